This is an optimization exercise on Yosys and OpenROAD, whose aim is small area and a short achievable clock period, not a production implementation.
At most, simulation tests tie the RTL to the original design; equivalence was not proved.
The runs stand in the order in which they began. Some may have run side by side, so a run need not build on the results above it, and the first need not be the original design.
The series may have gaps, and a smaller design here may also do less where the tests do not look.
No functional check of the RTL was part of runs 2 to 4 and 8 to 12.
Power figures rest on the tool's default switching activity, not on a simulated workload.

File: flow/config.mk
export PLATFORM = sky130hd
export DESIGN_NAME = trig_support_top
export DESIGN_NICKNAME = trig_support_top
export VERILOG_FILES = /design/flow/design.v
export SDC_FILE = /design/flow/constraint.sdc
export NUM_CORES = 4
export LEC_CHECK = 0
export CAP_MARGIN = 20
export CORE_MARGIN = 2
export CORE_UTILIZATION = 40
export SETUP_SLACK_MARGIN = 0.2
export SLEW_MARGIN = 20
File: flow/constraint.sdc
create_clock -name core_clock -period 5.5 [get_ports {in_support_if}]
set_input_delay 1.1000 -clock core_clock [delete_from_list [all_inputs] [get_ports {in_support_if}]]
set_output_delay 1.1000 -clock core_clock [all_outputs]
set_load 0.01 [all_outputs]
File: flow/design.v
`timescale 1ns/1ps
package trig_pkg;
  localparam int NUM_TRIGGERS = 4;
  localparam int TRIG_IDX_W = 2;
  localparam int XLEN = 32;
  localparam int ACCESS_BYTES = 4;
  localparam int ATTR_FIFO_DEPTH = 4;
  localparam int ATTR_PTR_W = $clog2(ATTR_FIFO_DEPTH);
  localparam int ATTR_CNT_W = $clog2(ATTR_FIFO_DEPTH + 1);
  typedef logic [XLEN-1:0] addr_t;
  typedef logic [NUM_TRIGGERS-1:0] trig_vec_t;
  typedef enum logic [3:0] {
    MATCH_EQ = 4'd0,
    MATCH_GE = 4'd2,
    MATCH_LT = 4'd3
  } match_kind_t;
  localparam addr_t TDATA1_DEFAULT = 32'hF800_0000;
  localparam int TDATA1_LOAD = 0;
  localparam int TDATA1_STORE = 1;
  localparam int TDATA1_EXECUTE = 2;
  localparam int TDATA1_U_MODE = 3;
  localparam int TDATA1_M_MODE = 6;
  localparam int TDATA1_MATCH_LSB = 7;
  localparam int TDATA1_MATCH_MSB = 10;
  localparam int TDATA1_TYPE_LSB = 28;
  localparam int TDATA1_TYPE_MSB = 31;
  localparam logic [3:0] TYPE_MCONTROL = 4'd2;
  localparam logic [3:0] TYPE_MCONTROL6 = 4'd6;
endpackage
`timescale 1ns/1ps
module trig_csr_regs (
  input  logic                                            in_support_if,
  input  logic                                            arst_n_i,
  input  logic                                            wb_cyc_i,
  input  logic                                            wb_stb_i,
  input  logic                                            wb_we_i,
  input  logic [2:0]                                      wb_adr_i,
  input  trig_pkg::addr_t                                 wb_dat_i,
  output logic                                            wb_ack_o,
  output trig_pkg::addr_t                                 wb_dat_o,
  output trig_pkg::addr_t [trig_pkg::NUM_TRIGGERS-1:0]    tdata1_o,
  output trig_pkg::addr_t [trig_pkg::NUM_TRIGGERS-1:0]    tdata2_o
);
  logic                           access;
  logic [trig_pkg::TRIG_IDX_W-1:0] sel;
  assign access = wb_cyc_i && wb_stb_i && !wb_ack_o;
  assign sel    = wb_adr_i[trig_pkg::TRIG_IDX_W:1];
  always_ff @(posedge in_support_if or negedge arst_n_i) begin
    if (!arst_n_i) begin
      wb_ack_o <= 1'b0;
    end else begin
      wb_ack_o <= access;
    end
  end
  always_ff @(posedge in_support_if or negedge arst_n_i) begin
    if (!arst_n_i) begin
      tdata1_o <= {trig_pkg::NUM_TRIGGERS{trig_pkg::TDATA1_DEFAULT}};
      tdata2_o <= '0;
    end else if (access && wb_we_i) begin
      if (wb_adr_i[0]) begin
        tdata2_o[sel] <= wb_dat_i;
      end else begin
        tdata1_o[sel] <= wb_dat_i;
      end
    end
  end
  always_ff @(posedge in_support_if) begin
    if (access) begin
      wb_dat_o <= wb_adr_i[0] ? tdata2_o[sel] : tdata1_o[sel];
    end
  end
endmodule
`timescale 1ns/1ps
module trig_decode (
  input  trig_pkg::addr_t [trig_pkg::NUM_TRIGGERS-1:0]     tdata1_i,
  input  logic                                             retire_valid_i,
  input  logic                                             retire_mmode_i,
  output trig_pkg::trig_vec_t                              exec_en_o,
  output trig_pkg::trig_vec_t                              load_en_o,
  output trig_pkg::trig_vec_t                              store_en_o,
  output trig_pkg::match_kind_t [trig_pkg::NUM_TRIGGERS-1:0] match_kind_o
);
  logic [3:0]          trig_type [trig_pkg::NUM_TRIGGERS];
  trig_pkg::trig_vec_t type_ok;
  trig_pkg::trig_vec_t mode_ok;
  trig_pkg::trig_vec_t general_en;
  always_comb begin
    for (int t = 0; t < trig_pkg::NUM_TRIGGERS; t++) begin
      trig_type[t] = tdata1_i[t][trig_pkg::TDATA1_TYPE_MSB:trig_pkg::TDATA1_TYPE_LSB];
      type_ok[t] = (trig_type[t] == trig_pkg::TYPE_MCONTROL) ||
                   (trig_type[t] == trig_pkg::TYPE_MCONTROL6);
      mode_ok[t] = retire_mmode_i ? tdata1_i[t][trig_pkg::TDATA1_M_MODE]
                                  : tdata1_i[t][trig_pkg::TDATA1_U_MODE];
      general_en[t] = retire_valid_i && type_ok[t] && mode_ok[t];
      exec_en_o[t]  = general_en[t] && tdata1_i[t][trig_pkg::TDATA1_EXECUTE];
      load_en_o[t]  = general_en[t] && tdata1_i[t][trig_pkg::TDATA1_LOAD];
      store_en_o[t] = general_en[t] && tdata1_i[t][trig_pkg::TDATA1_STORE];
      match_kind_o[t] = trig_pkg::match_kind_t'(
        tdata1_i[t][trig_pkg::TDATA1_MATCH_MSB:trig_pkg::TDATA1_MATCH_LSB]);
    end
  end
endmodule
`timescale 1ns/1ps
module trig_execute (
  input  trig_pkg::addr_t [trig_pkg::NUM_TRIGGERS-1:0]       tdata2_i,
  input  trig_pkg::match_kind_t [trig_pkg::NUM_TRIGGERS-1:0] match_kind_i,
  input  trig_pkg::addr_t                                    retire_pc_i,
  input  trig_pkg::addr_t                                    retire_mem_addr_i,
  input  logic [trig_pkg::ACCESS_BYTES-1:0]                  retire_rmask_i,
  input  logic [trig_pkg::ACCESS_BYTES-1:0]                  retire_wmask_i,
  output trig_pkg::trig_vec_t                                pc_match_o,
  output trig_pkg::trig_vec_t                                load_match_o,
  output trig_pkg::trig_vec_t                                store_match_o
);
  trig_pkg::addr_t [trig_pkg::ACCESS_BYTES-1:0]                            byte_addr;
  logic [trig_pkg::NUM_TRIGGERS-1:0][trig_pkg::ACCESS_BYTES-1:0]           byte_match;
  function automatic logic addr_match(input logic [trig_pkg::XLEN-1:0] addr,
                                      input logic [trig_pkg::XLEN-1:0] thresh,
                                      input logic [3:0]                kind);
    case (kind)
      trig_pkg::MATCH_EQ: addr_match = (addr == thresh);
      trig_pkg::MATCH_GE: addr_match = (addr >= thresh);
      trig_pkg::MATCH_LT: addr_match = (addr < thresh);
      default:            addr_match = 1'b0;
    endcase
  endfunction
  always_comb begin
    for (int b = 0; b < trig_pkg::ACCESS_BYTES; b++) begin
      byte_addr[b] = retire_mem_addr_i + trig_pkg::addr_t'(b);
    end
    for (int t = 0; t < trig_pkg::NUM_TRIGGERS; t++) begin
      pc_match_o[t] = addr_match(retire_pc_i, tdata2_i[t], match_kind_i[t]);
      for (int b = 0; b < trig_pkg::ACCESS_BYTES; b++) begin
        byte_match[t][b] = addr_match(byte_addr[b], tdata2_i[t], match_kind_i[t]);
      end
      load_match_o[t]  = |(byte_match[t] & retire_rmask_i);
      store_match_o[t] = |(byte_match[t] & retire_wmask_i);
    end
  end
endmodule
`timescale 1ns/1ps
module trig_result (
  input  logic                in_support_if,
  input  logic                arst_n_i,
  input  logic                retire_valid_i,
  input  trig_pkg::trig_vec_t exec_en_i,
  input  trig_pkg::trig_vec_t load_en_i,
  input  trig_pkg::trig_vec_t store_en_i,
  input  trig_pkg::trig_vec_t pc_match_i,
  input  trig_pkg::trig_vec_t load_match_i,
  input  trig_pkg::trig_vec_t store_match_i,
  output logic                match_valid_o,
  output trig_pkg::trig_vec_t hit_exec_o,
  output trig_pkg::trig_vec_t hit_load_o,
  output trig_pkg::trig_vec_t hit_store_o,
  output logic                any_exec_o,
  output logic                any_load_o,
  output logic                any_store_o
);
  trig_pkg::trig_vec_t exec_hit;
  trig_pkg::trig_vec_t load_hit;
  trig_pkg::trig_vec_t store_hit;
  assign exec_hit  = exec_en_i & pc_match_i;
  assign load_hit  = (|exec_hit) ? '0 : (load_en_i & load_match_i);
  assign store_hit = (|exec_hit) ? '0 : (store_en_i & store_match_i);
  always_ff @(posedge in_support_if or negedge arst_n_i) begin
    if (!arst_n_i) begin
      match_valid_o <= 1'b0;
      hit_exec_o    <= '0;
      hit_load_o    <= '0;
      hit_store_o   <= '0;
      any_exec_o    <= 1'b0;
      any_load_o    <= 1'b0;
      any_store_o   <= 1'b0;
    end else begin
      match_valid_o <= retire_valid_i;
      hit_exec_o    <= exec_hit;
      hit_load_o    <= load_hit;
      hit_store_o   <= store_hit;
      any_exec_o    <= |exec_hit;
      any_load_o    <= |load_hit;
      any_store_o   <= |store_hit;
    end
  end
endmodule
`timescale 1ns/1ps
module obi_attr_fifo #(
  parameter int WIDTH = 1
) (
  input  logic     in_support_if,
  input  logic     arst_n_i,
  input  logic     req_i,
  input  logic     gnt_i,
  input  logic     rvalid_i,
  input  logic [WIDTH-1:0] attr_i,
  output logic [WIDTH-1:0] attr_o
);
  logic [WIDTH-1:0]                  mem [trig_pkg::ATTR_FIFO_DEPTH];
  logic [trig_pkg::ATTR_PTR_W-1:0]   wr_ptr;
  logic [trig_pkg::ATTR_PTR_W-1:0]   rd_ptr;
  logic [trig_pkg::ATTR_CNT_W-1:0]   count;
  logic                              push;
  logic                              pop;
  assign push = req_i && gnt_i && (count != trig_pkg::ATTR_CNT_W'(trig_pkg::ATTR_FIFO_DEPTH));
  assign pop  = rvalid_i && (count != '0);
  assign attr_o = pop ? mem[rd_ptr] : '0;
  always_ff @(posedge in_support_if or negedge arst_n_i) begin
    if (!arst_n_i) begin
      wr_ptr <= '0;
      rd_ptr <= '0;
      count  <= '0;
    end else begin
      if (push) begin
        wr_ptr <= (wr_ptr == trig_pkg::ATTR_PTR_W'(trig_pkg::ATTR_FIFO_DEPTH - 1)) ?
                  '0 : wr_ptr + 1'b1;
      end
      if (pop) begin
        rd_ptr <= (rd_ptr == trig_pkg::ATTR_PTR_W'(trig_pkg::ATTR_FIFO_DEPTH - 1)) ?
                  '0 : rd_ptr + 1'b1;
      end
      count <= count + trig_pkg::ATTR_CNT_W'(push) - trig_pkg::ATTR_CNT_W'(pop);
    end
  end
  always_ff @(posedge in_support_if) begin
    if (push) begin
      mem[wr_ptr] <= attr_i;
    end
  end
endmodule
`timescale 1ns/1ps
module trig_support_top (
  input  logic                              in_support_if,
  input  logic                              arst_n_i,
  input  logic                              wb_cyc_i,
  input  logic                              wb_stb_i,
  input  logic                              wb_we_i,
  input  logic [2:0]                        wb_adr_i,
  input  trig_pkg::addr_t                   wb_dat_i,
  output logic                              wb_ack_o,
  output trig_pkg::addr_t                   wb_dat_o,
  input  logic                              retire_valid_i,
  input  trig_pkg::addr_t                   retire_pc_i,
  input  trig_pkg::addr_t                   retire_mem_addr_i,
  input  logic [trig_pkg::ACCESS_BYTES-1:0] retire_rmask_i,
  input  logic [trig_pkg::ACCESS_BYTES-1:0] retire_wmask_i,
  input  logic                              retire_mmode_i,
  output logic                              match_valid_o,
  output trig_pkg::trig_vec_t               hit_exec_o,
  output trig_pkg::trig_vec_t               hit_load_o,
  output trig_pkg::trig_vec_t               hit_store_o,
  output logic                              any_exec_o,
  output logic                              any_load_o,
  output logic                              any_store_o,
  input  logic                              data_req_i,
  input  logic                              data_gnt_i,
  input  logic                              data_rvalid_i,
  input  logic                              data_we_i,
  output logic                              data_resp_was_store_o,
  input  logic                              instr_req_i,
  input  logic                              instr_gnt_i,
  input  logic                              instr_rvalid_i,
  input  trig_pkg::addr_t                   instr_addr_i,
  output trig_pkg::addr_t                   instr_resp_pc_o
);
  trig_pkg::addr_t [trig_pkg::NUM_TRIGGERS-1:0]       tdata1;
  trig_pkg::addr_t [trig_pkg::NUM_TRIGGERS-1:0]       tdata2;
  trig_pkg::match_kind_t [trig_pkg::NUM_TRIGGERS-1:0] match_kind;
  trig_pkg::trig_vec_t exec_en, load_en, store_en;
  trig_pkg::trig_vec_t pc_match, load_match, store_match;
  trig_csr_regs trig_csr_regs_i (
    .in_support_if (in_support_if), .arst_n_i (arst_n_i),
    .wb_cyc_i (wb_cyc_i), .wb_stb_i (wb_stb_i), .wb_we_i (wb_we_i),
    .wb_adr_i (wb_adr_i), .wb_dat_i (wb_dat_i),
    .wb_ack_o (wb_ack_o), .wb_dat_o (wb_dat_o),
    .tdata1_o (tdata1), .tdata2_o (tdata2)
  );
  trig_decode trig_decode_i (
    .tdata1_i (tdata1), .retire_valid_i (retire_valid_i), .retire_mmode_i (retire_mmode_i),
    .exec_en_o (exec_en), .load_en_o (load_en), .store_en_o (store_en),
    .match_kind_o (match_kind)
  );
  trig_execute trig_execute_i (
    .tdata2_i (tdata2), .match_kind_i (match_kind),
    .retire_pc_i (retire_pc_i), .retire_mem_addr_i (retire_mem_addr_i),
    .retire_rmask_i (retire_rmask_i), .retire_wmask_i (retire_wmask_i),
    .pc_match_o (pc_match), .load_match_o (load_match), .store_match_o (store_match)
  );
  trig_result trig_result_i (
    .in_support_if (in_support_if), .arst_n_i (arst_n_i), .retire_valid_i (retire_valid_i),
    .exec_en_i (exec_en), .load_en_i (load_en), .store_en_i (store_en),
    .pc_match_i (pc_match), .load_match_i (load_match), .store_match_i (store_match),
    .match_valid_o (match_valid_o), .hit_exec_o (hit_exec_o),
    .hit_load_o (hit_load_o), .hit_store_o (hit_store_o),
    .any_exec_o (any_exec_o), .any_load_o (any_load_o), .any_store_o (any_store_o)
  );
  obi_attr_fifo #(.WIDTH (1)) data_store_fifo (
    .in_support_if (in_support_if), .arst_n_i (arst_n_i),
    .req_i (data_req_i), .gnt_i (data_gnt_i), .rvalid_i (data_rvalid_i),
    .attr_i (data_we_i), .attr_o (data_resp_was_store_o)
  );
  obi_attr_fifo #(.WIDTH (trig_pkg::XLEN)) instr_pc_fifo (
    .in_support_if (in_support_if), .arst_n_i (arst_n_i),
    .req_i (instr_req_i), .gnt_i (instr_gnt_i), .rvalid_i (instr_rvalid_i),
    .attr_i (instr_addr_i), .attr_o (instr_resp_pc_o)
  );
endmodule
File: flow/run.sh
#!/bin/bash
# synth_recipe.tcl (not shown) runs the flow's synth.tcl, then flattens the netlist and writes it again
# the make line also repeats each setting of config.mk as NAME=value (left out here)
make -C /OpenROAD-flow-scripts/flow DESIGN_CONFIG=/design/flow/config.mk WORK_HOME=/design/flow/orfs CLKGATE_MAP_FILE= SYNTH_SCRIPT=/design/flow/synth_recipe.tcl finish
==> flow_summary.html, run 1 <==
<table>
<tr><th>Metric</th><th>Value</th></tr>
<tr><th colspan="2">Run status</th></tr>
<tr><td>Result of the run</td><td>no timing/DRC/antenna violations</td></tr>
<tr><th colspan="2">Timing</th></tr>
<tr><td>Maximum clock frequency</td><td>194.5 MHz</td></tr>
<tr><td>Clock period minus worst slack</td><td>5.141 ns</td></tr>
<tr><td>Slew at the pin closest to its max-slew limit</td><td>1.138 ns</td></tr>
<tr><td>Setup WS post-layout</td><td>0.3594 ns</td></tr>
<tr><td>Hold_ws</td><td>0.4973 ns</td></tr>
<tr><td>Final setup vio count</td><td>0</td></tr>
<tr><td>RSZ-0062 raised after global routing</td><td>true</td></tr>
<tr><td>Rel. slew slack</td><td>0.2394</td></tr>
<tr><td>Fraction of the cycle the final worst path needs</td><td>0.9346</td></tr>
<tr><td>Clock skew after layout</td><td>0.03164 ns</td></tr>
<tr><td>Number of hold violations in the final report</td><td>0</td></tr>
<tr><td>Final count of pins violating max slew</td><td>0</td></tr>
<tr><th colspan="2">Floorplanning</th></tr>
<tr><td>Effective utilization at floorplan</td><td>0.4020</td></tr>
<tr><td>I/O pin count</td><td>235</td></tr>
<tr><td>Die Footprint</td><td>89,160 µm²</td></tr>
<tr><td>Standard cell core area</td><td>86,350 µm²</td></tr>
<tr><td>Chip width</td><td>298.6 µm</td></tr>
<tr><td>Floorplan row count</td><td>108</td></tr>
<tr><td>Chip Height</td><td>298.6 µm</td></tr>
<tr><th colspan="2">Critical path</th></tr>
<tr><td>Data arrival time at the worst-slack endpoint</td><td>5.66 ns</td></tr>
<tr><td>Crit-path leading delay family</td><td>simple AND/OR/NAND/NOR gates</td></tr>
<tr><td>Type of the worst setup path</td><td>primary input to flop</td></tr>
<tr><td>Buf+Inv Stages, Crit Path</td><td>4</td></tr>
<tr><td>Reg-to-reg startpoint</td><td>trig_csr_regs_i.tdata2_o[14]</td></tr>
<tr><td>CP max stage delay</td><td>0.63 ns</td></tr>
<tr><td>Depth of the most critical reg-to-reg path</td><td>11</td></tr>
<tr><td>Reg2reg end</td><td>trig_result_i.any_store_o</td></tr>
<tr><td>Cells along the critical path</td><td>clkdlybuf4s50_1 -&gt; and4_1 -&gt; and3_1 -&gt; nand3_1 -&gt; nor2_4 -&gt; nand3_1 -&gt; buf_4 -&gt; nor2_1 -&gt; buf_4 -&gt; nand2_1 -&gt; xnor2_1 -&gt; buf_4 -&gt; ha_1 -&gt; nand4_1 -&gt; or4_1 -&gt; nor4_1 -&gt; nor2_1 -&gt; mux2_2 -&gt; o22ai_1 -&gt; o2111ai_1 -&gt; nand4_1</td></tr>
<tr><td>Start point of the critical path</td><td>retire_mem_addr_i[14]</td></tr>
<tr><td>Startpoint class of the critical path</td><td>primary input</td></tr>
<tr><td>Cell occurring most often along the worst timing path</td><td>sky130_fd_sc_hd__buf_4</td></tr>
<tr><td>Timing endpoint of the critical path</td><td>trig_result_i.any_store_o</td></tr>
<tr><td>WP data required</td><td>6.02 ns</td></tr>
<tr><td>Crit-path slowest cell</td><td>sky130_fd_sc_hd__or4_1</td></tr>
<tr><td>CP Depth</td><td>21</td></tr>
<tr><td>Worst reg-to-reg setup slack</td><td>1.67 ns</td></tr>
<tr><td>CP max FO</td><td>3</td></tr>
<tr><td>Critical Path End Type</td><td>flop</td></tr>
<tr><th colspan="2">Power</th></tr>
<tr><td>Post-layout total power</td><td>12.29 mW</td></tr>
<tr><td>VDD IR max</td><td>0.2387 mV</td></tr>
<tr><td>Static leakage</td><td>18.07 nW</td></tr>
<tr><td>Power density relative to cell area</td><td>290.4 nW/µm²</td></tr>
<tr><th colspan="2">Place</th></tr>
<tr><td>Setup slack after placement</td><td>-0.4670 ns</td></tr>
<tr><td>Routability congestion estimate from global placement</td><td>0.9983</td></tr>
<tr><td>Placed wire-length estimate</td><td>104.1 mm</td></tr>
<tr><td>Count of port buffers added during placement</td><td>234</td></tr>
<tr><td>Placed cell areas</td><td>40,630 µm²</td></tr>
<tr><th colspan="2">GRT</th></tr>
<tr><td>Vias in the first global route</td><td>29,149</td></tr>
<tr><td>Initial antenna violation count</td><td>7</td></tr>
<tr><td>First-pass GRT wire length</td><td>193.5 mm</td></tr>
<tr><td>Sum of overflow across all layers after global routing</td><td>0</td></tr>
<tr><td>GRT Util Overall</td><td>0.2927</td></tr>
<tr><td>Pin count of the biggest net entering global routing</td><td>104</td></tr>
<tr><th colspan="2">Job</th></tr>
<tr><td>Number of max-capacitance violations reported</td><td>0</td></tr>
<tr><th colspan="2">Synthesis</th></tr>
<tr><td>Post-Syn Instances</td><td>3,326</td></tr>
<tr><td>Top flip-flop cell by instance count after synthesis</td><td>sky130_fd_sc_hd__dfrtp_1</td></tr>
<tr><td>Mean post-synth cell area</td><td>10.44 µm²</td></tr>
<tr><td>Number of enable-type register cells in the synthesized netlist</td><td>164</td></tr>
<tr><td>Register bit count reported by yosys</td><td>451</td></tr>
<tr><td>Mapped cell area</td><td>34,710 µm²</td></tr>
<tr><td>Share of synthesized registers carrying an async set or reset</td><td>0.6364</td></tr>
<tr><td>Number of distinct library cells after synthesis</td><td>77</td></tr>
<tr><td>Synthesis warning total</td><td>7</td></tr>
<tr><td>Fraction of the yosys area taken by sequential cells</td><td>0.3495</td></tr>
<tr><td>Post-synthesis net count</td><td>4,135</td></tr>
<tr><th colspan="2">CTS</th></tr>
<tr><td>Clock slew at the register clock pins of the worst setup and hold paths</td><td>0.06 ns</td></tr>
<tr><td>Maximum level of the CTS H-tree</td><td>2</td></tr>
<tr><td>Clock latency at the later pin of the worst-skew pair</td><td>0.62 ns</td></tr>
<tr><td>Largest buffer count on any clock path</td><td>3</td></tr>
<tr><td>Clock root buffer</td><td>sky130_fd_sc_hd__clkbuf_16</td></tr>
<tr><td>Clock buffer count from CTS</td><td>50</td></tr>
<tr><td>Clock tree from TritonCTS</td><td>built</td></tr>
<tr><td>Number of clock sinks</td><td>451</td></tr>
<tr><th colspan="2">Route</th></tr>
<tr><td>Routed wire per std cell</td><td>26.65 µm</td></tr>
<tr><td>DRC Markers</td><td>0</td></tr>
<tr><td>Via density</td><td>6.063</td></tr>
<tr><td>Drt first-iter violations</td><td>3,139</td></tr>
<tr><td>Post-detailed-routing wire length</td><td>133.6 mm</td></tr>
<tr><td>DR vias</td><td>30,386</td></tr>
<tr><td>Iteration count of the initial detailed-routing pass</td><td>6</td></tr>
<tr><td>Antenna Nets Post-Route</td><td>0</td></tr>
<tr><th colspan="2">Worst hold path</th></tr>
<tr><td>Path class of the lowest-slack min-delay path</td><td>flop to flop</td></tr>
<tr><th colspan="2">Cells and area</th></tr>
<tr><td>Area delta synth-&gt;final</td><td>21.93%</td></tr>
<tr><td>Final core occ</td><td>0.4902</td></tr>
<tr><td>Post-layout instance area</td><td>42,330 µm²</td></tr>
<tr><td>NumNets Final</td><td>4,626</td></tr>
<tr><td>Ratio of cells with drive above 1 in the final layout</td><td>0.1510</td></tr>
</table>
cells in the mapped netlist, types with 19 or more instances:
| library cell | number | area share |
|---|---|---|
| sky130_fd_sc_hd__dfstp_2 | 20 | 0.015 |
| sky130_fd_sc_hd__xor2_1 | 21 | 0.0053 |
| sky130_fd_sc_hd__a221o_1 | 19 | 0.0055 |
| sky130_fd_sc_hd__nor3_1 | 39 | 0.0056 |
| sky130_fd_sc_hd__nand4_1 | 125 | 0.023 |
| sky130_fd_sc_hd__nor4_1 | 31 | 0.0056 |
| sky130_fd_sc_hd__nor2b_1 | 50 | 0.0090 |
| sky130_fd_sc_hd__dfrtp_1 | 267 | 0.19 |
| sky130_fd_sc_hd__nand3_1 | 102 | 0.015 |
| sky130_fd_sc_hd__clkbuf_1 | 84 | 0.0091 |
| sky130_fd_sc_hd__nor2_1 | 114 | 0.012 |
| sky130_fd_sc_hd__ha_1 | 654 | 0.24 |
| sky130_fd_sc_hd__nand2_1 | 357 | 0.039 |
| sky130_fd_sc_hd__edfxtp_1 | 164 | 0.14 |
| sky130_fd_sc_hd__o211ai_1 | 26 | 0.0056 |
| sky130_fd_sc_hd__buf_1 | 44 | 0.0048 |
| sky130_fd_sc_hd__o21ai_0 | 78 | 0.011 |
| sky130_fd_sc_hd__mux4_2 | 97 | 0.063 |
| sky130_fd_sc_hd__xnor2_1 | 72 | 0.018 |
| sky130_fd_sc_hd__inv_1 | 171 | 0.018 |
| sky130_fd_sc_hd__a211oi_1 | 22 | 0.0048 |
| sky130_fd_sc_hd__a22o_1 | 257 | 0.065 |
| sky130_fd_sc_hd__a21oi_1 | 257 | 0.037 |
| sky130_fd_sc_hd__a21o_1 | 45 | 0.0097 |
worst min-delay path by stage:
stage                             startpoint                       endpoint  slack, ns  depth (start not counted)
2_1_floorplan  trig_csr_regs_i.tdata1_o[100]  trig_csr_regs_i.tdata1_o[100]       0.47                          1
3_3_place_gp    trig_csr_regs_i.tdata1_o[45]   trig_csr_regs_i.tdata1_o[45]       0.48                          1
3_5_place_dp   trig_csr_regs_i.tdata1_o[118]  trig_csr_regs_i.tdata1_o[118]       0.49                          1
4_1_cts        trig_csr_regs_i.tdata1_o[109]  trig_csr_regs_i.tdata1_o[109]       0.50                          1
5_1_grt         trig_csr_regs_i.tdata1_o[57]   trig_csr_regs_i.tdata1_o[57]       0.51                          1
6_report        trig_csr_regs_i.tdata1_o[54]   trig_csr_regs_i.tdata1_o[54]       0.50                          1
logic make-up (layout without fill, tap and decap cells):
kind of cell    after synthesis  in the layout  share of synthesized area
simple gates                918            918                     0.1297
compound gates              792            792                     0.1605
fa+ha+maj                   656            656                     0.2369
flops                       451            451                     0.3495
buf+inv                     307            836                    0.03348
mux                         109            109                    0.06650
xor+xnor                     93             93                    0.02346
other cells                   0              2                          0
power breakdown:
group	total, mW	switching [mW]	internal, mW
Sequential	4.33	0.365	3.96
Clock	3.30	1.42	1.88
Combinational	4.66	2.57	2.09
per-layer routing:
layer  global-route usage  vias up  part of all wire
li1                     -    13735                 -
met1               0.4321    15080              0.45
met2               0.4494     1396              0.44
met3              0.03984      169             0.082
met4              0.07861        6             0.027
met5                    0        -           0.00026
registers in the layout, indices dropped and copies added (netlist names), 2 cells and up:
register / count
instr_pc_fifo.count: 3
data_store_fifo.count: 3
instr_pc_fifo.rd_ptr: 2
data_store_fifo.rd_ptr: 2
trig_result_i.hit_exec_o: 4
trig_csr_regs_i.tdata1_o: 128
trig_result_i.hit_load_o: 4
trig_csr_regs_i.wb_dat_o: 32
instr_pc_fifo.mem: 128
data_store_fifo.mem: 4
trig_result_i.hit_store_o: 4
trig_csr_regs_i.tdata2_o: 128
data_store_fifo.wr_ptr: 2
instr_pc_fifo.wr_ptr: 2
layout by cell type, fill, tap and decap left out, types with 39 or more instances in the layout:
master,instances
sky130_fd_sc_hd__xnor2_1,70
sky130_fd_sc_hd__nand2_1,357
sky130_fd_sc_hd__a21oi_1,257
sky130_fd_sc_hd__clkdlybuf4s50_1,230
sky130_fd_sc_hd__nand4_1,125
sky130_fd_sc_hd__buf_4,340
sky130_fd_sc_hd__mux4_2,97
sky130_fd_sc_hd__nor2_1,102
sky130_fd_sc_hd__ha_1,654
sky130_fd_sc_hd__nand3_1,102
sky130_fd_sc_hd__a21o_1,45
sky130_fd_sc_hd__clkbuf_16,52
sky130_fd_sc_hd__o21ai_0,77
sky130_fd_sc_hd__a22o_1,257
sky130_fd_sc_hd__nor3_1,39
sky130_fd_sc_hd__nor2b_1,49
sky130_fd_sc_hd__inv_1,171
sky130_fd_sc_hd__edfxtp_1,164
sky130_fd_sc_hd__dfrtp_1,266
metrics by stage:
stage | std cells | setup TNS, ns
after detailed placement | 4919 | -3.438
final | 5012 | 0
after global routing | 5012 | 0
after floorplan | 3326 | 0
after global placement | 4919 | -2.604
after CTS | 5009 | 0
repair_timing:
action	in CTS	in global routing
pin swaps	0	3
hold buffers	0	0
cloned	0	0
endpoints found under the setup margin	4	10
resized for setup	1	18
setup buffers	0	1
layout make-up:
cell class / instances / area (µm²)
repair buffers: 575 / 4935
diodes: 2 / 5.005
well taps: 1155 / 1445
multi-input cells: 2568 / 21570
clock inverters: 18 / 152.6
flip-flops and latches: 451 / 12130
clock buffers: 72 / 1446
inverters: 171 / 641.9
fillers: 7964 / 44020
==> run 2: changes to the inputs <==
--- a/flow/design.v
+++ b/flow/design.v
@@ -43,6 +43,8 @@
 );
   logic                           access;
   logic [trig_pkg::TRIG_IDX_W-1:0] sel;
+  logic [7:0]                     onehot;
+  trig_pkg::addr_t                rdata;
   assign access = wb_cyc_i && wb_stb_i && !wb_ack_o;
   assign sel    = wb_adr_i[trig_pkg::TRIG_IDX_W:1];
   always_ff @(posedge in_support_if or negedge arst_n_i) begin
@@ -64,11 +66,19 @@
       end
     end
   end
-  always_ff @(posedge in_support_if) begin
-    if (access) begin
-      wb_dat_o <= wb_adr_i[0] ? tdata2_o[sel] : tdata1_o[sel];
+  always_comb begin
+    for (int r = 0; r < 8; r++) begin
+      onehot[r] = wb_adr_i == 3'(r);
+    end
+    rdata = '0;
+    for (int t = 0; t < trig_pkg::NUM_TRIGGERS; t++) begin
+      rdata = rdata | ({trig_pkg::XLEN{onehot[2*t]}}   & tdata1_o[t])
+                    | ({trig_pkg::XLEN{onehot[2*t+1]}} & tdata2_o[t]);
     end
   end
+  always_ff @(posedge in_support_if) begin
+    wb_dat_o <= rdata;
+  end
 endmodule
 `timescale 1ns/1ps
 module trig_decode (
@@ -112,29 +122,64 @@
   output trig_pkg::trig_vec_t                                load_match_o,
   output trig_pkg::trig_vec_t                                store_match_o
 );
-  trig_pkg::addr_t [trig_pkg::ACCESS_BYTES-1:0]                            byte_addr;
-  logic [trig_pkg::NUM_TRIGGERS-1:0][trig_pkg::ACCESS_BYTES-1:0]           byte_match;
-  function automatic logic addr_match(input logic [trig_pkg::XLEN-1:0] addr,
-                                      input logic [trig_pkg::XLEN-1:0] thresh,
-                                      input logic [3:0]                kind);
-    case (kind)
-      trig_pkg::MATCH_EQ: addr_match = (addr == thresh);
-      trig_pkg::MATCH_GE: addr_match = (addr >= thresh);
-      trig_pkg::MATCH_LT: addr_match = (addr < thresh);
-      default:            addr_match = 1'b0;
-    endcase
-  endfunction
+  logic [29:0] word;
+  logic [1:0]  low;
+  logic        word_top;
+  assign word     = retire_mem_addr_i[31:2];
+  assign low      = retire_mem_addr_i[1:0];
+  assign word_top = &word;
   always_comb begin
-    for (int b = 0; b < trig_pkg::ACCESS_BYTES; b++) begin
-      byte_addr[b] = retire_mem_addr_i + trig_pkg::addr_t'(b);
-    end
     for (int t = 0; t < trig_pkg::NUM_TRIGGERS; t++) begin
-      pc_match_o[t] = addr_match(retire_pc_i, tdata2_i[t], match_kind_i[t]);
+      logic        k_eq, k_ge, k_lt;
+      logic        pc_eq, pc_ge;
+      logic [29:0] th;
+      logic [1:0]  tl;
+      logic [29:0] bit_eq, bit_gt, next_ok;
+      logic        eq0, ge0, gt0, lt0, eq1, gt1, lt1;
+      logic        r0, r1, w0, w1, re0, re1, we0, we1;
+      logic [2:0]  s;
+      logic        lsel;
+      k_eq = match_kind_i[t] == trig_pkg::MATCH_EQ;
+      k_ge = match_kind_i[t] == trig_pkg::MATCH_GE;
+      k_lt = match_kind_i[t] == trig_pkg::MATCH_LT;
+      pc_eq = retire_pc_i == tdata2_i[t];
+      pc_ge = retire_pc_i >= tdata2_i[t];
+      pc_match_o[t] = (k_eq & pc_eq) | (k_ge & pc_ge) | (k_lt & ~pc_ge);
+      th = tdata2_i[t][31:2];
+      tl = tdata2_i[t][1:0];
+      eq0 = word == th;
+      ge0 = word >= th;
+      gt0 = ge0 & ~eq0;
+      lt0 = ~ge0;
+      bit_eq = ~(word ^ th);
+      bit_gt = word & ~th;
+      next_ok = {bit_eq[29:1] ^ bit_gt[28:0], ~bit_eq[0]};
+      eq1 = &next_ok;
+      gt1 = ge0 & ~word_top;
+      lt1 = ~gt1 & ~eq1;
+      r0 = 1'b0; r1 = 1'b0; w0 = 1'b0; w1 = 1'b0;
+      re0 = 1'b0; re1 = 1'b0; we0 = 1'b0; we1 = 1'b0;
       for (int b = 0; b < trig_pkg::ACCESS_BYTES; b++) begin
-        byte_match[t][b] = addr_match(byte_addr[b], tdata2_i[t], match_kind_i[t]);
+        s = {1'b0, low} + 3'(b);
+        lsel = (k_eq & (s[1:0] == tl)) | (k_ge & (s[1:0] >= tl)) | (k_lt & (s[1:0] < tl));
+        if (s[2]) begin
+          r1  = r1  | retire_rmask_i[b];
+          w1  = w1  | retire_wmask_i[b];
+          re1 = re1 | (retire_rmask_i[b] & lsel);
+          we1 = we1 | (retire_wmask_i[b] & lsel);
+        end else begin
+          r0  = r0  | retire_rmask_i[b];
+          w0  = w0  | retire_wmask_i[b];
+          re0 = re0 | (retire_rmask_i[b] & lsel);
+          we0 = we0 | (retire_wmask_i[b] & lsel);
+        end
       end
-      load_match_o[t]  = |(byte_match[t] & retire_rmask_i);
-      store_match_o[t] = |(byte_match[t] & retire_wmask_i);
+      load_match_o[t]  = (eq0 & re0) | (eq1 & re1) |
+                         (k_ge & ((gt0 & r0) | (gt1 & r1))) |
+                         (k_lt & ((lt0 & r0) | (lt1 & r1)));
+      store_match_o[t] = (eq0 & we0) | (eq1 & we1) |
+                         (k_ge & ((gt0 & w0) | (gt1 & w1))) |
+                         (k_lt & ((lt0 & w0) | (lt1 & w1)));
     end
   end
 endmodule
@@ -163,23 +208,20 @@
   assign exec_hit  = exec_en_i & pc_match_i;
   assign load_hit  = (|exec_hit) ? '0 : (load_en_i & load_match_i);
   assign store_hit = (|exec_hit) ? '0 : (store_en_i & store_match_i);
+  assign any_exec_o  = |hit_exec_o;
+  assign any_load_o  = |hit_load_o;
+  assign any_store_o = |hit_store_o;
   always_ff @(posedge in_support_if or negedge arst_n_i) begin
     if (!arst_n_i) begin
       match_valid_o <= 1'b0;
       hit_exec_o    <= '0;
       hit_load_o    <= '0;
       hit_store_o   <= '0;
-      any_exec_o    <= 1'b0;
-      any_load_o    <= 1'b0;
-      any_store_o   <= 1'b0;
     end else begin
       match_valid_o <= retire_valid_i;
       hit_exec_o    <= exec_hit;
       hit_load_o    <= load_hit;
       hit_store_o   <= store_hit;
-      any_exec_o    <= |exec_hit;
-      any_load_o    <= |load_hit;
-      any_store_o   <= |store_hit;
     end
   end
 endmodule
@@ -195,15 +237,25 @@
   input  logic [WIDTH-1:0] attr_i,
   output logic [WIDTH-1:0] attr_o
 );
-  logic [WIDTH-1:0]                  mem [trig_pkg::ATTR_FIFO_DEPTH];
+  localparam int DEPTH = trig_pkg::ATTR_FIFO_DEPTH;
+  logic [WIDTH-1:0]                  mem [DEPTH];
   logic [trig_pkg::ATTR_PTR_W-1:0]   wr_ptr;
   logic [trig_pkg::ATTR_PTR_W-1:0]   rd_ptr;
   logic [trig_pkg::ATTR_CNT_W-1:0]   count;
   logic                              push;
   logic                              pop;
-  assign push = req_i && gnt_i && (count != trig_pkg::ATTR_CNT_W'(trig_pkg::ATTR_FIFO_DEPTH));
+  logic [DEPTH-1:0]                  rd_sel;
+  assign push = req_i && gnt_i && (count != trig_pkg::ATTR_CNT_W'(DEPTH));
   assign pop  = rvalid_i && (count != '0);
-  assign attr_o = pop ? mem[rd_ptr] : '0;
+  always_comb begin
+    for (int i = 0; i < DEPTH; i++) begin
+      rd_sel[i] = pop && (rd_ptr == trig_pkg::ATTR_PTR_W'(i));
+    end
+    attr_o = '0;
+    for (int i = 0; i < DEPTH; i++) begin
+      attr_o = attr_o | ({WIDTH{rd_sel[i]}} & mem[i]);
+    end
+  end
   always_ff @(posedge in_support_if or negedge arst_n_i) begin
     if (!arst_n_i) begin
       wr_ptr <= '0;
@@ -211,12 +263,10 @@
       count  <= '0;
     end else begin
       if (push) begin
-        wr_ptr <= (wr_ptr == trig_pkg::ATTR_PTR_W'(trig_pkg::ATTR_FIFO_DEPTH - 1)) ?
-                  '0 : wr_ptr + 1'b1;
+        wr_ptr <= wr_ptr + 1'b1;
       end
       if (pop) begin
-        rd_ptr <= (rd_ptr == trig_pkg::ATTR_PTR_W'(trig_pkg::ATTR_FIFO_DEPTH - 1)) ?
-                  '0 : rd_ptr + 1'b1;
+        rd_ptr <= rd_ptr + 1'b1;
       end
       count <= count + trig_pkg::ATTR_CNT_W'(push) - trig_pkg::ATTR_CNT_W'(pop);
     end
--- a/flow/config.mk
+++ b/flow/config.mk
@@ -8,5 +8,5 @@
 export CAP_MARGIN = 20
 export CORE_MARGIN = 2
 export CORE_UTILIZATION = 40
-export SETUP_SLACK_MARGIN = 0.2
+export SETUP_SLACK_MARGIN = 2.5
 export SLEW_MARGIN = 20
==> run 2 against run 1 <==
Sequential power about the same. Non-clock buffer count decreased by 234. First-iteration DRC count decreased by 25%. Largest power group is now registers. Clock power increased by 4%. Design area decreased by 20%. Area after synthesis decreased by 23%. Clock skew increased by 0.0063 ns. Utilization increased by 2.3 points. Critical path type is now flop to output port. Critical endpoint is now instr_resp_pc_o[23]. Highest routed layer unchanged. Hold slack got worse by 0.024 ns. Largest cell class unchanged.
==> flow_summary.html, run 2 <==
<table>
<tr><th>Metric</th><th>Value</th></tr>
<tr><th colspan="2">Run status</th></tr>
<tr><td>Result of the run</td><td>no timing/DRC/antenna violations</td></tr>
<tr><th colspan="2">Timing</th></tr>
<tr><td>Clock skew after layout</td><td>0.03797 ns (+0.006326 ns)</td></tr>
<tr><td>Final count of pins violating max slew</td><td>0 (unchanged)</td></tr>
<tr><td>Setup WS post-layout</td><td>2.057 ns (+1.698 ns)</td></tr>
<tr><td>Number of hold violations in the final report</td><td>0 (unchanged)</td></tr>
<tr><td>Final setup vio count</td><td>0 (unchanged)</td></tr>
<tr><td>Clock period minus worst slack</td><td>3.443 ns (-1.698 ns)</td></tr>
<tr><td>Fraction of the cycle the final worst path needs</td><td>0.6260 (-0.3087)</td></tr>
<tr><td>RSZ-0062 raised after global routing</td><td>true</td></tr>
<tr><td>Slew at the pin closest to its max-slew limit</td><td>0.9986 ns (-0.1396 ns)</td></tr>
<tr><td>Final TNS setup</td><td>0 ns (unchanged)</td></tr>
<tr><td>Maximum clock frequency</td><td>290.5 MHz (+49%)</td></tr>
<tr><td>Rel. slew slack</td><td>0.3319 (+0.09250)</td></tr>
<tr><th colspan="2">Power</th></tr>
<tr><td>VDD IR max</td><td>0.2675 mV (+12%)</td></tr>
<tr><td>Post-layout total power</td><td>11.76 mW (-4.3%)</td></tr>
<tr><td>Power density relative to cell area</td><td>346.6 nW/µm² (+19%)</td></tr>
<tr><td>Static leakage</td><td>13.68 nW (-24%)</td></tr>
<tr><th colspan="2">CTS</th></tr>
<tr><td>Clock root buffer</td><td>sky130_fd_sc_hd__clkbuf_16</td></tr>
<tr><td>Maximum level of the CTS H-tree</td><td>2 (unchanged)</td></tr>
<tr><td>Clock slew at the register clock pins of the worst setup and hold paths</td><td>0.06 ns (about the same)</td></tr>
<tr><td>Largest buffer count on any clock path</td><td>3 (unchanged)</td></tr>
<tr><td>Number of hold-repair buffers added at the cts stage</td><td>0 (unchanged)</td></tr>
<tr><td>Clock buffer count from CTS</td><td>50 (unchanged)</td></tr>
<tr><td>Number of clock sinks</td><td>448 (-0.67%)</td></tr>
<tr><td>Clock tree from TritonCTS</td><td>built</td></tr>
<tr><td>Clock latency at the later pin of the worst-skew pair</td><td>0.62 ns (about the same)</td></tr>
<tr><th colspan="2">Synthesis</th></tr>
<tr><td>Share of synthesized registers carrying an async set or reset</td><td>0.6339 (-0.002435)</td></tr>
<tr><td>Mapped cell area</td><td>26,840 µm² (-23%)</td></tr>
<tr><td>Number of enable-type register cells in the synthesized netlist</td><td>132 (-20%)</td></tr>
<tr><td>Register bit count reported by yosys</td><td>448 (-0.67%)</td></tr>
<tr><td>Mean post-synth cell area</td><td>11.09 µm² (+6.3%)</td></tr>
<tr><td>Most frequent cell after synthesis</td><td>sky130_fd_sc_hd__ha_1</td></tr>
<tr><td>Top flip-flop cell by instance count after synthesis</td><td>sky130_fd_sc_hd__dfrtp_1</td></tr>
<tr><td>Largest cells by area after synthesis</td><td>sky130_fd_sc_hd__dfrtp_1 (25%), sky130_fd_sc_hd__edfxtp_1 (15%), sky130_fd_sc_hd__ha_1 (14%), sky130_fd_sc_hd__a22o_1 (8.5%), sky130_fd_sc_hd__a22oi_1 (5.8%)</td></tr>
<tr><td>Number of distinct library cells after synthesis</td><td>79 (+2.6%)</td></tr>
<tr><td>Largest area contributor in the netlist</td><td>sky130_fd_sc_hd__dfrtp_1</td></tr>
<tr><td>Post-synth top area share</td><td>0.2461 (+0.01038)</td></tr>
<tr><td>Fraction of the yosys area taken by sequential cells</td><td>0.4372 (+0.08773)</td></tr>
<tr><td>Top post-synthesis cells by count</td><td>sky130_fd_sc_hd__ha_1 (302), sky130_fd_sc_hd__dfrtp_1 (264), sky130_fd_sc_hd__a22o_1 (259)</td></tr>
<tr><td>Post-Syn Instances</td><td>2,420 (-27%)</td></tr>
<tr><td>Post-synthesis net count</td><td>2,933 (-29%)</td></tr>
<tr><td>Synthesis warning total</td><td>7 (unchanged)</td></tr>
<tr><th colspan="2">Cells and area</th></tr>
<tr><td>NumNets Final</td><td>3,194 (-31%)</td></tr>
<tr><td>Filler instances</td><td>5,896 (-26%)</td></tr>
<tr><td>Ratio of cells with drive above 1 in the final layout</td><td>0.2057 (+0.05468)</td></tr>
<tr><td>Largest registers</td><td>instr_pc_fifo.mem x128, trig_csr_regs_i.tdata1_o x128, trig_csr_regs_i.tdata2_o x128</td></tr>
<tr><td>Highest-count cells in the layout ignoring fill and taps</td><td>sky130_fd_sc_hd__ha_1 (263), sky130_fd_sc_hd__a22o_1 (259), sky130_fd_sc_hd__dfrtp_1 (258), sky130_fd_sc_hd__inv_1 (161), sky130_fd_sc_hd__a22oi_1 (140)</td></tr>
<tr><td>Final core occ</td><td>0.5132 (+0.02304)</td></tr>
<tr><td>Area delta synth-&gt;final</td><td>26.37%</td></tr>
<tr><td>Most frequent standard cell in the layout excluding fill and tap cells</td><td>sky130_fd_sc_hd__ha_1</td></tr>
<tr><td>Post-layout instance area</td><td>33,920 µm² (-20%)</td></tr>
<tr><th colspan="2">Route</th></tr>
<tr><td>Antenna Nets Post-Route</td><td>0 (unchanged)</td></tr>
<tr><td>Iteration count of the initial detailed-routing pass</td><td>6 (unchanged)</td></tr>
<tr><td>DRC Markers</td><td>0 (unchanged)</td></tr>
<tr><td>Post-detailed-routing wire length</td><td>108.1 mm (-19%)</td></tr>
<tr><td>DR vias</td><td>22,806 (-25%)</td></tr>
<tr><td>Routed wire per std cell</td><td>30.12 µm (+13%)</td></tr>
<tr><td>Drt first-iter violations</td><td>2,361 (-25%)</td></tr>
<tr><td>Via density</td><td>6.354 (+4.8%)</td></tr>
<tr><th colspan="2">GRT</th></tr>
<tr><td>Sum of overflow across all layers after global routing</td><td>0 (unchanged)</td></tr>
<tr><td>First-pass GRT wire length</td><td>157.3 mm (-19%)</td></tr>
<tr><td>Peak-usage layer in the global routing report</td><td>met2</td></tr>
<tr><td>Met2 track utilization from global routing</td><td>0.4967 (+0.04731)</td></tr>
<tr><td>GRT Util Overall</td><td>0.3065 (+0.01377)</td></tr>
<tr><td>Routing usage on met1</td><td>0.4105 (-0.02163)</td></tr>
<tr><td>Initial antenna violation count</td><td>7 (unchanged)</td></tr>
<tr><td>Met3 layer usage reported by global route</td><td>0.06819 (+0.02835)</td></tr>
<tr><td>Vias in the first global route</td><td>22,890 (-21%)</td></tr>
<tr><td>Pin count of the biggest net entering global routing</td><td>111 (+6.7%)</td></tr>
<tr><th colspan="2">Job</th></tr>
<tr><td>Number of max-capacitance violations reported</td><td>0 (unchanged)</td></tr>
<tr><th colspan="2">Floorplanning</th></tr>
<tr><td>I/O pin count</td><td>235 (unchanged)</td></tr>
<tr><td>Chip Height</td><td>263.1 µm (-12%)</td></tr>
<tr><td>Die Footprint</td><td>69,200 µm² (-22%)</td></tr>
<tr><td>Chip width</td><td>263.1 µm (-12%)</td></tr>
<tr><td>Floorplan row count</td><td>94 (-13%)</td></tr>
<tr><td>Standard cell core area</td><td>66,100 µm² (-23%)</td></tr>
<tr><td>Effective utilization at floorplan</td><td>0.4061 (+0.004093)</td></tr>
<tr><th colspan="2">Critical path</th></tr>
<tr><td>CP max FO</td><td>8 (+5)</td></tr>
<tr><td>Startpoint class of the critical path</td><td>flop</td></tr>
<tr><td>Start point of the critical path</td><td>instr_pc_fifo.count[1]</td></tr>
<tr><td>Critical Path End Type</td><td>output port</td></tr>
<tr><td>Data arrival time at the worst-slack endpoint</td><td>2.34 ns (-3.32 ns)</td></tr>
<tr><td>Reg-to-reg startpoint</td><td>trig_csr_regs_i.tdata2_o[109]</td></tr>
<tr><td>Type of the worst setup path</td><td>flop to output port</td></tr>
<tr><td>WP data required</td><td>4.40 ns (-1.62 ns)</td></tr>
<tr><th colspan="2">Worst hold path</th></tr>
<tr><td>Hold path startpoint</td><td>trig_csr_regs_i.wb_ack_o</td></tr>
<tr><td>Path class of the lowest-slack min-delay path</td><td>flop to flop</td></tr>
<tr><th colspan="2">Place</th></tr>
<tr><td>Placed wire-length estimate</td><td>78.42 mm (-25%)</td></tr>
<tr><td>Count of port buffers added during placement</td><td>234 (unchanged)</td></tr>
<tr><td>Placed cell areas</td><td>30,630 µm² (-25%)</td></tr>
<tr><td>Routability congestion estimate from global placement</td><td>1.008 (+0.96%)</td></tr>
<tr><td>Setup slack after placement</td><td>0.8798 ns (+1.347 ns)</td></tr>
</table>
run 2: changes by cell type after synthesis, sizes merged, moves of 72 or more:
cell,previous run,this run
a22oi,8,206
nand3,102,30
nand2,357,138
a21oi,257,78
mux4,97,0
ha,654,302
run 2: metal layers:
| layer | part of all wire | wire (µm) | up-vias |
|---|---|---|---|
| met4 | 0.034 | 3719 | 8 |
| met1 | 0.41 | 44740 | 11683 |
| li1 | - | - | 9766 |
| met3 | 0.091 | 9841 | 207 |
| met2 | 0.46 | 49760 | 1142 |
| met5 | 0.00053 | 57 | - |
run 2: final timing paths:
| kind | end | slack [ns] | cells after the start |
|---|---|---|---|
| max | instr_resp_pc_o[23] | 2.06 | 8 |
| min | trig_csr_regs_i.wb_ack_o | 0.47 | 1 |
| max reg2reg | trig_result_i.hit_store_o[0] | 2.19 | 11 |
| min reg2reg | trig_csr_regs_i.wb_ack_o | 0.47 | 1 |
| max in group asynchronous | trig_result_i.hit_store_o[0] | 3.81 | 2 |
| min in group asynchronous | trig_csr_regs_i.tdata1_o[81] | 0.54 | 1 |
run 2: kinds of logic (layout without fill, tap and decap cells):
group	after synthesis	after routing	share of synthesized area
buffers and inverters	305	608	0.04302
XOR/XNOR	73	73	0.02410
AO/OA/AOI/OAI	704	704	0.2023
AND/OR/NAND/NOR	516	516	0.1040
adder cells (fa/ha/maj)	360	360	0.1840
other	0	2	0
multiplexers	14	14	0.005314
flip-flops	448	448	0.4372
run 2: through the flow:
step	instances	hold slack, ns
6_report	3589	0.4730
5_1_grt	3589	0.5100
4_1_cts	3570	0.4826
3_5_place_dp	3423	0.4767
3_3_place_gp	3423	0.4597
2_1_floorplan	2420	0.4669
run 2: area by class of cell:
type	instances	area, µm²	area share
antenna	2	5.005	0.0001475
clock buffer	61	1353	0.03987
clock inverter	33	342.8	0.01011
inverter	173	671.9	0.01981
multi-input combinational	1667	15550	0.4585
sequential	448	11740	0.3462
tap	864	1081	0.03187
timing repair buffer	341	3173	0.09354
run 2: power by group:
part / internal, mW / switching [mW]
Clock: 1.96 / 1.47
Combinational: 1.74 / 2.24
Sequential: 3.92 / 0.419
run 2: repair_timing:
item,in CTS,in global routing
cloned,4,0
pin swaps,92,63
setup buffers,49,17
setup endpoints to repair,159,252
endpoints found under the hold margin,0,0
resized for setup,510,136
run 2: critical path, stage by stage (launching register included):
cell                      delay (ns)
sky130_fd_sc_hd__dfrtp_1        0.39
sky130_fd_sc_hd__o31a_1         0.38
sky130_fd_sc_hd__and2_4         0.21
sky130_fd_sc_hd__buf_6          0.12
sky130_fd_sc_hd__buf_12         0.11
sky130_fd_sc_hd__buf_16         0.14
sky130_fd_sc_hd__a22oi_1        0.18
sky130_fd_sc_hd__nand2_1        0.08
sky130_fd_sc_hd__buf_2          0.14
==> run 3: changes to the inputs <==
--- a/flow/config.mk
+++ b/flow/config.mk
@@ -8,5 +8,5 @@
 export CAP_MARGIN = 20
 export CORE_MARGIN = 2
 export CORE_UTILIZATION = 40
-export SETUP_SLACK_MARGIN = 2.5
+export SETUP_SLACK_MARGIN = 0.2
 export SLEW_MARGIN = 20
==> run 3 against run 2 <==
Clock skew shrank 0.017 ns. Wire length fell by 4.6%. Maximum frequency is 22% lower. Critical path type is now primary input to output port. Still clean. Combinational power shrank 13%. Power down 4.1%. Sequential power down 1%. Die area unchanged. First-iteration DRC count decreased by 12%. Hold slack gained 0.028 ns. Utilization shrank 3.0 points. Register-to-register slack worse by 0.23 ns.
==> flow_summary.html, run 3 <==
<table>
<tr><th>Metric</th><th>Value</th></tr>
<tr><th colspan="2">Synthesis</th></tr>
<tr><td>Compound-gate portion of the synthesized area</td><td>0.2023 (unchanged)</td></tr>
<tr><td>Post-synthesis net count</td><td>2,933 (unchanged)</td></tr>
<tr><td>Adder-cell share of the synthesized area</td><td>0.1840 (unchanged)</td></tr>
<tr><td>Number of enable-type register cells in the synthesized netlist</td><td>132 (unchanged)</td></tr>
<tr><td>Largest area contributor in the netlist</td><td>sky130_fd_sc_hd__dfrtp_1</td></tr>
<tr><td>Post-Syn Instances</td><td>2,420 (unchanged)</td></tr>
<tr><td>Fraction of synthesized area in multiplexers</td><td>0.005314 (unchanged)</td></tr>
<tr><td>Dominant combinational cell family by area after synthesis</td><td>compound AO/OA/AOI/OAI gates</td></tr>
<tr><td>Simple-gate share of the synthesized area</td><td>0.1040 (unchanged)</td></tr>
<tr><td>Top post-synthesis cells by count</td><td>sky130_fd_sc_hd__ha_1 (302), sky130_fd_sc_hd__dfrtp_1 (264), sky130_fd_sc_hd__a22o_1 (259)</td></tr>
<tr><td>Fraction of the yosys area taken by sequential cells</td><td>0.4372 (unchanged)</td></tr>
<tr><td>Number of distinct library cells after synthesis</td><td>79 (unchanged)</td></tr>
<tr><td>Mapped cell area</td><td>26,840 µm² (unchanged)</td></tr>
<tr><td>Post-synth top area share</td><td>0.2461 (unchanged)</td></tr>
<tr><td>Top flip-flop cell by instance count after synthesis</td><td>sky130_fd_sc_hd__dfrtp_1</td></tr>
<tr><td>Post-synthesis xor/xnor area fraction</td><td>0.02410 (unchanged)</td></tr>
<tr><td>Mean post-synth cell area</td><td>11.09 µm² (unchanged)</td></tr>
<tr><td>Most frequent cell after synthesis</td><td>sky130_fd_sc_hd__ha_1</td></tr>
<tr><td>Share of synthesized registers carrying an async set or reset</td><td>0.6339 (unchanged)</td></tr>
<tr><td>Synthesis warning total</td><td>7 (unchanged)</td></tr>
<tr><td>Largest cells by area after synthesis</td><td>sky130_fd_sc_hd__dfrtp_1 (25%), sky130_fd_sc_hd__edfxtp_1 (15%), sky130_fd_sc_hd__ha_1 (14%), sky130_fd_sc_hd__a22o_1 (8.5%), sky130_fd_sc_hd__a22oi_1 (5.8%)</td></tr>
<tr><td>Register bit count reported by yosys</td><td>448 (unchanged)</td></tr>
<tr><th colspan="2">Critical path</th></tr>
<tr><td>WP data required</td><td>4.40 ns (about the same)</td></tr>
<tr><td>Crit-path slowest cell</td><td>sky130_fd_sc_hd__clkdlybuf4s50_1</td></tr>
<tr><td>Worst reg-to-reg setup slack</td><td>1.96 ns (-0.23 ns)</td></tr>
<tr><td>Critical Path End Type</td><td>output port</td></tr>
<tr><td>Cell occurring most often along the worst timing path</td><td>sky130_fd_sc_hd__clkdlybuf4s50_1</td></tr>
<tr><td>Reg2reg end</td><td>trig_result_i.hit_load_o[0]</td></tr>
<tr><td>Depth of the most critical reg-to-reg path</td><td>11 (unchanged)</td></tr>
<tr><td>Startpoint class of the critical path</td><td>primary input</td></tr>
<tr><td>Cells along the critical path</td><td>clkdlybuf4s50_1 -&gt; o31a_1 -&gt; and2_1 -&gt; buf_4 -&gt; a22oi_1 -&gt; nand2_1 -&gt; clkdlybuf4s50_1</td></tr>
<tr><td>Data arrival time at the worst-slack endpoint</td><td>3.31 ns (+0.97 ns)</td></tr>
<tr><td>CP max stage delay</td><td>0.55 ns (+0.16 ns)</td></tr>
<tr><td>Type of the worst setup path</td><td>primary input to output port</td></tr>
<tr><td>CP max FO</td><td>32 (+24)</td></tr>
<tr><td>Reg-to-reg startpoint</td><td>trig_csr_regs_i.tdata2_o[31]</td></tr>
<tr><th colspan="2">Route</th></tr>
<tr><td>Via density</td><td>6.203 (-2.4%)</td></tr>
<tr><td>Post-detailed-routing wire length</td><td>103.1 mm (-4.6%)</td></tr>
<tr><td>Detailed-routing wirelength on met1</td><td>42.40 mm (-5.2%)</td></tr>
<tr><td>Iteration count of the initial detailed-routing pass</td><td>6 (unchanged)</td></tr>
<tr><td>DRC Markers</td><td>0 (unchanged)</td></tr>
<tr><td>Highest routed layer</td><td>met4</td></tr>
<tr><td>DR vias</td><td>21,902 (-4.0%)</td></tr>
<tr><td>Antenna Nets Post-Route</td><td>0 (unchanged)</td></tr>
<tr><td>Drt first-iter violations</td><td>2,085 (-12%)</td></tr>
<tr><td>Routed wire per std cell</td><td>29.21 µm (-3.0%)</td></tr>
<tr><td>Met3 routed wirelength</td><td>6.467 mm (-34%)</td></tr>
<tr><td>Metal2 WL</td><td>48.46 mm (-2.6%)</td></tr>
<tr><th colspan="2">CTS</th></tr>
<tr><td>Count of instances resized after the clock tree is built</td><td>0 (-100%)</td></tr>
<tr><td>Number of hold-repair buffers added at the cts stage</td><td>0 (unchanged)</td></tr>
<tr><td>Clock slew at the register clock pins of the worst setup and hold paths</td><td>0.05 ns (about the same)</td></tr>
<tr><td>Clock buffer count from CTS</td><td>50 (unchanged)</td></tr>
<tr><td>Number of clock sinks</td><td>448 (unchanged)</td></tr>
<tr><td>Clock root buffer</td><td>sky130_fd_sc_hd__clkbuf_16</td></tr>
<tr><td>Largest buffer count on any clock path</td><td>3 (unchanged)</td></tr>
<tr><td>Clock tree from TritonCTS</td><td>built</td></tr>
<tr><td>Buffers inserted by post-CTS timing repair</td><td>0 (-100%)</td></tr>
<tr><td>Clock latency at the later pin of the worst-skew pair</td><td>0.62 ns (about the same)</td></tr>
<tr><td>Maximum level of the CTS H-tree</td><td>2 (unchanged)</td></tr>
<tr><th colspan="2">Cells and area</th></tr>
<tr><td>Most frequent standard cell in the layout excluding fill and tap cells</td><td>sky130_fd_sc_hd__ha_1</td></tr>
<tr><td>Final core occ</td><td>0.4837 (-0.02953)</td></tr>
<tr><td>Post-layout instance area</td><td>31,970 µm² (-5.8%)</td></tr>
<tr><td>FF/Latch Area</td><td>11,740 µm² (about the same)</td></tr>
<tr><td>Highest-count cells in the layout ignoring fill and taps</td><td>sky130_fd_sc_hd__ha_1 (302), sky130_fd_sc_hd__dfrtp_1 (264), sky130_fd_sc_hd__a22o_1 (259), sky130_fd_sc_hd__clkdlybuf4s50_1 (233), sky130_fd_sc_hd__a22oi_1 (206)</td></tr>
<tr><td>Largest registers</td><td>instr_pc_fifo.mem x128, trig_csr_regs_i.tdata1_o x128, trig_csr_regs_i.tdata2_o x128</td></tr>
<tr><td>Area delta synth-&gt;final</td><td>19.10%</td></tr>
<tr><td>NumNets Final</td><td>3,136 (-1.8%)</td></tr>
<tr><td>Number of cells in the finished layout apart from fillers</td><td>3,531 (-1.6%)</td></tr>
<tr><td>Area occupied by multi-input gates</td><td>14,010 µm² (-9.9%)</td></tr>
<tr><td>Ratio of cells with drive above 1 in the final layout</td><td>0.07542 (-0.1302)</td></tr>
<tr><td>Filler instances</td><td>5,989 (+1.6%)</td></tr>
<tr><th colspan="2">Floorplanning</th></tr>
<tr><td>Effective utilization at floorplan</td><td>0.4061 (unchanged)</td></tr>
<tr><td>Standard cell core area</td><td>66,100 µm² (unchanged)</td></tr>
<tr><td>Die Footprint</td><td>69,200 µm² (unchanged)</td></tr>
<tr><td>Chip Height</td><td>263.1 µm (unchanged)</td></tr>
<tr><td>Chip width</td><td>263.1 µm (unchanged)</td></tr>
<tr><td>I/O pin count</td><td>235 (unchanged)</td></tr>
<tr><td>Floorplan row count</td><td>94 (unchanged)</td></tr>
<tr><th colspan="2">GRT</th></tr>
<tr><td>Pin count of the biggest net entering global routing</td><td>125 (+13%)</td></tr>
<tr><td>Initial antenna violation count</td><td>3 (-4)</td></tr>
<tr><td>Vias in the first global route</td><td>21,923 (-4.2%)</td></tr>
<tr><td>GRT Util Overall</td><td>0.2932 (-0.01326)</td></tr>
<tr><td>First-pass GRT wire length</td><td>150.4 mm (-4.4%)</td></tr>
<tr><td>Sum of overflow across all layers after global routing</td><td>0 (unchanged)</td></tr>
<tr><th colspan="2">Worst hold path</th></tr>
<tr><td>Hold path startpoint</td><td>data_store_fifo.count[2]</td></tr>
<tr><td>Worst hold endpoint</td><td>data_store_fifo.count[2]</td></tr>
<tr><td>Number of cells traversed by the worst hold path</td><td>1 (unchanged)</td></tr>
<tr><td>Path class of the lowest-slack min-delay path</td><td>flop to flop</td></tr>
<tr><th colspan="2">Power</th></tr>
<tr><td>VDD IR max</td><td>0.2704 mV (+1.1%)</td></tr>
<tr><td>Post-layout total power</td><td>11.28 mW (-4.1%)</td></tr>
<tr><td>Static leakage</td><td>12.97 nW (-5.2%)</td></tr>
<tr><td>Power density relative to cell area</td><td>352.7 nW/µm² (+1.8%)</td></tr>
<tr><th colspan="2">Place</th></tr>
<tr><td>Placed cell areas</td><td>30,200 µm² (-1.4%)</td></tr>
<tr><td>Placed wire-length estimate</td><td>77.10 mm (-1.7%)</td></tr>
<tr><td>Count of port buffers added during placement</td><td>234 (unchanged)</td></tr>
<tr><td>Placed cell count</td><td>3,435 (+0.35%)</td></tr>
<tr><td>Setup slack after placement</td><td>0.5770 ns (-0.3028 ns)</td></tr>
<tr><td>Routability congestion estimate from global placement</td><td>1.051 (+4.2%)</td></tr>
<tr><th colspan="2">Run status</th></tr>
<tr><td>Result of the run</td><td>no timing/DRC/antenna violations</td></tr>
<tr><th colspan="2">Timing</th></tr>
<tr><td>Clock period minus worst slack</td><td>4.410 ns (+0.9668 ns)</td></tr>
<tr><td>RSZ-0062 raised after global routing</td><td>false</td></tr>
<tr><td>Setup WS post-layout</td><td>1.090 ns (-0.9668 ns)</td></tr>
<tr><td>Final TNS setup</td><td>0 ns (unchanged)</td></tr>
<tr><td>Slew at the pin closest to its max-slew limit</td><td>1.128 ns (+0.1299 ns)</td></tr>
<tr><td>Final count of pins violating max slew</td><td>0 (unchanged)</td></tr>
<tr><td>Clock skew after layout</td><td>0.02073 ns (-0.01724 ns)</td></tr>
<tr><td>Maximum clock frequency</td><td>226.8 MHz (-22%)</td></tr>
<tr><td>Rel. slew slack</td><td>0.2477 (-0.08421)</td></tr>
<tr><td>Number of hold violations in the final report</td><td>0 (unchanged)</td></tr>
<tr><td>Fraction of the cycle the final worst path needs</td><td>0.8018 (+0.1758)</td></tr>
<tr><td>Final setup vio count</td><td>0 (unchanged)</td></tr>
<tr><td>Hold_ws</td><td>0.5006 ns (+0.02752 ns)</td></tr>
<tr><th colspan="2">Job</th></tr>
<tr><td>Number of max-capacitance violations reported</td><td>0 (unchanged)</td></tr>
</table>
-- run 3: area by class of cell --
class                      instances  area share
sequential                       448      0.3671
tap                              864     0.03381
inverter                         173     0.02031
timing repair buffer             283     0.08532
multi-input combinational       1667      0.4381
clock inverter                    35     0.01378
clock buffer                      59     0.04144
antenna                            2   0.0001565
-- run 3: logic make-up after synthesis --
kind of cell / count (synthesis)
fa+ha+maj: 360
xor+xnor: 73
buf+inv: 305
compound gates: 704
mux: 14
simple gates: 516
flops: 448
-- run 3: worst max path at each step --
| stage | start | endpoint |
|---|---|---|
| after floorplan | retire_mem_addr_i[28] | trig_result_i.hit_load_o[0] |
| after global placement | retire_mem_addr_i[1] | trig_result_i.hit_store_o[1] |
| after detailed placement | retire_mem_addr_i[1] | trig_result_i.hit_store_o[1] |
| after CTS | instr_rvalid_i | instr_resp_pc_o[15] |
| after global routing | retire_mem_addr_i[1] | trig_result_i.hit_store_o[1] |
| final | instr_rvalid_i | instr_resp_pc_o[19] |
-- run 3: critical path: cells and delay by family --
kind / cells / cell delay [ns]
AO/OA/AOI/OAI: 2 / 0.46
buffers and inverters: 3 / 1.41
AND/OR/NAND/NOR: 2 / 0.31
-- run 3: power by group --
| part | switching [mW] | internal [mW] |
|---|---|---|
| Clock | 1.48 | 2.04 |
| Combinational | 1.99 | 1.48 |
| Sequential | 0.366 | 3.92 |
-- run 3: per-layer routing --
layer,vias to the layer above,track usage
met4,0,0.1483
met3,210,0.04209
met1,11111,0.3807
met5,-,0
met2,949,0.4792
li1,9632,-
==> run 4: changes to the inputs <==
--- a/flow/design.v
+++ b/flow/design.v
@@ -203,27 +203,28 @@
   output logic                any_store_o
 );
   trig_pkg::trig_vec_t exec_hit;
-  trig_pkg::trig_vec_t load_hit;
-  trig_pkg::trig_vec_t store_hit;
-  assign exec_hit  = exec_en_i & pc_match_i;
-  assign load_hit  = (|exec_hit) ? '0 : (load_en_i & load_match_i);
-  assign store_hit = (|exec_hit) ? '0 : (store_en_i & store_match_i);
-  assign any_exec_o  = |hit_exec_o;
-  assign any_load_o  = |hit_load_o;
-  assign any_store_o = |hit_store_o;
+  trig_pkg::trig_vec_t load_raw_q;
+  trig_pkg::trig_vec_t store_raw_q;
+  assign exec_hit = exec_en_i & pc_match_i;
   always_ff @(posedge in_support_if or negedge arst_n_i) begin
     if (!arst_n_i) begin
       match_valid_o <= 1'b0;
       hit_exec_o    <= '0;
-      hit_load_o    <= '0;
-      hit_store_o   <= '0;
+      any_exec_o    <= 1'b0;
+      load_raw_q    <= '0;
+      store_raw_q   <= '0;
     end else begin
       match_valid_o <= retire_valid_i;
       hit_exec_o    <= exec_hit;
-      hit_load_o    <= load_hit;
-      hit_store_o   <= store_hit;
+      any_exec_o    <= |exec_hit;
+      load_raw_q    <= load_en_i & load_match_i;
+      store_raw_q   <= store_en_i & store_match_i;
     end
   end
+  assign hit_load_o  = any_exec_o ? '0 : load_raw_q;
+  assign hit_store_o = any_exec_o ? '0 : store_raw_q;
+  assign any_load_o  = ~any_exec_o & (|load_raw_q);
+  assign any_store_o = ~any_exec_o & (|store_raw_q);
 endmodule
 `timescale 1ns/1ps
 module obi_attr_fifo #(
@@ -240,35 +241,37 @@
   localparam int DEPTH = trig_pkg::ATTR_FIFO_DEPTH;
   logic [WIDTH-1:0]                  mem [DEPTH];
   logic [trig_pkg::ATTR_PTR_W-1:0]   wr_ptr;
-  logic [trig_pkg::ATTR_PTR_W-1:0]   rd_ptr;
-  logic [trig_pkg::ATTR_CNT_W-1:0]   count;
+  logic [DEPTH-1:0]                  rd_onehot;
+  logic [DEPTH-1:0]                  fill;
   logic                              push;
   logic                              pop;
-  logic [DEPTH-1:0]                  rd_sel;
-  assign push = req_i && gnt_i && (count != trig_pkg::ATTR_CNT_W'(DEPTH));
-  assign pop  = rvalid_i && (count != '0);
+  logic [WIDTH-1:0]                  head;
+  assign push = req_i && gnt_i && !fill[DEPTH-1];
+  assign pop  = rvalid_i && fill[0];
   always_comb begin
+    head = '0;
     for (int i = 0; i < DEPTH; i++) begin
-      rd_sel[i] = pop && (rd_ptr == trig_pkg::ATTR_PTR_W'(i));
-    end
-    attr_o = '0;
-    for (int i = 0; i < DEPTH; i++) begin
-      attr_o = attr_o | ({WIDTH{rd_sel[i]}} & mem[i]);
+      head = head | ({WIDTH{rd_onehot[i]}} & mem[i]);
     end
   end
+  assign attr_o = {WIDTH{pop}} & head;
   always_ff @(posedge in_support_if or negedge arst_n_i) begin
     if (!arst_n_i) begin
-      wr_ptr <= '0;
-      rd_ptr <= '0;
-      count  <= '0;
+      wr_ptr    <= '0;
+      rd_onehot <= DEPTH'(1);
+      fill      <= '0;
     end else begin
+      if (push && !pop) begin
+        fill <= {fill[DEPTH-2:0], 1'b1};
+      end else if (pop && !push) begin
+        fill <= {1'b0, fill[DEPTH-1:1]};
+      end
       if (push) begin
         wr_ptr <= wr_ptr + 1'b1;
       end
       if (pop) begin
-        rd_ptr <= rd_ptr + 1'b1;
+        rd_onehot <= {rd_onehot[DEPTH-2:0], rd_onehot[DEPTH-1]};
       end
-      count <= count + trig_pkg::ATTR_CNT_W'(push) - trig_pkg::ATTR_CNT_W'(pop);
     end
   end
   always_ff @(posedge in_support_if) begin
--- a/flow/config.mk
+++ b/flow/config.mk
@@ -7,6 +7,6 @@
 export LEC_CHECK = 0
 export CAP_MARGIN = 20
 export CORE_MARGIN = 2
-export CORE_UTILIZATION = 40
-export SETUP_SLACK_MARGIN = 0.2
+export CORE_UTILIZATION = 60
+export SETUP_SLACK_MARGIN = 2.7
 export SLEW_MARGIN = 20
==> run 4 against run 3 <==
Clock skew is 0.00093 ns higher. Combinational power is 9.5% lower. Critical path type is now primary input to flop. Final cell count is 5.5% lower. Largest cell class unchanged.
==> flow_summary.html, run 4 <==
<table>
<tr><th>Metric</th><th>Value</th></tr>
<tr><th colspan="2">Synthesis</th></tr>
<tr><td>Top post-synthesis cells by count</td><td>sky130_fd_sc_hd__ha_1 (292), sky130_fd_sc_hd__dfrtp_1 (269), sky130_fd_sc_hd__a22o_1 (258)</td></tr>
<tr><td>Post-synth top area share</td><td>0.2505 (+0.004393)</td></tr>
<tr><td>Most frequent cell after synthesis</td><td>sky130_fd_sc_hd__ha_1</td></tr>
<tr><td>Number of distinct library cells after synthesis</td><td>72 (-8.9%)</td></tr>
<tr><td>Top flip-flop cell by instance count after synthesis</td><td>sky130_fd_sc_hd__dfrtp_1</td></tr>
<tr><td>Post-Syn Instances</td><td>2,445 (+1.0%)</td></tr>
<tr><td>Mapped cell area</td><td>26,870 µm² (+0.11%)</td></tr>
<tr><td>Largest area contributor in the netlist</td><td>sky130_fd_sc_hd__dfrtp_1</td></tr>
<tr><td>Register bit count reported by yosys</td><td>455 (+1.6%)</td></tr>
<tr><td>Number of enable-type register cells in the synthesized netlist</td><td>132 (unchanged)</td></tr>
<tr><td>Mean post-synth cell area</td><td>10.99 µm² (-0.92%)</td></tr>
<tr><td>Largest cells by area after synthesis</td><td>sky130_fd_sc_hd__dfrtp_1 (25%), sky130_fd_sc_hd__edfxtp_1 (15%), sky130_fd_sc_hd__ha_1 (14%), sky130_fd_sc_hd__a22o_1 (8.4%), sky130_fd_sc_hd__a22oi_1 (5.8%)</td></tr>
<tr><td>Share of synthesized registers carrying an async set or reset</td><td>0.6396 (+0.005632)</td></tr>
<tr><td>Synthesis warning total</td><td>7 (unchanged)</td></tr>
<tr><td>Post-synthesis net count</td><td>2,946 (+0.44%)</td></tr>
<tr><td>Fraction of the yosys area taken by sequential cells</td><td>0.4434 (+0.006144)</td></tr>
<tr><th colspan="2">Timing</th></tr>
<tr><td>Slew at the pin closest to its max-slew limit</td><td>0.9071 ns (-0.2214 ns)</td></tr>
<tr><td>Maximum clock frequency</td><td>322.8 MHz (+42%)</td></tr>
<tr><td>Clock skew after layout</td><td>0.02166 ns (+0.0009335 ns)</td></tr>
<tr><td>Fraction of the cycle the final worst path needs</td><td>0.5632 (-0.2385)</td></tr>
<tr><td>Clock period minus worst slack</td><td>3.098 ns (-1.312 ns)</td></tr>
<tr><td>Final TNS setup</td><td>0 ns (unchanged)</td></tr>
<tr><td>Number of hold violations in the final report</td><td>0 (unchanged)</td></tr>
<tr><td>RSZ-0062 raised after global routing</td><td>true</td></tr>
<tr><td>Rel. slew slack</td><td>0.3953 (+0.1476)</td></tr>
<tr><td>Final count of pins violating max slew</td><td>0 (unchanged)</td></tr>
<tr><td>Final setup vio count</td><td>0 (unchanged)</td></tr>
<tr><th colspan="2">Critical path</th></tr>
<tr><td>Cells along the critical path</td><td>buf_12 -&gt; ha_4 -&gt; a21o_1 -&gt; a221o_2 -&gt; a221o_1 -&gt; a211o_4 -&gt; or4_1 -&gt; o211ai_1 -&gt; a211oi_2 -&gt; nand4b_1</td></tr>
<tr><td>Crit-path slowest cell</td><td>sky130_fd_sc_hd__a221o_2</td></tr>
<tr><td>CP max FO</td><td>2 (-94%)</td></tr>
<tr><td>Startpoint class of the critical path</td><td>primary input</td></tr>
<tr><td>Critical Path End Type</td><td>flop</td></tr>
<tr><td>Type of the worst setup path</td><td>primary input to flop</td></tr>
<tr><td>Data arrival time at the worst-slack endpoint</td><td>3.60 ns (+0.29 ns)</td></tr>
<tr><td>WP data required</td><td>6.01 ns (+1.61 ns)</td></tr>
<tr><td>CP max stage delay</td><td>0.43 ns (-0.12 ns)</td></tr>
<tr><td>Depth of the most critical reg-to-reg path</td><td>10 (-1)</td></tr>
<tr><td>Worst reg-to-reg setup slack</td><td>2.44 ns (+0.48 ns)</td></tr>
<tr><th colspan="2">GRT</th></tr>
<tr><td>Met2 track utilization from global routing</td><td>0.7090 (+0.2298)</td></tr>
<tr><td>Vias in the first global route</td><td>23,943 (+9.2%)</td></tr>
<tr><td>Peak-usage layer in the global routing report</td><td>met2</td></tr>
<tr><td>Routing usage on met1</td><td>0.5624 (+0.1817)</td></tr>
<tr><td>First-pass GRT wire length</td><td>151.7 mm (+0.88%)</td></tr>
<tr><td>Met3 layer usage reported by global route</td><td>0.1006 (+0.05854)</td></tr>
<tr><td>Pin count of the biggest net entering global routing</td><td>108 (-14%)</td></tr>
<tr><td>GRT Util Overall</td><td>0.4361 (+0.1429)</td></tr>
<tr><td>Sum of overflow across all layers after global routing</td><td>0 (unchanged)</td></tr>
<tr><td>Initial antenna violation count</td><td>3 (unchanged)</td></tr>
<tr><th colspan="2">Floorplanning</th></tr>
<tr><td>Chip width</td><td>215.6 µm (-18%)</td></tr>
<tr><td>I/O pin count</td><td>235 (unchanged)</td></tr>
<tr><td>Die Footprint</td><td>46,500 µm² (-33%)</td></tr>
<tr><td>Chip Height</td><td>215.6 µm (-18%)</td></tr>
<tr><td>Standard cell core area</td><td>44,220 µm² (-33%)</td></tr>
<tr><td>Floorplan row count</td><td>77 (-18%)</td></tr>
<tr><td>Effective utilization at floorplan</td><td>0.6077 (+0.2016)</td></tr>
<tr><th colspan="2">Power</th></tr>
<tr><td>Cell-internal power</td><td>7.028 mW (-5.5%)</td></tr>
<tr><td>Share of total power in combinational logic</td><td>0.296 (-0.011)</td></tr>
<tr><td>Sequential group share of total power</td><td>0.407 (+0.027)</td></tr>
<tr><td>Power density relative to cell area</td><td>315.2 nW/µm² (-11%)</td></tr>
<tr><td>Static leakage</td><td>13.51 nW (+4.1%)</td></tr>
<tr><td>Net Sw Frac</td><td>0.3373 (-0.002797)</td></tr>
<tr><td>Share of total power in the clock network</td><td>0.297 (-0.015)</td></tr>
<tr><td>VDD IR max</td><td>0.3223 mV (+19%)</td></tr>
<tr><td>Switching Power</td><td>3.578 mW (-6.7%)</td></tr>
<tr><th colspan="2">CTS</th></tr>
<tr><td>Clock buffer count from CTS</td><td>45 (-10%)</td></tr>
<tr><td>Maximum level of the CTS H-tree</td><td>2 (unchanged)</td></tr>
<tr><td>Clock root buffer</td><td>sky130_fd_sc_hd__clkbuf_16</td></tr>
<tr><td>Clock latency at the later pin of the worst-skew pair</td><td>0.61 ns (about the same)</td></tr>
<tr><td>Number of clock sinks</td><td>455 (+1.6%)</td></tr>
<tr><td>Number of hold-repair buffers added at the cts stage</td><td>0 (unchanged)</td></tr>
<tr><td>Clock tree from TritonCTS</td><td>built</td></tr>
<tr><td>Clock slew at the register clock pins of the worst setup and hold paths</td><td>0.06 ns (about the same)</td></tr>
<tr><td>Largest buffer count on any clock path</td><td>3 (unchanged)</td></tr>
<tr><th colspan="2">Cells and area</th></tr>
<tr><td>NumNets Final</td><td>3,202 (+2.1%)</td></tr>
<tr><td>Most frequent standard cell in the layout excluding fill and tap cells</td><td>sky130_fd_sc_hd__dfrtp_1</td></tr>
<tr><td>Largest registers</td><td>instr_pc_fifo.mem x128, trig_csr_regs_i.tdata1_o x128, trig_csr_regs_i.tdata2_o x128</td></tr>
<tr><td>FF/Latch Area</td><td>11,920 µm² (+1.6%)</td></tr>
<tr><td>Area occupied by multi-input gates</td><td>15,500 µm² (+11%)</td></tr>
<tr><td>Highest-count cells in the layout ignoring fill and taps</td><td>sky130_fd_sc_hd__dfrtp_1 (266), sky130_fd_sc_hd__a22o_1 (258), sky130_fd_sc_hd__ha_1 (227), sky130_fd_sc_hd__a22oi_1 (176), sky130_fd_sc_hd__inv_1 (153)</td></tr>
<tr><td>Ratio of cells with drive above 1 in the final layout</td><td>0.2061 (+0.1307)</td></tr>
<tr><td>Area delta synth-&gt;final</td><td>25.20%</td></tr>
<tr><td>Filler instances</td><td>2,809 (-53%)</td></tr>
<tr><td>Post-layout instance area</td><td>33,640 µm² (+5.2%)</td></tr>
<tr><th colspan="2">Job</th></tr>
<tr><td>Number of max-capacitance violations reported</td><td>0 (unchanged)</td></tr>
<tr><th colspan="2">Place</th></tr>
<tr><td>Placed wire-length estimate</td><td>69.82 mm (-9.4%)</td></tr>
<tr><td>Placed cell areas</td><td>30,090 µm² (-0.36%)</td></tr>
<tr><td>Count of port buffers added during placement</td><td>234 (unchanged)</td></tr>
<tr><td>Routability congestion estimate from global placement</td><td>1.070 (+1.8%)</td></tr>
<tr><th colspan="2">Run status</th></tr>
<tr><td>Result of the run</td><td>no timing/DRC/antenna violations</td></tr>
<tr><th colspan="2">Route</th></tr>
<tr><td>Drt first-iter violations</td><td>3,219 (+54%)</td></tr>
<tr><td>Post-detailed-routing wire length</td><td>104.2 mm (+1.0%)</td></tr>
<tr><td>Routed wire per std cell</td><td>31.23 µm (+6.9%)</td></tr>
<tr><td>DR vias</td><td>23,995 (+9.6%)</td></tr>
<tr><td>DRC Markers</td><td>0 (unchanged)</td></tr>
<tr><td>Iteration count of the initial detailed-routing pass</td><td>9 (+3)</td></tr>
<tr><td>Via density</td><td>7.193 (+16%)</td></tr>
<tr><td>Antenna Nets Post-Route</td><td>0 (unchanged)</td></tr>
<tr><th colspan="2">Worst hold path</th></tr>
<tr><td>Path class of the lowest-slack min-delay path</td><td>flop to flop</td></tr>
<tr><td>Number of cells traversed by the worst hold path</td><td>1 (unchanged)</td></tr>
</table>
## run 4: changes by cell type after synthesis, moves of 10 or more
cell	before	now
sky130_fd_sc_hd__a21oi_1	78	123
sky130_fd_sc_hd__ha_1	302	292
sky130_fd_sc_hd__inv_1	173	163
sky130_fd_sc_hd__mux2_2	2	14
sky130_fd_sc_hd__nand2_1	138	126
sky130_fd_sc_hd__nand2b_1	38	19
sky130_fd_sc_hd__nand3_1	30	40
sky130_fd_sc_hd__o22ai_1	26	15
sky130_fd_sc_hd__xnor2_1	35	19
## run 4: routing by layer
layer	up-vias	part of all wire
met3	422	0.11
met5	-	0
met2	1905	0.47
li1	9876	-
met4	0	0.055
met1	11792	0.37
## run 4: power by group through the flow
stage	clock network, mW	registers (mW)	logic [mW]
3_3_place_gp	0	4.29	2.60
3_5_place_dp	0	4.32	2.68
5_1_grt	3.27	4.35	3.36
4_1_cts	3.10	4.28	2.92
6_report	3.15	4.32	3.14
2_1_floorplan	0	4.21	1.67
## run 4: worst paths after layout
kind	start	to
hold / removal	trig_csr_regs_i.wb_ack_o	trig_csr_regs_i.wb_ack_o
setup reg to reg	trig_csr_regs_i.tdata2_o[49]	trig_result_i.any_exec_o
min in group asynchronous	arst_n_i	trig_csr_regs_i.tdata1_o[53]
max in group asynchronous	arst_n_i	trig_csr_regs_i.tdata1_o[103]
setup / recovery	retire_pc_i[17]	trig_result_i.any_exec_o
hold reg to reg	trig_csr_regs_i.wb_ack_o	trig_csr_regs_i.wb_ack_o
## run 4: cell families after synthesis
logic type / after synthesis / synth area share
multiplexers: 29 / 0.01150
adder cells (fa/ha/maj): 348 / 0.1777
buffers and inverters: 303 / 0.04232
flip-flops: 455 / 0.4434
XOR/XNOR: 63 / 0.02053
AND/OR/NAND/NOR: 498 / 0.09811
AO/OA/AOI/OAI: 749 / 0.2065
## run 4: worst max-delay path: cells and delay by family
kind	cells	cell delay [ns]
AND/OR/NAND/NOR	2	0.56
adder cells (fa/ha/maj)	1	0.23
buffers and inverters	1	0.11
AO/OA/AOI/OAI	6	1.59
## run 4: area by class of cell
| class | instances | area share |
|---|---|---|
| Timing Repair Buffer | 347 | 0.09933 |
| Inverter | 165 | 0.01886 |
| Clock inverter | 21 | 0.007178 |
| Sequential cell | 455 | 0.3544 |
| Tap cell | 592 | 0.02202 |
| Clock buffer | 61 | 0.03674 |
| Antenna cell | 8 | 0.0005950 |
| Multi-Input combinational cell | 1687 | 0.4609 |
## run 4: metrics by stage
| stage | hold WS (ns) | util | setup slack (ns) | total power [mW] | std cells |
|---|---|---|---|---|---|
| after floorplan | 0.4684 | - | 2.254 | 5.878 | 2445 |
| final | 0.4715 | 0.7608 | 2.402 | 10.61 | 3336 |
| after detailed placement | 0.4643 | 0.6805 | 0.7175 | 7.005 | 3163 |
| after global routing | 0.5055 | 0.7604 | 2.384 | 10.98 | 3329 |
| after CTS | 0.4632 | 0.7448 | 2.416 | 10.30 | 3306 |
| after global placement | 0.4537 | 0.6805 | 0.7876 | 6.894 | 3163 |
## run 4: what timing repair did
item	CTS	global route
resized for setup	624	142
setup endpoints to repair	244	279
pin swaps	127	72
gates cloned	6	0
setup buffers	55	22
==> run 5: changes to the inputs <==
--- a/flow/design.v
+++ b/flow/design.v
@@ -42,11 +42,10 @@
   output trig_pkg::addr_t [trig_pkg::NUM_TRIGGERS-1:0]    tdata2_o
 );
   logic                           access;
-  logic [trig_pkg::TRIG_IDX_W-1:0] sel;
   logic [7:0]                     onehot;
+  logic [7:0]                     wr_en;
   trig_pkg::addr_t                rdata;
   assign access = wb_cyc_i && wb_stb_i && !wb_ack_o;
-  assign sel    = wb_adr_i[trig_pkg::TRIG_IDX_W:1];
   always_ff @(posedge in_support_if or negedge arst_n_i) begin
     if (!arst_n_i) begin
       wb_ack_o <= 1'b0;
@@ -54,22 +53,30 @@
       wb_ack_o <= access;
     end
   end
+  always_comb begin
+    for (int r = 0; r < 8; r++) begin
+      onehot[r] = (r[2] ? wb_adr_i[2] : ~wb_adr_i[2]) &
+                  (r[1] ? wb_adr_i[1] : ~wb_adr_i[1]) &
+                  (r[0] ? wb_adr_i[0] : ~wb_adr_i[0]);
+      wr_en[r]  = access & wb_we_i & onehot[r];
+    end
+  end
   always_ff @(posedge in_support_if or negedge arst_n_i) begin
     if (!arst_n_i) begin
       tdata1_o <= {trig_pkg::NUM_TRIGGERS{trig_pkg::TDATA1_DEFAULT}};
       tdata2_o <= '0;
-    end else if (access && wb_we_i) begin
-      if (wb_adr_i[0]) begin
-        tdata2_o[sel] <= wb_dat_i;
-      end else begin
-        tdata1_o[sel] <= wb_dat_i;
+    end else begin
+      for (int t = 0; t < trig_pkg::NUM_TRIGGERS; t++) begin
+        if (wr_en[2*t]) begin
+          tdata1_o[t] <= wb_dat_i;
+        end
+        if (wr_en[2*t+1]) begin
+          tdata2_o[t] <= wb_dat_i;
+        end
       end
     end
   end
   always_comb begin
-    for (int r = 0; r < 8; r++) begin
-      onehot[r] = wb_adr_i == 3'(r);
-    end
     rdata = '0;
     for (int t = 0; t < trig_pkg::NUM_TRIGGERS; t++) begin
       rdata = rdata | ({trig_pkg::XLEN{onehot[2*t]}}   & tdata1_o[t])
@@ -128,6 +135,18 @@
   assign word     = retire_mem_addr_i[31:2];
   assign low      = retire_mem_addr_i[1:0];
   assign word_top = &word;
+  function automatic logic [1:0] cmp32(input logic [31:0] a, input logic [31:0] b);
+    logic [31:0] g, p;
+    g = a & ~b;
+    p = a | ~b;
+    for (int w = 16; w >= 1; w = w / 2) begin
+      for (int k = 0; k < w; k++) begin
+        g[k] = g[2*k+1] | (p[2*k+1] & g[2*k]);
+        p[k] = p[2*k+1] & p[2*k];
+      end
+    end
+    cmp32 = {g[0] | p[0], p[0] & ~g[0]};
+  endfunction
   always_comb begin
     for (int t = 0; t < trig_pkg::NUM_TRIGGERS; t++) begin
       logic        k_eq, k_ge, k_lt;
@@ -142,8 +161,7 @@
       k_eq = match_kind_i[t] == trig_pkg::MATCH_EQ;
       k_ge = match_kind_i[t] == trig_pkg::MATCH_GE;
       k_lt = match_kind_i[t] == trig_pkg::MATCH_LT;
-      pc_eq = retire_pc_i == tdata2_i[t];
-      pc_ge = retire_pc_i >= tdata2_i[t];
+      {pc_ge, pc_eq} = cmp32(retire_pc_i, tdata2_i[t]);
       pc_match_o[t] = (k_eq & pc_eq) | (k_ge & pc_ge) | (k_lt & ~pc_ge);
       th = tdata2_i[t][31:2];
       tl = tdata2_i[t][1:0];
@@ -242,12 +260,14 @@
   logic [WIDTH-1:0]                  mem [DEPTH];
   logic [trig_pkg::ATTR_PTR_W-1:0]   wr_ptr;
   logic [DEPTH-1:0]                  rd_onehot;
+  logic [DEPTH-1:0]                  rd_state;
   logic [DEPTH-1:0]                  fill;
   logic                              push;
   logic                              pop;
   logic [WIDTH-1:0]                  head;
   assign push = req_i && gnt_i && !fill[DEPTH-1];
   assign pop  = rvalid_i && fill[0];
+  assign rd_onehot = {rd_state[DEPTH-1:1], ~rd_state[0]};
   always_comb begin
     head = '0;
     for (int i = 0; i < DEPTH; i++) begin
@@ -258,7 +278,7 @@
   always_ff @(posedge in_support_if or negedge arst_n_i) begin
     if (!arst_n_i) begin
       wr_ptr    <= '0;
-      rd_onehot <= DEPTH'(1);
+      rd_state  <= '0;
       fill      <= '0;
     end else begin
       if (push && !pop) begin
@@ -270,7 +290,7 @@
         wr_ptr <= wr_ptr + 1'b1;
       end
       if (pop) begin
-        rd_onehot <= {rd_onehot[DEPTH-2:0], rd_onehot[DEPTH-1]};
+        rd_state <= {rd_onehot[DEPTH-2:0], ~rd_onehot[DEPTH-1]};
       end
     end
   end
==> flow/flow/run.sh (new file) <==
#!/bin/bash
# Standard layout, with every port buffered by the smallest buffer cell
# instead of the resizer's default choice, and a clock tree built from
# clkbuf_8 cells without dummy loads
export BUFFER_PORTS_ARGS="-buffer_cell sky130_fd_sc_hd__buf_1"
export CTS_ARGS="-sink_clustering_enable -repair_clock_nets -dont_use_dummy_load -buf_list sky130_fd_sc_hd__clkbuf_8"
bash standard.sh > standard.log 2>&1
==> flow/standard.sh (new file) <==
#!/bin/bash
# synth_recipe.tcl (not shown) runs the flow's synth.tcl, then flattens the netlist and writes it again
# the make line also repeats each setting of config.mk as NAME=value (left out here)
make -C /OpenROAD-flow-scripts/flow DESIGN_CONFIG=/design/flow/config.mk WORK_HOME=/design/flow/orfs CLKGATE_MAP_FILE= SYNTH_SCRIPT=/design/flow/synth_recipe.tcl "${@:-finish}"
--- a/flow/config.mk
+++ b/flow/config.mk
@@ -8,5 +8,5 @@
 export CAP_MARGIN = 20
 export CORE_MARGIN = 2
 export CORE_UTILIZATION = 60
-export SETUP_SLACK_MARGIN = 2.7
+export SETUP_SLACK_MARGIN = 2.4
 export SLEW_MARGIN = 20
removed: flow/run.sh
==> run 5 against run 4 <==
Critical path type unchanged. Worst setup slack better by 0.0057 ns. Area after synthesis down 3.5%. Power grew 3.4%. Clock skew is 0.066 ns higher. Clock power decreased by 23%.
==> flow_summary.html, run 5 <==
<table>
<tr><th>Metric</th><th>Value</th></tr>
<tr><th colspan="2">Worst hold path</th></tr>
<tr><td>Path class of the lowest-slack min-delay path</td><td>primary input to asynchronous set/reset pin</td></tr>
<tr><th colspan="2">Timing</th></tr>
<tr><td>Number of hold violations in the final report</td><td>0 (unchanged)</td></tr>
<tr><td>RSZ-0062 raised after global routing</td><td>true</td></tr>
<tr><td>Slew at the pin closest to its max-slew limit</td><td>1.250 ns (+0.3433 ns)</td></tr>
<tr><td>Clock period minus worst slack</td><td>3.092 ns (-0.005750 ns)</td></tr>
<tr><td>Hold_ws</td><td>0.2297 ns (-0.2418 ns)</td></tr>
<tr><td>Rel. slew slack</td><td>0.1600 (-0.2353)</td></tr>
<tr><td>Final setup vio count</td><td>0 (unchanged)</td></tr>
<tr><td>Clock skew after layout</td><td>0.08766 ns (+0.06600 ns)</td></tr>
<tr><td>Final TNS setup</td><td>0 ns (unchanged)</td></tr>
<tr><td>Setup WS post-layout</td><td>2.408 ns (+0.005750 ns)</td></tr>
<tr><td>Fraction of the cycle the final worst path needs</td><td>0.5622 (-0.001045)</td></tr>
<tr><td>Maximum clock frequency</td><td>323.4 MHz (+0.19%)</td></tr>
<tr><td>Final count of pins violating max slew</td><td>0 (unchanged)</td></tr>
<tr><th colspan="2">Synthesis</th></tr>
<tr><td>Number of enable-type register cells in the synthesized netlist</td><td>132 (unchanged)</td></tr>
<tr><td>Mean post-synth cell area</td><td>10.52 µm² (-4.3%)</td></tr>
<tr><td>Register bit count reported by yosys</td><td>455 (unchanged)</td></tr>
<tr><td>Fraction of the yosys area taken by sequential cells</td><td>0.4592 (+0.01586)</td></tr>
<tr><td>Largest cells by area after synthesis</td><td>sky130_fd_sc_hd__dfrtp_1 (26%), sky130_fd_sc_hd__edfxtp_1 (15%), sky130_fd_sc_hd__ha_1 (7.7%), sky130_fd_sc_hd__a22oi_1 (6.2%), sky130_fd_sc_hd__mux2_2 (5.7%)</td></tr>
<tr><td>Post-synthesis net count</td><td>2,834 (-3.8%)</td></tr>
<tr><td>Synthesis warning total</td><td>7 (unchanged)</td></tr>
<tr><td>Post-synth top area share</td><td>0.2614 (+0.01094)</td></tr>
<tr><td>Top post-synthesis cells by count</td><td>sky130_fd_sc_hd__dfrtp_1 (271), sky130_fd_sc_hd__nand2_1 (265), sky130_fd_sc_hd__a22oi_1 (214)</td></tr>
<tr><td>Post-Syn Instances</td><td>2,465 (+0.82%)</td></tr>
<tr><td>Number of distinct library cells after synthesis</td><td>76 (+5.6%)</td></tr>
<tr><td>Mapped cell area</td><td>25,940 µm² (-3.5%)</td></tr>
<tr><td>Share of synthesized registers carrying an async set or reset</td><td>0.6396 (unchanged)</td></tr>
<tr><td>Top flip-flop cell by instance count after synthesis</td><td>sky130_fd_sc_hd__dfrtp_1</td></tr>
<tr><td>Largest area contributor in the netlist</td><td>sky130_fd_sc_hd__dfrtp_1</td></tr>
<tr><td>Most frequent cell after synthesis</td><td>sky130_fd_sc_hd__dfrtp_1</td></tr>
<tr><th colspan="2">Route</th></tr>
<tr><td>DRC Markers</td><td>0 (unchanged)</td></tr>
<tr><td>Drt first-iter violations</td><td>2,939 (-8.7%)</td></tr>
<tr><td>Iteration count of the initial detailed-routing pass</td><td>9 (unchanged)</td></tr>
<tr><td>Routed wire per std cell</td><td>26.65 µm (-15%)</td></tr>
<tr><td>Post-detailed-routing wire length</td><td>88.60 mm (-15%)</td></tr>
<tr><td>Antenna Nets Post-Route</td><td>0 (unchanged)</td></tr>
<tr><td>DR vias</td><td>21,996 (-8.3%)</td></tr>
<tr><td>Via density</td><td>6.617 (-8.0%)</td></tr>
<tr><th colspan="2">Cells and area</th></tr>
<tr><td>Largest registers</td><td>instr_pc_fifo.mem x128, trig_csr_regs_i.tdata1_o x128, trig_csr_regs_i.tdata2_o x128</td></tr>
<tr><td>Area delta synth-&gt;final</td><td>13.05%</td></tr>
<tr><td>FF/Latch Area</td><td>11,910 µm² (about the same)</td></tr>
<tr><td>Filler instances</td><td>3,401 (+21%)</td></tr>
<tr><td>Final core occ</td><td>0.6837 (-0.07706)</td></tr>
<tr><td>Highest-count cells in the layout ignoring fill and taps</td><td>sky130_fd_sc_hd__dfrtp_1 (269), sky130_fd_sc_hd__nand2_1 (263), sky130_fd_sc_hd__a22oi_1 (207), sky130_fd_sc_hd__buf_1 (199), sky130_fd_sc_hd__inv_1 (189)</td></tr>
<tr><td>NumNets Final</td><td>3,100 (-3.2%)</td></tr>
<tr><td>Ratio of cells with drive above 1 in the final layout</td><td>0.1532 (-0.05297)</td></tr>
<tr><td>Most frequent standard cell in the layout excluding fill and tap cells</td><td>sky130_fd_sc_hd__dfrtp_1</td></tr>
<tr><td>Post-layout instance area</td><td>29,320 µm² (-13%)</td></tr>
<tr><td>Area occupied by multi-input gates</td><td>13,440 µm² (-13%)</td></tr>
<tr><td>Number of cells in the finished layout apart from fillers</td><td>3,324 (-0.36%)</td></tr>
<tr><th colspan="2">CTS</th></tr>
<tr><td>Largest buffer count on any clock path</td><td>3 (unchanged)</td></tr>
<tr><td>Clock root buffer</td><td>sky130_fd_sc_hd__clkbuf_8</td></tr>
<tr><td>Maximum level of the CTS H-tree</td><td>3 (+1)</td></tr>
<tr><td>Number of clock sinks</td><td>455 (unchanged)</td></tr>
<tr><td>Clock tree from TritonCTS</td><td>built</td></tr>
<tr><td>Clock buffer count from CTS</td><td>76 (+69%)</td></tr>
<tr><td>Clock slew at the register clock pins of the worst setup and hold paths</td><td>0.06 ns (about the same)</td></tr>
<tr><td>Number of hold-repair buffers added at the cts stage</td><td>0 (unchanged)</td></tr>
<tr><td>Clock latency at the later pin of the worst-skew pair</td><td>0.69 ns (+0.08 ns)</td></tr>
<tr><th colspan="2">Critical path</th></tr>
<tr><td>CP max stage delay</td><td>0.34 ns (-0.09 ns)</td></tr>
<tr><td>Cells along the critical path</td><td>buf_8 -&gt; ha_2 -&gt; fa_2 -&gt; a31o_2 -&gt; a31oi_4 -&gt; nor2_1 -&gt; o311ai_2 -&gt; o211ai_1 -&gt; o31ai_4 -&gt; mux2i_2 -&gt; nand2_1 -&gt; a31oi_1</td></tr>
<tr><td>Type of the worst setup path</td><td>primary input to flop</td></tr>
<tr><td>Critical Path End Type</td><td>flop</td></tr>
<tr><td>Startpoint class of the critical path</td><td>primary input</td></tr>
<tr><td>Data arrival time at the worst-slack endpoint</td><td>3.66 ns (+0.06 ns)</td></tr>
<tr><td>Crit-path slowest cell</td><td>sky130_fd_sc_hd__fa_2</td></tr>
<tr><td>CP max FO</td><td>5 (+3)</td></tr>
<tr><td>Depth of the most critical reg-to-reg path</td><td>12 (+2)</td></tr>
<tr><td>WP data required</td><td>6.06 ns (+0.05 ns)</td></tr>
<tr><th colspan="2">Job</th></tr>
<tr><td>Number of max-capacitance violations reported</td><td>0 (unchanged)</td></tr>
<tr><th colspan="2">Place</th></tr>
<tr><td>Count of port buffers added during placement</td><td>234 (unchanged)</td></tr>
<tr><td>Placed cell areas</td><td>27,560 µm² (-8.4%)</td></tr>
<tr><td>Placed cell count</td><td>3,217 (+1.7%)</td></tr>
<tr><td>Placed wire-length estimate</td><td>64.89 mm (-7.1%)</td></tr>
<tr><td>Routability congestion estimate from global placement</td><td>1.039 (-2.9%)</td></tr>
<tr><td>Setup slack after placement</td><td>1.048 ns (+0.3303 ns)</td></tr>
<tr><th colspan="2">Floorplanning</th></tr>
<tr><td>Die Footprint</td><td>44,910 µm² (-3.4%)</td></tr>
<tr><td>Chip Height</td><td>211.9 µm (-1.7%)</td></tr>
<tr><td>Standard cell core area</td><td>42,890 µm² (-3.0%)</td></tr>
<tr><td>Chip width</td><td>211.9 µm (-1.7%)</td></tr>
<tr><td>I/O pin count</td><td>235 (unchanged)</td></tr>
<tr><td>Effective utilization at floorplan</td><td>0.6048 (-0.002848)</td></tr>
<tr><td>Floorplan row count</td><td>76 (-1.3%)</td></tr>
<tr><th colspan="2">GRT</th></tr>
<tr><td>Met2 track utilization from global routing</td><td>0.6280 (-0.08096)</td></tr>
<tr><td>Met3 layer usage reported by global route</td><td>0.08945 (-0.01118)</td></tr>
<tr><td>Pin count of the biggest net entering global routing</td><td>165 (+53%)</td></tr>
<tr><td>Vias in the first global route</td><td>21,728 (-9.3%)</td></tr>
<tr><td>Initial antenna violation count</td><td>11 (+8)</td></tr>
<tr><td>Routing usage on met1</td><td>0.5390 (-0.02343)</td></tr>
<tr><td>First-pass GRT wire length</td><td>132.8 mm (-12%)</td></tr>
<tr><td>Peak-usage layer in the global routing report</td><td>met2</td></tr>
<tr><td>GRT Util Overall</td><td>0.4002 (-0.03587)</td></tr>
<tr><td>Sum of overflow across all layers after global routing</td><td>0 (unchanged)</td></tr>
<tr><th colspan="2">Power</th></tr>
<tr><td>Power density relative to cell area</td><td>374.1 nW/µm² (+19%)</td></tr>
<tr><td>Static leakage</td><td>12.03 nW (-11%)</td></tr>
<tr><td>VDD IR max</td><td>0.3520 mV (+9.2%)</td></tr>
<tr><td>Post-layout total power</td><td>10.97 mW (+3.4%)</td></tr>
<tr><th colspan="2">Run status</th></tr>
<tr><td>Result of the run</td><td>no timing/DRC/antenna violations</td></tr>
</table>
[run 5: final timing paths]
| check | end | slack [ns] | start |
|---|---|---|---|
| setup / recovery | trig_result_i.store_raw_q[1] | 2.41 | retire_mem_addr_i[16] |
| hold / removal | instr_pc_fifo.rd_state[2] | 0.23 | arst_n_i |
| setup reg to reg | trig_result_i.store_raw_q[1] | 2.45 | trig_csr_regs_i.tdata2_o[50] |
| hold reg to reg | trig_csr_regs_i.wb_dat_o[20] | 0.47 | trig_csr_regs_i.tdata1_o[116] |
| max in group asynchronous | trig_csr_regs_i.tdata2_o[26] | 4.03 | arst_n_i |
| min in group core_clock | trig_csr_regs_i.wb_dat_o[20] | 0.47 | trig_csr_regs_i.tdata1_o[116] |
[run 5: kinds of logic after synthesis]
| kind of cell | synth area share |
|---|---|
| AOI/OAI and AO/OA | 0.1695 |
| and+or+nand+nor | 0.1102 |
| DFF | 0.4592 |
| buffers and inverters | 0.04283 |
| adders and majority gates | 0.1331 |
| muxes | 0.06387 |
| xor gates and xnor gates | 0.02127 |
[run 5: routing by layer]
layer,share of wire,vias up
met4,0.046,2
met2,0.46,1299
met5,0.00016,-
met3,0.10,266
li1,-,9596
met1,0.39,10833
[run 5: power breakdown]
part	switching, mW	internal (mW)
Sequential	0.523	4.12
Combinational	2.45	1.46
Clock	1.20	1.21
Total	4.17	6.80
[run 5: critical path: cells and delay by family]
| family | cells | cell delay [ns] |
|---|---|---|
| AOI/OAI and AO/OA | 6 | 1.42 |
| adders and majority gates | 2 | 0.54 |
| and+or+nand+nor | 2 | 0.16 |
| buffers and inverters | 1 | 0.12 |
| muxes | 1 | 0.30 |
[run 5: layout make-up]
type / count / share of cell area
clock buffer: 76 / 0.03567
inverter: 202 / 0.02611
timing repair buffer: 280 / 0.04779
multi-input combinational: 1716 / 0.4583
tap: 585 / 0.02496
sequential: 455 / 0.4063
antenna: 10 / 0.0008534
[run 5: repair_timing]
action,in CTS,in global routing
endpoints found under the setup margin,72,39
cloned,0,1
endpoints found under the hold margin,0,0
pin swaps,19,24
setup buffers,7,13
resized for setup,94,53
==> run 6: changes to the inputs <==
==> flow/flow/run.sh (replaced) <==
#!/bin/bash
# Standard layout, with every port buffered by the smallest buffer cell
# instead of the resizer's default choice, and a clock tree with larger
# sink clusters and no dummy loads
export BUFFER_PORTS_ARGS="-buffer_cell sky130_fd_sc_hd__buf_1"
export CTS_ARGS="-sink_clustering_enable -repair_clock_nets -dont_use_dummy_load -sink_clustering_size 30 -sink_clustering_max_diameter 100"
bash standard.sh > standard.log 2>&1
--- a/flow/config.mk
+++ b/flow/config.mk
@@ -5,6 +5,7 @@
 export SDC_FILE = /design/flow/constraint.sdc
 export NUM_CORES = 4
 export LEC_CHECK = 0
+export ABC_AREA = 1
 export CAP_MARGIN = 20
 export CORE_MARGIN = 2
 export CORE_UTILIZATION = 60
==> run 6 against run 5 <==
Clock skew shrank 0.056 ns. Hold slack gained 0.22 ns. First-iteration DRC count grew 8.4%. Clock-buffer cell count shrank 57. Clock power shrank 32%. Power shrank 6.3%. Worst setup slack gained 0.085 ns. Global-route usage shrank 0.25 points. Critical endpoint is now trig_csr_regs_i.wb_dat_o[9]. Largest power group unchanged.
==> flow_summary.html, run 6 <==
<table>
<tr><th>Metric</th><th>Value</th></tr>
<tr><th colspan="2">Run status</th></tr>
<tr><td>Result of the run</td><td>no timing/DRC/antenna violations</td></tr>
<tr><th colspan="2">Route</th></tr>
<tr><td>Post-detailed-routing wire length</td><td>94.36 mm (+6.5%)</td></tr>
<tr><td>Iteration count of the initial detailed-routing pass</td><td>6 (-3)</td></tr>
<tr><td>DRC Markers</td><td>0 (unchanged)</td></tr>
<tr><td>Drt first-iter violations</td><td>3,185 (+8.4%)</td></tr>
<tr><td>Routed wire per std cell</td><td>22.94 µm (-14%)</td></tr>
<tr><td>Via density</td><td>6.145 (-7.1%)</td></tr>
<tr><td>Antenna Nets Post-Route</td><td>0 (unchanged)</td></tr>
<tr><td>DR vias</td><td>25,273 (+15%)</td></tr>
<tr><th colspan="2">Cells and area</th></tr>
<tr><td>Ratio of cells with drive above 1 in the final layout</td><td>0.03412 (-0.1190)</td></tr>
<tr><td>Number of cells in the finished layout apart from fillers</td><td>4,113 (+24%)</td></tr>
<tr><td>Largest registers</td><td>instr_pc_fifo.mem x128, trig_csr_regs_i.tdata1_o x128, trig_csr_regs_i.tdata2_o x128</td></tr>
<tr><td>Area occupied by multi-input gates</td><td>13,300 µm² (-1.0%)</td></tr>
<tr><td>Most frequent standard cell in the layout excluding fill and tap cells</td><td>sky130_fd_sc_hd__nand2_1</td></tr>
<tr><td>NumNets Final</td><td>3,888 (+25%)</td></tr>
<tr><td>Filler instances</td><td>3,775 (+11%)</td></tr>
<tr><td>FF/Latch Area</td><td>11,910 µm² (about the same)</td></tr>
<tr><td>Highest-count cells in the layout ignoring fill and taps</td><td>sky130_fd_sc_hd__nand2_1 (918), sky130_fd_sc_hd__inv_1 (440), sky130_fd_sc_hd__o21ai_0 (296), sky130_fd_sc_hd__dfrtp_1 (271), sky130_fd_sc_hd__buf_1 (226)</td></tr>
<tr><td>Area delta synth-&gt;final</td><td>7.834%</td></tr>
<tr><th colspan="2">Timing</th></tr>
<tr><td>Clock period minus worst slack</td><td>3.007 ns (-0.08526 ns)</td></tr>
<tr><td>Fraction of the cycle the final worst path needs</td><td>0.5467 (-0.01550)</td></tr>
<tr><td>Maximum clock frequency</td><td>332.6 MHz (+2.8%)</td></tr>
<tr><td>Final setup vio count</td><td>0 (unchanged)</td></tr>
<tr><td>Final TNS setup</td><td>0 ns (unchanged)</td></tr>
<tr><td>Clock skew after layout</td><td>0.03153 ns (-0.05612 ns)</td></tr>
<tr><td>RSZ-0062 raised after global routing</td><td>true</td></tr>
<tr><td>Rel. slew slack</td><td>0.1942 (+0.03423)</td></tr>
<tr><td>Slew at the pin closest to its max-slew limit</td><td>1.178 ns (-0.07219 ns)</td></tr>
<tr><td>Final count of pins violating max slew</td><td>0 (unchanged)</td></tr>
<tr><td>Number of hold violations in the final report</td><td>0 (unchanged)</td></tr>
<tr><th colspan="2">Place</th></tr>
<tr><td>Placed cell count</td><td>4,087 (+27%)</td></tr>
<tr><td>Routability congestion estimate from global placement</td><td>1.065 (+2.5%)</td></tr>
<tr><td>Count of port buffers added during placement</td><td>234 (unchanged)</td></tr>
<tr><td>Placed wire-length estimate</td><td>70.48 mm (+8.6%)</td></tr>
<tr><th colspan="2">CTS</th></tr>
<tr><td>Clock tree from TritonCTS</td><td>built</td></tr>
<tr><td>Clock root buffer</td><td>sky130_fd_sc_hd__clkbuf_16</td></tr>
<tr><td>Clock slew at the register clock pins of the worst setup and hold paths</td><td>0.10 ns (+0.04 ns)</td></tr>
<tr><td>Maximum level of the CTS H-tree</td><td>1 (-2)</td></tr>
<tr><td>Number of clock sinks</td><td>455 (unchanged)</td></tr>
<tr><td>Largest buffer count on any clock path</td><td>3 (unchanged)</td></tr>
<tr><td>Clock buffer count from CTS</td><td>19 (-75%)</td></tr>
<tr><td>Clock latency at the later pin of the worst-skew pair</td><td>0.57 ns (-0.12 ns)</td></tr>
<tr><th colspan="2">Critical path</th></tr>
<tr><td>Type of the worst setup path</td><td>primary input to flop</td></tr>
<tr><td>Worst reg-to-reg setup slack</td><td>2.68 ns (+0.23 ns)</td></tr>
<tr><td>Critical Path End Type</td><td>flop</td></tr>
<tr><td>CP max FO</td><td>18 (+13)</td></tr>
<tr><td>Data arrival time at the worst-slack endpoint</td><td>3.41 ns (-0.25 ns)</td></tr>
<tr><td>Startpoint class of the critical path</td><td>primary input</td></tr>
<tr><td>WP data required</td><td>5.90 ns (-0.16 ns)</td></tr>
<tr><th colspan="2">GRT</th></tr>
<tr><td>Vias in the first global route</td><td>24,370 (+12%)</td></tr>
<tr><td>Pin count of the biggest net entering global routing</td><td>108 (-35%)</td></tr>
<tr><td>GRT Util Overall</td><td>0.3978 (-0.002477)</td></tr>
<tr><td>First-pass GRT wire length</td><td>141.4 mm (+6.5%)</td></tr>
<tr><td>Initial antenna violation count</td><td>5 (-6)</td></tr>
<tr><td>Sum of overflow across all layers after global routing</td><td>0 (unchanged)</td></tr>
<tr><th colspan="2">Synthesis</th></tr>
<tr><td>Post-synthesis net count</td><td>3,692 (+30%)</td></tr>
<tr><td>Top flip-flop cell by instance count after synthesis</td><td>sky130_fd_sc_hd__dfrtp_1</td></tr>
<tr><td>Largest cells by area after synthesis</td><td>sky130_fd_sc_hd__dfrtp_1 (25%), sky130_fd_sc_hd__edfxtp_1 (15%), sky130_fd_sc_hd__nand2_1 (13%), sky130_fd_sc_hd__ha_1 (7.4%), sky130_fd_sc_hd__inv_1 (6.1%)</td></tr>
<tr><td>Share of synthesized registers carrying an async set or reset</td><td>0.6396 (unchanged)</td></tr>
<tr><td>Fraction of the yosys area taken by sequential cells</td><td>0.4382 (-0.02101)</td></tr>
<tr><td>Register bit count reported by yosys</td><td>455 (unchanged)</td></tr>
<tr><td>Post-Syn Instances</td><td>3,323 (+35%)</td></tr>
<tr><td>Synthesis warning total</td><td>7 (unchanged)</td></tr>
<tr><td>Most frequent cell after synthesis</td><td>sky130_fd_sc_hd__nand2_1</td></tr>
<tr><td>Mapped cell area</td><td>27,180 µm² (+4.8%)</td></tr>
<tr><td>Top post-synthesis cells by count</td><td>sky130_fd_sc_hd__nand2_1 (920), sky130_fd_sc_hd__inv_1 (442), sky130_fd_sc_hd__o21ai_0 (296)</td></tr>
<tr><td>Post-synth top area share</td><td>0.2495 (-0.01196)</td></tr>
<tr><td>Number of enable-type register cells in the synthesized netlist</td><td>132 (unchanged)</td></tr>
<tr><td>Largest area contributor in the netlist</td><td>sky130_fd_sc_hd__dfrtp_1</td></tr>
<tr><td>Number of distinct library cells after synthesis</td><td>45 (-41%)</td></tr>
<tr><td>Mean post-synth cell area</td><td>8.180 µm² (-22%)</td></tr>
<tr><th colspan="2">Power</th></tr>
<tr><td>Static leakage</td><td>13.45 nW (+12%)</td></tr>
<tr><td>VDD IR max</td><td>0.4234 mV (+20%)</td></tr>
<tr><td>Power density relative to cell area</td><td>350.8 nW/µm² (-6.2%)</td></tr>
<tr><th colspan="2">Floorplanning</th></tr>
<tr><td>Die Footprint</td><td>47,020 µm² (+4.7%)</td></tr>
<tr><td>Effective utilization at floorplan</td><td>0.6107 (+0.005873)</td></tr>
<tr><td>Floorplan row count</td><td>77 (+1.3%)</td></tr>
<tr><td>Chip width</td><td>216.8 µm (+2.3%)</td></tr>
<tr><td>Standard cell core area</td><td>44,510 µm² (+3.8%)</td></tr>
<tr><td>Chip Height</td><td>216.8 µm (+2.3%)</td></tr>
<tr><td>I/O pin count</td><td>235 (unchanged)</td></tr>
<tr><th colspan="2">Job</th></tr>
<tr><td>Number of max-capacitance violations reported</td><td>0 (unchanged)</td></tr>
<tr><th colspan="2">Worst hold path</th></tr>
<tr><td>Path class of the lowest-slack min-delay path</td><td>flop to flop</td></tr>
</table>
==> run 6: cell types whose count changed after synthesis, moves of 26 or more <==
cell                       delta
sky130_fd_sc_hd__nand2_1    +655
sky130_fd_sc_hd__inv_1      +248
sky130_fd_sc_hd__nor2_1     +164
sky130_fd_sc_hd__a22oi_1    -161
sky130_fd_sc_hd__mux2_2     -131
sky130_fd_sc_hd__o21ai_0    +109
sky130_fd_sc_hd__nand3_1    +106
sky130_fd_sc_hd__a21oi_1     +52
sky130_fd_sc_hd__nor2b_1     -35
sky130_fd_sc_hd__maj3_1      -33
sky130_fd_sc_hd__buf_2       +29
sky130_fd_sc_hd__clkbuf_1    -28
sky130_fd_sc_hd__a221oi_1    +26
==> run 6: area by class of cell <==
class | instances | share of cell area
antenna | 4 | 0.0003415
clock buffer | 19 | 0.01622
inverter | 450 | 0.05792
multi-input combinational | 2329 | 0.4539
sequential | 455 | 0.4064
tap | 592 | 0.02527
timing repair buffer | 264 | 0.04000
==> run 6: worst max-delay path, cell delays in order <==
cell and delay (ns):
sky130_fd_sc_hd__buf_1 0.38, sky130_fd_sc_hd__inv_2 0.16, sky130_fd_sc_hd__nand2_2 0.58, sky130_fd_sc_hd__inv_2 0.34, sky130_fd_sc_hd__nand2_1 0.13, sky130_fd_sc_hd__o221ai_1 0.11, sky130_fd_sc_hd__a21oi_1 0.16, sky130_fd_sc_hd__o221ai_1 0.13
sky130_fd_sc_hd__a21oi_1 0.17, sky130_fd_sc_hd__o21ai_0 0.10
==> run 6: routing by layer <==
layer | vias to the layer above | track usage | part of all wire
met5 | - | 0 | 0.000074
met4 | 2 | 0.1968 | 0.059
met3 | 311 | 0.05674 | 0.095
met2 | 1510 | 0.6456 | 0.46
met1 | 12067 | 0.5268 | 0.39
li1 | 11383 | - | -
==> run 6: per-stage QoR <==
step	utilization	instance area, µm²	hold WS, ns	worst slack [ns]	power [mW]
after global routing	0.6584	29310	0.4718	2.400	10.85
after floorplan	-	27180	0.4527	2.416	7.034
after global placement	0.6456	28740	0.4315	1.752	8.406
after CTS	0.6564	29220	0.4522	2.436	10.16
after detailed placement	0.6456	28740	0.4398	1.650	8.543
final	0.6585	29310	0.4514	2.493	10.28
==> run 6: what timing repair did <==
item / 4_1_cts / 5_1_grt
gates resized for setup: 3 / 19
pin swaps: 0 / 2
endpoints found under the setup margin: 19 / 45
hold buffers: 0 / 0
cloned: 0 / 1
setup buffers: 0 / 2
==> run 6: cells by family after synthesis <==
| logic type | synth area share |
|---|---|
| AO/OA/AOI/OAI | 0.1426 |
| XOR/XNOR | 0.01998 |
| adder cells (fa/ha/maj) | 0.1149 |
| buffers and inverters | 0.07604 |
| flip-flops | 0.4382 |
| AND/OR/NAND/NOR | 0.2083 |
==> run 6: path summary, 6_finish.rpt <==
kind	start	to	cells after the start
max	wb_adr_i[0]	trig_csr_regs_i.wb_dat_o[9]	10
min	trig_csr_regs_i.wb_ack_o	trig_csr_regs_i.wb_ack_o	1
max reg2reg	trig_csr_regs_i.tdata2_o[104]	trig_result_i.load_raw_q[3]	11
min reg2reg	trig_csr_regs_i.wb_ack_o	trig_csr_regs_i.wb_ack_o	1
max in group asynchronous	arst_n_i	data_store_fifo.rd_state[3]	2
min in group asynchronous	arst_n_i	trig_csr_regs_i.tdata1_o[78]	1
==> run 6: where the power goes <==
| group | total [mW] | switching [mW] | internal [mW] |
|---|---|---|---|
| clock | 1.65 | 1.02 | 0.626 |
| sequential | 4.60 | 0.450 | 4.15 |
| combinational | 4.03 | 2.74 | 1.29 |
==> run 7: changes to the inputs <==
==> flow/flow/run.sh (replaced) <==
#!/bin/bash
# Standard layout, with every port buffered by the smallest buffer cell
# instead of the resizer's default choice, and a clock tree with larger
# sink clusters and no dummy loads
export BUFFER_PORTS_ARGS="-buffer_cell sky130_fd_sc_hd__buf_1"
export CTS_ARGS="-sink_clustering_enable -repair_clock_nets -dont_use_dummy_load -sink_clustering_size 20 -sink_clustering_max_diameter 80"
bash standard.sh > standard.log 2>&1
==> run 7 against run 6 <==
Still clean on timing, DRC and antenna. Sequential power about the same. Global-route usage up 0.17 points. Utilization increased by 0.62 points. Clock-buffer cell count rose by 11. Final cell count up 0.29%. Via count rose by 0.19%. Maximum frequency is essentially flat. Largest power group unchanged. Highest routed layer unchanged.
==> flow_summary.html, run 7 <==
<table>
<tr><th>Metric</th><th>Value</th></tr>
<tr><th colspan="2">Timing</th></tr>
<tr><td>Setup WS post-layout</td><td>2.491 ns (-0.002190 ns)</td></tr>
<tr><td>Slew at the pin closest to its max-slew limit</td><td>1.168 ns (-0.01020 ns)</td></tr>
<tr><td>Final setup vio count</td><td>0 (unchanged)</td></tr>
<tr><td>Rel. slew slack</td><td>0.2012 (+0.006975)</td></tr>
<tr><td>Final TNS setup</td><td>0 ns (unchanged)</td></tr>
<tr><td>Clock skew after layout</td><td>0.05618 ns (+0.02464 ns)</td></tr>
<tr><td>Fraction of the cycle the final worst path needs</td><td>0.5471 (about the same)</td></tr>
<tr><td>RSZ-0062 raised after global routing</td><td>true</td></tr>
<tr><td>Maximum clock frequency</td><td>332.4 MHz (about the same)</td></tr>
<tr><td>Number of hold violations in the final report</td><td>0 (unchanged)</td></tr>
<tr><td>Clock period minus worst slack</td><td>3.009 ns (+0.002190 ns)</td></tr>
<tr><td>Final count of pins violating max slew</td><td>0 (unchanged)</td></tr>
<tr><th colspan="2">Synthesis</th></tr>
<tr><td>Post-Syn Instances</td><td>3,323 (unchanged)</td></tr>
<tr><td>Post-synthesis net count</td><td>3,692 (unchanged)</td></tr>
<tr><td>Synthesis warning total</td><td>7 (unchanged)</td></tr>
<tr><td>Number of distinct library cells after synthesis</td><td>45 (unchanged)</td></tr>
<tr><td>Largest area contributor in the netlist</td><td>sky130_fd_sc_hd__dfrtp_1</td></tr>
<tr><td>Post-synth top area share</td><td>0.2495 (unchanged)</td></tr>
<tr><td>Top post-synthesis cells by count</td><td>sky130_fd_sc_hd__nand2_1 (920), sky130_fd_sc_hd__inv_1 (442), sky130_fd_sc_hd__o21ai_0 (296)</td></tr>
<tr><td>Fraction of the yosys area taken by sequential cells</td><td>0.4382 (unchanged)</td></tr>
<tr><td>Largest cells by area after synthesis</td><td>sky130_fd_sc_hd__dfrtp_1 (25%), sky130_fd_sc_hd__edfxtp_1 (15%), sky130_fd_sc_hd__nand2_1 (13%), sky130_fd_sc_hd__ha_1 (7.4%), sky130_fd_sc_hd__inv_1 (6.1%)</td></tr>
<tr><td>Mapped cell area</td><td>27,180 µm² (unchanged)</td></tr>
<tr><td>Mean post-synth cell area</td><td>8.180 µm² (unchanged)</td></tr>
<tr><td>Share of synthesized registers carrying an async set or reset</td><td>0.6396 (unchanged)</td></tr>
<tr><td>Number of enable-type register cells in the synthesized netlist</td><td>132 (unchanged)</td></tr>
<tr><td>Top flip-flop cell by instance count after synthesis</td><td>sky130_fd_sc_hd__dfrtp_1</td></tr>
<tr><td>Most frequent cell after synthesis</td><td>sky130_fd_sc_hd__nand2_1</td></tr>
<tr><td>Register bit count reported by yosys</td><td>455 (unchanged)</td></tr>
<tr><th colspan="2">CTS</th></tr>
<tr><td>Largest buffer count on any clock path</td><td>3 (unchanged)</td></tr>
<tr><td>Clock root buffer</td><td>sky130_fd_sc_hd__clkbuf_16</td></tr>
<tr><td>Clock buffer count from CTS</td><td>30 (+11)</td></tr>
<tr><td>Clock tree from TritonCTS</td><td>built</td></tr>
<tr><td>Maximum level of the CTS H-tree</td><td>1 (unchanged)</td></tr>
<tr><td>Number of clock sinks</td><td>455 (unchanged)</td></tr>
<tr><td>Clock latency at the later pin of the worst-skew pair</td><td>0.60 ns (+0.03 ns)</td></tr>
<tr><td>Clock slew at the register clock pins of the worst setup and hold paths</td><td>0.08 ns (-0.02 ns)</td></tr>
<tr><th colspan="2">Critical path</th></tr>
<tr><td>CP max FO</td><td>33 (+15)</td></tr>
<tr><td>WP data required</td><td>5.94 ns (+0.04 ns)</td></tr>
<tr><td>Startpoint class of the critical path</td><td>primary input</td></tr>
<tr><td>Critical Path End Type</td><td>flop</td></tr>
<tr><td>Depth of the most critical reg-to-reg path</td><td>11 (unchanged)</td></tr>
<tr><td>Data arrival time at the worst-slack endpoint</td><td>3.45 ns (+0.04 ns)</td></tr>
<tr><td>Reg-to-reg startpoint</td><td>trig_csr_regs_i.tdata2_o[104]</td></tr>
<tr><td>Reg2reg end</td><td>trig_result_i.load_raw_q[3]</td></tr>
<tr><td>Worst reg-to-reg setup slack</td><td>2.70 ns (+0.02 ns)</td></tr>
<tr><td>Start point of the critical path</td><td>wb_adr_i[0]</td></tr>
<tr><td>Type of the worst setup path</td><td>primary input to flop</td></tr>
<tr><th colspan="2">Route</th></tr>
<tr><td>Routed wire per std cell</td><td>22.93 µm (about the same)</td></tr>
<tr><td>Iteration count of the initial detailed-routing pass</td><td>6 (unchanged)</td></tr>
<tr><td>DRC Markers</td><td>0 (unchanged)</td></tr>
<tr><td>Post-detailed-routing wire length</td><td>94.57 mm (+0.22%)</td></tr>
<tr><td>Drt first-iter violations</td><td>3,113 (-2.3%)</td></tr>
<tr><td>DR vias</td><td>25,322 (+0.19%)</td></tr>
<tr><td>Antenna Nets Post-Route</td><td>0 (unchanged)</td></tr>
<tr><td>Via density</td><td>6.139 (about the same)</td></tr>
<tr><th colspan="2">Power</th></tr>
<tr><td>Power density relative to cell area</td><td>362.2 nW/µm² (+3.3%)</td></tr>
<tr><td>VDD IR max</td><td>0.3713 mV (-12%)</td></tr>
<tr><td>Post-layout total power</td><td>10.72 mW (+4.2%)</td></tr>
<tr><td>Static leakage</td><td>13.58 nW (+0.98%)</td></tr>
<tr><th colspan="2">GRT</th></tr>
<tr><td>GRT Util Overall</td><td>0.3995 (+0.001708)</td></tr>
<tr><td>Vias in the first global route</td><td>24,652 (+1.2%)</td></tr>
<tr><td>First-pass GRT wire length</td><td>142.3 mm (+0.62%)</td></tr>
<tr><td>Initial antenna violation count</td><td>7 (+2)</td></tr>
<tr><td>Sum of overflow across all layers after global routing</td><td>0 (unchanged)</td></tr>
<tr><td>Pin count of the biggest net entering global routing</td><td>108 (unchanged)</td></tr>
<tr><th colspan="2">Worst hold path</th></tr>
<tr><td>Path class of the lowest-slack min-delay path</td><td>flop to flop</td></tr>
<tr><td>Worst hold endpoint</td><td>trig_csr_regs_i.wb_ack_o</td></tr>
<tr><td>Number of cells traversed by the worst hold path</td><td>1 (unchanged)</td></tr>
<tr><td>Hold path startpoint</td><td>trig_csr_regs_i.wb_ack_o</td></tr>
<tr><th colspan="2">Run status</th></tr>
<tr><td>Result of the run</td><td>no timing/DRC/antenna violations</td></tr>
<tr><th colspan="2">Cells and area</th></tr>
<tr><td>Most frequent standard cell in the layout excluding fill and tap cells</td><td>sky130_fd_sc_hd__nand2_1</td></tr>
<tr><td>Number of cells in the finished layout apart from fillers</td><td>4,125 (+0.29%)</td></tr>
<tr><td>Area occupied by multi-input gates</td><td>13,290 µm² (about the same)</td></tr>
<tr><td>FF/Latch Area</td><td>11,910 µm² (unchanged)</td></tr>
<tr><td>Largest registers</td><td>instr_pc_fifo.mem x128, trig_csr_regs_i.tdata1_o x128, trig_csr_regs_i.tdata2_o x128</td></tr>
<tr><td>Area delta synth-&gt;final</td><td>8.842%</td></tr>
<tr><td>Ratio of cells with drive above 1 in the final layout</td><td>0.03629 (+0.002171)</td></tr>
<tr><td>Highest-count cells in the layout ignoring fill and taps</td><td>sky130_fd_sc_hd__nand2_1 (918), sky130_fd_sc_hd__inv_1 (440), sky130_fd_sc_hd__o21ai_0 (296), sky130_fd_sc_hd__dfrtp_1 (271), sky130_fd_sc_hd__buf_1 (227)</td></tr>
<tr><td>Filler instances</td><td>3,750 (-0.66%)</td></tr>
<tr><td>NumNets Final</td><td>3,898 (+0.26%)</td></tr>
<tr><th colspan="2">Floorplanning</th></tr>
<tr><td>Chip Height</td><td>216.8 µm (unchanged)</td></tr>
<tr><td>Effective utilization at floorplan</td><td>0.6107 (unchanged)</td></tr>
<tr><td>I/O pin count</td><td>235 (unchanged)</td></tr>
<tr><td>Chip width</td><td>216.8 µm (unchanged)</td></tr>
<tr><td>Standard cell core area</td><td>44,510 µm² (unchanged)</td></tr>
<tr><td>Die Footprint</td><td>47,020 µm² (unchanged)</td></tr>
<tr><td>Floorplan row count</td><td>77 (unchanged)</td></tr>
<tr><th colspan="2">Place</th></tr>
<tr><td>Placed cell count</td><td>4,087 (unchanged)</td></tr>
<tr><td>Routability congestion estimate from global placement</td><td>1.065 (unchanged)</td></tr>
<tr><td>Count of port buffers added during placement</td><td>234 (unchanged)</td></tr>
<tr><td>Placed wire-length estimate</td><td>70.48 mm (unchanged)</td></tr>
<tr><td>Setup slack after placement</td><td>1.650 ns (unchanged)</td></tr>
<tr><th colspan="2">Job</th></tr>
<tr><td>Number of max-capacitance violations reported</td><td>0 (unchanged)</td></tr>
</table>
run 7: worst max path at each step:
stage | to | cells past startpoint
floorplan | instr_pc_fifo.mem[0][0] | 2
global placement | trig_result_i.load_raw_q[0] | 15
detailed placement | trig_result_i.load_raw_q[0] | 15
CTS | instr_resp_pc_o[28] | 5
global route | trig_result_i.store_raw_q[1] | 11
finish | trig_csr_regs_i.tdata2_o[105] | 7
run 7: routing by layer:
layer	part of all wire	GRT usage	vias to the layer above
met5	0.00026	0	-
met4	0.058	0.1911	4
met3	0.097	0.06583	341
met2	0.46	0.6522	1520
met1	0.39	0.5223	12048
li1	-	-	11409
run 7: cell families (layout without fill, tap and decap cells):
kind of cell,after synthesis,after routing,synth area share
compound gates,667,667,0.1426
xor+xnor,62,62,0.01998
fa+ha+maj,216,216,0.1149
buf+inv,540,744,0.07604
flops,455,455,0.4382
other cells,0,6,0
simple gates,1383,1383,0.2083
run 7: what timing repair did:
| item | CTS | global route |
|---|---|---|
| setup buffers | 0 | 2 |
| endpoints found under the setup margin | 37 | 45 |
| hold buffers | 0 | 0 |
| cloned | 0 | 0 |
| pin swaps | 0 | 1 |
| resized for setup | 3 | 19 |
run 7: critical path: stages:
cell	delay (ns)
sky130_fd_sc_hd__buf_1	0.38
sky130_fd_sc_hd__inv_2	0.17
sky130_fd_sc_hd__nor3_4	0.41
sky130_fd_sc_hd__nand2_2	0.61
sky130_fd_sc_hd__buf_4	0.52
sky130_fd_sc_hd__nand2_1	0.13
sky130_fd_sc_hd__o21ai_0	0.10
run 7: power by group:
group / internal (mW) / switching (mW) / leakage, nW
registers: 4.16 / 0.455 / 4.91
clock network: 0.958 / 1.11 / 0.370
logic: 1.29 / 2.74 / 8.30
total: 6.41 / 4.31 / 13.6
run 7: final cells by class:
type / instances / area share
flip-flops and latches: 455 / 0.4026
clock buffers: 30 / 0.02537
well taps: 592 / 0.02504
inverters: 450 / 0.05747
repair buffers: 264 / 0.03971
diodes: 6 / 0.0005075
multi-input cells: 2328 / 0.4493
run 7: through the flow:
step / util / area (µm²) / hold slack [ns]
floorplan: - / 27180 / 0.4527
global placement: 0.6456 / 28740 / 0.4315
detailed placement: 0.6456 / 28740 / 0.4398
CTS: 0.6626 / 29490 / 0.4501
global route: 0.6645 / 29580 / 0.4699
finish: 0.6647 / 29590 / 0.4509
==> run 8: changes to the inputs <==
--- a/flow/design.v
+++ b/flow/design.v
@@ -257,41 +257,28 @@
   output logic [WIDTH-1:0] attr_o
 );
   localparam int DEPTH = trig_pkg::ATTR_FIFO_DEPTH;
+  localparam int LANE  = (WIDTH > 8) ? 8 : WIDTH;
+  localparam int NLANE = (WIDTH + LANE - 1) / LANE;
   logic [WIDTH-1:0]                  mem [DEPTH];
   logic [trig_pkg::ATTR_PTR_W-1:0]   wr_ptr;
-  logic [DEPTH-1:0]                  rd_onehot;
-  logic [DEPTH-1:0]                  rd_state;
   logic [DEPTH-1:0]                  fill;
   logic                              push;
   logic                              pop;
-  logic [WIDTH-1:0]                  head;
   assign push = req_i && gnt_i && !fill[DEPTH-1];
   assign pop  = rvalid_i && fill[0];
-  assign rd_onehot = {rd_state[DEPTH-1:1], ~rd_state[0]};
-  always_comb begin
-    head = '0;
-    for (int i = 0; i < DEPTH; i++) begin
-      head = head | ({WIDTH{rd_onehot[i]}} & mem[i]);
-    end
-  end
-  assign attr_o = {WIDTH{pop}} & head;
   always_ff @(posedge in_support_if or negedge arst_n_i) begin
     if (!arst_n_i) begin
-      wr_ptr    <= '0;
-      rd_state  <= '0;
-      fill      <= '0;
+      wr_ptr <= '0;
+      fill   <= '0;
     end else begin
+      if (push) begin
+        wr_ptr <= wr_ptr + 1'b1;
+      end
       if (push && !pop) begin
         fill <= {fill[DEPTH-2:0], 1'b1};
       end else if (pop && !push) begin
         fill <= {1'b0, fill[DEPTH-1:1]};
       end
-      if (push) begin
-        wr_ptr <= wr_ptr + 1'b1;
-      end
-      if (pop) begin
-        rd_state <= {rd_onehot[DEPTH-2:0], ~rd_onehot[DEPTH-1]};
-      end
     end
   end
   always_ff @(posedge in_support_if) begin
@@ -299,6 +286,28 @@
       mem[wr_ptr] <= attr_i;
     end
   end
+  for (genvar l = 0; l < NLANE; l++) begin : g_lane
+    localparam int LO = l * LANE;
+    localparam int HI = (LO + LANE > WIDTH) ? WIDTH - 1 : LO + LANE - 1;
+    logic [DEPTH-1:0] rd_state;
+    logic [DEPTH-1:0] rd_onehot;
+    logic [HI-LO:0]   head;
+    assign rd_onehot = {rd_state[DEPTH-1:1], ~rd_state[0]};
+    always_ff @(posedge in_support_if or negedge arst_n_i) begin
+      if (!arst_n_i) begin
+        rd_state <= '0;
+      end else if (pop) begin
+        rd_state <= {rd_onehot[DEPTH-2:0], ~rd_onehot[DEPTH-1]};
+      end
+    end
+    always_comb begin
+      head = '0;
+      for (int i = 0; i < DEPTH; i++) begin
+        head = head | ({(HI-LO+1){rd_onehot[i]}} & mem[i][HI:LO]);
+      end
+    end
+    assign attr_o[HI:LO] = {(HI-LO+1){pop}} & head;
+  end
 endmodule
 `timescale 1ns/1ps
 module trig_support_top (
==> flow/flow/run.sh (replaced) <==
#!/bin/bash
# Standard layout, with every port buffered by the smallest buffer cell
# instead of the resizer's default choice, and a clock tree with larger
# sink clusters and no dummy loads
export BUFFER_PORTS_ARGS="-buffer_cell sky130_fd_sc_hd__buf_1"
export CTS_ARGS="-sink_clustering_enable -repair_clock_nets -dont_use_dummy_load -sink_clustering_size 24 -sink_clustering_max_diameter 60"
bash standard.sh > standard.log 2>&1
--- a/flow/config.mk
+++ b/flow/config.mk
@@ -9,5 +9,5 @@
 export CAP_MARGIN = 20
 export CORE_MARGIN = 2
 export CORE_UTILIZATION = 60
-export SETUP_SLACK_MARGIN = 2.4
+export SETUP_SLACK_MARGIN = 2.7
 export SLEW_MARGIN = 20
==> run 8 against run 7 <==
Non-clock buffer count up 32. Utilization up 3.8 points. Global-route usage up 1.7 points. Worst setup slack better by 0.063 ns. Maximum frequency up 2.1%. Design area up 7.9%. Sequential power up 6.7%. Hold slack better by 0.047 ns. Final cell count up 1.6%. Critical path depth down 2. Critical path type is now primary input to output port. Largest power group unchanged.
==> flow_summary.html, run 8 <==
<table>
<tr><th>Metric</th><th>Value</th></tr>
<tr><th colspan="2">Run status</th></tr>
<tr><td>Result of the run</td><td>no timing/DRC/antenna violations</td></tr>
<tr><th colspan="2">GRT</th></tr>
<tr><td>GRT Util Overall</td><td>0.4160 (+0.01654)</td></tr>
<tr><td>Vias in the first global route</td><td>25,286 (+2.6%)</td></tr>
<tr><td>First-pass GRT wire length</td><td>148.6 mm (+4.4%)</td></tr>
<tr><td>Pin count of the biggest net entering global routing</td><td>142 (+31%)</td></tr>
<tr><td>Sum of overflow across all layers after global routing</td><td>0 (unchanged)</td></tr>
<tr><td>Initial antenna violation count</td><td>5 (-2)</td></tr>
<tr><th colspan="2">Power</th></tr>
<tr><td>Share of total power in the clock network</td><td>0.198 (+0.005)</td></tr>
<tr><td>Post-layout total power</td><td>11.87 mW (+11%)</td></tr>
<tr><td>Cell-internal power</td><td>7.087 mW (+11%)</td></tr>
<tr><td>Net Sw Frac</td><td>0.4029 (+0.001029)</td></tr>
<tr><td>Switching Power</td><td>4.783 mW (+11%)</td></tr>
<tr><td>Share of total power in combinational logic</td><td>0.387 (+0.010)</td></tr>
<tr><td>Static leakage</td><td>14.24 nW (+4.8%)</td></tr>
<tr><td>Sequential group share of total power</td><td>0.415 (-0.016)</td></tr>
<tr><td>Power density relative to cell area</td><td>372.0 nW/µm² (+2.7%)</td></tr>
<tr><td>VDD IR max</td><td>0.4026 mV (+8.4%)</td></tr>
<tr><th colspan="2">CTS</th></tr>
<tr><td>Number of hold-repair buffers added at the cts stage</td><td>0 (unchanged)</td></tr>
<tr><td>Clock slew at the register clock pins of the worst setup and hold paths</td><td>0.07 ns (about the same)</td></tr>
<tr><td>Clock root buffer</td><td>sky130_fd_sc_hd__clkbuf_16</td></tr>
<tr><td>Largest buffer count on any clock path</td><td>3 (unchanged)</td></tr>
<tr><td>Clock latency at the later pin of the worst-skew pair</td><td>0.59 ns (about the same)</td></tr>
<tr><td>Maximum level of the CTS H-tree</td><td>2 (+1)</td></tr>
<tr><td>Clock buffer count from CTS</td><td>36 (+20%)</td></tr>
<tr><td>Number of clock sinks</td><td>467 (+2.6%)</td></tr>
<tr><td>Clock tree from TritonCTS</td><td>built</td></tr>
<tr><th colspan="2">Critical path</th></tr>
<tr><td>WP data required</td><td>4.40 ns (-1.54 ns)</td></tr>
<tr><td>Data arrival time at the worst-slack endpoint</td><td>1.85 ns (-1.60 ns)</td></tr>
<tr><td>Type of the worst setup path</td><td>primary input to output port</td></tr>
<tr><td>Depth of the most critical reg-to-reg path</td><td>13 (+2)</td></tr>
<tr><td>Startpoint class of the critical path</td><td>primary input</td></tr>
<tr><td>CP max FO</td><td>8 (-76%)</td></tr>
<tr><td>Critical Path End Type</td><td>output port</td></tr>
<tr><th colspan="2">Floorplanning</th></tr>
<tr><td>Standard cell core area</td><td>45,380 µm² (+2.0%)</td></tr>
<tr><td>Chip width</td><td>218.3 µm (+0.65%)</td></tr>
<tr><td>Chip Height</td><td>218.3 µm (+0.65%)</td></tr>
<tr><td>Die Footprint</td><td>47,630 µm² (+1.3%)</td></tr>
<tr><td>Effective utilization at floorplan</td><td>0.6069 (-0.003806)</td></tr>
<tr><td>I/O pin count</td><td>235 (unchanged)</td></tr>
<tr><td>Floorplan row count</td><td>78 (+1.3%)</td></tr>
<tr><th colspan="2">Timing</th></tr>
<tr><td>RSZ-0062 raised after global routing</td><td>true</td></tr>
<tr><td>Clock period minus worst slack</td><td>2.946 ns (-0.06304 ns)</td></tr>
<tr><td>Clock skew after layout</td><td>0.07778 ns (+0.02160 ns)</td></tr>
<tr><td>Final setup vio count</td><td>0 (unchanged)</td></tr>
<tr><td>Rel. slew slack</td><td>0.3001 (+0.09885)</td></tr>
<tr><td>Fraction of the cycle the final worst path needs</td><td>0.5356 (-0.01146)</td></tr>
<tr><td>Final TNS setup</td><td>0 ns (unchanged)</td></tr>
<tr><td>Maximum clock frequency</td><td>339.5 MHz (+2.1%)</td></tr>
<tr><td>Slew at the pin closest to its max-slew limit</td><td>1.049 ns (-0.1192 ns)</td></tr>
<tr><td>Final count of pins violating max slew</td><td>0 (unchanged)</td></tr>
<tr><td>Number of hold violations in the final report</td><td>0 (unchanged)</td></tr>
<tr><th colspan="2">Cells and area</th></tr>
<tr><td>Filler instances</td><td>3,490 (-6.9%)</td></tr>
<tr><td>Post-layout instance area</td><td>31,910 µm² (+7.9%)</td></tr>
<tr><td>Highest-count cells in the layout ignoring fill and taps</td><td>sky130_fd_sc_hd__nand2_1 (846), sky130_fd_sc_hd__inv_1 (460), sky130_fd_sc_hd__o21ai_0 (303), sky130_fd_sc_hd__dfrtp_1 (274), sky130_fd_sc_hd__nor2_1 (192)</td></tr>
<tr><td>Most frequent standard cell in the layout excluding fill and tap cells</td><td>sky130_fd_sc_hd__nand2_1</td></tr>
<tr><td>NumNets Final</td><td>3,958 (+1.5%)</td></tr>
<tr><td>Largest registers</td><td>instr_pc_fifo.mem x128, trig_csr_regs_i.tdata1_o x128, trig_csr_regs_i.tdata2_o x128</td></tr>
<tr><td>Area delta synth-&gt;final</td><td>15.86%</td></tr>
<tr><td>Ratio of cells with drive above 1 in the final layout</td><td>0.1065 (+0.07020)</td></tr>
<tr><th colspan="2">Route</th></tr>
<tr><td>Detailed-routing wirelength on met1</td><td>38.87 mm (+6.2%)</td></tr>
<tr><td>Drt first-iter violations</td><td>3,712 (+19%)</td></tr>
<tr><td>Post-detailed-routing wire length</td><td>101.0 mm (+6.8%)</td></tr>
<tr><td>DRC Markers</td><td>0 (unchanged)</td></tr>
<tr><td>Via density</td><td>6.256 (+1.9%)</td></tr>
<tr><td>Iteration count of the initial detailed-routing pass</td><td>6 (unchanged)</td></tr>
<tr><td>Routed wire per std cell</td><td>24.08 µm (+5.0%)</td></tr>
<tr><td>Antenna Nets Post-Route</td><td>0 (unchanged)</td></tr>
<tr><td>Highest routed layer</td><td>met5</td></tr>
<tr><td>Metal2 WL</td><td>45.88 mm (+6.0%)</td></tr>
<tr><td>Met3 routed wirelength</td><td>10.62 mm (+16%)</td></tr>
<tr><td>DR vias</td><td>26,232 (+3.6%)</td></tr>
<tr><th colspan="2">Synthesis</th></tr>
<tr><td>Top flip-flop cell by instance count after synthesis</td><td>sky130_fd_sc_hd__dfrtp_1</td></tr>
<tr><td>Post-synthesis net count</td><td>3,705 (+0.35%)</td></tr>
<tr><td>Fraction of the yosys area taken by sequential cells</td><td>0.4434 (+0.005190)</td></tr>
<tr><td>Share of synthesized registers carrying an async set or reset</td><td>0.6488 (+0.009262)</td></tr>
<tr><td>Mean post-synth cell area</td><td>8.256 µm² (+0.93%)</td></tr>
<tr><td>Number of enable-type register cells in the synthesized netlist</td><td>132 (unchanged)</td></tr>
<tr><td>Most frequent cell after synthesis</td><td>sky130_fd_sc_hd__nand2_1</td></tr>
<tr><td>Largest cells by area after synthesis</td><td>sky130_fd_sc_hd__dfrtp_1 (26%), sky130_fd_sc_hd__edfxtp_1 (14%), sky130_fd_sc_hd__nand2_1 (12%), sky130_fd_sc_hd__ha_1 (7.3%), sky130_fd_sc_hd__inv_1 (6.4%)</td></tr>
<tr><td>Largest area contributor in the netlist</td><td>sky130_fd_sc_hd__dfrtp_1</td></tr>
<tr><td>Post-synth top area share</td><td>0.2571 (+0.007650)</td></tr>
<tr><td>Top post-synthesis cells by count</td><td>sky130_fd_sc_hd__nand2_1 (852), sky130_fd_sc_hd__inv_1 (471), sky130_fd_sc_hd__o21ai_0 (306)</td></tr>
<tr><td>Synthesis warning total</td><td>7 (unchanged)</td></tr>
<tr><td>Register bit count reported by yosys</td><td>467 (+2.6%)</td></tr>
<tr><td>Post-Syn Instances</td><td>3,336 (+0.39%)</td></tr>
<tr><td>Number of distinct library cells after synthesis</td><td>45 (unchanged)</td></tr>
<tr><td>Mapped cell area</td><td>27,540 µm² (+1.3%)</td></tr>
<tr><th colspan="2">Place</th></tr>
<tr><td>Placed wire-length estimate</td><td>71.53 mm (+1.5%)</td></tr>
<tr><td>Routability congestion estimate from global placement</td><td>1.020 (-4.3%)</td></tr>
<tr><td>Count of port buffers added during placement</td><td>234 (unchanged)</td></tr>
<tr><td>Placed cell areas</td><td>29,540 µm² (+2.8%)</td></tr>
<tr><th colspan="2">Worst hold path</th></tr>
<tr><td>Number of cells traversed by the worst hold path</td><td>2 (+1)</td></tr>
<tr><td>Path class of the lowest-slack min-delay path</td><td>flop to flop</td></tr>
<tr><th colspan="2">Job</th></tr>
<tr><td>Number of max-capacitance violations reported</td><td>0 (unchanged)</td></tr>
</table>
[run 8: layer usage]
layer,track usage,vias to the layer above
li1,-,11630
met1,0.5596,12578
met2,0.6553,1676
met3,0.07460,346
met4,0.1977,2
met5,0,-
[run 8: power by group through the flow]
stage          combinational, mW  sequential, mW  clock, mW
2_1_floorplan               2.73            4.65          0
3_3_place_gp                3.85            4.87          0
3_5_place_dp                3.95            4.90          0
4_1_cts                     4.22            4.88       2.32
5_1_grt                     5.00            4.98       2.46
6_report                    4.60            4.92       2.35
[run 8: worst paths after layout]
kind	slack [ns]	end	startpoint
worst max register to register	2.78	trig_result_i.load_raw_q[3]	trig_csr_regs_i.tdata2_o[124]
worst max-delay path	2.55	instr_resp_pc_o[4]	instr_rvalid_i
worst min-delay path	0.50	trig_csr_regs_i.tdata1_o[116]	trig_csr_regs_i.tdata1_o[116]
worst min register to register	0.50	trig_csr_regs_i.tdata1_o[116]	trig_csr_regs_i.tdata1_o[116]
max in group asynchronous	3.72	trig_csr_regs_i.tdata2_o[71]	arst_n_i
min in group asynchronous	0.53	trig_csr_regs_i.tdata2_o[81]	arst_n_i
[run 8: what timing repair did]
item                                   in CTS  in global routing
endpoints found under the hold margin       0                  0
gates resized for setup                   124                180
setup buffers                              20                 11
setup endpoints to repair                 145                 57
gates cloned                               11                  0
pin swaps                                  15                 53
[run 8: cell families after synthesis]
family | after synthesis | share of synthesized area
XOR/XNOR | 62 | 0.01972
AO/OA/AOI/OAI | 692 | 0.1452
buffers and inverters | 568 | 0.07850
adder cells (fa/ha/maj) | 216 | 0.1134
flip-flops | 467 | 0.4434
AND/OR/NAND/NOR | 1331 | 0.1998
[run 8: cell type report]
cell class                      instances  area, µm²  area share
Timing Repair Buffer                  296       1794     0.05623
Multi-Input combinational cell       2311      14420      0.4520
Inverter                              477       1799     0.05639
Antenna cell                            6      15.01   0.0004705
Sequential cell                       467      12230      0.3831
Tap cell                              600      750.7     0.02353
Clock buffer                           36      900.9     0.02823
[run 8: through the flow]
stage                       util  hold WS, ns  setup slack (ns)  instances
after CTS                 0.6863       0.4806             2.550       4176
after global routing      0.7030       0.5172             2.557       4190
after floorplan                -       0.4533             2.416       3336
final                     0.7031       0.4979             2.554       4193
after detailed placement  0.6510       0.4610             1.755       4109
after global placement    0.6510       0.4680             1.746       4109
[run 8: worst max-delay path, cell delays in order]
cell and delay (ns):
sky130_fd_sc_hd__buf_16 0.13, sky130_fd_sc_hd__nand2_8 0.10, sky130_fd_sc_hd__buf_12 0.18, sky130_fd_sc_hd__a31oi_4 0.19
sky130_fd_sc_hd__buf_6 0.13
==> run 9: changes to the inputs <==
--- a/flow/config.mk
+++ b/flow/config.mk
@@ -9,5 +9,5 @@
 export CAP_MARGIN = 20
 export CORE_MARGIN = 2
 export CORE_UTILIZATION = 60
-export SETUP_SLACK_MARGIN = 2.7
+export SETUP_SLACK_MARGIN = 2.4
 export SLEW_MARGIN = 20
==> run 9 against run 8 <==
Final cell count shrank 0.79%. Utilization is 3.4 points lower. Sequential cell count unchanged. Wire length is 2.5% lower. Register-to-register slack got worse by 0.11 ns. Largest cell class unchanged. Sequential share of layout area is 1.9 points higher. Clock power about the same. Combinational power decreased by 12%. Via count shrank 0.81%. Critical path depth decreased by 1. Non-clock buffer count decreased by 26. Still clean on timing, DRC and antenna.
==> flow_summary.html, run 9 <==
<table>
<tr><th>Metric</th><th>Value</th></tr>
<tr><th colspan="2">CTS</th></tr>
<tr><td>Clock buffer count from CTS</td><td>37 (+2.8%)</td></tr>
<tr><td>Largest buffer count on any clock path</td><td>3 (unchanged)</td></tr>
<tr><td>Maximum level of the CTS H-tree</td><td>2 (unchanged)</td></tr>
<tr><td>Clock tree from TritonCTS</td><td>built</td></tr>
<tr><td>Clock latency at the later pin of the worst-skew pair</td><td>0.60 ns (about the same)</td></tr>
<tr><td>Number of clock sinks</td><td>467 (unchanged)</td></tr>
<tr><td>Clock root buffer</td><td>sky130_fd_sc_hd__clkbuf_16</td></tr>
<tr><td>Number of hold-repair buffers added at the cts stage</td><td>0 (unchanged)</td></tr>
<tr><td>Clock slew at the register clock pins of the worst setup and hold paths</td><td>0.09 ns (+0.02 ns)</td></tr>
<tr><th colspan="2">Timing</th></tr>
<tr><td>Final count of pins violating max slew</td><td>0 (unchanged)</td></tr>
<tr><td>Rel. slew slack</td><td>0.3037 (+0.003637)</td></tr>
<tr><td>Clock period minus worst slack</td><td>3.071 ns (+0.1256 ns)</td></tr>
<tr><td>Hold_ws</td><td>0.4753 ns (-0.02266 ns)</td></tr>
<tr><td>Final TNS setup</td><td>0 ns (unchanged)</td></tr>
<tr><td>Final setup vio count</td><td>0 (unchanged)</td></tr>
<tr><td>Fraction of the cycle the final worst path needs</td><td>0.5584 (+0.02284)</td></tr>
<tr><td>Number of hold violations in the final report</td><td>0 (unchanged)</td></tr>
<tr><td>Maximum clock frequency</td><td>325.6 MHz (-4.1%)</td></tr>
<tr><td>Setup WS post-layout</td><td>2.429 ns (-0.1256 ns)</td></tr>
<tr><td>Clock skew after layout</td><td>0.08494 ns (+0.007162 ns)</td></tr>
<tr><td>RSZ-0062 raised after global routing</td><td>true</td></tr>
<tr><td>Slew at the pin closest to its max-slew limit</td><td>1.043 ns (-0.005448 ns)</td></tr>
<tr><th colspan="2">GRT</th></tr>
<tr><td>First-pass GRT wire length</td><td>148.3 mm (-0.18%)</td></tr>
<tr><td>Vias in the first global route</td><td>25,266 (-0.079%)</td></tr>
<tr><td>Pin count of the biggest net entering global routing</td><td>156 (+9.9%)</td></tr>
<tr><td>Initial antenna violation count</td><td>3 (-2)</td></tr>
<tr><td>GRT Util Overall</td><td>0.4156 (about the same)</td></tr>
<tr><td>Sum of overflow across all layers after global routing</td><td>0 (unchanged)</td></tr>
<tr><th colspan="2">Floorplanning</th></tr>
<tr><td>Chip width</td><td>218.3 µm (unchanged)</td></tr>
<tr><td>Chip Height</td><td>218.3 µm (unchanged)</td></tr>
<tr><td>Effective utilization at floorplan</td><td>0.6069 (unchanged)</td></tr>
<tr><td>I/O pin count</td><td>235 (unchanged)</td></tr>
<tr><td>Standard cell core area</td><td>45,380 µm² (unchanged)</td></tr>
<tr><td>Die Footprint</td><td>47,630 µm² (unchanged)</td></tr>
<tr><td>Floorplan row count</td><td>78 (unchanged)</td></tr>
<tr><th colspan="2">Critical path</th></tr>
<tr><td>CP max FO</td><td>17 (+9)</td></tr>
<tr><td>Crit-path slowest cell</td><td>sky130_fd_sc_hd__a31oi_2</td></tr>
<tr><td>Reg2reg end</td><td>trig_result_i.load_raw_q[3]</td></tr>
<tr><td>CP max stage delay</td><td>0.27 ns (+0.08 ns)</td></tr>
<tr><td>CP Depth</td><td>4 (-1)</td></tr>
<tr><td>Start point of the critical path</td><td>instr_rvalid_i</td></tr>
<tr><td>WP data required</td><td>4.40 ns (about the same)</td></tr>
<tr><td>Critical Path End Type</td><td>output port</td></tr>
<tr><td>Cells along the critical path</td><td>clkbuf_4 -&gt; nand2_8 -&gt; a31oi_2 -&gt; buf_1</td></tr>
<tr><td>Timing endpoint of the critical path</td><td>instr_resp_pc_o[29]</td></tr>
<tr><td>Reg-to-reg startpoint</td><td>trig_csr_regs_i.tdata2_o[120]</td></tr>
<tr><td>Type of the worst setup path</td><td>primary input to output port</td></tr>
<tr><td>Data arrival time at the worst-slack endpoint</td><td>1.97 ns (+0.12 ns)</td></tr>
<tr><td>Depth of the most critical reg-to-reg path</td><td>10 (-3)</td></tr>
<tr><td>Worst reg-to-reg setup slack</td><td>2.67 ns (-0.11 ns)</td></tr>
<tr><td>Buf+Inv Stages, Crit Path</td><td>2 (-1)</td></tr>
<tr><td>Crit-path leading delay family</td><td>buffers and inverters</td></tr>
<tr><td>Startpoint class of the critical path</td><td>primary input</td></tr>
<tr><th colspan="2">Synthesis</th></tr>
<tr><td>Top post-synthesis cells by count</td><td>sky130_fd_sc_hd__nand2_1 (852), sky130_fd_sc_hd__inv_1 (471), sky130_fd_sc_hd__o21ai_0 (306)</td></tr>
<tr><td>Mapped cell area</td><td>27,540 µm² (unchanged)</td></tr>
<tr><td>Largest cells by area after synthesis</td><td>sky130_fd_sc_hd__dfrtp_1 (26%), sky130_fd_sc_hd__edfxtp_1 (14%), sky130_fd_sc_hd__nand2_1 (12%), sky130_fd_sc_hd__ha_1 (7.3%), sky130_fd_sc_hd__inv_1 (6.4%)</td></tr>
<tr><td>Synthesis warning total</td><td>7 (unchanged)</td></tr>
<tr><td>Register bit count reported by yosys</td><td>467 (unchanged)</td></tr>
<tr><td>Number of enable-type register cells in the synthesized netlist</td><td>132 (unchanged)</td></tr>
<tr><td>Largest area contributor in the netlist</td><td>sky130_fd_sc_hd__dfrtp_1</td></tr>
<tr><td>Top flip-flop cell by instance count after synthesis</td><td>sky130_fd_sc_hd__dfrtp_1</td></tr>
<tr><td>Mean post-synth cell area</td><td>8.256 µm² (unchanged)</td></tr>
<tr><td>Most frequent cell after synthesis</td><td>sky130_fd_sc_hd__nand2_1</td></tr>
<tr><td>Fraction of the yosys area taken by sequential cells</td><td>0.4434 (unchanged)</td></tr>
<tr><td>Post-synthesis net count</td><td>3,705 (unchanged)</td></tr>
<tr><td>Number of distinct library cells after synthesis</td><td>45 (unchanged)</td></tr>
<tr><td>Post-synth top area share</td><td>0.2571 (unchanged)</td></tr>
<tr><td>Post-Syn Instances</td><td>3,336 (unchanged)</td></tr>
<tr><td>Share of synthesized registers carrying an async set or reset</td><td>0.6488 (unchanged)</td></tr>
<tr><th colspan="2">Route</th></tr>
<tr><td>Via density</td><td>6.255 (about the same)</td></tr>
<tr><td>DR vias</td><td>26,019 (-0.81%)</td></tr>
<tr><td>Antenna Nets Post-Route</td><td>0 (unchanged)</td></tr>
<tr><td>Drt first-iter violations</td><td>3,450 (-7.1%)</td></tr>
<tr><td>Routed wire per std cell</td><td>23.68 µm (-1.7%)</td></tr>
<tr><td>Post-detailed-routing wire length</td><td>98.49 mm (-2.5%)</td></tr>
<tr><td>Iteration count of the initial detailed-routing pass</td><td>6 (unchanged)</td></tr>
<tr><td>DRC Markers</td><td>0 (unchanged)</td></tr>
<tr><th colspan="2">Worst hold path</th></tr>
<tr><td>Path class of the lowest-slack min-delay path</td><td>flop to flop</td></tr>
<tr><th colspan="2">Cells and area</th></tr>
<tr><td>Highest-count cells in the layout ignoring fill and taps</td><td>sky130_fd_sc_hd__nand2_1 (849), sky130_fd_sc_hd__inv_1 (467), sky130_fd_sc_hd__o21ai_0 (305), sky130_fd_sc_hd__dfrtp_1 (282), sky130_fd_sc_hd__buf_1 (224)</td></tr>
<tr><td>Ratio of cells with drive above 1 in the final layout</td><td>0.04637 (-0.06012)</td></tr>
<tr><td>Most frequent standard cell in the layout excluding fill and tap cells</td><td>sky130_fd_sc_hd__nand2_1</td></tr>
<tr><td>Largest registers</td><td>instr_pc_fifo.mem x128, trig_csr_regs_i.tdata1_o x128, trig_csr_regs_i.tdata2_o x128</td></tr>
<tr><td>NumNets Final</td><td>3,929 (-0.73%)</td></tr>
<tr><td>Area delta synth-&gt;final</td><td>10.20%</td></tr>
<tr><th colspan="2">Power</th></tr>
<tr><td>Power density relative to cell area</td><td>371.0 nW/µm² (-0.27%)</td></tr>
<tr><td>VDD IR max</td><td>0.4306 mV (+7.0%)</td></tr>
<tr><td>Share of total power in combinational logic</td><td>0.358 (-0.029)</td></tr>
<tr><td>Net Sw Frac</td><td>0.3958 (-0.007119)</td></tr>
<tr><td>Switching Power</td><td>4.457 mW (-6.8%)</td></tr>
<tr><td>Sequential group share of total power</td><td>0.434 (+0.019)</td></tr>
<tr><td>Share of total power in the clock network</td><td>0.209 (+0.011)</td></tr>
<tr><td>Cell-internal power</td><td>6.802 mW (-4.0%)</td></tr>
<tr><td>Static leakage</td><td>13.74 nW (-3.5%)</td></tr>
<tr><th colspan="2">Place</th></tr>
<tr><td>Routability congestion estimate from global placement</td><td>1.080 (+5.9%)</td></tr>
<tr><td>Setup slack after placement</td><td>1.454 ns (-0.3012 ns)</td></tr>
<tr><td>Placed wire-length estimate</td><td>72.68 mm (+1.6%)</td></tr>
<tr><td>Count of port buffers added during placement</td><td>234 (unchanged)</td></tr>
<tr><th colspan="2">Job</th></tr>
<tr><td>Number of max-capacitance violations reported</td><td>0 (unchanged)</td></tr>
<tr><th colspan="2">Run status</th></tr>
<tr><td>Result of the run</td><td>no timing/DRC/antenna violations</td></tr>
</table>
run 9: cell counts after synthesis:
No cell type changed its count.
run 9: repair_timing:
action / CTS / global route
setup buffers: 2 / 9
setup endpoints to repair: 106 / 71
cloned: 5 / 1
pin swaps: 4 / 4
gates resized for setup: 18 / 28
run 9: final cells by class:
class	count	area, µm²
tap	600	750.7
sequential	467	12210
inverter	477	1804
multi-input combinational	2307	13430
antenna	2	5.005
timing repair buffer	270	1221
clock buffer	37	925.9
fill	3637	15030
run 9: cells by family after synthesis:
family                     after synthesis  share of synthesized area
adders and majority gates              216                     0.1134
and+or+nand+nor                       1331                     0.1998
xor gates and xnor gates                62                    0.01972
AOI/OAI and AO/OA                      692                     0.1452
buffers and inverters                  568                    0.07850
DFF                                    467                     0.4434
run 9: metrics by stage:
step                      cells  instance area, µm²  power [mW]  utilization
after floorplan            3336               27540       7.210            -
final                      4160               30350       11.26       0.6688
after global routing       4160               30350       11.85       0.6688
after CTS                  4147               30150       11.10       0.6644
after detailed placement   4103               29090       8.716       0.6409
after global placement     4103               29080       8.590       0.6408
run 9: layer usage:
layer | track usage | share of wire
met4 | 0.1712 | 0.047
met1 | 0.5526 | 0.39
met2 | 0.6581 | 0.45
met3 | 0.09631 | 0.12
met5 | 0 | 0.00048
run 9: how the worst min path moves through the flow:
stage	from	endpoint	depth (start not counted)
floorplan	trig_csr_regs_i.tdata1_o[117]	trig_csr_regs_i.tdata1_o[117]	2
global placement	trig_csr_regs_i.wb_ack_o	trig_csr_regs_i.wb_ack_o	1
detailed placement	trig_csr_regs_i.wb_ack_o	trig_csr_regs_i.wb_ack_o	1
CTS	trig_csr_regs_i.wb_ack_o	trig_csr_regs_i.wb_ack_o	1
global route	trig_csr_regs_i.wb_ack_o	trig_csr_regs_i.wb_ack_o	1
finish	trig_csr_regs_i.wb_ack_o	trig_csr_regs_i.wb_ack_o	1
run 9: power by group through the flow:
stage / registers, mW / logic (mW) / clock network (mW)
after CTS: 4.85 / 3.90 / 2.35
after global routing: 4.95 / 4.43 / 2.47
after detailed placement: 4.89 / 3.82 / 0
after floorplan: 4.65 / 2.56 / 0
final: 4.88 / 4.03 / 2.35
after global placement: 4.86 / 3.73 / 0
run 9: worst register-to-register path, cell delays in order (launching register included):
cell and delay (ns):
sky130_fd_sc_hd__dfrtp_1 0.49, sky130_fd_sc_hd__inv_1 0.08, sky130_fd_sc_hd__ha_1 0.20, sky130_fd_sc_hd__fa_1 0.58
sky130_fd_sc_hd__nand4_1 0.19, sky130_fd_sc_hd__nor4_2 0.44, sky130_fd_sc_hd__nand4_1 0.30, sky130_fd_sc_hd__nand3_1 0.16
sky130_fd_sc_hd__nand2_1 0.07, sky130_fd_sc_hd__nand2_1 0.07, sky130_fd_sc_hd__a21oi_1 0.08
==> run 10: changes to the inputs <==
--- a/flow/design.v
+++ b/flow/design.v
@@ -147,6 +147,27 @@
     end
     cmp32 = {g[0] | p[0], p[0] & ~g[0]};
   endfunction
+  logic [3:0] rmask0, rmask1, wmask0, wmask1;
+  logic       r0, r1, w0, w1;
+  always_comb begin
+    rmask0 = '0; rmask1 = '0; wmask0 = '0; wmask1 = '0;
+    for (int b = 0; b < trig_pkg::ACCESS_BYTES; b++) begin
+      for (int j = 0; j < 4; j++) begin
+        if (32'(low) + b == j) begin
+          rmask0[j] = retire_rmask_i[b];
+          wmask0[j] = retire_wmask_i[b];
+        end
+        if (32'(low) + b == j + 4) begin
+          rmask1[j] = retire_rmask_i[b];
+          wmask1[j] = retire_wmask_i[b];
+        end
+      end
+    end
+    r0 = |rmask0;
+    r1 = |rmask1;
+    w0 = |wmask0;
+    w1 = |wmask1;
+  end
   always_comb begin
     for (int t = 0; t < trig_pkg::NUM_TRIGGERS; t++) begin
       logic        k_eq, k_ge, k_lt;
@@ -155,9 +176,8 @@
       logic [1:0]  tl;
       logic [29:0] bit_eq, bit_gt, next_ok;
       logic        eq0, ge0, gt0, lt0, eq1, gt1, lt1;
-      logic        r0, r1, w0, w1, re0, re1, we0, we1;
-      logic [2:0]  s;
-      logic        lsel;
+      logic [3:0]  lsel;
+      logic        re0, re1, we0, we1;
       k_eq = match_kind_i[t] == trig_pkg::MATCH_EQ;
       k_ge = match_kind_i[t] == trig_pkg::MATCH_GE;
       k_lt = match_kind_i[t] == trig_pkg::MATCH_LT;
@@ -175,23 +195,13 @@
       eq1 = &next_ok;
       gt1 = ge0 & ~word_top;
       lt1 = ~gt1 & ~eq1;
-      r0 = 1'b0; r1 = 1'b0; w0 = 1'b0; w1 = 1'b0;
-      re0 = 1'b0; re1 = 1'b0; we0 = 1'b0; we1 = 1'b0;
-      for (int b = 0; b < trig_pkg::ACCESS_BYTES; b++) begin
-        s = {1'b0, low} + 3'(b);
-        lsel = (k_eq & (s[1:0] == tl)) | (k_ge & (s[1:0] >= tl)) | (k_lt & (s[1:0] < tl));
-        if (s[2]) begin
-          r1  = r1  | retire_rmask_i[b];
-          w1  = w1  | retire_wmask_i[b];
-          re1 = re1 | (retire_rmask_i[b] & lsel);
-          we1 = we1 | (retire_wmask_i[b] & lsel);
-        end else begin
-          r0  = r0  | retire_rmask_i[b];
-          w0  = w0  | retire_wmask_i[b];
-          re0 = re0 | (retire_rmask_i[b] & lsel);
-          we0 = we0 | (retire_wmask_i[b] & lsel);
-        end
+      for (int j = 0; j < 4; j++) begin
+        lsel[j] = (k_eq & (2'(j) == tl)) | (k_ge & (2'(j) >= tl)) | (k_lt & (2'(j) < tl));
       end
+      re0 = |(rmask0 & lsel);
+      re1 = |(rmask1 & lsel);
+      we0 = |(wmask0 & lsel);
+      we1 = |(wmask1 & lsel);
       load_match_o[t]  = (eq0 & re0) | (eq1 & re1) |
                          (k_ge & ((gt0 & r0) | (gt1 & r1))) |
                          (k_lt & ((lt0 & r0) | (lt1 & r1)));
--- a/flow/config.mk
+++ b/flow/config.mk
@@ -9,5 +9,5 @@
 export CAP_MARGIN = 20
 export CORE_MARGIN = 2
 export CORE_UTILIZATION = 60
-export SETUP_SLACK_MARGIN = 2.4
+export SETUP_SLACK_MARGIN = 2.7
 export SLEW_MARGIN = 20
==> run 10 against run 9 <==
Still clean on timing, DRC and antenna. Non-clock buffer count increased by 13. Via count down 2.3%. Area after synthesis down 1.7%. Sequential power grew 1%. Critical path depth unchanged. First-iteration DRC count is 11% lower. Clock power decreased by 2%. Sequential cell count stayed put. Synthesized cell count decreased by 3.0%. Combinational power rose by 6.9%. Critical path type is now flop to output port.
==> flow_summary.html, run 10 <==
<table>
<tr><th>Metric</th><th>Value</th></tr>
<tr><th colspan="2">Critical path</th></tr>
<tr><td>CP max stage delay</td><td>0.41 ns (+0.14 ns)</td></tr>
<tr><td>Cells along the critical path</td><td>inv_1 -&gt; a22oi_1 -&gt; a31oi_4 -&gt; buf_2</td></tr>
<tr><td>Critical Path End Type</td><td>output port</td></tr>
<tr><td>Buf+Inv Stages, Crit Path</td><td>2 (unchanged)</td></tr>
<tr><td>WP data required</td><td>4.40 ns (about the same)</td></tr>
<tr><td>Crit-path leading delay family</td><td>buffers and inverters</td></tr>
<tr><td>Data arrival time at the worst-slack endpoint</td><td>1.87 ns (-0.10 ns)</td></tr>
<tr><td>Crit-path slowest cell</td><td>sky130_fd_sc_hd__dfrtp_1</td></tr>
<tr><td>CP max FO</td><td>8 (-9)</td></tr>
<tr><td>Startpoint class of the critical path</td><td>flop</td></tr>
<tr><td>Type of the worst setup path</td><td>flop to output port</td></tr>
<tr><th colspan="2">Cells and area</th></tr>
<tr><td>Ratio of cells with drive above 1 in the final layout</td><td>0.09599 (+0.04962)</td></tr>
<tr><td>Area delta synth-&gt;final</td><td>14.37%</td></tr>
<tr><td>Most frequent standard cell in the layout excluding fill and tap cells</td><td>sky130_fd_sc_hd__nand2_1</td></tr>
<tr><td>Filler instances</td><td>3,572 (-1.8%)</td></tr>
<tr><td>Highest-count cells in the layout ignoring fill and taps</td><td>sky130_fd_sc_hd__nand2_1 (792), sky130_fd_sc_hd__inv_1 (425), sky130_fd_sc_hd__o21ai_0 (323), sky130_fd_sc_hd__dfrtp_1 (277), sky130_fd_sc_hd__nor2_1 (207)</td></tr>
<tr><td>Post-layout instance area</td><td>30,950 µm² (+2.0%)</td></tr>
<tr><td>Area occupied by multi-input gates</td><td>13,830 µm² (+3.0%)</td></tr>
<tr><td>FF/Latch Area</td><td>12,220 µm² (about the same)</td></tr>
<tr><td>Largest registers</td><td>instr_pc_fifo.mem x128, trig_csr_regs_i.tdata1_o x128, trig_csr_regs_i.tdata2_o x128</td></tr>
<tr><td>NumNets Final</td><td>3,814 (-2.9%)</td></tr>
<tr><th colspan="2">GRT</th></tr>
<tr><td>Sum of overflow across all layers after global routing</td><td>0 (unchanged)</td></tr>
<tr><td>Vias in the first global route</td><td>24,439 (-3.3%)</td></tr>
<tr><td>GRT Util Overall</td><td>0.4073 (-0.008340)</td></tr>
<tr><td>First-pass GRT wire length</td><td>143.5 mm (-3.2%)</td></tr>
<tr><td>Pin count of the biggest net entering global routing</td><td>154 (-1.3%)</td></tr>
<tr><td>Initial antenna violation count</td><td>17 (+14)</td></tr>
<tr><th colspan="2">Route</th></tr>
<tr><td>Antenna Nets Post-Route</td><td>0 (unchanged)</td></tr>
<tr><td>Routed wire per std cell</td><td>23.76 µm (+0.36%)</td></tr>
<tr><td>DR vias</td><td>25,429 (-2.3%)</td></tr>
<tr><td>DRC Markers</td><td>0 (unchanged)</td></tr>
<tr><td>Via density</td><td>6.240 (-0.23%)</td></tr>
<tr><td>Drt first-iter violations</td><td>3,056 (-11%)</td></tr>
<tr><td>Iteration count of the initial detailed-routing pass</td><td>8 (+2)</td></tr>
<tr><td>Post-detailed-routing wire length</td><td>96.82 mm (-1.7%)</td></tr>
<tr><th colspan="2">CTS</th></tr>
<tr><td>Maximum level of the CTS H-tree</td><td>2 (unchanged)</td></tr>
<tr><td>Clock root buffer</td><td>sky130_fd_sc_hd__clkbuf_16</td></tr>
<tr><td>Clock slew at the register clock pins of the worst setup and hold paths</td><td>0.09 ns (about the same)</td></tr>
<tr><td>Number of clock sinks</td><td>467 (unchanged)</td></tr>
<tr><td>Clock buffer count from CTS</td><td>35 (-5.4%)</td></tr>
<tr><td>Clock latency at the later pin of the worst-skew pair</td><td>0.58 ns (-0.02 ns)</td></tr>
<tr><td>Clock tree from TritonCTS</td><td>built</td></tr>
<tr><td>Largest buffer count on any clock path</td><td>3 (unchanged)</td></tr>
<tr><th colspan="2">Power</th></tr>
<tr><td>Sequential group share of total power</td><td>0.428 (-0.006)</td></tr>
<tr><td>Power density relative to cell area</td><td>373.5 nW/µm² (+0.67%)</td></tr>
<tr><td>Share of total power in the clock network</td><td>0.200 (-0.009)</td></tr>
<tr><td>Switching Power</td><td>4.652 mW (+4.4%)</td></tr>
<tr><td>VDD IR max</td><td>0.4221 mV (-2.0%)</td></tr>
<tr><td>Static leakage</td><td>13.70 nW (-0.33%)</td></tr>
<tr><td>Post-layout total power</td><td>11.56 mW (+2.7%)</td></tr>
<tr><td>Cell-internal power</td><td>6.908 mW (+1.6%)</td></tr>
<tr><td>Net Sw Frac</td><td>0.4024 (+0.006583)</td></tr>
<tr><td>Share of total power in combinational logic</td><td>0.373 (+0.015)</td></tr>
<tr><th colspan="2">Synthesis</th></tr>
<tr><td>Synthesis warning total</td><td>7 (unchanged)</td></tr>
<tr><td>Register bit count reported by yosys</td><td>467 (unchanged)</td></tr>
<tr><td>Largest cells by area after synthesis</td><td>sky130_fd_sc_hd__dfrtp_1 (26%), sky130_fd_sc_hd__edfxtp_1 (15%), sky130_fd_sc_hd__nand2_1 (11%), sky130_fd_sc_hd__ha_1 (6.2%), sky130_fd_sc_hd__o21ai_0 (6.0%)</td></tr>
<tr><td>Post-synthesis net count</td><td>3,579 (-3.4%)</td></tr>
<tr><td>Top post-synthesis cells by count</td><td>sky130_fd_sc_hd__nand2_1 (798), sky130_fd_sc_hd__inv_1 (430), sky130_fd_sc_hd__o21ai_0 (326)</td></tr>
<tr><td>Most frequent cell after synthesis</td><td>sky130_fd_sc_hd__nand2_1</td></tr>
<tr><td>Fraction of the yosys area taken by sequential cells</td><td>0.4512 (+0.007789)</td></tr>
<tr><td>Share of synthesized registers carrying an async set or reset</td><td>0.6488 (unchanged)</td></tr>
<tr><td>Mapped cell area</td><td>27,070 µm² (-1.7%)</td></tr>
<tr><td>Post-synth top area share</td><td>0.2616 (+0.004517)</td></tr>
<tr><td>Number of enable-type register cells in the synthesized netlist</td><td>132 (unchanged)</td></tr>
<tr><td>Mean post-synth cell area</td><td>8.364 µm² (+1.3%)</td></tr>
<tr><td>Post-Syn Instances</td><td>3,236 (-3.0%)</td></tr>
<tr><td>Top flip-flop cell by instance count after synthesis</td><td>sky130_fd_sc_hd__dfrtp_1</td></tr>
<tr><td>Largest area contributor in the netlist</td><td>sky130_fd_sc_hd__dfrtp_1</td></tr>
<tr><td>Number of distinct library cells after synthesis</td><td>51 (+13%)</td></tr>
<tr><th colspan="2">Timing</th></tr>
<tr><td>Clock period minus worst slack</td><td>2.974 ns (-0.09767 ns)</td></tr>
<tr><td>RSZ-0062 raised after global routing</td><td>true</td></tr>
<tr><td>Fraction of the cycle the final worst path needs</td><td>0.5407 (-0.01776)</td></tr>
<tr><td>Rel. slew slack</td><td>0.2515 (-0.05225)</td></tr>
<tr><td>Number of hold violations in the final report</td><td>0 (unchanged)</td></tr>
<tr><td>Maximum clock frequency</td><td>336.3 MHz (+3.3%)</td></tr>
<tr><td>Slew at the pin closest to its max-slew limit</td><td>1.122 ns (+0.07829 ns)</td></tr>
<tr><td>Final TNS setup</td><td>0 ns (unchanged)</td></tr>
<tr><td>Final setup vio count</td><td>0 (unchanged)</td></tr>
<tr><td>Clock skew after layout</td><td>0.04997 ns (-0.03497 ns)</td></tr>
<tr><td>Final count of pins violating max slew</td><td>0 (unchanged)</td></tr>
<tr><th colspan="2">Floorplanning</th></tr>
<tr><td>Chip width</td><td>216.4 µm (-0.85%)</td></tr>
<tr><td>I/O pin count</td><td>235 (unchanged)</td></tr>
<tr><td>Standard cell core area</td><td>44,410 µm² (-2.1%)</td></tr>
<tr><td>Floorplan row count</td><td>77 (-1.3%)</td></tr>
<tr><td>Die Footprint</td><td>46,820 µm² (-1.7%)</td></tr>
<tr><td>Effective utilization at floorplan</td><td>0.6094 (+0.002511)</td></tr>
<tr><td>Chip Height</td><td>216.4 µm (-0.85%)</td></tr>
<tr><th colspan="2">Place</th></tr>
<tr><td>Placed cell areas</td><td>28,770 µm² (-1.1%)</td></tr>
<tr><td>Count of port buffers added during placement</td><td>234 (unchanged)</td></tr>
<tr><td>Placed wire-length estimate</td><td>67.09 mm (-7.7%)</td></tr>
<tr><td>Routability congestion estimate from global placement</td><td>1.039 (-3.8%)</td></tr>
<tr><th colspan="2">Worst hold path</th></tr>
<tr><td>Path class of the lowest-slack min-delay path</td><td>flop to flop</td></tr>
<tr><th colspan="2">Job</th></tr>
<tr><td>Number of max-capacitance violations reported</td><td>0 (unchanged)</td></tr>
<tr><th colspan="2">Run status</th></tr>
<tr><td>Result of the run</td><td>no timing/DRC/antenna violations</td></tr>
</table>
[run 10: changes by cell type after synthesis, sizes merged, moves of 25 or more]
| cell | before | now |
|---|---|---|
| inv | 477 | 436 |
| ha | 160 | 134 |
| nand3 | 148 | 117 |
| a221oi | 6 | 31 |
| nand2 | 853 | 802 |
| a21oi | 92 | 131 |
[run 10: power by group through the flow]
stage | Sequential [mW] | Clock [mW] | Combinational, mW
after floorplan | 4.68 | 0 | 2.60
after detailed placement | 4.93 | 0 | 3.79
final | 4.94 | 2.31 | 4.31
after global placement | 4.90 | 0 | 3.68
after global routing | 5.01 | 2.41 | 4.71
after CTS | 4.89 | 2.30 | 4.03
[run 10: area by class of cell]
type | count | share of cell area
flip-flops and latches | 467 | 0.3948
clock buffers | 35 | 0.02829
diodes | 14 | 0.001132
multi-input cells | 2248 | 0.4468
well taps | 592 | 0.02393
inverters | 436 | 0.05295
repair buffers | 283 | 0.05210
[run 10: path summary, 6_finish.rpt]
check                           cells past startpoint                                  end  slack, ns                                start
worst min-delay path                                1             trig_csr_regs_i.wb_ack_o       0.48             trig_csr_regs_i.wb_ack_o
worst max register to register                     11          trig_result_i.load_raw_q[3]       2.91        trig_csr_regs_i.tdata2_o[118]
max in group asynchronous                           2  instr_pc_fifo.g_lane[3].rd_state[1]       3.61                             arst_n_i
worst max-delay path                                4                   instr_resp_pc_o[4]       2.53  instr_pc_fifo.g_lane[0].rd_state[0]
worst min register to register                      1             trig_csr_regs_i.wb_ack_o       0.48             trig_csr_regs_i.wb_ack_o
min in group asynchronous                           1         trig_csr_regs_i.tdata1_o[90]       0.52                             arst_n_i
[run 10: what timing repair did]
| action | CTS | global route |
|---|---|---|
| resized for setup | 110 | 135 |
| pin swaps | 18 | 36 |
| setup buffers | 22 | 3 |
| cloned | 10 | 1 |
| hold buffers | 0 | 0 |
| endpoints found under the setup margin | 225 | 85 |
[run 10: per-layer routing]
| metal | global-route usage | share of wire |
|---|---|---|
| met1 | 0.5265 | 0.37 |
| met2 | 0.6481 | 0.46 |
| met3 | 0.08000 | 0.11 |
| met4 | 0.2258 | 0.063 |
| met5 | 0 | 0.00037 |
[run 10: cells by family after synthesis]
group | share of synthesized area
buffers and inverters | 0.07526
DFF | 0.4512
AOI/OAI and AO/OA | 0.1543
and+or+nand+nor | 0.1968
adders and majority gates | 0.1034
xor gates and xnor gates | 0.01909
[run 10: stage by stage]
step / hold slack, ns / setup slack (ns) / util / std cells
after floorplan: 0.4527 / 2.416 / - / 3236
after global placement: 0.4296 / 1.563 / 0.6479 / 3990
after detailed placement: 0.4414 / 1.447 / 0.6479 / 3990
after CTS: 0.4493 / 2.544 / 0.6851 / 4057
after global routing: 0.4912 / 2.455 / 0.6968 / 4072
final: 0.4793 / 2.526 / 0.6970 / 4075
==> run 11: changes to the inputs <==
--- a/flow/design.v
+++ b/flow/design.v
@@ -267,28 +267,41 @@
   output logic [WIDTH-1:0] attr_o
 );
   localparam int DEPTH = trig_pkg::ATTR_FIFO_DEPTH;
-  localparam int LANE  = (WIDTH > 8) ? 8 : WIDTH;
-  localparam int NLANE = (WIDTH + LANE - 1) / LANE;
   logic [WIDTH-1:0]                  mem [DEPTH];
   logic [trig_pkg::ATTR_PTR_W-1:0]   wr_ptr;
+  logic [DEPTH-1:0]                  rd_onehot;
+  logic [DEPTH-1:0]                  rd_state;
   logic [DEPTH-1:0]                  fill;
   logic                              push;
   logic                              pop;
+  logic [WIDTH-1:0]                  head;
   assign push = req_i && gnt_i && !fill[DEPTH-1];
   assign pop  = rvalid_i && fill[0];
+  assign rd_onehot = {rd_state[DEPTH-1:1], ~rd_state[0]};
+  always_comb begin
+    head = '0;
+    for (int i = 0; i < DEPTH; i++) begin
+      head = head | ({WIDTH{rd_onehot[i]}} & mem[i]);
+    end
+  end
+  assign attr_o = {WIDTH{pop}} & head;
   always_ff @(posedge in_support_if or negedge arst_n_i) begin
     if (!arst_n_i) begin
-      wr_ptr <= '0;
-      fill   <= '0;
+      wr_ptr    <= '0;
+      rd_state  <= '0;
+      fill      <= '0;
     end else begin
-      if (push) begin
-        wr_ptr <= wr_ptr + 1'b1;
-      end
       if (push && !pop) begin
         fill <= {fill[DEPTH-2:0], 1'b1};
       end else if (pop && !push) begin
         fill <= {1'b0, fill[DEPTH-1:1]};
       end
+      if (push) begin
+        wr_ptr <= wr_ptr + 1'b1;
+      end
+      if (pop) begin
+        rd_state <= {rd_onehot[DEPTH-2:0], ~rd_onehot[DEPTH-1]};
+      end
     end
   end
   always_ff @(posedge in_support_if) begin
@@ -296,28 +309,6 @@
       mem[wr_ptr] <= attr_i;
     end
   end
-  for (genvar l = 0; l < NLANE; l++) begin : g_lane
-    localparam int LO = l * LANE;
-    localparam int HI = (LO + LANE > WIDTH) ? WIDTH - 1 : LO + LANE - 1;
-    logic [DEPTH-1:0] rd_state;
-    logic [DEPTH-1:0] rd_onehot;
-    logic [HI-LO:0]   head;
-    assign rd_onehot = {rd_state[DEPTH-1:1], ~rd_state[0]};
-    always_ff @(posedge in_support_if or negedge arst_n_i) begin
-      if (!arst_n_i) begin
-        rd_state <= '0;
-      end else if (pop) begin
-        rd_state <= {rd_onehot[DEPTH-2:0], ~rd_onehot[DEPTH-1]};
-      end
-    end
-    always_comb begin
-      head = '0;
-      for (int i = 0; i < DEPTH; i++) begin
-        head = head | ({(HI-LO+1){rd_onehot[i]}} & mem[i][HI:LO]);
-      end
-    end
-    assign attr_o[HI:LO] = {(HI-LO+1){pop}} & head;
-  end
 endmodule
 `timescale 1ns/1ps
 module trig_support_top (
--- a/flow/config.mk
+++ b/flow/config.mk
@@ -9,5 +9,5 @@
 export CAP_MARGIN = 20
 export CORE_MARGIN = 2
 export CORE_UTILIZATION = 60
-export SETUP_SLACK_MARGIN = 2.7
+export SETUP_SLACK_MARGIN = 2.4
 export SLEW_MARGIN = 20
==> run 11 against run 10 <==
Still clean. Maximum frequency decreased by 3.5%. Non-clock buffer count fell by 16. Combinational power shrank 7.7%. Clock skew grew 0.012 ns. Hold slack improved by 0.0035 ns. Register-to-register slack worse by 0.20 ns. Utilization down 2.8 points. Worst setup slack got worse by 0.11 ns. Power shrank 5.1%. Via count shrank 1.2%. Critical path type is now primary input to flop. Critical endpoint is now trig_result_i.store_raw_q[0].
==> flow_summary.html, run 11 <==
<table>
<tr><th>Metric</th><th>Value</th></tr>
<tr><th colspan="2">Route</th></tr>
<tr><td>DRC Markers</td><td>0 (unchanged)</td></tr>
<tr><td>Drt first-iter violations</td><td>3,237 (+5.9%)</td></tr>
<tr><td>Met3 routed wirelength</td><td>10.20 mm (about the same)</td></tr>
<tr><td>Routed wire per std cell</td><td>23.11 µm (-2.8%)</td></tr>
<tr><td>Via density</td><td>6.138 (-1.6%)</td></tr>
<tr><td>Iteration count of the initial detailed-routing pass</td><td>6 (-2)</td></tr>
<tr><td>Post-detailed-routing wire length</td><td>94.59 mm (-2.3%)</td></tr>
<tr><td>Detailed-routing wirelength on met1</td><td>36.40 mm (+0.38%)</td></tr>
<tr><td>Metal2 WL</td><td>42.25 mm (-4.6%)</td></tr>
<tr><td>DR vias</td><td>25,129 (-1.2%)</td></tr>
<tr><td>Highest routed layer</td><td>met5</td></tr>
<tr><td>Antenna Nets Post-Route</td><td>0 (unchanged)</td></tr>
<tr><th colspan="2">Critical path</th></tr>
<tr><td>Reg-to-reg startpoint</td><td>trig_csr_regs_i.tdata2_o[28]</td></tr>
<tr><td>Depth of the most critical reg-to-reg path</td><td>12 (+1)</td></tr>
<tr><td>Crit-path slowest cell</td><td>sky130_fd_sc_hd__fa_1</td></tr>
<tr><td>WP data required</td><td>5.93 ns (+1.53 ns)</td></tr>
<tr><td>Worst reg-to-reg setup slack</td><td>2.71 ns (-0.20 ns)</td></tr>
<tr><td>CP max FO</td><td>5 (-3)</td></tr>
<tr><td>CP max stage delay</td><td>0.53 ns (+0.12 ns)</td></tr>
<tr><td>Cell occurring most often along the worst timing path</td><td>sky130_fd_sc_hd__nand2_1</td></tr>
<tr><td>Type of the worst setup path</td><td>primary input to flop</td></tr>
<tr><td>Start point of the critical path</td><td>retire_mem_addr_i[10]</td></tr>
<tr><td>Data arrival time at the worst-slack endpoint</td><td>3.51 ns (+1.64 ns)</td></tr>
<tr><td>Critical Path End Type</td><td>flop</td></tr>
<tr><td>Startpoint class of the critical path</td><td>primary input</td></tr>
<tr><td>Cells along the critical path</td><td>buf_1 -&gt; ha_1 -&gt; fa_1 -&gt; nand4_1 -&gt; nor2_1 -&gt; nand2_1 -&gt; nor4_1 -&gt; nand4_1 -&gt; nand3_1 -&gt; nand2_1 -&gt; nand2_1 -&gt; a21oi_1</td></tr>
<tr><td>Reg2reg end</td><td>trig_result_i.store_raw_q[0]</td></tr>
<tr><th colspan="2">Timing</th></tr>
<tr><td>Final setup vio count</td><td>0 (unchanged)</td></tr>
<tr><td>Final count of pins violating max slew</td><td>0 (unchanged)</td></tr>
<tr><td>RSZ-0062 raised after global routing</td><td>true</td></tr>
<tr><td>Rel. slew slack</td><td>0.1934 (-0.05802)</td></tr>
<tr><td>Clock period minus worst slack</td><td>3.082 ns (+0.1078 ns)</td></tr>
<tr><td>Final TNS setup</td><td>0 ns (unchanged)</td></tr>
<tr><td>Number of hold violations in the final report</td><td>0 (unchanged)</td></tr>
<tr><td>Maximum clock frequency</td><td>324.5 MHz (-3.5%)</td></tr>
<tr><td>Clock skew after layout</td><td>0.06179 ns (+0.01182 ns)</td></tr>
<tr><td>Fraction of the cycle the final worst path needs</td><td>0.5603 (+0.01959)</td></tr>
<tr><td>Slew at the pin closest to its max-slew limit</td><td>1.209 ns (+0.08690 ns)</td></tr>
<tr><th colspan="2">CTS</th></tr>
<tr><td>Clock root buffer</td><td>sky130_fd_sc_hd__clkbuf_16</td></tr>
<tr><td>Clock tree from TritonCTS</td><td>built</td></tr>
<tr><td>Number of hold-repair buffers added at the cts stage</td><td>0 (unchanged)</td></tr>
<tr><td>Clock latency at the later pin of the worst-skew pair</td><td>0.58 ns (about the same)</td></tr>
<tr><td>Largest buffer count on any clock path</td><td>3 (unchanged)</td></tr>
<tr><td>Clock buffer count from CTS</td><td>37 (+5.7%)</td></tr>
<tr><td>Number of clock sinks</td><td>455 (-2.6%)</td></tr>
<tr><td>Clock slew at the register clock pins of the worst setup and hold paths</td><td>0.07 ns (-0.02 ns)</td></tr>
<tr><td>Maximum level of the CTS H-tree</td><td>2 (unchanged)</td></tr>
<tr><th colspan="2">Worst hold path</th></tr>
<tr><td>Number of cells traversed by the worst hold path</td><td>1 (unchanged)</td></tr>
<tr><td>Worst hold endpoint</td><td>trig_csr_regs_i.wb_ack_o</td></tr>
<tr><td>Hold path startpoint</td><td>trig_csr_regs_i.wb_ack_o</td></tr>
<tr><td>Path class of the lowest-slack min-delay path</td><td>flop to flop</td></tr>
<tr><th colspan="2">Place</th></tr>
<tr><td>Routability congestion estimate from global placement</td><td>1.052 (+1.2%)</td></tr>
<tr><td>Placed wire-length estimate</td><td>71.12 mm (+6.0%)</td></tr>
<tr><td>Count of port buffers added during placement</td><td>234 (unchanged)</td></tr>
<tr><td>Placed cell count</td><td>4,050 (+1.5%)</td></tr>
<tr><th colspan="2">Floorplanning</th></tr>
<tr><td>Floorplan row count</td><td>77 (unchanged)</td></tr>
<tr><td>Standard cell core area</td><td>44,320 µm² (-0.22%)</td></tr>
<tr><td>Chip width</td><td>216.2 µm (-0.10%)</td></tr>
<tr><td>I/O pin count</td><td>235 (unchanged)</td></tr>
<tr><td>Chip Height</td><td>216.2 µm (-0.10%)</td></tr>
<tr><td>Die Footprint</td><td>46,730 µm² (-0.20%)</td></tr>
<tr><td>Effective utilization at floorplan</td><td>0.6095 (about the same)</td></tr>
<tr><th colspan="2">Synthesis</th></tr>
<tr><td>Top post-synthesis cells by count</td><td>sky130_fd_sc_hd__nand2_1 (877), sky130_fd_sc_hd__inv_1 (447), sky130_fd_sc_hd__o21ai_0 (331)</td></tr>
<tr><td>Mean post-synth cell area</td><td>8.212 µm² (-1.8%)</td></tr>
<tr><td>Number of enable-type register cells in the synthesized netlist</td><td>132 (unchanged)</td></tr>
<tr><td>Most frequent cell after synthesis</td><td>sky130_fd_sc_hd__nand2_1</td></tr>
<tr><td>Mapped cell area</td><td>27,010 µm² (-0.21%)</td></tr>
<tr><td>Largest cells by area after synthesis</td><td>sky130_fd_sc_hd__dfrtp_1 (25%), sky130_fd_sc_hd__edfxtp_1 (15%), sky130_fd_sc_hd__nand2_1 (12%), sky130_fd_sc_hd__inv_1 (6.2%), sky130_fd_sc_hd__ha_1 (6.2%)</td></tr>
<tr><td>Top flip-flop cell by instance count after synthesis</td><td>sky130_fd_sc_hd__dfrtp_1</td></tr>
<tr><td>Post-synth top area share</td><td>0.2511 (-0.01057)</td></tr>
<tr><td>Share of synthesized registers carrying an async set or reset</td><td>0.6396 (-0.009262)</td></tr>
<tr><td>Synthesis warning total</td><td>7 (unchanged)</td></tr>
<tr><td>Post-Syn Instances</td><td>3,289 (+1.6%)</td></tr>
<tr><td>Register bit count reported by yosys</td><td>455 (-2.6%)</td></tr>
<tr><td>Largest area contributor in the netlist</td><td>sky130_fd_sc_hd__dfrtp_1</td></tr>
<tr><td>Post-synthesis net count</td><td>3,632 (+1.5%)</td></tr>
<tr><td>Number of distinct library cells after synthesis</td><td>50 (-2.0%)</td></tr>
<tr><td>Fraction of the yosys area taken by sequential cells</td><td>0.4410 (-0.01018)</td></tr>
<tr><th colspan="2">GRT</th></tr>
<tr><td>GRT Util Overall</td><td>0.4042 (-0.003100)</td></tr>
<tr><td>Sum of overflow across all layers after global routing</td><td>0 (unchanged)</td></tr>
<tr><td>Vias in the first global route</td><td>24,301 (-0.56%)</td></tr>
<tr><td>First-pass GRT wire length</td><td>142.8 mm (-0.49%)</td></tr>
<tr><td>Initial antenna violation count</td><td>4 (-13)</td></tr>
<tr><td>Pin count of the biggest net entering global routing</td><td>133 (-14%)</td></tr>
<tr><th colspan="2">Power</th></tr>
<tr><td>Static leakage</td><td>13.44 nW (-1.9%)</td></tr>
<tr><td>VDD IR max</td><td>0.3802 mV (-9.9%)</td></tr>
<tr><td>Power density relative to cell area</td><td>370.4 nW/µm² (-0.82%)</td></tr>
<tr><th colspan="2">Cells and area</th></tr>
<tr><td>Highest-count cells in the layout ignoring fill and taps</td><td>sky130_fd_sc_hd__nand2_1 (875), sky130_fd_sc_hd__inv_1 (446), sky130_fd_sc_hd__o21ai_0 (331), sky130_fd_sc_hd__dfrtp_1 (269), sky130_fd_sc_hd__buf_1 (226)</td></tr>
<tr><td>Filler instances</td><td>3,743 (+4.8%)</td></tr>
<tr><td>Largest registers</td><td>instr_pc_fifo.mem x128, trig_csr_regs_i.tdata1_o x128, trig_csr_regs_i.tdata2_o x128</td></tr>
<tr><td>Area delta synth-&gt;final</td><td>9.705%</td></tr>
<tr><td>Ratio of cells with drive above 1 in the final layout</td><td>0.05286 (-0.04314)</td></tr>
<tr><td>NumNets Final</td><td>3,845 (+0.81%)</td></tr>
<tr><td>Number of cells in the finished layout apart from fillers</td><td>4,094 (+0.47%)</td></tr>
<tr><td>Most frequent standard cell in the layout excluding fill and tap cells</td><td>sky130_fd_sc_hd__nand2_1</td></tr>
<tr><th colspan="2">Run status</th></tr>
<tr><td>Result of the run</td><td>no timing/DRC/antenna violations</td></tr>
<tr><th colspan="2">Job</th></tr>
<tr><td>Number of max-capacitance violations reported</td><td>0 (unchanged)</td></tr>
</table>
==> run 11: cell type report <==
cell class | instances | area, µm² | share of cell area
clock buffer | 37 | 925.9 | 0.03125
antenna | 2 | 5.005 | 0.0001689
timing repair buffer | 267 | 1191 | 0.04020
multi-input combinational | 2276 | 13100 | 0.4421
sequential | 455 | 11910 | 0.4021
inverter | 465 | 1753 | 0.05916
tap | 592 | 740.7 | 0.02500
==> run 11: repair_timing <==
item / 4_1_cts / 5_1_grt
gates cloned: 1 / 1
setup endpoints to repair: 66 / 54
hold endpoints to repair: 0 / 0
setup buffers: 2 / 1
pin swaps: 3 / 3
gates resized for setup: 7 / 25
==> run 11: where the power goes <==
part	switching, mW	internal, mW	total (mW)
logic	2.69	1.29	3.98
registers	0.503	4.16	4.66
clock network	1.15	1.19	2.34
total	4.34	6.64	11.0
==> run 11: worst max-delay path by stage <==
stage,slack (ns),to,cells after the start
detailed placement,1.52,trig_result_i.store_raw_q[0],9
CTS,2.40,instr_resp_pc_o[31],5
global route,2.37,trig_csr_regs_i.tdata1_o[16],7
global placement,1.64,trig_result_i.store_raw_q[2],9
floorplan,2.42,instr_pc_fifo.mem[0][0],2
finish,2.42,trig_result_i.store_raw_q[0],12
==> run 11: cells by family (layout without fill, tap and decap cells) <==
| kind of cell | after synthesis | count (layout) | synth area share |
|---|---|---|---|
| other cells | 0 | 2 | 0 |
| compound gates | 679 | 679 | 0.1474 |
| fa+ha+maj | 190 | 190 | 0.1036 |
| buf+inv | 560 | 769 | 0.07931 |
| flops | 455 | 455 | 0.4410 |
| simple gates | 1343 | 1345 | 0.2086 |
| xor+xnor | 62 | 62 | 0.02010 |
==> run 11: worst max-delay path: cells and delay by family <==
kind,cells,cell delay [ns]
AND/OR/NAND/NOR,8,1.37
adder cells (fa/ha/maj),2,0.79
buffers and inverters,1,0.18
AO/OA/AOI/OAI,1,0.06
==> run 11: routing by layer <==
layer,track usage,up-vias
li1,-,11323
met1,0.5382,11860
met2,0.6256,1619
met3,0.08449,321
met4,0.2142,6
met5,0,-
==> run 11: per-stage QoR <==
step	util	power, mW	area (µm²)	worst slack [ns]	hold WS (ns)
6_report	0.6686	10.98	29630	2.418	0.4828
5_1_grt	0.6685	11.54	29630	2.374	0.5051
4_1_cts	0.6661	10.82	29520	2.404	0.4851
3_5_place_dp	0.6442	8.498	28550	1.525	0.4528
3_3_place_gp	0.6442	8.378	28550	1.640	0.4297
2_1_floorplan	-	7.016	27010	2.416	0.4530
==> run 12: changes to the inputs <==
--- a/flow/config.mk
+++ b/flow/config.mk
@@ -5,7 +5,6 @@
 export SDC_FILE = /design/flow/constraint.sdc
 export NUM_CORES = 4
 export LEC_CHECK = 0
-export ABC_AREA = 1
 export CAP_MARGIN = 20
 export CORE_MARGIN = 2
 export CORE_UTILIZATION = 60
==> run 12 against run 11 <==
Clock-buffer cell count down 1. Design area down 2.1%. Synthesized cell count down 26%.
==> flow_summary.html, run 12 <==
<table>
<tr><th>Metric</th><th>Value</th></tr>
<tr><th colspan="2">Synthesis</th></tr>
<tr><td>Most frequent cell after synthesis</td><td>sky130_fd_sc_hd__dfrtp_1</td></tr>
<tr><td>Register bit count reported by yosys</td><td>455 (unchanged)</td></tr>
<tr><td>Fraction of the yosys area taken by sequential cells</td><td>0.4642 (+0.02320)</td></tr>
<tr><td>Post-Syn Instances</td><td>2,431 (-26%)</td></tr>
<tr><td>Largest area contributor in the netlist</td><td>sky130_fd_sc_hd__dfrtp_1</td></tr>
<tr><td>Number of enable-type register cells in the synthesized netlist</td><td>132 (unchanged)</td></tr>
<tr><td>Post-synth top area share</td><td>0.2643 (+0.01321)</td></tr>
<tr><td>Top post-synthesis cells by count</td><td>sky130_fd_sc_hd__dfrtp_1 (271), sky130_fd_sc_hd__nand2_1 (238), sky130_fd_sc_hd__a22oi_1 (210)</td></tr>
<tr><td>Share of synthesized registers carrying an async set or reset</td><td>0.6396 (unchanged)</td></tr>
<tr><td>Post-synthesis net count</td><td>2,774 (-24%)</td></tr>
<tr><td>Synthesis warning total</td><td>7 (unchanged)</td></tr>
<tr><td>Mean post-synth cell area</td><td>10.56 µm² (+29%)</td></tr>
<tr><td>Top flip-flop cell by instance count after synthesis</td><td>sky130_fd_sc_hd__dfrtp_1</td></tr>
<tr><td>Largest cells by area after synthesis</td><td>sky130_fd_sc_hd__dfrtp_1 (26%), sky130_fd_sc_hd__edfxtp_1 (15%), sky130_fd_sc_hd__ha_1 (6.5%), sky130_fd_sc_hd__a22oi_1 (6.1%), sky130_fd_sc_hd__mux2_2 (6.1%)</td></tr>
<tr><td>Number of distinct library cells after synthesis</td><td>77 (+54%)</td></tr>
<tr><td>Mapped cell area</td><td>25,660 µm² (-5.0%)</td></tr>
<tr><th colspan="2">GRT</th></tr>
<tr><td>Met2 track utilization from global routing</td><td>0.6114 (-0.01428)</td></tr>
<tr><td>Pin count of the biggest net entering global routing</td><td>105 (-21%)</td></tr>
<tr><td>GRT Util Overall</td><td>0.3984 (-0.005815)</td></tr>
<tr><td>Initial antenna violation count</td><td>9 (+5)</td></tr>
<tr><td>Peak-usage layer in the global routing report</td><td>met2</td></tr>
<tr><td>Sum of overflow across all layers after global routing</td><td>0 (unchanged)</td></tr>
<tr><td>Met3 layer usage reported by global route</td><td>0.08133 (-0.003165)</td></tr>
<tr><td>First-pass GRT wire length</td><td>132.3 mm (-7.4%)</td></tr>
<tr><td>Vias in the first global route</td><td>21,342 (-12%)</td></tr>
<tr><td>Routing usage on met1</td><td>0.5465 (+0.008307)</td></tr>
<tr><th colspan="2">Place</th></tr>
<tr><td>Routability congestion estimate from global placement</td><td>1.062 (+1.0%)</td></tr>
<tr><td>Placed wire-length estimate</td><td>64.48 mm (-9.3%)</td></tr>
<tr><td>Placed cell areas</td><td>27,170 µm² (-4.8%)</td></tr>
<tr><td>Count of port buffers added during placement</td><td>234 (unchanged)</td></tr>
<tr><th colspan="2">Critical path</th></tr>
<tr><td>Worst reg-to-reg setup slack</td><td>2.18 ns (-0.53 ns)</td></tr>
<tr><td>CP max FO</td><td>5 (unchanged)</td></tr>
<tr><td>Depth of the most critical reg-to-reg path</td><td>9 (-3)</td></tr>
<tr><td>Data arrival time at the worst-slack endpoint</td><td>3.90 ns (+0.39 ns)</td></tr>
<tr><td>Critical Path End Type</td><td>flop</td></tr>
<tr><td>Cells along the critical path</td><td>buf_8 -&gt; inv_8 -&gt; buf_4 -&gt; a222oi_1 -&gt; o21ai_0 -&gt; or4_4 -&gt; o21bai_2 -&gt; nand4_4 -&gt; nor4b_4 -&gt; o31a_1 -&gt; or4_1</td></tr>
<tr><td>Crit-path leading delay family</td><td>compound AO/OA/AOI/OAI gates</td></tr>
<tr><td>Type of the worst setup path</td><td>primary input to flop</td></tr>
<tr><td>Buf+Inv Stages, Crit Path</td><td>3 (+2)</td></tr>
<tr><td>Reg2reg end</td><td>trig_result_i.any_exec_o</td></tr>
<tr><td>CP max stage delay</td><td>0.62 ns (+0.09 ns)</td></tr>
<tr><td>WP data required</td><td>5.92 ns (about the same)</td></tr>
<tr><td>Crit-path slowest cell</td><td>sky130_fd_sc_hd__or4_4</td></tr>
<tr><td>Reg-to-reg startpoint</td><td>trig_csr_regs_i.tdata2_o[127]</td></tr>
<tr><td>Startpoint class of the critical path</td><td>primary input</td></tr>
<tr><th colspan="2">CTS</th></tr>
<tr><td>Clock tree from TritonCTS</td><td>built</td></tr>
<tr><td>Number of clock sinks</td><td>455 (unchanged)</td></tr>
<tr><td>Number of hold-repair buffers added at the cts stage</td><td>0 (unchanged)</td></tr>
<tr><td>Clock latency at the later pin of the worst-skew pair</td><td>0.57 ns (about the same)</td></tr>
<tr><td>Maximum level of the CTS H-tree</td><td>2 (unchanged)</td></tr>
<tr><td>Clock buffer count from CTS</td><td>36 (-2.7%)</td></tr>
<tr><td>Clock slew at the register clock pins of the worst setup and hold paths</td><td>0.08 ns (about the same)</td></tr>
<tr><td>Clock root buffer</td><td>sky130_fd_sc_hd__clkbuf_16</td></tr>
<tr><td>Largest buffer count on any clock path</td><td>3 (unchanged)</td></tr>
<tr><th colspan="2">Timing</th></tr>
<tr><td>Final count of pins violating max slew</td><td>0 (unchanged)</td></tr>
<tr><td>Maximum clock frequency</td><td>287.2 MHz (-11%)</td></tr>
<tr><td>Fraction of the cycle the final worst path needs</td><td>0.6330 (+0.07277)</td></tr>
<tr><td>Clock period minus worst slack</td><td>3.482 ns (+0.4002 ns)</td></tr>
<tr><td>Rel. slew slack</td><td>0.3151 (+0.1216)</td></tr>
<tr><td>Final TNS setup</td><td>0 ns (unchanged)</td></tr>
<tr><td>Final setup vio count</td><td>0 (unchanged)</td></tr>
<tr><td>Slew at the pin closest to its max-slew limit</td><td>1.018 ns (-0.1905 ns)</td></tr>
<tr><td>Number of hold violations in the final report</td><td>0 (unchanged)</td></tr>
<tr><td>Clock skew after layout</td><td>0.04891 ns (-0.01288 ns)</td></tr>
<tr><td>RSZ-0062 raised after global routing</td><td>true</td></tr>
<tr><th colspan="2">Cells and area</th></tr>
<tr><td>Most frequent standard cell in the layout excluding fill and tap cells</td><td>sky130_fd_sc_hd__dfrtp_1</td></tr>
<tr><td>Post-layout instance area</td><td>29,020 µm² (-2.1%)</td></tr>
<tr><td>NumNets Final</td><td>3,000 (-22%)</td></tr>
<tr><td>Area delta synth-&gt;final</td><td>13.11%</td></tr>
<tr><td>Largest registers</td><td>instr_pc_fifo.mem x128, trig_csr_regs_i.tdata1_o x128, trig_csr_regs_i.tdata2_o x128</td></tr>
<tr><td>Highest-count cells in the layout ignoring fill and taps</td><td>sky130_fd_sc_hd__dfrtp_1 (269), sky130_fd_sc_hd__nand2_1 (236), sky130_fd_sc_hd__a22oi_1 (209), sky130_fd_sc_hd__buf_1 (195), sky130_fd_sc_hd__o21ai_0 (178)</td></tr>
<tr><td>Ratio of cells with drive above 1 in the final layout</td><td>0.1518 (+0.09893)</td></tr>
<tr><th colspan="2">Floorplanning</th></tr>
<tr><td>Effective utilization at floorplan</td><td>0.6104 (+0.0008992)</td></tr>
<tr><td>Floorplan row count</td><td>75 (-2.6%)</td></tr>
<tr><td>Chip width</td><td>210.8 µm (-2.5%)</td></tr>
<tr><td>I/O pin count</td><td>235 (unchanged)</td></tr>
<tr><td>Die Footprint</td><td>44,440 µm² (-4.9%)</td></tr>
<tr><td>Chip Height</td><td>210.8 µm (-2.5%)</td></tr>
<tr><td>Standard cell core area</td><td>42,040 µm² (-5.1%)</td></tr>
<tr><th colspan="2">Route</th></tr>
<tr><td>DR vias</td><td>21,937 (-13%)</td></tr>
<tr><td>Antenna Nets Post-Route</td><td>0 (unchanged)</td></tr>
<tr><td>DRC Markers</td><td>0 (unchanged)</td></tr>
<tr><td>Iteration count of the initial detailed-routing pass</td><td>6 (unchanged)</td></tr>
<tr><td>Via density</td><td>6.851 (+12%)</td></tr>
<tr><td>Post-detailed-routing wire length</td><td>89.49 mm (-5.4%)</td></tr>
<tr><td>Drt first-iter violations</td><td>2,972 (-8.2%)</td></tr>
<tr><td>Routed wire per std cell</td><td>27.95 µm (+21%)</td></tr>
<tr><th colspan="2">Power</th></tr>
<tr><td>Switching Power</td><td>4.084 mW (-5.9%)</td></tr>
<tr><td>Share of total power in combinational logic</td><td>0.349 (-0.013)</td></tr>
<tr><td>Net Sw Frac</td><td>0.3788 (-0.01655)</td></tr>
<tr><td>VDD IR max</td><td>0.3278 mV (-14%)</td></tr>
<tr><td>Share of total power in the clock network</td><td>0.213 (about the same)</td></tr>
<tr><td>Sequential group share of total power</td><td>0.438 (+0.013)</td></tr>
<tr><td>Cell-internal power</td><td>6.697 mW (+0.92%)</td></tr>
<tr><td>Static leakage</td><td>11.67 nW (-13%)</td></tr>
<tr><td>Power density relative to cell area</td><td>371.5 nW/µm² (+0.29%)</td></tr>
<tr><th colspan="2">Worst hold path</th></tr>
<tr><td>Worst hold endpoint</td><td>trig_csr_regs_i.wb_dat_o[13]</td></tr>
<tr><td>Number of cells traversed by the worst hold path</td><td>2 (+1)</td></tr>
<tr><td>Path class of the lowest-slack min-delay path</td><td>flop to flop</td></tr>
<tr><td>Hold path startpoint</td><td>trig_csr_regs_i.tdata1_o[77]</td></tr>
<tr><th colspan="2">Job</th></tr>
<tr><td>Number of max-capacitance violations reported</td><td>0 (unchanged)</td></tr>
<tr><th colspan="2">Run status</th></tr>
<tr><td>Result of the run</td><td>no timing/DRC/antenna violations</td></tr>
</table>
[run 12: cell types whose count changed after synthesis, moves of 139 or more]
cell and delta:
sky130_fd_sc_hd__o21ai_0 -148, sky130_fd_sc_hd__mux2_2 +139, sky130_fd_sc_hd__nand2_1 -639, sky130_fd_sc_hd__inv_1 -275, sky130_fd_sc_hd__a22oi_1 +160, sky130_fd_sc_hd__nor2_1 -144
[run 12: worst register-to-register path, delay by kind of cell (launching register included)]
| family | cells | cell delay [ns] |
|---|---|---|
| AO/OA/AOI/OAI | 4 | 1.13 |
| buffers and inverters | 1 | 0.19 |
| flip-flops | 1 | 0.48 |
| multiplexers | 1 | 0.33 |
| AND/OR/NAND/NOR | 3 | 1.05 |
[run 12: worst max path at each step]
stage	from	to	depth (start not counted)
after floorplan	retire_pc_i[29]	trig_result_i.any_exec_o	8
after global placement	retire_pc_i[22]	trig_result_i.any_exec_o	10
after detailed placement	retire_pc_i[21]	trig_result_i.any_exec_o	10
after CTS	retire_pc_i[15]	trig_result_i.any_exec_o	10
after global routing	retire_pc_i[23]	trig_result_i.any_exec_o	11
final	retire_pc_i[23]	trig_result_i.any_exec_o	11
[run 12: layout make-up]
class | instances | area [µm²]
well taps | 539 | 674.4
flip-flops and latches | 455 | 11920
fillers | 3274 | 13020
repair buffers | 293 | 1499
inverters | 181 | 694.4
clock buffers | 36 | 900.9
multi-input cells | 1690 | 13320
diodes | 8 | 20.02
[run 12: power by group through the flow]
stage	registers (mW)	logic [mW]	clock network, mW
3_5_place_dp	4.73	3.44	0
5_1_grt	4.77	4.07	2.42
6_report	4.72	3.77	2.29
3_3_place_gp	4.71	3.36	0
2_1_floorplan	4.49	2.29	0
4_1_cts	4.68	3.55	2.32
[run 12: per-stage QoR]
step | utilization | power [mW] | hold slack, ns | worst slack, ns | instances
after CTS | 0.6778 | 10.56 | 0.4851 | 2.084 | 3184
after floorplan | - | 6.776 | 0.4567 | 1.987 | 2431
after detailed placement | 0.6464 | 8.169 | 0.4869 | 0.9045 | 3129
after global placement | 0.6464 | 8.070 | 0.4759 | 0.9210 | 3129
final | 0.6904 | 10.78 | 0.4879 | 2.018 | 3202
after global routing | 0.6903 | 11.27 | 0.5232 | 1.945 | 3201
[run 12: timing repair]
item,4_1_cts,5_1_grt
setup buffers,18,8
endpoints found under the setup margin,105,28
resized for setup,72,111
cloned,1,2
pin swaps,17,49
[run 12: cells by family after synthesis]
group           Yosys count  share of synthesized area
flops                   455                     0.4642
simple gates            596                     0.1159
xor+xnor                 67                    0.02287
compound gates          649                     0.1667
fa+ha+maj               216                     0.1192
buf+inv                 289                    0.04228
mux                     159                    0.06885
[run 12: metal layers]
layer  wire length [µm]  vias up  part of all wire
li1                   -     9458                 -
met1              35030    10806              0.39
met3               9511      316              0.11
met4               5068        4             0.057
met5                 22        -           0.00025
met2              39860     1353              0.45
==> run 13: changes to the inputs <==
==> flow/design.v: back to that of run 5 <==
--- a/flow/config.mk
+++ b/flow/config.mk
@@ -5,6 +5,7 @@
 export SDC_FILE = /design/flow/constraint.sdc
 export NUM_CORES = 4
 export LEC_CHECK = 0
+export ABC_AREA = 1
 export CAP_MARGIN = 20
 export CORE_MARGIN = 2
 export CORE_UTILIZATION = 60
==> run 13 against run 12 <==
Still clean on timing, DRC and antenna. Die area is 5.8% higher. Sequential share of layout area fell by 0.99 points. Maximum frequency increased by 17%. Final cell count grew 29%. Synthesized cell count rose by 37%. First-iteration DRC count rose by 1.2%. Design area up 2.4%. Power increased by 1.1%. Register-to-register slack gained 0.56 ns. Clock skew grew 0.011 ns. Global-route usage grew 0.25 points. Largest power group unchanged.
==> flow_summary.html, run 13 <==
<table>
<tr><th>Metric</th><th>Value</th></tr>
<tr><th colspan="2">Run status</th></tr>
<tr><td>Result of the run</td><td>no timing/DRC/antenna violations</td></tr>
<tr><th colspan="2">Synthesis</th></tr>
<tr><td>Number of distinct library cells after synthesis</td><td>45 (-42%)</td></tr>
<tr><td>Top post-synthesis cells by count</td><td>sky130_fd_sc_hd__nand2_1 (920), sky130_fd_sc_hd__inv_1 (442), sky130_fd_sc_hd__o21ai_0 (296)</td></tr>
<tr><td>Post-synthesis net count</td><td>3,692 (+33%)</td></tr>
<tr><td>Largest area contributor in the netlist</td><td>sky130_fd_sc_hd__dfrtp_1</td></tr>
<tr><td>Largest cells by area after synthesis</td><td>sky130_fd_sc_hd__dfrtp_1 (25%), sky130_fd_sc_hd__edfxtp_1 (15%), sky130_fd_sc_hd__nand2_1 (13%), sky130_fd_sc_hd__ha_1 (7.4%), sky130_fd_sc_hd__inv_1 (6.1%)</td></tr>
<tr><td>Most frequent cell after synthesis</td><td>sky130_fd_sc_hd__nand2_1</td></tr>
<tr><td>Fraction of the yosys area taken by sequential cells</td><td>0.4382 (-0.02600)</td></tr>
<tr><td>Top flip-flop cell by instance count after synthesis</td><td>sky130_fd_sc_hd__dfrtp_1</td></tr>
<tr><td>Synthesis warning total</td><td>7 (unchanged)</td></tr>
<tr><td>Number of enable-type register cells in the synthesized netlist</td><td>132 (unchanged)</td></tr>
<tr><td>Share of synthesized registers carrying an async set or reset</td><td>0.6396 (unchanged)</td></tr>
<tr><td>Mean post-synth cell area</td><td>8.180 µm² (-23%)</td></tr>
<tr><td>Mapped cell area</td><td>27,180 µm² (+5.9%)</td></tr>
<tr><td>Register bit count reported by yosys</td><td>455 (unchanged)</td></tr>
<tr><td>Post-Syn Instances</td><td>3,323 (+37%)</td></tr>
<tr><td>Post-synth top area share</td><td>0.2495 (-0.01480)</td></tr>
<tr><th colspan="2">Timing</th></tr>
<tr><td>Final setup vio count</td><td>0 (unchanged)</td></tr>
<tr><td>Maximum clock frequency</td><td>335.3 MHz (+17%)</td></tr>
<tr><td>Clock period minus worst slack</td><td>2.983 ns (-0.4990 ns)</td></tr>
<tr><td>RSZ-0062 raised after global routing</td><td>true</td></tr>
<tr><td>Final TNS setup</td><td>0 ns (unchanged)</td></tr>
<tr><td>Rel. slew slack</td><td>0.2253 (-0.08972)</td></tr>
<tr><td>Number of hold violations in the final report</td><td>0 (unchanged)</td></tr>
<tr><td>Final count of pins violating max slew</td><td>0 (unchanged)</td></tr>
<tr><td>Slew at the pin closest to its max-slew limit</td><td>1.133 ns (+0.1147 ns)</td></tr>
<tr><td>Fraction of the cycle the final worst path needs</td><td>0.5423 (-0.09073)</td></tr>
<tr><td>Clock skew after layout</td><td>0.05974 ns (+0.01083 ns)</td></tr>
<tr><th colspan="2">CTS</th></tr>
<tr><td>Clock root buffer</td><td>sky130_fd_sc_hd__clkbuf_16</td></tr>
<tr><td>Largest buffer count on any clock path</td><td>3 (unchanged)</td></tr>
<tr><td>Number of hold-repair buffers added at the cts stage</td><td>0 (unchanged)</td></tr>
<tr><td>Clock slew at the register clock pins of the worst setup and hold paths</td><td>0.08 ns (about the same)</td></tr>
<tr><td>Maximum level of the CTS H-tree</td><td>2 (unchanged)</td></tr>
<tr><td>Number of clock sinks</td><td>455 (unchanged)</td></tr>
<tr><td>Clock latency at the later pin of the worst-skew pair</td><td>0.57 ns (about the same)</td></tr>
<tr><td>Clock tree from TritonCTS</td><td>built</td></tr>
<tr><td>Clock buffer count from CTS</td><td>35 (-2.8%)</td></tr>
<tr><th colspan="2">Critical path</th></tr>
<tr><td>Startpoint class of the critical path</td><td>primary input</td></tr>
<tr><td>WP data required</td><td>4.40 ns (-1.52 ns)</td></tr>
<tr><td>CP max stage delay</td><td>0.23 ns (-0.39 ns)</td></tr>
<tr><td>CP max FO</td><td>41 (+36)</td></tr>
<tr><td>Crit-path slowest cell</td><td>sky130_fd_sc_hd__a31oi_2</td></tr>
<tr><td>Critical Path End Type</td><td>output port</td></tr>
<tr><td>Cells along the critical path</td><td>buf_1 -&gt; nand2_1 -&gt; buf_6 -&gt; a31oi_2 -&gt; buf_1</td></tr>
<tr><td>Data arrival time at the worst-slack endpoint</td><td>1.88 ns (-2.02 ns)</td></tr>
<tr><td>Cell occurring most often along the worst timing path</td><td>sky130_fd_sc_hd__buf_1</td></tr>
<tr><td>Type of the worst setup path</td><td>primary input to output port</td></tr>
<tr><td>Depth of the most critical reg-to-reg path</td><td>11 (+2)</td></tr>
<tr><th colspan="2">Place</th></tr>
<tr><td>Count of port buffers added during placement</td><td>234 (unchanged)</td></tr>
<tr><td>Placed cell count</td><td>4,087 (+31%)</td></tr>
<tr><td>Placed wire-length estimate</td><td>70.48 mm (+9.3%)</td></tr>
<tr><td>Placed cell areas</td><td>28,740 µm² (+5.8%)</td></tr>
<tr><td>Routability congestion estimate from global placement</td><td>1.065 (+0.25%)</td></tr>
<tr><th colspan="2">Worst hold path</th></tr>
<tr><td>Path class of the lowest-slack min-delay path</td><td>flop to flop</td></tr>
<tr><td>Number of cells traversed by the worst hold path</td><td>1 (-1)</td></tr>
<tr><th colspan="2">Floorplanning</th></tr>
<tr><td>Chip width</td><td>216.8 µm (+2.9%)</td></tr>
<tr><td>Effective utilization at floorplan</td><td>0.6107 (about the same)</td></tr>
<tr><td>Die Footprint</td><td>47,020 µm² (+5.8%)</td></tr>
<tr><td>Standard cell core area</td><td>44,510 µm² (+5.9%)</td></tr>
<tr><td>Floorplan row count</td><td>77 (+2.7%)</td></tr>
<tr><td>I/O pin count</td><td>235 (unchanged)</td></tr>
<tr><td>Chip Height</td><td>216.8 µm (+2.9%)</td></tr>
<tr><th colspan="2">Power</th></tr>
<tr><td>VDD IR max</td><td>0.3144 mV (-4.1%)</td></tr>
<tr><td>Static leakage</td><td>13.67 nW (+17%)</td></tr>
<tr><td>Power density relative to cell area</td><td>366.8 nW/µm² (-1.3%)</td></tr>
<tr><th colspan="2">Cells and area</th></tr>
<tr><td>Number of cells in the finished layout apart from fillers</td><td>4,128 (+29%)</td></tr>
<tr><td>Area delta synth-&gt;final</td><td>9.376%</td></tr>
<tr><td>Final core occ</td><td>0.6680 (-0.02240)</td></tr>
<tr><td>Ratio of cells with drive above 1 in the final layout</td><td>0.03935 (-0.1124)</td></tr>
<tr><td>NumNets Final</td><td>3,903 (+30%)</td></tr>
<tr><td>Largest registers</td><td>instr_pc_fifo.mem x128, trig_csr_regs_i.tdata1_o x128, trig_csr_regs_i.tdata2_o x128</td></tr>
<tr><td>Highest-count cells in the layout ignoring fill and taps</td><td>sky130_fd_sc_hd__nand2_1 (918), sky130_fd_sc_hd__inv_1 (439), sky130_fd_sc_hd__o21ai_0 (296), sky130_fd_sc_hd__dfrtp_1 (271), sky130_fd_sc_hd__buf_1 (226)</td></tr>
<tr><td>Area occupied by multi-input gates</td><td>13,320 µm² (about the same)</td></tr>
<tr><td>Post-layout instance area</td><td>29,730 µm² (+2.4%)</td></tr>
<tr><td>Filler instances</td><td>3,745 (+14%)</td></tr>
<tr><td>Most frequent standard cell in the layout excluding fill and tap cells</td><td>sky130_fd_sc_hd__nand2_1</td></tr>
<tr><td>FF/Latch Area</td><td>11,910 µm² (about the same)</td></tr>
<tr><th colspan="2">GRT</th></tr>
<tr><td>Vias in the first global route</td><td>24,657 (+16%)</td></tr>
<tr><td>Sum of overflow across all layers after global routing</td><td>0 (unchanged)</td></tr>
<tr><td>GRT Util Overall</td><td>0.4009 (+0.002541)</td></tr>
<tr><td>Initial antenna violation count</td><td>8 (-1)</td></tr>
<tr><td>Pin count of the biggest net entering global routing</td><td>108 (+2.9%)</td></tr>
<tr><td>First-pass GRT wire length</td><td>142.1 mm (+7.4%)</td></tr>
<tr><th colspan="2">Route</th></tr>
<tr><td>Post-detailed-routing wire length</td><td>94.52 mm (+5.6%)</td></tr>
<tr><td>Routed wire per std cell</td><td>22.90 µm (-18%)</td></tr>
<tr><td>Drt first-iter violations</td><td>3,009 (+1.2%)</td></tr>
<tr><td>Iteration count of the initial detailed-routing pass</td><td>8 (+2)</td></tr>
<tr><td>Antenna Nets Post-Route</td><td>0 (unchanged)</td></tr>
<tr><td>Via density</td><td>6.130 (-11%)</td></tr>
<tr><td>DR vias</td><td>25,304 (+15%)</td></tr>
<tr><td>DRC Markers</td><td>0 (unchanged)</td></tr>
<tr><th colspan="2">Job</th></tr>
<tr><td>Number of max-capacitance violations reported</td><td>0 (unchanged)</td></tr>
</table>
## run 13: changes by cell type in the layout (fill, tap and decap cells not counted), sizes merged, moves of 121 or more
cell,delta
o21ai,+121
nor2,+160
a22oi,-158
inv,+268
mux2,-140
nand2,+684
## run 13: what timing repair did
action	4_1_cts	5_1_grt
endpoints found under the setup margin	19	52
pin swaps	0	2
resized for setup	3	25
setup buffers	0	2
## run 13: cell type report
class / count / area share
Antenna cell: 4 / 0.0003367
Timing Repair Buffer: 264 / 0.03956
Inverter: 450 / 0.05711
Tap cell: 592 / 0.02491
Sequential cell: 455 / 0.4006
Multi-Input combinational cell: 2328 / 0.4480
Clock buffer: 35 / 0.02946
## run 13: final timing paths
| check | slack (ns) | end | start |
|---|---|---|---|
| max in group asynchronous | 3.64 | trig_csr_regs_i.tdata1_o[64] | arst_n_i |
| min in group asynchronous | 0.70 | trig_csr_regs_i.tdata1_o[45] | arst_n_i |
| max | 2.52 | instr_resp_pc_o[28] | instr_rvalid_i |
| min reg2reg | 0.45 | trig_csr_regs_i.wb_ack_o | trig_csr_regs_i.wb_ack_o |
| max reg2reg | 2.74 | trig_result_i.load_raw_q[3] | trig_csr_regs_i.tdata2_o[104] |
| min | 0.45 | trig_csr_regs_i.wb_ack_o | trig_csr_regs_i.wb_ack_o |
## run 13: cell families after synthesis
| logic type | Yosys count | synth area share |
|---|---|---|
| simple gates | 1383 | 0.2083 |
| compound gates | 667 | 0.1426 |
| flops | 455 | 0.4382 |
| fa+ha+maj | 216 | 0.1149 |
| buf+inv | 540 | 0.07604 |
| xor+xnor | 62 | 0.01998 |
## run 13: worst max-delay path: cells and delay by family
kind            cells  cell delay [ns]
simple gates        1             0.06
buf+inv             3             0.44
compound gates      1             0.23
## run 13: power by group
| part | switching [mW] | internal (mW) | total, mW |
|---|---|---|---|
| Clock | 1.13 | 1.13 | 2.25 |
| Sequential | 0.451 | 4.16 | 4.61 |
| Combinational | 2.75 | 1.29 | 4.04 |
| Total | 4.33 | 6.58 | 10.9 |
## run 13: through the flow
step	hold slack [ns]	worst slack, ns	power, mW
6_report	0.4525	2.517	10.91
5_1_grt	0.4710	2.351	11.47
4_1_cts	0.4511	2.401	10.77
3_5_place_dp	0.4398	1.650	8.543
3_3_place_gp	0.4315	1.752	8.406
2_1_floorplan	0.4527	2.416	7.034
## run 13: metal layers
metal  up-vias  global-route usage  share of wire
met5         -                   0        0.00044
met3       350             0.06709          0.097
met4         8              0.2075          0.062
met2      1542              0.6528           0.46
met1     12001              0.5188           0.38
li1      11403                   -              -

-- port drivers added, routing unchanged --
Ports are ideal in the flow. The routed layouts listed here were re-timed in OpenROAD.
Step 1: set_driving_cell puts a clkbuf_16 on in_support_if and a buf_2 on each other input, an assumption about the parent block.
Step 2 times the ports against the registers' clock, not the clock port: input delays grow and output delays shrink by t, the midpoint of the rising clock arrivals with the driver on.
Three values: ideal ports, drivers, drivers and shift; two values: the first two.
run | t (ns) | setup slack, ns | worst setup path after step 2 | worst register clock-pin slew, ns
run 1 | 0.670 | 0.359 / 0.394 / -0.276 | input to register | 0.08 / 0.08
run 2 | 0.664 | 2.057 / 1.997 / 1.543 | input to register | 0.07 / 0.07
run 3 | 0.673 | 1.090 / 1.058 / 0.607 | input to register | 0.07 / 0.07
run 4 | 0.663 | 2.402 / 2.355 / 1.758 | input to register | 0.07 / 0.07
run 5 | 0.705 | 2.408 / 2.400 / 1.724 | input to register | 0.06 / 0.06
run 6 | 0.613 | 2.493 / 2.462 / 1.900 | input to register | 0.12 / 0.12
run 7 | 0.645 | 2.491 / 2.465 / 1.884 | input to register | 0.09 / 0.09
run 8 | 0.617 | 2.554 / 2.471 / 2.076 | input to register | 0.09 / 0.09
run 9 | 0.623 | 2.429 / 2.394 / 1.911 | input to register | 0.09 / 0.09
run 10 | 0.617 | 2.526 / 2.462 / 2.113 | input to register | 0.09 / 0.09
run 11 | 0.620 | 2.418 / 2.442 / 1.836 | input to register | 0.09 / 0.09
run 12 | 0.615 | 2.018 / 2.016 / 1.402 | input to register | 0.09 / 0.09
run 13 | 0.607 | 2.517 / 2.480 / 1.949 | input to register | 0.09 / 0.09
With both steps, setup timing fails in run 1, where it was met with ideal ports. For run 5, which loses most, drivers alone change the setup slack by -0.008 ns; drivers and shift together by -0.684 ns.
